From an optimization exercise on the open Yosys and OpenROAD flow, aimed at small area, a short achievable clock period and few clock cycles; shortcuts taken in it are not production practice. RTL that was checked went through simulation tests only; none was proved equivalent to the original. Runs are listed by start time; runs that overlapped did not see each other's results, and the first one shown may already differ from the original design. Not every run is shown, and edits may drop behaviour that the tests do not exercise. Function not checked in run 3: the RTL went through the layout flow alone. Power figures rest on the tool's default switching activity, not on a simulated workload.

==> flow/design.v <==
`timescale 1ns/100ps
package cpu_pkg;
    typedef logic [32-1:0]  word_t;
    typedef logic [5-1:0] reg_idx_t;
    typedef enum logic [4:0] {
        ALU_OP_ADD = 5'b00000,
        ALU_OP_SUB = 5'b00001,
        ALU_OP_AND = 5'b00010,
        ALU_OP_OR  = 5'b00011,
        ALU_OP_SLL = 5'b00100,
        ALU_OP_SRA = 5'b00101
    } alu_op_e;
    typedef enum logic [2:0] {
        BR_NONE,
        BR_J,
        BR_JAL,
        BR_JR,
        BR_BNE,
        BR_BLT
    } branch_e;
    typedef struct packed {
        logic [4:0] alu_op;   
        logic     use_imm;    
        logic     is_load;
        logic     is_store;
        branch_e  branch;
        logic     reg_wr;
        reg_idx_t rd;         
    } ctrl_t;
    typedef struct packed {
        word_t pc;
        word_t instr;
    } fd_t;
    typedef struct packed {
        word_t    pc;
        ctrl_t    ctrl;
        reg_idx_t rs;
        reg_idx_t rt;         
        word_t    a;
        word_t    b;
        word_t    imm;
        logic [4:0] shamt;
        word_t    target;
    } dx_t;
    typedef struct packed {
        word_t pc;
        ctrl_t ctrl;
        word_t o;
        word_t b;
    } xm_t;
    typedef struct packed {
        ctrl_t ctrl;
        word_t o;
        word_t d;
    } mw_t;
    typedef struct packed {
        word_t addr;
        word_t wdata;
        logic  wren;
    } dmem_req_t;
    typedef struct packed {
        logic     we;
        reg_idx_t rd;
        word_t    data;
    } wb_t;
endpackage
`timescale 1ns/100ps
module fetch_stage(
    input  logic           clock,
    input  logic           reset_i,
    input  logic           stall_i,
    input  logic           jump_en_i,
    input  cpu_pkg::word_t jump_pc_i,
    input  cpu_pkg::word_t instr_i,
    output cpu_pkg::word_t imem_addr_o,
    output cpu_pkg::fd_t   fd_o
);
    cpu_pkg::word_t pc_q;
    cpu_pkg::word_t pc_next;
    cpu_pkg::fd_t   fd_q;
    always_comb begin
        if (jump_en_i) begin
            pc_next = jump_pc_i;
        end else if (stall_i) begin
            pc_next = pc_q;
        end else begin
            pc_next = pc_q + 32'd1;
        end
    end
    always_ff @(posedge clock) begin
        if (reset_i) begin
            pc_q <= '0;
            fd_q <= '0;
        end else begin
            pc_q <= pc_next;
            if (jump_en_i) begin
                fd_q <= '0;                                    
            end else if (!stall_i) begin
                fd_q <= {pc_q, instr_i};
            end
        end
    end
    assign imem_addr_o = pc_q;
    assign fd_o        = fd_q;
endmodule
`timescale 1ns/100ps
module decode_stage(
    input  logic              clock,
    input  logic              reset_i,
    input  cpu_pkg::fd_t      fd_i,
    input  logic              flush_i,
    input  cpu_pkg::ctrl_t    dx_ctrl_i,
    input  cpu_pkg::word_t    rdata_a_i,
    input  cpu_pkg::word_t    rdata_b_i,
    output cpu_pkg::reg_idx_t raddr_a_o,
    output cpu_pkg::reg_idx_t raddr_b_o,
    output logic              stall_o,
    output cpu_pkg::dx_t      dx_o
);
    logic [4:0] opcode;
    cpu_pkg::reg_idx_t   rd;
    cpu_pkg::reg_idx_t   rs;
    cpu_pkg::reg_idx_t   src2;
    cpu_pkg::ctrl_t      ctrl;
    cpu_pkg::dx_t        dx_q;
    assign opcode = fd_i.instr[31:27];
    assign rd     = fd_i.instr[26:22];
    assign rs     = fd_i.instr[21:17];
    assign src2   = (opcode == 5'b00000) ? fd_i.instr[16:12] : rd;    
    always_comb begin
        ctrl    = '0;
        ctrl.rd = rd;
        case (opcode)
            5'b00000: begin
                ctrl.alu_op = fd_i.instr[6:2];
                ctrl.reg_wr = 1'b1;
            end
            5'b00101: begin
                ctrl.use_imm = 1'b1;
                ctrl.reg_wr  = 1'b1;
            end
            5'b01000: begin
                ctrl.use_imm = 1'b1;
                ctrl.is_load = 1'b1;
                ctrl.reg_wr  = 1'b1;
            end
            5'b00111: begin
                ctrl.use_imm  = 1'b1;
                ctrl.is_store = 1'b1;
            end
            5'b00001:   ctrl.branch = cpu_pkg::BR_J;
            5'b00100:  ctrl.branch = cpu_pkg::BR_JR;
            5'b00011: begin
                ctrl.branch = cpu_pkg::BR_JAL;
                ctrl.reg_wr = 1'b1;
                ctrl.rd     = 5'd31;
            end
            5'b00010: begin
                ctrl.alu_op = cpu_pkg::ALU_OP_SUB;     
                ctrl.branch = cpu_pkg::BR_BNE;
            end
            5'b00110: begin
                ctrl.alu_op = cpu_pkg::ALU_OP_SUB;
                ctrl.branch = cpu_pkg::BR_BLT;
            end
            default: ctrl = '0;               
        endcase
    end
    assign stall_o = dx_ctrl_i.is_load && (dx_ctrl_i.rd != '0) &&
                     ((dx_ctrl_i.rd == rs) || ((dx_ctrl_i.rd == src2) && !ctrl.is_store));
    assign raddr_a_o = rs;
    assign raddr_b_o = src2;
    always_ff @(posedge clock) begin
        if (reset_i || flush_i || stall_o) begin
            dx_q <= '0;                       
        end else begin
            dx_q.pc     <= fd_i.pc;
            dx_q.ctrl   <= ctrl;
            dx_q.rs     <= rs;
            dx_q.rt     <= src2;
            dx_q.a      <= rdata_a_i;
            dx_q.b      <= rdata_b_i;
            dx_q.imm    <= {{15{fd_i.instr[16]}}, fd_i.instr[16:0]};
            dx_q.shamt  <= fd_i.instr[11:7];
            dx_q.target <= {{5{fd_i.instr[26]}}, fd_i.instr[26:0]};
        end
    end
    assign dx_o = dx_q;
endmodule
`timescale 1ns/100ps
module execute_stage(
    input  logic           clock,
    input  logic           reset_i,
    input  cpu_pkg::dx_t   dx_i,
    input  cpu_pkg::xm_t   xm_fwd_i,
    input  cpu_pkg::wb_t   wb_i,
    output logic           jump_en_o,
    output cpu_pkg::word_t jump_pc_o,
    output cpu_pkg::xm_t   xm_o
);
    cpu_pkg::word_t a_fwd;
    cpu_pkg::word_t b_fwd;
    cpu_pkg::word_t alu_x;
    cpu_pkg::word_t alu_y;
    cpu_pkg::word_t alu_res;
    cpu_pkg::word_t result;
    logic  is_cmp;
    logic  ne;
    logic  lt;
    cpu_pkg::xm_t   xm_q;
    always_comb begin
        a_fwd = dx_i.a;
        if (dx_i.rs != '0) begin
            if (xm_fwd_i.ctrl.reg_wr && !xm_fwd_i.ctrl.is_load && xm_fwd_i.ctrl.rd == dx_i.rs) begin
                a_fwd = xm_fwd_i.o;
            end else if (wb_i.we && wb_i.rd == dx_i.rs) begin
                a_fwd = wb_i.data;
            end
        end
    end
    always_comb begin
        b_fwd = dx_i.b;
        if (dx_i.rt != '0) begin
            if (xm_fwd_i.ctrl.reg_wr && !xm_fwd_i.ctrl.is_load && xm_fwd_i.ctrl.rd == dx_i.rt) begin
                b_fwd = xm_fwd_i.o;
            end else if (wb_i.we && wb_i.rd == dx_i.rt) begin
                b_fwd = wb_i.data;
            end
        end
    end
    assign is_cmp = (dx_i.ctrl.branch == cpu_pkg::BR_BNE) || (dx_i.ctrl.branch == cpu_pkg::BR_BLT);
    assign alu_x  = is_cmp ? b_fwd : a_fwd;
    assign alu_y  = is_cmp ? a_fwd : (dx_i.ctrl.use_imm ? dx_i.imm : b_fwd);
    always_comb begin
        case (dx_i.ctrl.alu_op)
            cpu_pkg::ALU_OP_ADD: alu_res = alu_x + alu_y;
            cpu_pkg::ALU_OP_SUB: alu_res = alu_x - alu_y;
            cpu_pkg::ALU_OP_AND: alu_res = alu_x & alu_y;
            cpu_pkg::ALU_OP_OR:  alu_res = alu_x | alu_y;
            cpu_pkg::ALU_OP_SLL: alu_res = alu_x << dx_i.shamt;
            cpu_pkg::ALU_OP_SRA: alu_res = $signed(alu_x) >>> dx_i.shamt;
            default:    alu_res = '0;
        endcase
    end
    assign ne = (alu_res != '0);
    assign lt = (alu_x[31] ^ alu_y[31]) ? alu_x[31] : alu_res[31];
    always_comb begin
        jump_en_o = 1'b0;
        jump_pc_o = dx_i.target;
        case (dx_i.ctrl.branch)
            cpu_pkg::BR_J, cpu_pkg::BR_JAL: jump_en_o = 1'b1;
            cpu_pkg::BR_JR: begin
                jump_en_o = 1'b1;
                jump_pc_o = b_fwd;            
            end
            cpu_pkg::BR_BNE: begin
                jump_en_o = ne;
                jump_pc_o = dx_i.pc + 32'd1 + dx_i.imm;
            end
            cpu_pkg::BR_BLT: begin
                jump_en_o = lt;
                jump_pc_o = dx_i.pc + 32'd1 + dx_i.imm;
            end
            default: jump_en_o = 1'b0;
        endcase
    end
    assign result = (dx_i.ctrl.branch == cpu_pkg::BR_JAL) ? dx_i.pc + 32'd1 : alu_res;   
    always_ff @(posedge clock) begin
        if (reset_i) begin
            xm_q <= '0;
        end else begin
            xm_q.pc   <= dx_i.pc;
            xm_q.ctrl <= dx_i.ctrl;
            xm_q.o    <= result;
            xm_q.b    <= b_fwd;
        end
    end
    assign xm_o = xm_q;
endmodule
`timescale 1ns/100ps
module memory_stage(
    input  logic                clock,
    input  logic                reset_i,
    input  cpu_pkg::xm_t        xm_i,
    input  cpu_pkg::wb_t        wb_i,
    input  cpu_pkg::word_t      dmem_rdata_i,
    output cpu_pkg::dmem_req_t  dmem_req_o,
    output cpu_pkg::mw_t        mw_o
);
    cpu_pkg::word_t store_data;
    cpu_pkg::mw_t   mw_q;
    assign store_data = (wb_i.we && wb_i.rd == xm_i.ctrl.rd) ? wb_i.data : xm_i.b;
    assign dmem_req_o.addr  = xm_i.o;
    assign dmem_req_o.wdata = store_data;
    assign dmem_req_o.wren  = xm_i.ctrl.is_store;
    always_ff @(posedge clock) begin
        if (reset_i) begin
            mw_q <= '0;
        end else begin
            mw_q.ctrl <= xm_i.ctrl;
            mw_q.o    <= xm_i.o;
            mw_q.d    <= dmem_rdata_i;
        end
    end
    assign mw_o = mw_q;
endmodule
`timescale 1ns/100ps
module writeback_regfile(
    input  logic              clock,
    input  logic              reset_i,
    input  cpu_pkg::mw_t      mw_i,
    input  cpu_pkg::reg_idx_t raddr_a_i,
    input  cpu_pkg::reg_idx_t raddr_b_i,
    output cpu_pkg::word_t    rdata_a_o,
    output cpu_pkg::word_t    rdata_b_o,
    output cpu_pkg::wb_t      wb_o
);
    cpu_pkg::word_t regs [32];
    cpu_pkg::wb_t   wb;
    assign wb.we   = mw_i.ctrl.reg_wr && (mw_i.ctrl.rd != '0);
    assign wb.rd   = mw_i.ctrl.rd;
    assign wb.data = mw_i.ctrl.is_load ? mw_i.d : mw_i.o;
    always_ff @(posedge clock) begin
        if (reset_i) begin
            for (int i = 0; i < 32; i++) begin
                regs[i] <= '0;
            end
        end else if (wb.we) begin
            regs[wb.rd] <= wb.data;
        end
    end
    assign rdata_a_o = (wb.we && wb.rd == raddr_a_i) ? wb.data : regs[raddr_a_i];
    assign rdata_b_o = (wb.we && wb.rd == raddr_b_i) ? wb.data : regs[raddr_b_i];
    assign wb_o = wb;
endmodule
`timescale 1ns/100ps
module cpu_core(
    input  logic                clock,
    input  logic                reset_i,
    input  logic [31:0]         instr_i,
    input  logic [31:0]         dmem_rdata_i,
    output logic [31:0]         imem_addr_o,
    output logic [31:0]         dmem_addr_o,
    output logic [31:0]         dmem_wdata_o,
    output logic                dmem_wren_o
);
    cpu_pkg::dmem_req_t dmem_req;
    assign dmem_addr_o  = dmem_req.addr;
    assign dmem_wdata_o = dmem_req.wdata;
    assign dmem_wren_o  = dmem_req.wren;
    cpu_pkg::fd_t      fd;
    cpu_pkg::dx_t      dx;
    cpu_pkg::xm_t      xm;
    cpu_pkg::mw_t      mw;
    cpu_pkg::wb_t      wb;
    logic     stall;
    logic     jump_en;
    cpu_pkg::word_t    jump_pc;
    cpu_pkg::reg_idx_t raddr_a;
    cpu_pkg::reg_idx_t raddr_b;
    cpu_pkg::word_t    rdata_a;
    cpu_pkg::word_t    rdata_b;
    fetch_stage i_fetch (
        .clock       (clock),
        .reset_i     (reset_i),
        .stall_i     (stall),
        .jump_en_i   (jump_en),
        .jump_pc_i   (jump_pc),
        .instr_i     (instr_i),
        .imem_addr_o (imem_addr_o),
        .fd_o        (fd)
    );
    decode_stage i_decode (
        .clock     (clock),
        .reset_i   (reset_i),
        .fd_i      (fd),
        .flush_i   (jump_en),
        .dx_ctrl_i (dx.ctrl),
        .rdata_a_i (rdata_a),
        .rdata_b_i (rdata_b),
        .raddr_a_o (raddr_a),
        .raddr_b_o (raddr_b),
        .stall_o   (stall),
        .dx_o      (dx)
    );
    execute_stage i_execute (
        .clock     (clock),
        .reset_i   (reset_i),
        .dx_i      (dx),
        .xm_fwd_i  (xm),
        .wb_i      (wb),
        .jump_en_o (jump_en),
        .jump_pc_o (jump_pc),
        .xm_o      (xm)
    );
    memory_stage i_memory (
        .clock        (clock),
        .reset_i      (reset_i),
        .xm_i         (xm),
        .wb_i         (wb),
        .dmem_rdata_i (dmem_rdata_i),
        .dmem_req_o   (dmem_req),
        .mw_o         (mw)
    );
    writeback_regfile i_regfile (
        .clock     (clock),
        .reset_i   (reset_i),
        .mw_i      (mw),
        .raddr_a_i (raddr_a),
        .raddr_b_i (raddr_b),
        .rdata_a_o (rdata_a),
        .rdata_b_o (rdata_b),
        .wb_o      (wb)
    );
endmodule
==> flow/run.sh <==
#!/bin/bash
# synth_recipe.tcl (not shown) runs the flow's synth.tcl, then flattens the netlist and writes it again
# the make line also repeats each setting of config.mk as NAME=value (left out here)
make -C /OpenROAD-flow-scripts/flow DESIGN_CONFIG=/design/flow/config.mk WORK_HOME=/design/flow/orfs CLKGATE_MAP_FILE= SYNTH_SCRIPT=/design/flow/synth_recipe.tcl finish
==> flow/config.mk <==
export PLATFORM = sky130hd
export DESIGN_NAME = cpu_core
export DESIGN_NICKNAME = cpu_core
export VERILOG_FILES = /design/flow/design.v
export SDC_FILE = /design/flow/constraint.sdc
export NUM_CORES = 4
export LEC_CHECK = 0
export CAP_MARGIN = 20
export CORE_MARGIN = 2
export CORE_UTILIZATION = 40
export SLEW_MARGIN = 20
==> flow/constraint.sdc <==
create_clock -name core_clock -period 9.0 [get_ports {clock}]
set_input_delay 1.8000 -clock core_clock [delete_from_list [all_inputs] [get_ports {clock}]]
set_output_delay 1.8000 -clock core_clock [all_outputs]
set_load 0.01 [all_outputs]
==> results of run 1 <==
[layout make-up]
cell class | count | area, sq um | share of cell area, %
multi-input combinational | 5082 | 40460 | 43.28
tap | 2672 | 3343 | 3.577
inverter | 71 | 266.5 | 0.2851
sequential | 1408 | 38460 | 41.15
clock inverter | 81 | 764.5 | 0.8179
clock buffer | 210 | 4343 | 4.646
timing repair buffer | 664 | 5798 | 6.203
antenna | 15 | 37.54 | 0.04016
[kinds of logic after synthesis]
family | share of synthesized area, %
AND/OR/NAND/NOR | 17.43
other | 0.004619
multiplexers | 19.16
XOR/XNOR | 1.983
buffers and inverters | 4.007
flip-flops | 47.34
adder cells (fa/ha/maj) | 1.390
AO/OA/AOI/OAI | 8.678
[what timing repair did]
| item | in CTS | in global routing |
|---|---|---|
| setup buffers | 4 | 8 |
| resized for setup | 8 | 14 |
| endpoints found under the setup margin | 241 | 240 |
| pin swaps | 0 | 0 |
[per-stage QoR]
step                      total power [mW]  hold slack [ns]  setup slack, ns  cells
after global placement               15.34           0.4594          -0.8396   9883
after global routing                 22.50           0.4628          0.02929  10190
after floorplan                      11.32           0.4138            1.756   7274
after detailed placement             15.32           0.4565          -0.8129   9885
final                                22.10           0.4634           0.2326  10200
after CTS                            21.79           0.4647          0.02334  10180
[cells in the final DEF, fill, tap and decap left out, drive strengths merged, types with 43 or more instances in the layout]
master,netlist,routed
edfxtp,1024,1024
inv,68,79
nand2,636,636
nor4,121,121
o211ai,45,45
nor2,1353,1353
ha,75,75
mux2i,138,138
xnor2,102,102
nand4,57,57
o21ai,193,193
clkbuf,518,210
nand3,273,273
xor2,81,81
clkdlybuf4s50,0,161
buf,195,503
o221ai,43,43
clkinv,3,58
nor2b,88,88
dfxtp,384,384
a211oi,87,87
nor3,174,174
nor4b,72,72
a31oi,58,58
mux4,608,608
mux2,43,43
a21oi,221,221
[sequential cells by signal (all words and copies together) (netlist names)]
signal / count
i_fetch.fd_q: 64
i_decode.dx_q: 145
i_execute.xm_q: 72
i_fetch.pc_q: 32
i_memory.mw_q: 71
i_regfile.regs: 1024
[where the power goes]
part | internal, mW | switching, mW
Clock | 3.62 | 2.87
Sequential | 7.33 | 0.652
Combinational | 2.67 | 4.95
Total | 13.6 | 8.47
[synth_stat cells, types with 35 or more instances]
library cell	n	share of area (%)
nor2_1	1350	6.2
edfxtp_1	1024	38
nand2_1	635	2.9
mux4_2	608	17
clkbuf_1	518	2.4
dfxtp_1	384	9.5
nand3_1	271	1.7
a21oi_1	220	1.4
o21ai_0	191	1.2
nor3_1	172	1.1
mux2i_1	138	1.7
xnor2_1	101	1.1
buf_1	95	0.44
nor2b_1	88	0.68
a211oi_1	86	0.80
xor2_1	81	0.87
nor4_2	80	1.2
ha_1	75	1.2
nor4b_2	60	1.1
a31oi_1	58	0.45
inv_1	58	0.27
nand4_1	56	0.43
buf_2	50	0.31
o221ai_1	43	0.46
o211ai_1	42	0.39
and3_1	41	0.32
mux2_2	41	0.57
nor4_1	41	0.32
a21o_1	35	0.32
[path summary, 6_finish.rpt]
path | from | endpoint | slack (ns) | cells after the start
worst min-delay path | i_decode.dx_q[152]$_SDFF_PP0_ | i_execute.xm_q[73]$_SDFF_PP0_ | 0.46 | 1
worst max-delay path | i_decode.dx_q[154]$_SDFF_PP0_ | i_decode.dx_q[111]$_SDFF_PP0_ | 0.23 | 28
worst max register to register | i_decode.dx_q[154]$_SDFF_PP0_ | i_decode.dx_q[111]$_SDFF_PP0_ | 0.23 | 28
worst min register to register | i_decode.dx_q[152]$_SDFF_PP0_ | i_execute.xm_q[73]$_SDFF_PP0_ | 0.46 | 1
[metal layers]
metal  up-vias  track usage (%)
li1      27560                -
met5         -                0
met1     34500            45.98
met4        16            29.18
met3      1245            9.413
met2      5204            58.56
[worst reg2reg max path, delay by kind of cell, from the launching register on]
kind / cells / cell delay [ns]
AND/OR/NAND/NOR: 14 / 4.04
adder cells (fa/ha/maj): 1 / 0.30
AO/OA/AOI/OAI: 7 / 2.25
buffers and inverters: 4 / 1.02
XOR/XNOR: 2 / 0.47
flip-flops: 1 / 0.56
==> run notes, run 1 <==
----------------------------------------------------
[Pwr]
  Pwr dens ... 236.4 nW/um^2
  Max VDD drop ... 0.0001772 V
  Static Leakage ... 32.08 nW

[Timing]
  RSZ-0062 raised after global routing ... false
  Slew margin rel. ... 19.83%
  Shortest period the worst path allows ... 8.767 ns
  Final clock skew ... 0.04298 ns
  Final setup TNS ... 0 ns
  Top achievable clock speed ... 114.1 MHz
  Number of pins with negative max-slew slack in the final report ... 0
  Share of the clock period used by the worst path after layout ... 97.42%
  Slew @ Worst Pin ... 1.203 ns
  Endpoints failing hold ... 0
  Number of endpoints failing setup at the final stage ... 0

[Clock tree]
  Reg clk slew, reported paths ... 0.06 ns
  Post-cts hold buffer count ... 0
  Root Driver ... clkbuf_16
  Inserted Clock Buffers ... 159
  H-tree depth ... 4
  Worst-Skew Late Latency ... 0.84 ns
  Clock sink count ... 1408
  CTS tree ... done
  Maximum root-to-sink buffer count ... 3

[Synthesis]
  Post-synthesis register bit count ... 1408
  Count of flip-flops with a built-in enable after synthesis ... 1024
  Distinct cells, synth ... 98
  Most instantiated flip-flop cell in the synthesis netlist ... edfxtp_1
  Area of the mapped netlist ... 81190 sq um
  Number of warnings printed during yosys synthesis ... 5
  Average cell area after synthesis ... 11.21 sq um
  Fraction of synthesis flops using an asynchronous set or reset pin ... 0%
  Portion of the post-synthesis area used by sequential elements ... 47.34%
  Gate count after technology mapping ... 7243

[Die]
  Die W ... 454.5 microns
  Core area ... 201900 sq um
  Core Rows ... 165
  Initial Util ... 40.21%
  Overall die height ... 454.5 microns
  Number of placed I/O pins ... 163
  Die area ... 206600 sq um

[Worst setup path]
  Crit path largest cell delay ... 0.56 ns
  Category of the worst setup path launch point ... register
  Count of buffering cells on the critical path with inverters included ... 4
  Endpoint kind of the worst setup timing path ... register
  CP Max Fanout ... 64
  CP max stage cell ... dfxtp_1
  Endpoint arrival time on the critical path ... 9.48 ns
  Top delay family on crit path ... simple AND/OR/NAND/NOR gates
  Category of the most critical setup path ... register to register
  Required time of the critical path ... 9.71 ns

[Drt]
  Residual DRC count ... 0
  TritonRoute pass-1 iters ... 9
  Length of routed met2 wiring ... 178700 microns
  Post-detailed-route count of antenna-violating nets ... 0
  Met1 WL ... 137100 microns
  DR vias/cell ... 6.716
  Routed vias ... 68530
  Total wire length after detailed routing ... 398700 microns
  Met3 wire length ... 44700 microns
  First DRT Iteration DRCs ... 10180
  Post-DR wirelength/cell ... 39.08 microns
  Uppermost routed layer ... met5

[Layout]
  Post-route standard cell area excluding fillers ... 93470 sq um
  Area growth from synthesis to layout ... 15.13%
  Count of nets after finishing ... 7529
  Fraction of the core area covered by cells at the end of the flow ... 46.30%
  Share of layout cells above drive strength 1 ... 22.90%
  Fillers ... 18490

[Place]
  Gp weighted congestion ... 1.082
  Dpl cell area ... 88100 sq um
  Number of input and output port buffers inserted ... 162
  Half-perimeter wire length after placement ... 269600 microns

[Status]
  Outcome ... complete, no violations

[GRT]
  Overall global routing resource usage ... 38.05%
  Largest net degree at the start of global routing ... 126
  Global-route wire length before repair ... 544100 microns
  Number of antenna violations at the first check in global routing ... 34
  Grt ovf ... 0
  Number of global-route vias before repair ... 65390

[Worst hold path]
  Type of the tightest min-delay check ... register to register

[Flow run]
  Count of maximum capacitance violations ... 0

----------------------------------------------------
Testbench counts, summed over its fixed seeds: cycles 59,275.
==> run 2, diff against run 1 <==
==> flow/design.v (replaced) <==
`timescale 1ns/100ps
package cpu_pkg;
    typedef logic [32-1:0]  word_t;
    typedef logic [5-1:0] reg_idx_t;
    typedef enum logic [4:0] {
        ALU_OP_ADD = 5'b00000,
        ALU_OP_SUB = 5'b00001,
        ALU_OP_AND = 5'b00010,
        ALU_OP_OR  = 5'b00011,
        ALU_OP_SLL = 5'b00100,
        ALU_OP_SRA = 5'b00101
    } alu_op_e;
    typedef enum logic [2:0] {
        BR_NONE,
        BR_J,
        BR_JAL,
        BR_JR,
        BR_BNE,
        BR_BLT
    } branch_e;
    typedef struct packed {
        logic [4:0] alu_op;   
        logic     use_imm;    
        logic     is_load;
        logic     is_store;
        branch_e  branch;
        logic     reg_wr;
        reg_idx_t rd;         
    } ctrl_t;
    typedef struct packed {
        word_t pc;
        word_t instr;
    } fd_t;
    typedef struct packed {
        word_t    pc;
        ctrl_t    ctrl;
        reg_idx_t rs;
        reg_idx_t rt;         
        word_t    a;
        word_t    b;
        word_t    imm;
        logic [4:0] shamt;
        word_t    target;
    } dx_t;
    typedef struct packed {
        word_t pc;
        ctrl_t ctrl;
        word_t o;
        word_t b;
    } xm_t;
    typedef struct packed {
        ctrl_t ctrl;
        word_t o;
        word_t d;
    } mw_t;
    typedef struct packed {
        word_t addr;
        word_t wdata;
        logic  wren;
    } dmem_req_t;
    typedef struct packed {
        logic     we;
        reg_idx_t rd;
        word_t    data;
    } wb_t;
endpackage
`timescale 1ns/100ps
`timescale 1ns/100ps
`timescale 1ns/100ps
`timescale 1ns/100ps
`timescale 1ns/100ps
`timescale 1ns/100ps
module cpu_core(
    input  logic                clock,
    input  logic                reset_i,
    input  logic [31:0]         instr_i,
    input  logic [31:0]         dmem_rdata_i,
    output logic [31:0]         imem_addr_o,
    output logic [31:0]         dmem_addr_o,
    output logic [31:0]         dmem_wdata_o,
    output logic                dmem_wren_o
);
    logic [31:0] pc_q;
    logic [31:0] f_pc1;
    logic [31:0] f_tgt_b;
    logic [31:0] f_tgt_j;
    logic [31:0] f_pred_pc;
    logic [31:0] f_alt;
    logic [4:0]  f_op;
    logic        f_isbr;
    logic        f_isj;
    logic        f_back;
    logic        f_pred;
    logic        redir;
    logic [31:0] redir_pc;
    assign f_op    = instr_i[31:27];
    assign f_isbr  = (f_op == 5'b00010) || (f_op == 5'b00110);
    assign f_isj   = (f_op == 5'b00001) || (f_op == 5'b00011);
    assign f_back  = instr_i[16];
    assign f_pc1   = pc_q + 32'd1;
    assign f_tgt_b = f_pc1 + {{15{instr_i[16]}}, instr_i[16:0]};
    assign f_tgt_j = {{5{instr_i[26]}}, instr_i[26:0]};
    assign f_pred  = f_isj || (f_isbr && f_back);
    always_comb begin
        if (f_isj)                f_pred_pc = f_tgt_j;
        else if (f_isbr && f_back) f_pred_pc = f_tgt_b;
        else                      f_pred_pc = f_pc1;
    end
    assign f_alt = (f_isbr && !f_back) ? f_tgt_b : f_pc1;
    logic        fd_v;
    logic [31:0] fd_instr;
    logic [31:0] fd_alt;
    logic        fd_pred;
    always_ff @(posedge clock) begin
        if (reset_i) begin
            pc_q <= '0;
            fd_v <= 1'b0;
        end else begin
            pc_q <= redir ? redir_pc : f_pred_pc;
            fd_v <= !redir;
        end
    end
    always_ff @(posedge clock) begin
        fd_instr <= instr_i;
        fd_alt   <= f_alt;
        fd_pred  <= f_pred;
    end
    assign imem_addr_o = pc_q;
    logic [4:0]  d_op;
    logic [4:0]  d_rd;
    logic [4:0]  d_rs;
    logic [4:0]  d_src2;
    logic [4:0]  d_dest;
    logic [4:0]  d_fn;
    logic        d_v;
    logic        d_isr;
    logic        d_regwr;
    logic        d_add;
    logic        d_sub;
    logic        d_and;
    logic        d_or;
    logic        d_sll;
    logic        d_sra;
    logic        d_link;
    logic        d_useimm;
    logic        d_load;
    logic        d_store;
    logic        d_bne;
    logic        d_blt;
    logic        d_jr;
    logic [31:0] d_a;
    logic [31:0] d_b;
    assign d_v    = fd_v && !redir;
    assign d_op   = fd_instr[31:27];
    assign d_rd   = fd_instr[26:22];
    assign d_rs   = fd_instr[21:17];
    assign d_fn   = fd_instr[6:2];
    assign d_isr  = (d_op == 5'b00000);
    assign d_src2 = d_isr ? fd_instr[16:12] : d_rd;    
    assign d_dest = (d_op == 5'b00011) ? 5'd31 : d_rd;
    assign d_regwr  = d_v && (d_isr || d_op == 5'b00101 || d_op == 5'b01000 || d_op == 5'b00011) &&
                      (d_dest != 5'd0);
    assign d_useimm = (d_op == 5'b00101) || (d_op == 5'b01000) || (d_op == 5'b00111);
    assign d_add    = d_useimm || (d_isr && d_fn == 5'b00000);
    assign d_sub    = d_isr && d_fn == 5'b00001;
    assign d_and    = d_isr && d_fn == 5'b00010;
    assign d_or     = d_isr && d_fn == 5'b00011;
    assign d_sll    = d_isr && d_fn == 5'b00100;
    assign d_sra    = d_isr && d_fn == 5'b00101;
    assign d_link   = (d_op == 5'b00011);
    assign d_load   = d_v && d_op == 5'b01000;
    assign d_store  = d_v && d_op == 5'b00111;
    assign d_bne    = d_v && d_op == 5'b00010;
    assign d_blt    = d_v && d_op == 5'b00110;
    assign d_jr     = d_v && d_op == 5'b00100;
    logic [31:0] rf [31:1];
    logic [31:1] rv;
    logic [31:0] rf_rd [32];
    logic [31:0] rv_rd;
    logic [31:0] xm_o;
    logic [31:0] xm_sd;
    logic [4:0]  xm_dest;
    logic        xm_regwr;
    logic        xm_load;
    logic        xm_store;
    logic [31:0] m_wd;
    always_comb begin
        rf_rd[0] = '0;
        rv_rd[0] = 1'b0;
        for (int i = 1; i < 32; i++) begin
            rf_rd[i] = rf[i];
            rv_rd[i] = rv[i];
        end
    end
    always_comb begin
        if (xm_regwr && xm_dest == d_rs)  d_a = m_wd;
        else if (rv_rd[d_rs])             d_a = rf_rd[d_rs];
        else                              d_a = '0;
    end
    always_comb begin
        if (xm_regwr && xm_dest == d_src2) d_b = m_wd;
        else if (rv_rd[d_src2])            d_b = rf_rd[d_src2];
        else                               d_b = '0;
    end
    logic        de_regwr;
    logic        de_load;
    logic        de_store;
    logic        de_bne;
    logic        de_blt;
    logic        de_jr;
    logic        de_add;
    logic        de_sub;
    logic        de_and;
    logic        de_or;
    logic        de_sll;
    logic        de_sra;
    logic        de_link;
    logic        de_useimm;
    logic        de_pred;
    logic [4:0]  de_dest;
    logic [16:0] de_imm;
    logic [31:0] de_a;
    logic [31:0] de_b;
    logic [31:0] de_alt;
    logic        de_fa_alu;
    logic        de_fa_ld;
    logic        de_fb_alu;
    logic        de_fb_ld;
    always_ff @(posedge clock) begin
        if (reset_i) begin
            de_regwr <= 1'b0;
            de_load  <= 1'b0;
            de_store <= 1'b0;
            de_bne   <= 1'b0;
            de_blt   <= 1'b0;
            de_jr    <= 1'b0;
        end else begin
            de_regwr <= d_regwr;
            de_load  <= d_load;
            de_store <= d_store;
            de_bne   <= d_bne;
            de_blt   <= d_blt;
            de_jr    <= d_jr;
        end
    end
    always_ff @(posedge clock) begin
        de_add    <= d_add;
        de_sub    <= d_sub;
        de_and    <= d_and;
        de_or     <= d_or;
        de_sll    <= d_sll;
        de_sra    <= d_sra;
        de_link   <= d_link;
        de_useimm <= d_useimm;
        de_pred   <= fd_pred;
        de_dest   <= d_dest;
        de_imm    <= fd_instr[16:0];
        de_a      <= d_a;
        de_b      <= d_b;
        de_alt    <= fd_alt;
        de_fa_alu <= de_regwr && !de_load && de_dest == d_rs;
        de_fa_ld  <= de_regwr &&  de_load && de_dest == d_rs;
        de_fb_alu <= de_regwr && !de_load && de_dest == d_src2;
        de_fb_ld  <= de_regwr &&  de_load && de_dest == d_src2;
    end
    logic [31:0] e_a;
    logic [31:0] e_b;
    logic [31:0] e_imm;
    logic [31:0] e_y;
    logic [31:0] e_sum;
    logic [31:0] e_res;
    logic [4:0]  e_sh;
    logic [31:0] e_sra;
    logic        e_ne;
    logic        e_lt;
    logic        e_taken;
    always_comb begin
        if (de_fa_ld)       e_a = dmem_rdata_i;
        else if (de_fa_alu) e_a = xm_o;
        else                e_a = de_a;
    end
    always_comb begin
        if (de_fb_ld)       e_b = dmem_rdata_i;
        else if (de_fb_alu) e_b = xm_o;
        else                e_b = de_b;
    end
    assign e_imm = {{15{de_imm[16]}}, de_imm};
    assign e_sh  = de_imm[11:7];
    assign e_y   = de_useimm ? e_imm : e_b;
    assign e_sra = $signed(e_a) >>> e_sh;
    assign e_sum = e_a + (de_sub ? ~e_y : e_y) + {31'd0, de_sub};
    always_comb begin
        e_res = '0;
        if (de_add || de_sub) e_res = e_res | e_sum;
        if (de_and)           e_res = e_res | (e_a & e_b);
        if (de_or)            e_res = e_res | (e_a | e_b);
        if (de_sll)           e_res = e_res | (e_a << e_sh);
        if (de_sra)           e_res = e_res | e_sra;
        if (de_link)          e_res = e_res | de_alt;
    end
    assign e_ne    = (e_a != e_b);
    assign e_lt    = ($signed(e_b) < $signed(e_a));
    assign e_taken = (de_bne && e_ne) || (de_blt && e_lt);
    assign redir    = ((de_bne || de_blt) && (e_taken != de_pred)) || de_jr;
    assign redir_pc = de_jr ? e_b : de_alt;
    always_ff @(posedge clock) begin
        if (reset_i) begin
            xm_regwr <= 1'b0;
            xm_load  <= 1'b0;
            xm_store <= 1'b0;
        end else begin
            xm_regwr <= de_regwr;
            xm_load  <= de_load;
            xm_store <= de_store;
        end
    end
    always_ff @(posedge clock) begin
        xm_o    <= e_res;
        xm_sd   <= e_b;
        xm_dest <= de_dest;
    end
    assign dmem_addr_o  = xm_o;
    assign dmem_wdata_o = xm_sd;
    assign dmem_wren_o  = xm_store;
    assign m_wd = xm_load ? dmem_rdata_i : xm_o;
    always_ff @(posedge clock) begin
        if (reset_i) begin
            rv <= '0;
        end else if (xm_regwr) begin
            rv[xm_dest] <= 1'b1;
        end
    end
    always_ff @(posedge clock) begin
        if (xm_regwr) begin
            rf[xm_dest] <= m_wd;
        end
    end
endmodule
--- a/flow/config.mk
+++ b/flow/config.mk
@@ -7,2 +7,3 @@
 export LEC_CHECK = 0
+export ABC_CLOCK_PERIOD_IN_PS = 4000
 export CAP_MARGIN = 20
@@ -10,2 +11,3 @@
 export CORE_UTILIZATION = 40
+export SETUP_SLACK_MARGIN = 5
 export SLEW_MARGIN = 20
==> run 2 against run 1 <==
Synthesized cell count decreased by 25%. Via count decreased by 16%. Non-clock buffer count decreased by 157. Clock skew decreased by 0.011 ns. Wire length decreased by 20%. Die area decreased by 20%. Critical path depth decreased by 9. Synthesized area decreased by 20%. Highest routed layer unchanged.
==> run notes, run 2 <==
----------------------------------------------------
[Synthesis]
  Fraction of synthesis flops using an asynchronous set or reset pin ... 0% (unchanged)
  Number of warnings printed during yosys synthesis ... 2 (was 5)
  Cell accounting for the most synthesized area ... edfxtp_1 (unchanged)
  Count of flip-flops with a built-in enable after synthesis ... 992 (was 1024)
  Area of the mapped netlist ... 64760 sq um (was 81190 sq um)
  Main area contributors after synthesis ... edfxtp_1, dfxtp_1, a22oi_1, mux2i_1, ha_1 (was edfxtp_1, mux4_2, dfxtp_1, nor2_1, nand2_1)
  Multiplexer share of the synthesized area ... 7.718% (was 19.16%)
  Gate count after technology mapping ... 5411 (was 7243)
  Area share of and/or/nand/nor cells after synthesis ... 8.624% (was 17.43%)
  Xor/xnor share of the synthesized area ... 1.880% (was 1.983%)
  Most instantiated flip-flop cell in the synthesis netlist ... edfxtp_1 (unchanged)
  Average cell area after synthesis ... 11.97 sq um (was 11.21 sq um)
  Area share of the leading cell type in the synthesized netlist ... 46.00% (was 37.87%)
  Share of the synthesized area in compound gates (AO/OA/AOI/OAI) ... 18.82% (was 8.678%)
  Distinct cells, synth ... 81 (was 98)
  Count leader, synth ... edfxtp_1 (was nor2_1)
  Post-synthesis register bit count ... 1330 (was 1408)
  Portion of the post-synthesis area used by sequential elements ... 56.45% (was 47.34%)
  Most common library cells after synthesis ... edfxtp_1, a22oi_1, nand2_1, dfxtp_1, mux2i_1 (was nor2_1, edfxtp_1, nand2_1, mux4_2, clkbuf_1)
  Area share of fa/ha/maj cells after synthesis ... 3.366% (was 1.390%)
  Main combinational cell family by area after synthesis ... compound AO/OA/AOI/OAI gates (was multiplexers)

[Pwr]
  Clock network power share ... 41.9% (was 29.4%)
  Cell Int Power ... 10.81 mW (was 13.62 mW)
  Final Power ... 14.66 mW (was 22.10 mW)
  Max VDD drop ... 0.0001434 V (was 0.0001772 V)
  Static Leakage ... 27.18 nW (was 32.08 nW)
  Pwr dens ... 186.7 nW/um^2 (was 236.4 nW/um^2)
  Fraction of power consumed by sequential logic ... 46.0% (was 36.1%)
  Net switching power ... 3.853 mW (was 8.474 mW)
  Proportion of power drawn by combinational gates ... 12.0% (was 34.5%)
  Switch share ... 26.27% (was 38.35%)

[Timing]
  Endpoints failing hold ... 0 (unchanged)
  Slew @ Worst Pin ... 1.246 ns (was 1.203 ns)
  Top achievable clock speed ... 237.9 MHz (was 114.1 MHz)
  Hold Worst Slack ... 0.3144 ns (was 0.4634 ns)
  Number of endpoints failing setup at the final stage ... 0 (unchanged)
  RSZ-0062 raised after global routing ... true (was false)
  Share of the clock period used by the worst path after layout ... 46.70% (was 97.42%)
  Shortest period the worst path allows ... 4.203 ns (was 8.767 ns)
  Final clock skew ... 0.03185 ns (was 0.04298 ns)
  Slack of the critical path ... 4.797 ns (was 0.2326 ns)
  Number of pins with negative max-slew slack in the final report ... 0 (unchanged)
  Final setup TNS ... 0 ns (unchanged)
  Slew margin rel. ... 14.54% (was 19.83%)

[GRT]
  Overall global routing resource usage ... 37.74% (was 38.05%)
  Number of global-route vias before repair ... 53950 (was 65390)
  Global-route wire length before repair ... 433600 microns (was 544100 microns)
  Number of antenna violations at the first check in global routing ... 28 (was 34)
  Grt ovf ... 0 (unchanged)
  Largest net degree at the start of global routing ... 70 (was 126)

[Worst setup path]
  Endpoint kind of the worst setup timing path ... register (unchanged)
  CP Max Fanout ... 8 (was 64)
  Category of the worst setup path launch point ... input port (was register)
  Endpoint arrival time on the critical path ... 4.85 ns (was 9.48 ns)
  Category of the most critical setup path ... input port to register (was register to register)
  Required time of the critical path ... 9.64 ns (was 9.71 ns)

[Flow run]
  Count of maximum capacitance violations ... 0 (unchanged)

[Layout]
  Fraction of the core area covered by cells at the end of the flow ... 48.87% (was 46.30%)
  Count of nets after finishing ... 5932 (was 7529)
  Flip-flop count of the largest register, all copies and words added ... 992 (was 1024)
  Most frequent cells in the layout ... edfxtp_1, a22oi_1, nand2_1 (was nor2_1, edfxtp_1, mux4_2)
  Commonest non-fill, non-tap cell in the layout ... edfxtp_1 (was nor2_1)
  Share of layout cells above drive strength 1 ... 20.43% (was 22.90%)
  Area taken by multi-input logic gates ... 29210 sq um (was 40460 sq um)
  FF/Latch Area ... 36600 sq um (was 38460 sq um)
  Fillers ... 14230 (was 18490)
  Register with the most flip-flops ... rf (was i_regfile.regs)
  Post-route standard cell area excluding fillers ... 78560 sq um (was 93470 sq um)
  Area growth from synthesis to layout ... 21.31% (was 15.13%)
  Non-filler instance count after layout ... 7990 (was 10200)

[Drt]
  Post-detailed-route count of antenna-violating nets ... 0 (unchanged)
  Routed vias ... 57730 (was 68530)
  TritonRoute pass-1 iters ... 17 (was 9)
  Total wire length after detailed routing ... 320800 microns (was 398700 microns)
  First DRT Iteration DRCs ... 11090 (was 10180)
  Residual DRC count ... 0 (unchanged)
  Post-DR wirelength/cell ... 40.15 microns (was 39.08 microns)
  DR vias/cell ... 7.225 (was 6.716)

[Clock tree]
  Post-cts hold buffer count ... 0 (unchanged)
  Maximum root-to-sink buffer count ... 3 (unchanged)
  H-tree depth ... 4 (unchanged)
  Inserted Clock Buffers ... 143 (was 159)
  Reg clk slew, reported paths ... 0.06 ns (about the same)
  Clock sink count ... 1330 (was 1408)
  Root Driver ... clkbuf_16 (unchanged)
  CTS tree ... done (unchanged)
  Worst-Skew Late Latency ... 0.83 ns (was 0.84 ns)

[Die]
  Die W ... 406.4 microns (was 454.5 microns)
  Initial Util ... 40.29% (was 40.21%)
  Die area ... 165100 sq um (was 206600 sq um)
  Core Rows ... 147 (was 165)
  Core area ... 160800 sq um (was 201900 sq um)
  Overall die height ... 406.4 microns (was 454.5 microns)
  Number of placed I/O pins ... 163 (unchanged)

[Place]
  Gp weighted congestion ... 1.026 (was 1.082)
  Number of input and output port buffers inserted ... 162 (unchanged)
  Dpl cell area ... 70150 sq um (was 88100 sq um)
  Worst slack after detailed placement ... 2.441 ns (was -0.8129 ns)
  Count of placed standard cells including taps ... 7526 (was 9885)
  Half-perimeter wire length after placement ... 186400 microns (was 269600 microns)

[Worst hold path]
  Type of the tightest min-delay check ... register to register (unchanged)

[Status]
  Outcome ... complete, no violations (unchanged)

----------------------------------------------------
run 2: cell types whose count changed after synthesis, moves of 99 or more:
cell	delta
a221oi_1	+131
a22o_1	+115
a22oi_1	+498
clkbuf_1	-221
inv_1	+99
mux2i_1	+163
mux4_2	-543
nand2_1	-260
nand3_1	-162
nor2_1	-1091
nor3_1	-102
run 2: power groups by stage:
stage	Sequential [mW]	Clock [mW]	Combinational [mW]
after floorplan	6.81	0	0.834
after global placement	6.87	0	1.41
after detailed placement	6.87	0	1.42
after CTS	6.74	6.16	1.60
after global routing	6.75	6.38	1.82
final	6.75	6.15	1.76
run 2: logic make-up after synthesis:
kind of cell | Yosys count
buffers and inverters | 532
flip-flops | 1330
AND/OR/NAND/NOR | 1165
AO/OA/AOI/OAI | 1661
adder cells (fa/ha/maj) | 173
XOR/XNOR | 139
multiplexers | 411
run 2: area by class of cell:
type / instances / area share [%]
diodes: 20 / 0.06370
clock buffers: 172 / 4.955
clock inverters: 90 / 1.215
inverters: 160 / 0.7724
multi-input cells: 3551 / 37.18
flip-flops and latches: 1330 / 46.58
well taps: 2160 / 3.440
repair buffers: 507 / 5.789
run 2: path summary, 6_finish.rpt:
kind                                         start             endpoint  slack, ns  depth (start not counted)
worst max register to register   de_fb_alu$_DFF_P_  pc_q[11]$_SDFF_PP0_       4.82                         19
worst max-delay path              dmem_rdata_i[20]  pc_q[11]$_SDFF_PP0_       4.80                         19
worst min register to register  fd_alt[11]$_DFF_P_   de_alt[11]$_DFF_P_       0.31                          0
worst min-delay path            fd_alt[11]$_DFF_P_   de_alt[11]$_DFF_P_       0.31                          0
run 2: metal layers:
| layer | up-vias | part of all wire [%] | global-route usage, % | wire length, microns |
|---|---|---|---|---|
| met2 | 5816 | 42 | 54.95 | 134000 |
| met1 | 28060 | 33 | 45.26 | 106900 |
| li1 | 22120 | - | - | - |
| met5 | - | 0.059 | 0 | 190 |
| met3 | 1717 | 16 | 14.91 | 50260 |
| met4 | 20 | 9.2 | 27.25 | 29480 |
run 2: what timing repair did:
action | in CTS | in global routing
pin swaps | 68 | 106
gates cloned | 4 | 1
setup buffers | 117 | 59
setup endpoints to repair | 118 | 112
endpoints found under the hold margin | 0 | 0
gates resized for setup | 361 | 232
run 2: worst max-delay path, cell delays in order:
cell and delay, ns:
buf_4 0.16, nand2_1 0.07, o21a_1 0.19, inv_2 0.07, ha_1 0.21, a21oi_2 0.14, nor3_1 0.07, o41ai_2 0.44
o311ai_4 0.22, buf_4 0.19, nor3_4 0.25, o221ai_4 0.18, buf_6 0.15, buf_6 0.10, buf_8 0.13, buf_6 0.12
buf_12 0.14, a211oi_2 0.14, a211oi_1 0.07
Testbench counts for the RTL of run 2, summed over its fixed seeds: cycles 45,237.
==> run 3, diff against run 2 <==
--- a/flow/design.v
+++ b/flow/design.v
@@ -82,2 +82,5 @@
 );
+    logic        redir;        
+    logic        kill_q;       
+    logic [31:0] redir_pc;
     logic [31:0] pc_q;
@@ -92,5 +95,2 @@
     logic        f_back;
-    logic        f_pred;
-    logic        redir;
-    logic [31:0] redir_pc;
     assign f_op    = instr_i[31:27];
@@ -100,11 +100,25 @@
     assign f_pc1   = pc_q + 32'd1;
-    assign f_tgt_b = f_pc1 + {{15{instr_i[16]}}, instr_i[16:0]};
     assign f_tgt_j = {{5{instr_i[26]}}, instr_i[26:0]};
-    assign f_pred  = f_isj || (f_isbr && f_back);
+    cpu_add i_tgt (
+        .a_i   (pc_q),
+        .b_i   ({{15{instr_i[16]}}, instr_i[16:0]}),
+        .c_i   (1'b1),
+        .sum_o (f_tgt_b)
+    );
     always_comb begin
-        if (f_isj)                f_pred_pc = f_tgt_j;
+        if (f_isj)                 f_pred_pc = f_tgt_j;
         else if (f_isbr && f_back) f_pred_pc = f_tgt_b;
-        else                      f_pred_pc = f_pc1;
+        else                       f_pred_pc = f_pc1;
     end
     assign f_alt = (f_isbr && !f_back) ? f_tgt_b : f_pc1;
+    logic [4:0]  f_src2;
+    logic [31:1] f_sel_a;
+    logic [31:1] f_sel_b;
+    assign f_src2 = (f_op == 5'b00000) ? instr_i[16:12] : instr_i[26:22];
+    always_comb begin
+        for (int i = 1; i < 32; i++) begin
+            f_sel_a[i] = (instr_i[21:17] == 5'(i));
+            f_sel_b[i] = (f_src2 == 5'(i));
+        end
+    end
     logic        fd_v;
@@ -112,3 +126,4 @@
     logic [31:0] fd_alt;
-    logic        fd_pred;
+    logic [31:1] fd_sel_a;
+    logic [31:1] fd_sel_b;
     always_ff @(posedge clock) begin
@@ -125,5 +140,33 @@
         fd_alt   <= f_alt;
-        fd_pred  <= f_pred;
+        fd_sel_a <= f_sel_a;
+        fd_sel_b <= f_sel_b;
     end
     assign imem_addr_o = pc_q;
+    logic        de_regwr;
+    logic        de_load;
+    logic        de_store;
+    logic        de_bne_t;     
+    logic        de_bne_n;     
+    logic        de_blt_t;
+    logic        de_blt_n;
+    logic        de_jr;
+    logic        de_add;
+    logic        de_sub;
+    logic        de_and;
+    logic        de_or;
+    logic        de_sll;
+    logic        de_sra;
+    logic        de_link;
+    logic [4:0]  de_dest;
+    logic [4:0]  de_sh;
+    logic [31:0] de_a;
+    logic [31:0] de_b;
+    logic [31:0] de_y;
+    logic [31:0] de_alt;
+    logic        de_fa_alu;
+    logic        de_fa_ld;
+    logic        de_fb_alu;
+    logic        de_fb_ld;
+    logic        de_fy_alu;
+    logic        de_fy_ld;
     logic [4:0]  d_op;
@@ -136,2 +179,3 @@
     logic        d_isr;
+    logic        d_back;
     logic        d_regwr;
@@ -150,5 +194,7 @@
     logic        d_jr;
+    logic        d_fa;
+    logic        d_fb;
     logic [31:0] d_a;
     logic [31:0] d_b;
-    assign d_v    = fd_v && !redir;
+    assign d_v    = fd_v;
     assign d_op   = fd_instr[31:27];
@@ -157,2 +203,3 @@
     assign d_fn   = fd_instr[6:2];
+    assign d_back = fd_instr[16];
     assign d_isr  = (d_op == 5'b00000);
@@ -177,4 +224,4 @@
     logic [31:1] rv;
-    logic [31:0] rf_rd [32];
-    logic [31:0] rv_rd;
+    logic [31:0] d_a_rf;
+    logic [31:0] d_b_rf;
     logic [31:0] xm_o;
@@ -187,43 +234,13 @@
     always_comb begin
-        rf_rd[0] = '0;
-        rv_rd[0] = 1'b0;
+        d_a_rf = '0;
+        d_b_rf = '0;
         for (int i = 1; i < 32; i++) begin
-            rf_rd[i] = rf[i];
-            rv_rd[i] = rv[i];
+            d_a_rf = d_a_rf | (rf[i] & {32{fd_sel_a[i] && rv[i]}});
+            d_b_rf = d_b_rf | (rf[i] & {32{fd_sel_b[i] && rv[i]}});
         end
     end
-    always_comb begin
-        if (xm_regwr && xm_dest == d_rs)  d_a = m_wd;
-        else if (rv_rd[d_rs])             d_a = rf_rd[d_rs];
-        else                              d_a = '0;
-    end
-    always_comb begin
-        if (xm_regwr && xm_dest == d_src2) d_b = m_wd;
-        else if (rv_rd[d_src2])            d_b = rf_rd[d_src2];
-        else                               d_b = '0;
-    end
-    logic        de_regwr;
-    logic        de_load;
-    logic        de_store;
-    logic        de_bne;
-    logic        de_blt;
-    logic        de_jr;
-    logic        de_add;
-    logic        de_sub;
-    logic        de_and;
-    logic        de_or;
-    logic        de_sll;
-    logic        de_sra;
-    logic        de_link;
-    logic        de_useimm;
-    logic        de_pred;
-    logic [4:0]  de_dest;
-    logic [16:0] de_imm;
-    logic [31:0] de_a;
-    logic [31:0] de_b;
-    logic [31:0] de_alt;
-    logic        de_fa_alu;
-    logic        de_fa_ld;
-    logic        de_fb_alu;
-    logic        de_fb_ld;
+    assign d_a = (xm_regwr && xm_dest == d_rs)   ? m_wd : d_a_rf;
+    assign d_b = (xm_regwr && xm_dest == d_src2) ? m_wd : d_b_rf;
+    assign d_fa = de_regwr && !kill_q && de_dest == d_rs;
+    assign d_fb = de_regwr && !kill_q && de_dest == d_src2;
     always_ff @(posedge clock) begin
@@ -233,4 +250,6 @@
             de_store <= 1'b0;
-            de_bne   <= 1'b0;
-            de_blt   <= 1'b0;
+            de_bne_t <= 1'b0;
+            de_bne_n <= 1'b0;
+            de_blt_t <= 1'b0;
+            de_blt_n <= 1'b0;
             de_jr    <= 1'b0;
@@ -240,4 +259,6 @@
             de_store <= d_store;
-            de_bne   <= d_bne;
-            de_blt   <= d_blt;
+            de_bne_t <= d_bne &&  d_back;
+            de_bne_n <= d_bne && !d_back;
+            de_blt_t <= d_blt &&  d_back;
+            de_blt_n <= d_blt && !d_back;
             de_jr    <= d_jr;
@@ -253,25 +274,26 @@
         de_link   <= d_link;
-        de_useimm <= d_useimm;
-        de_pred   <= fd_pred;
         de_dest   <= d_dest;
-        de_imm    <= fd_instr[16:0];
+        de_sh     <= fd_instr[11:7];
         de_a      <= d_a;
         de_b      <= d_b;
+        de_y      <= (d_useimm ? {{15{fd_instr[16]}}, fd_instr[16:0]} : d_b) ^ {32{d_sub}};
         de_alt    <= fd_alt;
-        de_fa_alu <= de_regwr && !de_load && de_dest == d_rs;
-        de_fa_ld  <= de_regwr &&  de_load && de_dest == d_rs;
-        de_fb_alu <= de_regwr && !de_load && de_dest == d_src2;
-        de_fb_ld  <= de_regwr &&  de_load && de_dest == d_src2;
+        de_fa_alu <= d_fa && !de_load;
+        de_fa_ld  <= d_fa &&  de_load;
+        de_fb_alu <= d_fb && !de_load;
+        de_fb_ld  <= d_fb &&  de_load;
+        de_fy_alu <= d_fb && !de_load && !d_useimm;
+        de_fy_ld  <= d_fb &&  de_load && !d_useimm;
     end
     logic [31:0] e_a;
-    logic [31:0] e_b;
-    logic [31:0] e_imm;
     logic [31:0] e_y;
+    logic [31:0] e_c;
+    logic [31:0] e_b;
     logic [31:0] e_sum;
+    logic [31:0] e_shx;
+    logic [31:0] e_shr;
+    logic [31:0] e_shl;
     logic [31:0] e_res;
-    logic [4:0]  e_sh;
-    logic [31:0] e_sra;
     logic        e_ne;
     logic        e_lt;
-    logic        e_taken;
     always_comb begin
@@ -282,2 +304,12 @@
     always_comb begin
+        if (de_fy_ld)       e_c = dmem_rdata_i;
+        else if (de_fy_alu) e_c = xm_o;
+        else                e_c = de_y;
+    end
+    always_comb begin
+        if (de_fy_ld)       e_y = dmem_rdata_i ^ {32{de_sub}};
+        else if (de_fy_alu) e_y = xm_o ^ {32{de_sub}};
+        else                e_y = de_y;
+    end
+    always_comb begin
         if (de_fb_ld)       e_b = dmem_rdata_i;
@@ -286,7 +318,19 @@
     end
-    assign e_imm = {{15{de_imm[16]}}, de_imm};
-    assign e_sh  = de_imm[11:7];
-    assign e_y   = de_useimm ? e_imm : e_b;
-    assign e_sra = $signed(e_a) >>> e_sh;
-    assign e_sum = e_a + (de_sub ? ~e_y : e_y) + {31'd0, de_sub};
+    cpu_add i_add (
+        .a_i   (e_a),
+        .b_i   (e_y),
+        .c_i   (de_sub),
+        .sum_o (e_sum)
+    );
+    always_comb begin
+        for (int i = 0; i < 32; i++) begin
+            e_shx[i] = de_sll ? e_a[31-i] : e_a[i];
+        end
+    end
+    assign e_shr = $signed({de_sra && e_a[31], e_shx}) >>> de_sh;
+    always_comb begin
+        for (int i = 0; i < 32; i++) begin
+            e_shl[i] = e_shr[31-i];
+        end
+    end
     always_comb begin
@@ -294,15 +338,21 @@
         if (de_add || de_sub) e_res = e_res | e_sum;
-        if (de_and)           e_res = e_res | (e_a & e_b);
-        if (de_or)            e_res = e_res | (e_a | e_b);
-        if (de_sll)           e_res = e_res | (e_a << e_sh);
-        if (de_sra)           e_res = e_res | e_sra;
+        if (de_and)           e_res = e_res | (e_a & e_c);
+        if (de_or)            e_res = e_res | (e_a | e_c);
+        if (de_sll)           e_res = e_res | e_shl;
+        if (de_sra)           e_res = e_res | e_shr;
         if (de_link)          e_res = e_res | de_alt;
     end
-    assign e_ne    = (e_a != e_b);
-    assign e_lt    = ($signed(e_b) < $signed(e_a));
-    assign e_taken = (de_bne && e_ne) || (de_blt && e_lt);
-    assign redir    = ((de_bne || de_blt) && (e_taken != de_pred)) || de_jr;
-    assign redir_pc = de_jr ? e_b : de_alt;
+    cpu_lt i_lt (
+        .a_i  (e_c),
+        .b_i  (e_a),
+        .lt_o (e_lt)
+    );
+    assign e_ne = (e_a != e_c);
+    assign redir    = !kill_q &&
+                      ((de_bne_t && !e_ne) || (de_bne_n && e_ne) ||
+                       (de_blt_t && !e_lt) || (de_blt_n && e_lt) || de_jr);
+    assign redir_pc = de_jr ? e_c : de_alt;
     always_ff @(posedge clock) begin
         if (reset_i) begin
+            kill_q   <= 1'b0;
             xm_regwr <= 1'b0;
@@ -311,5 +361,6 @@
         end else begin
-            xm_regwr <= de_regwr;
-            xm_load  <= de_load;
-            xm_store <= de_store;
+            kill_q   <= redir;
+            xm_regwr <= de_regwr && !kill_q;
+            xm_load  <= de_load && !kill_q;
+            xm_store <= de_store && !kill_q;
         end
@@ -338 +389,79 @@
 endmodule
+module cpu_add(
+    input  logic [31:0] a_i,
+    input  logic [31:0] b_i,
+    input  logic        c_i,
+    output logic [31:0] sum_o
+);
+    logic [31:0] p0;
+    logic [31:0] g [6];
+    logic [31:0] p [6];
+    logic [31:0] c;
+    assign p0   = a_i ^ b_i;
+    assign g[0] = a_i & b_i;
+    assign p[0] = p0;
+    for (genvar l = 0; l < 5; l++) begin : g_lvl
+        for (genvar i = 0; i < 32; i++) begin : g_bit
+            if (i >= (1 << l)) begin : g_join
+                cpu_pg_cell i_cell (
+                    .gh_i (g[l][i]),
+                    .ph_i (p[l][i]),
+                    .gl_i (g[l][i - (1 << l)]),
+                    .pl_i (p[l][i - (1 << l)]),
+                    .g_o  (g[l+1][i]),
+                    .p_o  (p[l+1][i])
+                );
+            end else begin : g_pass
+                assign g[l+1][i] = g[l][i];
+                assign p[l+1][i] = p[l][i];
+            end
+        end
+    end
+    assign c[0] = c_i;
+    for (genvar i = 1; i < 32; i++) begin : g_carry
+        assign c[i] = g[5][i-1] | (p[5][i-1] & c_i);
+    end
+    assign sum_o = p0 ^ c;
+endmodule
+module cpu_pg_cell(
+    input  logic gh_i,
+    input  logic ph_i,
+    input  logic gl_i,
+    input  logic pl_i,
+    output logic g_o,
+    output logic p_o
+);
+    assign g_o = gh_i | (ph_i & gl_i);
+    assign p_o = ph_i & pl_i;
+endmodule
+module cpu_lt(
+    input  logic [31:0] a_i,
+    input  logic [31:0] b_i,
+    output logic        lt_o
+);
+    logic [31:0] x;
+    logic [31:0] y;
+    logic [31:0] g [6];
+    logic [31:0] p [6];
+    assign x = {~a_i[31], a_i[30:0]};
+    assign y = ~{~b_i[31], b_i[30:0]};
+    assign g[0] = x & y;
+    assign p[0] = x | y;
+    for (genvar l = 0; l < 5; l++) begin : g_lvl
+        for (genvar i = 0; i < (32 >> (l + 1)); i++) begin : g_node
+            cpu_pg_cell i_cell (
+                .gh_i (g[l][2*i+1]),
+                .ph_i (p[l][2*i+1]),
+                .gl_i (g[l][2*i]),
+                .pl_i (p[l][2*i]),
+                .g_o  (g[l+1][i]),
+                .p_o  (p[l+1][i])
+            );
+        end
+        for (genvar i = (32 >> (l + 1)); i < 32; i++) begin : g_fill
+            assign g[l+1][i] = 1'b0;
+            assign p[l+1][i] = 1'b0;
+        end
+    end
+    assign lt_o = !(g[5][0] | p[5][0]);
+endmodule
--- a/flow/config.mk
+++ b/flow/config.mk
@@ -7,3 +7,2 @@
 export LEC_CHECK = 0
-export ABC_CLOCK_PERIOD_IN_PS = 4000
 export CAP_MARGIN = 20
@@ -11,3 +10,6 @@
 export CORE_UTILIZATION = 40
+export PLACE_DENSITY = 0.5
 export SETUP_SLACK_MARGIN = 5
 export SLEW_MARGIN = 20
+export SYNTH_HIERARCHICAL = 1
+export TNS_END_PERCENT = 10
==> run 3 against run 2 <==
Worst hold slack gained 0.0023 ns. Combinational power down 62%. Clock skew is 0.036 ns higher. First-iteration DRC count grew 8.0%. Core utilization decreased by 2.2 points. Power down 2.1%. Fmax decreased by 1.9%. Sequential power is 3.9% higher. Critical path type is now register to register. Largest power group unchanged. Highest routed layer unchanged.
==> run notes, run 3 <==
----------------------------------------------------
[Synthesis]
  Average cell area after synthesis ... 11.61 sq um (was 11.97 sq um)
  Number of warnings printed during yosys synthesis ... 17 (was 2)
  Portion of the post-synthesis area used by sequential elements ... 54.86% (was 56.45%)
  Main area contributors after synthesis ... edfxtp_1, dfxtp_1, a22oi_1, and2_1, a221oi_1 (was edfxtp_1, dfxtp_1, a22oi_1, mux2i_1, ha_1)
  Most common library cells after synthesis ... edfxtp_1, a22oi_1, dfxtp_1, clkbuf_1, and2_1 (was edfxtp_1, a22oi_1, nand2_1, dfxtp_1, mux2i_1)
  Most instantiated flip-flop cell in the synthesis netlist ... edfxtp_1 (unchanged)
  Area of the mapped netlist ... 69690 sq um (was 64760 sq um)
  Fraction of synthesis flops using an asynchronous set or reset pin ... 0% (unchanged)
  Cell accounting for the most synthesized area ... edfxtp_1 (unchanged)
  Count of flip-flops with a built-in enable after synthesis ... 992 (unchanged)
  Distinct cells, synth ... 84 (was 81)
  Gate count after technology mapping ... 6003 (was 5411)
  Area share of the leading cell type in the synthesized netlist ... 42.74% (was 46.00%)
  Post-synthesis register bit count ... 1414 (was 1330)
  Count leader, synth ... edfxtp_1 (unchanged)

[Pwr]
  Net switching power ... 3.391 mW (was 3.853 mW)
  Switch share ... 23.63% (was 26.27%)
  Fraction of power consumed by sequential logic ... 48.9% (was 46.0%)
  Clock network power share ... 46.5% (was 41.9%)
  Pwr dens ... 177.2 nW/um^2 (was 186.7 nW/um^2)
  Proportion of power drawn by combinational gates ... 4.6% (was 12.0%)
  Cell Int Power ... 10.96 mW (was 10.81 mW)
  Final Power ... 14.35 mW (was 14.66 mW)
  Static Leakage ... 29.21 nW (was 27.18 nW)
  Max VDD drop ... 0.0002040 V (was 0.0001434 V)

[Worst setup path]
  Endpoint kind of the worst setup timing path ... register (unchanged)
  Endpoint arrival time on the critical path ... 4.99 ns (was 4.85 ns)
  Worst path cell trace ... and2_1, o211ai_1, nand4_1, o21ai_0, o22a_1, a32o_1, a31oi_1, a221o_1 (was buf_4, nand2_1, o21a_1, inv_2, ha_1, a21oi_2, nor3_1, o41ai_2, o311ai_4, buf_4, nor3_4, o221ai_4, buf_6, buf_6, buf_8, buf_6, buf_12, a211oi_2, a211oi_1)
  Count of buffering cells on the critical path with inverters included ... 0 (was 8)
  Category of the most critical setup path ... register to register (was input port to register)
  Crit path largest cell delay ... 0.91 ns (was 0.44 ns)
  Category of the worst setup path launch point ... register (was input port)
  Top delay family on crit path ... compound AO/OA/AOI/OAI gates (unchanged)
  Required time of the critical path ... 9.71 ns (was 9.64 ns)
  CP Max Fanout ... 16 (was 8)
  CP max stage cell ... and2_1 (was o41ai_2)

[Timing]
  Number of endpoints failing setup at the final stage ... 0 (unchanged)
  Final setup TNS ... 0 ns (unchanged)
  Endpoints failing hold ... 0 (unchanged)
  Slew margin rel. ... 13.69% (was 14.54%)
  Share of the clock period used by the worst path after layout ... 47.59% (was 46.70%)
  Shortest period the worst path allows ... 4.283 ns (was 4.203 ns)
  Number of pins with negative max-slew slack in the final report ... 0 (unchanged)
  Slew @ Worst Pin ... 1.292 ns (was 1.246 ns)
  Final clock skew ... 0.06825 ns (was 0.03185 ns)
  Top achievable clock speed ... 233.5 MHz (was 237.9 MHz)
  Hold Worst Slack ... 0.3167 ns (was 0.3144 ns)
  Slack of the critical path ... 4.717 ns (was 4.797 ns)
  RSZ-0062 raised after global routing ... true (unchanged)

[Clock tree]
  Inserted Clock Buffers ... 155 (was 143)
  Worst-Skew Late Latency ... 0.86 ns (was 0.83 ns)
  Reg clk slew, reported paths ... 0.07 ns (was 0.06 ns)
  Post-cts hold buffer count ... 0 (unchanged)
  Root Driver ... clkbuf_16 (unchanged)
  Maximum root-to-sink buffer count ... 3 (unchanged)
  Clock sink count ... 1414 (was 1330)
  H-tree depth ... 4 (unchanged)
  CTS tree ... done (unchanged)

[Die]
  Die area ... 177600 sq um (was 165100 sq um)
  Core Rows ... 153 (was 147)
  Overall die height ... 421.4 microns (was 406.4 microns)
  Number of placed I/O pins ... 163 (unchanged)
  Die W ... 421.4 microns (was 406.4 microns)
  Initial Util ... 40.18% (was 40.29%)
  Core area ... 173400 sq um (was 160800 sq um)

[Place]
  Worst slack after detailed placement ... 2.761 ns (was 2.441 ns)
  Dpl cell area ... 74550 sq um (was 70150 sq um)
  Half-perimeter wire length after placement ... 236400 microns (was 186400 microns)
  Gp weighted congestion ... 1.039 (was 1.026)
  Count of placed standard cells including taps ... 8196 (was 7526)
  Number of input and output port buffers inserted ... 162 (unchanged)

[Drt]
  DR vias/cell ... 7.147 (was 7.225)
  Post-DR wirelength/cell ... 45.31 microns (was 40.15 microns)
  Routed vias ... 61200 (was 57730)
  Total wire length after detailed routing ... 388000 microns (was 320800 microns)
  TritonRoute pass-1 iters ... 8 (was 17)
  Post-detailed-route count of antenna-violating nets ... 0 (unchanged)
  Residual DRC count ... 0 (unchanged)
  First DRT Iteration DRCs ... 11980 (was 11090)

[Layout]
  Post-route standard cell area excluding fillers ... 81000 sq um (was 78560 sq um)
  Register with the most flip-flops ... rf (unchanged)
  Non-filler instance count after layout ... 8562 (was 7990)
  Commonest non-fill, non-tap cell in the layout ... edfxtp_1 (unchanged)
  Flip-flop count of the largest register, all copies and words added ... 992 (unchanged)
  Count of nets after finishing ... 6285 (was 5932)
  Area growth from synthesis to layout ... 16.23% (was 21.31%)
  Fraction of the core area covered by cells at the end of the flow ... 46.70% (was 48.87%)
  Share of layout cells above drive strength 1 ... 15.48% (was 20.43%)
  Most frequent cells in the layout ... edfxtp_1, a22oi_1, dfxtp_1 (was edfxtp_1, a22oi_1, nand2_1)

[GRT]
  Global-route wire length before repair ... 510500 microns (was 433600 microns)
  Overall global routing resource usage ... 42.05% (was 37.74%)
  Grt ovf ... 0 (unchanged)
  Number of global-route vias before repair ... 57150 (was 53950)
  Largest net degree at the start of global routing ... 70 (unchanged)
  Number of antenna violations at the first check in global routing ... 39 (was 28)

[Worst hold path]
  Type of the tightest min-delay check ... register to register (unchanged)

[Flow run]
  Count of maximum capacitance violations ... 0 (unchanged)

[Status]
  Outcome ... complete, no violations (unchanged)

----------------------------------------------------
-- run 3: cell types whose count changed after synthesis, moves of 84 or more --
cell,delta
and2_1,+332
a21o_1,+252
nand2_1,-187
mux2i_1,-179
a22o_1,+122
a221oi_1,+87
dfxtp_1,+84
-- run 3: area by class of cell --
cell class                      count  area [sq um]
Fill cell                       15850         92440
Sequential cell                  1414         38270
Multi-Input combinational cell   4053         30860
Clock buffer                      190          4203
Timing Repair Buffer              359          3242
Tap cell                         2325          2909
Clock inverter                     99          1084
Inverter                           95         369.1
Antenna cell                       27         67.56
-- run 3: Yosys stat by module, one instance, submodules excluded --
module	cells inside	flops+latches	times used	cell area, sq um
cpu_core	5186	1414	1	63620
cpu_add	97	0	2	875.8
cpu_pg_cell	2	0	279	13.76
cpu_lt	65	0	1	484.2
-- run 3: cell families after synthesis --
kind of cell | Yosys count | synth area share, %
XOR/XNOR | 215 | 2.702
multiplexers | 262 | 4.596
AND/OR/NAND/NOR | 1428 | 11.00
adder cells (fa/ha/maj) | 141 | 2.553
flip-flops | 1414 | 54.86
buffers and inverters | 541 | 3.020
AO/OA/AOI/OAI | 2001 | 21.26
other | 1 | 0.005381
-- run 3: worst register-to-register path, stage by stage (launching register included) --
cell and delay, ns:
dfxtp_2 0.70, and2_1 0.91, o211ai_1 0.55, nand4_1 0.33, o21ai_0 0.10, o22a_1 0.27
a32o_1 0.24, a31oi_1 0.67, a221o_1 0.41
-- run 3: worst paths after layout --
kind,to,depth (start not counted),startpoint,slack [ns]
worst max-delay path,xm_o[6]$_DFF_P_,8,de_sh[0]$_DFF_P_,4.72
worst min-delay path,de_alt[20]$_DFF_P_,0,fd_alt[20]$_DFF_P_,0.32
worst max register to register,xm_o[6]$_DFF_P_,8,de_sh[0]$_DFF_P_,4.72
worst min register to register,de_alt[20]$_DFF_P_,0,fd_alt[20]$_DFF_P_,0.32
-- run 3: routing by layer --
layer  wire, microns  vias to the layer above  GRT usage (%)
li1                -                    23760              -
met1          140500                    30480          52.18
met2          165400                     5413          62.69
met3           47720                     1530          12.56
met4           34240                       16          29.50
met5             146                        -              0
-- run 3: timing repair --
action / CTS / global route
cloned: 2 / 0
endpoints found under the hold margin: 0 / 0
pin swaps: 14 / 19
setup buffers: 27 / 21
resized for setup: 226 / 100
endpoints found under the setup margin: 103 / 94
-- run 3: power by group through the flow --
| stage | logic [mW] | registers [mW] | clock network, mW |
|---|---|---|---|
| 2_1_floorplan | 0.354 | 7.11 | 0 |
| 3_3_place_gp | 0.628 | 7.15 | 0 |
| 3_5_place_dp | 0.622 | 7.15 | 0 |
| 4_1_cts | 0.634 | 7.01 | 6.69 |
| 5_1_grt | 0.688 | 7.01 | 6.96 |
| 6_report | 0.661 | 7.01 | 6.68 |
==> run 4, diff against run 3 <==
--- a/flow/design.v
+++ b/flow/design.v
@@ -113,6 +113,4 @@
     assign f_alt = (f_isbr && !f_back) ? f_tgt_b : f_pc1;
-    logic [4:0]  f_src2;
     logic [31:1] f_sel_a;
     logic [31:1] f_sel_b;
-    assign f_src2 = (f_op == 5'b00000) ? instr_i[16:12] : instr_i[26:22];
     always_comb begin
@@ -120,3 +118,3 @@
             f_sel_a[i] = (instr_i[21:17] == 5'(i));
-            f_sel_b[i] = (f_src2 == 5'(i));
+            f_sel_b[i] = (f_op == 5'b00000) ? (instr_i[16:12] == 5'(i)) : (instr_i[26:22] == 5'(i));
         end
@@ -154,2 +152,3 @@
     logic        de_sub;
+    logic        de_issum;     
     logic        de_and;
@@ -165,8 +164,14 @@
     logic [31:0] de_alt;
-    logic        de_fa_alu;
     logic        de_fa_ld;
-    logic        de_fb_alu;
+    logic        de_fa_sum;
+    logic        de_fa_oth;
+    logic        de_fa_no;
     logic        de_fb_ld;
-    logic        de_fy_alu;
+    logic        de_fb_sum;
+    logic        de_fb_oth;
+    logic        de_fb_no;
     logic        de_fy_ld;
+    logic        de_fy_sum;
+    logic        de_fy_oth;
+    logic        de_fy_no;
     logic [4:0]  d_op;
@@ -226,3 +231,5 @@
     logic [31:0] d_b_rf;
-    logic [31:0] xm_o;
+    logic [31:0] xm_sum;
+    logic [31:0] xm_oth;
+    logic        xm_issum;
     logic [31:0] xm_sd;
@@ -266,2 +273,3 @@
     end
+    assign de_issum = de_add || de_sub;
     always_ff @(posedge clock) begin
@@ -280,8 +288,14 @@
         de_alt    <= fd_alt;
-        de_fa_alu <= d_fa && !de_load;
-        de_fa_ld  <= d_fa &&  de_load;
-        de_fb_alu <= d_fb && !de_load;
-        de_fb_ld  <= d_fb &&  de_load;
-        de_fy_alu <= d_fb && !de_load && !d_useimm;
-        de_fy_ld  <= d_fb &&  de_load && !d_useimm;
+        de_fa_ld  <= d_fa && de_load;
+        de_fa_sum <= d_fa && !de_load && de_issum;
+        de_fa_oth <= d_fa && !de_load && !de_issum;
+        de_fa_no  <= !d_fa;
+        de_fb_ld  <= d_fb && de_load;
+        de_fb_sum <= d_fb && !de_load && de_issum;
+        de_fb_oth <= d_fb && !de_load && !de_issum;
+        de_fb_no  <= !d_fb;
+        de_fy_ld  <= d_fb && !d_useimm && de_load;
+        de_fy_sum <= d_fb && !d_useimm && !de_load && de_issum;
+        de_fy_oth <= d_fb && !d_useimm && !de_load && !de_issum;
+        de_fy_no  <= !(d_fb && !d_useimm);
     end
@@ -295,25 +309,15 @@
     logic [31:0] e_shl;
-    logic [31:0] e_res;
+    logic [31:0] e_oth;
     logic        e_ne;
     logic        e_lt;
-    always_comb begin
-        if (de_fa_ld)       e_a = dmem_rdata_i;
-        else if (de_fa_alu) e_a = xm_o;
-        else                e_a = de_a;
-    end
-    always_comb begin
-        if (de_fy_ld)       e_c = dmem_rdata_i;
-        else if (de_fy_alu) e_c = xm_o;
-        else                e_c = de_y;
-    end
-    always_comb begin
-        if (de_fy_ld)       e_y = dmem_rdata_i ^ {32{de_sub}};
-        else if (de_fy_alu) e_y = xm_o ^ {32{de_sub}};
-        else                e_y = de_y;
-    end
-    always_comb begin
-        if (de_fb_ld)       e_b = dmem_rdata_i;
-        else if (de_fb_alu) e_b = xm_o;
-        else                e_b = de_b;
-    end
+    assign e_a = ({32{de_fa_ld}}  & dmem_rdata_i) | ({32{de_fa_sum}} & xm_sum) |
+                 ({32{de_fa_oth}} & xm_oth)       | ({32{de_fa_no}}  & de_a);
+    assign e_c = ({32{de_fy_ld}}  & dmem_rdata_i) | ({32{de_fy_sum}} & xm_sum) |
+                 ({32{de_fy_oth}} & xm_oth)       | ({32{de_fy_no}}  & de_y);
+    assign e_y = ({32{de_fy_ld}}  & (dmem_rdata_i ^ {32{de_sub}})) |
+                 ({32{de_fy_sum}} & (xm_sum ^ {32{de_sub}})) |
+                 ({32{de_fy_oth}} & (xm_oth ^ {32{de_sub}})) |
+                 ({32{de_fy_no}}  & de_y);
+    assign e_b = ({32{de_fb_ld}}  & dmem_rdata_i) | ({32{de_fb_sum}} & xm_sum) |
+                 ({32{de_fb_oth}} & xm_oth)       | ({32{de_fb_no}}  & de_b);
     cpu_add i_add (
@@ -336,9 +340,8 @@
     always_comb begin
-        e_res = '0;
-        if (de_add || de_sub) e_res = e_res | e_sum;
-        if (de_and)           e_res = e_res | (e_a & e_c);
-        if (de_or)            e_res = e_res | (e_a | e_c);
-        if (de_sll)           e_res = e_res | e_shl;
-        if (de_sra)           e_res = e_res | e_shr;
-        if (de_link)          e_res = e_res | de_alt;
+        e_oth = '0;
+        if (de_and)           e_oth = e_oth | (e_a & e_c);
+        if (de_or)            e_oth = e_oth | (e_a | e_c);
+        if (de_sll)           e_oth = e_oth | e_shl;
+        if (de_sra)           e_oth = e_oth | e_shr;
+        if (de_link)          e_oth = e_oth | de_alt;
     end
@@ -368,10 +371,12 @@
     always_ff @(posedge clock) begin
-        xm_o    <= e_res;
-        xm_sd   <= e_b;
+        xm_sum   <= e_sum;
+        xm_oth   <= e_oth;
+        xm_issum <= de_issum;
+        xm_sd    <= e_b;
         xm_dest <= de_dest;
     end
-    assign dmem_addr_o  = xm_o;
+    assign dmem_addr_o  = xm_sum;
     assign dmem_wdata_o = xm_sd;
     assign dmem_wren_o  = xm_store;
-    assign m_wd = xm_load ? dmem_rdata_i : xm_o;
+    assign m_wd = xm_load ? dmem_rdata_i : (xm_issum ? xm_sum : xm_oth);
     always_ff @(posedge clock) begin
==> flow/flow/run.sh (new file) <==
#!/bin/bash
set -euo pipefail
cd "$(dirname "${BASH_SOURCE[0]}")/.."
bash standard.sh SETUP_SLACK_MARGIN=5.7 finish > standard.log 2>&1
==> flow/standard.sh (new file) <==
#!/bin/bash
# synth_recipe.tcl (not shown) runs the flow's synth.tcl, then flattens the netlist and writes it again
# the make line also repeats each setting of config.mk as NAME=value (left out here)
make -C /OpenROAD-flow-scripts/flow DESIGN_CONFIG=/design/flow/config.mk WORK_HOME=/design/flow/orfs CLKGATE_MAP_FILE= SYNTH_SCRIPT=/design/flow/synth_recipe.tcl "${@:-finish}"
--- a/flow/config.mk
+++ b/flow/config.mk
@@ -10,4 +10,5 @@
 export CORE_UTILIZATION = 40
-export PLACE_DENSITY = 0.5
-export SETUP_SLACK_MARGIN = 5
+export CTS_BUF_LIST = sky130_fd_sc_hd__clkbuf_8
+export CTS_CLUSTER_SIZE = 20
+export PLACE_DENSITY = 0.55
 export SLEW_MARGIN = 20
removed: flow/run.sh
==> run 4 against run 3 <==
Sequential share of layout area grew 0.93 points. Count of clock-buffer cells in the layout rose by 76. Synthesized cell count grew 2.3%. Global-route usage fell by 2.3 points. Worst hold slack better by 0.0018 ns. Synthesized area barely moved. Register-to-register slack better by 0.51 ns. Fmax rose by 13%. Via count is 3.1% higher. Critical path depth fell by 1. Power down 4.2%. Largest power group unchanged.
==> run notes, run 4 <==
----------------------------------------------------
[Timing]
  Shortest period the worst path allows ... 3.776 ns (was 4.283 ns)
  Endpoints failing hold ... 0 (unchanged)
  Slew @ Worst Pin ... 1.265 ns (was 1.292 ns)
  RSZ-0062 raised after global routing ... true (unchanged)
  Final clock skew ... 0.09063 ns (was 0.06825 ns)
  Final setup TNS ... 0 ns (unchanged)
  Number of pins with negative max-slew slack in the final report ... 0 (unchanged)
  Top achievable clock speed ... 264.8 MHz (was 233.5 MHz)
  Slew margin rel. ... 15.25% (was 13.69%)
  Share of the clock period used by the worst path after layout ... 41.95% (was 47.59%)
  Number of endpoints failing setup at the final stage ... 0 (unchanged)

[Die]
  Overall die height ... 421.4 microns (about the same)
  Core area ... 173400 sq um (unchanged)
  Die W ... 421.4 microns (about the same)
  Die area ... 177500 sq um (was 177600 sq um)
  Initial Util ... 40.17% (was 40.18%)
  Core Rows ... 153 (unchanged)
  Number of placed I/O pins ... 163 (unchanged)

[Place]
  Half-perimeter wire length after placement ... 222000 microns (was 236400 microns)
  Count of placed standard cells including taps ... 8357 (was 8196)
  Number of input and output port buffers inserted ... 162 (unchanged)
  Dpl cell area ... 74350 sq um (was 74550 sq um)
  Gp weighted congestion ... 1.040 (was 1.039)

[Layout]
  Flip-flop count of the largest register, all copies and words added ... 992 (unchanged)
  Non-filler instance count after layout ... 8960 (was 8562)
  Most frequent cells in the layout ... edfxtp_1, a22oi_1, dfxtp_1 (unchanged)
  Share of layout cells above drive strength 1 ... 17.81% (was 15.48%)
  Count of nets after finishing ... 6633 (was 6285)
  Post-route standard cell area excluding fillers ... 81380 sq um (was 81000 sq um)
  Commonest non-fill, non-tap cell in the layout ... edfxtp_1 (unchanged)
  Register with the most flip-flops ... rf (unchanged)
  Fraction of the core area covered by cells at the end of the flow ... 46.92% (was 46.70%)
  Area growth from synthesis to layout ... 16.80% (was 16.23%)

[Worst setup path]
  Count of buffering cells on the critical path with inverters included ... 1 (was 0)
  CP max stage cell ... a31oi_1 (was and2_1)
  Endpoint arrival time on the critical path ... 4.55 ns (was 4.99 ns)
  Top delay family on crit path ... simple AND/OR/NAND/NOR gates (was compound AO/OA/AOI/OAI gates)
  Category of the most critical setup path ... register to register (unchanged)
  Endpoint kind of the worst setup timing path ... register (unchanged)
  Required time of the critical path ... 9.78 ns (was 9.71 ns)
  Worst path cell trace ... xor2_1, nor4_1, nand3_4, buf_4, nand4_1, nor3_1, a31oi_1 (was and2_1, o211ai_1, nand4_1, o21ai_0, o22a_1, a32o_1, a31oi_1, a221o_1)
  Crit path largest cell delay ... 0.93 ns (was 0.91 ns)
  Category of the worst setup path launch point ... register (unchanged)
  CP Max Fanout ... 24 (was 16)

[Synthesis]
  Average cell area after synthesis ... 11.35 sq um (was 11.61 sq um)
  Most instantiated flip-flop cell in the synthesis netlist ... edfxtp_1 (unchanged)
  Count of flip-flops with a built-in enable after synthesis ... 992 (unchanged)
  Distinct cells, synth ... 80 (was 84)
  Area share of the leading cell type in the synthesized netlist ... 42.75% (was 42.74%)
  Count leader, synth ... edfxtp_1 (unchanged)
  Number of warnings printed during yosys synthesis ... 17 (unchanged)
  Post-synthesis register bit count ... 1453 (was 1414)
  Portion of the post-synthesis area used by sequential elements ... 56.00% (was 54.86%)
  Main area contributors after synthesis ... edfxtp_1, dfxtp_1, a22oi_1, a221oi_1, a22o_1 (was edfxtp_1, dfxtp_1, a22oi_1, and2_1, a221oi_1)
  Most common library cells after synthesis ... edfxtp_1, a22oi_1, dfxtp_1, nand2_1, clkbuf_1 (was edfxtp_1, a22oi_1, dfxtp_1, clkbuf_1, and2_1)
  Cell accounting for the most synthesized area ... edfxtp_1 (unchanged)
  Gate count after technology mapping ... 6139 (was 6003)
  Fraction of synthesis flops using an asynchronous set or reset pin ... 0% (unchanged)
  Area of the mapped netlist ... 69670 sq um (was 69690 sq um)

[Drt]
  First DRT Iteration DRCs ... 12540 (was 11980)
  DR vias/cell ... 7.039 (was 7.147)
  Routed vias ... 63070 (was 61200)
  Post-DR wirelength/cell ... 40.94 microns (was 45.31 microns)
  Post-detailed-route count of antenna-violating nets ... 0 (unchanged)
  Total wire length after detailed routing ... 366800 microns (was 388000 microns)
  TritonRoute pass-1 iters ... 14 (was 8)
  Residual DRC count ... 0 (unchanged)

[GRT]
  Number of antenna violations at the first check in global routing ... 30 (was 39)
  Number of global-route vias before repair ... 59090 (was 57150)
  Grt ovf ... 0 (unchanged)
  Global-route wire length before repair ... 491900 microns (was 510500 microns)
  Largest net degree at the start of global routing ... 69 (was 70)
  Overall global routing resource usage ... 39.72% (was 42.05%)

[Clock tree]
  Clock sink count ... 1453 (was 1414)
  Worst-Skew Late Latency ... 1.03 ns (was 0.86 ns)
  CTS tree ... done (unchanged)
  H-tree depth ... 4 (unchanged)
  Reg clk slew, reported paths ... 0.08 ns (was 0.07 ns)
  Root Driver ... clkbuf_8 (was clkbuf_16)
  Maximum root-to-sink buffer count ... 3 (unchanged)
  Post-cts hold buffer count ... 0 (unchanged)
  Inserted Clock Buffers ... 235 (was 155)

[Pwr]
  Max VDD drop ... 0.0001551 V (was 0.0002040 V)
  Static Leakage ... 31.71 nW (was 29.21 nW)
  Pwr dens ... 169.0 nW/um^2 (was 177.2 nW/um^2)

[Flow run]
  Count of maximum capacitance violations ... 0 (unchanged)

[Worst hold path]
  Type of the tightest min-delay check ... register to register (unchanged)

[Status]
  Outcome ... complete, no violations (unchanged)

----------------------------------------------------
[run 4: final cells by class]
class | instances | area (sq um)
Tap cell | 2325 | 2909
Fill cell | 15970 | 92060
Sequential cell | 1453 | 39210
Inverter | 124 | 486.7
Clock inverter | 167 | 1092
Multi-Input combinational cell | 4129 | 30060
Clock buffer | 266 | 3661
Antenna cell | 15 | 37.54
Timing Repair Buffer | 481 | 3930
[run 4: metrics by stage]
step           total power [mW]  hold slack (ns)  setup WS, ns
6_report                  13.75           0.3185         5.224
5_1_grt                   14.07           0.3271         5.241
4_1_cts                   13.71           0.3163         5.316
3_5_place_dp              7.942           0.3136         2.414
3_3_place_gp              7.943           0.3133         2.378
2_1_floorplan             7.649           0.3096         4.908
[run 4: timing repair]
action                     CTS  global route
setup endpoints to repair  291           316
gates resized for setup    458           119
pin swaps                   65            51
setup buffers              127            23
gates cloned                 3             0
[run 4: kinds of logic after synthesis]
family          share of synthesized area, %
fa+ha+maj                              2.590
buf+inv                                3.130
flops                                  56.00
xor+xnor                               1.886
other cells                         0.005382
mux                                    2.421
simple gates                           12.69
compound gates                         21.28
[run 4: layer usage]
layer / up-vias / share of wire (%) / track usage (%)
met1: 30800 / 35 / 47.89
li1: 24570 / - / -
met3: 1739 / 14 / 14.58
met4: 24 / 8.6 / 26.34
met2: 5944 / 42 / 59.44
met5: - / 0.052 / 0.1344
[run 4: final timing paths]
path	cells past startpoint	start	endpoint	slack [ns]
hold / removal	0	fd_alt[8]$_DFF_P_	de_alt[8]$_DFF_P_	0.32
setup / recovery	7	xm_dest[4]$_DFF_P_	de_a[12]$_DFF_P_	5.22
hold reg to reg	0	fd_alt[8]$_DFF_P_	de_alt[8]$_DFF_P_	0.32
setup reg to reg	7	xm_dest[4]$_DFF_P_	de_a[12]$_DFF_P_	5.22
[run 4: modules after synthesis (local to each module, per instance)]
module	flops+latches	cells	area, sq um
cpu_lt	0	65	484.2
cpu_pg_cell	0	2	13.76
cpu_add	0	97	875.8
cpu_core	1453	5322	63600
[run 4: power breakdown]
part | total, mW | switching, mW | internal [mW] | leakage (nW)
registers | 7.19 | 0.0736 | 7.11 | 13.3
clock network | 5.88 | 2.89 | 2.98 | 2.67
logic | 0.686 | 0.437 | 0.249 | 15.7
total | 13.7 | 3.40 | 10.3 | 31.7
Testbench counts for the RTL of run 4, summed over its fixed seeds: cycles 45,237.
==> run 5, diff against run 4 <==
==> flow/run.sh (new file) <==
#!/bin/bash
# synth_recipe.tcl (not shown) runs the flow's synth.tcl, then flattens the netlist and writes it again
# the make line also repeats each setting of config.mk as NAME=value (left out here)
make -C /OpenROAD-flow-scripts/flow DESIGN_CONFIG=/design/flow/config.mk WORK_HOME=/design/flow/orfs CLKGATE_MAP_FILE= SYNTH_SCRIPT=/design/flow/synth_recipe.tcl finish
--- a/flow/config.mk
+++ b/flow/config.mk
@@ -13,2 +13,3 @@
 export PLACE_DENSITY = 0.55
+export SETUP_SLACK_MARGIN = 5
 export SLEW_MARGIN = 20
removed: flow/flow/run.sh
removed: flow/standard.sh
==> run 5 against run 4 <==
Still clean on timing, DRC and antenna. Synthesized cell count is the same. Worst setup slack lost 0.31 ns. Design area fell by 1.5%. Synthesized area did not move. Worst hold slack got worse by 0.0027 ns. Clock skew grew 0.00076 ns. Fmax fell by 7.5%. Sequential power is essentially flat. Count of clock-buffer cells in the layout is the same. Non-clock buffer count fell by 64.
==> run notes, run 5 <==
----------------------------------------------------
[Drt]
  TritonRoute pass-1 iters ... 10 (was 14)
  Met3 wire length ... 51860 microns (was 51570 microns)
  First DRT Iteration DRCs ... 12670 (was 12540)
  Uppermost routed layer ... met5 (unchanged)
  Length of routed met2 wiring ... 155100 microns (was 155300 microns)
  Residual DRC count ... 0 (unchanged)
  Met1 WL ... 127200 microns (was 128300 microns)
  Total wire length after detailed routing ... 364300 microns (was 366800 microns)
  DR vias/cell ... 7.002 (was 7.039)
  Routed vias ... 62310 (was 63070)
  Post-detailed-route count of antenna-violating nets ... 0 (unchanged)
  Post-DR wirelength/cell ... 40.94 microns (about the same)

[Synthesis]
  Count of flip-flops with a built-in enable after synthesis ... 992 (unchanged)
  Most common library cells after synthesis ... edfxtp_1, a22oi_1, dfxtp_1, nand2_1, clkbuf_1 (unchanged)
  Area of the mapped netlist ... 69670 sq um (unchanged)
  Area share of the leading cell type in the synthesized netlist ... 42.75% (unchanged)
  Average cell area after synthesis ... 11.35 sq um (unchanged)
  Distinct cells, synth ... 80 (unchanged)
  Cell accounting for the most synthesized area ... edfxtp_1 (unchanged)
  Post-synthesis register bit count ... 1453 (unchanged)
  Number of warnings printed during yosys synthesis ... 17 (unchanged)
  Fraction of synthesis flops using an asynchronous set or reset pin ... 0% (unchanged)
  Gate count after technology mapping ... 6139 (unchanged)
  Portion of the post-synthesis area used by sequential elements ... 56.00% (unchanged)
  Count leader, synth ... edfxtp_1 (unchanged)
  Most instantiated flip-flop cell in the synthesis netlist ... edfxtp_1 (unchanged)
  Main area contributors after synthesis ... edfxtp_1, dfxtp_1, a22oi_1, a221oi_1, a22o_1 (unchanged)

[Timing]
  RSZ-0062 raised after global routing ... true (unchanged)
  Hold Worst Slack ... 0.3158 ns (was 0.3185 ns)
  Final clock skew ... 0.09138 ns (was 0.09063 ns)
  Number of pins with negative max-slew slack in the final report ... 0 (unchanged)
  Endpoints failing hold ... 0 (unchanged)
  Share of the clock period used by the worst path after layout ... 45.36% (was 41.95%)
  Slew margin rel. ... 13.10% (was 15.25%)
  Slew @ Worst Pin ... 1.297 ns (was 1.265 ns)
  Shortest period the worst path allows ... 4.083 ns (was 3.776 ns)
  Final setup TNS ... 0 ns (unchanged)
  Top achievable clock speed ... 244.9 MHz (was 264.8 MHz)
  Number of endpoints failing setup at the final stage ... 0 (unchanged)

[Layout]
  Share of layout cells above drive strength 1 ... 13.83% (was 17.81%)
  Register with the most flip-flops ... rf (unchanged)
  Count of nets after finishing ... 6569 (was 6633)
  Post-route standard cell area excluding fillers ... 80190 sq um (was 81380 sq um)
  Flip-flop count of the largest register, all copies and words added ... 992 (unchanged)
  Most frequent cells in the layout ... edfxtp_1, a22oi_1, dfxtp_1 (unchanged)
  Area growth from synthesis to layout ... 15.09% (was 16.80%)
  Non-filler instance count after layout ... 8898 (was 8960)
  Commonest non-fill, non-tap cell in the layout ... edfxtp_1 (unchanged)

[Pwr]
  Fraction of power consumed by sequential logic ... 52.4% (was 52.3%)
  Switch share ... 24.68% (was 24.74%)
  Static Leakage ... 30.89 nW (was 31.71 nW)
  Proportion of power drawn by combinational gates ... 4.8% (was 5.0%)
  Cell Int Power ... 10.34 mW (was 10.35 mW)
  Clock network power share ... 42.8% (was 42.7%)
  Max VDD drop ... 0.0001516 V (was 0.0001551 V)
  Net switching power ... 3.388 mW (was 3.401 mW)
  Pwr dens ... 171.2 nW/um^2 (was 169.0 nW/um^2)

[Worst setup path]
  Crit path largest cell delay ... 0.65 ns (was 0.93 ns)
  Endpoint arrival time on the critical path ... 2.28 ns (was 4.55 ns)
  Top delay family on crit path ... flip-flops (was simple AND/OR/NAND/NOR gates)
  Category of the worst setup path launch point ... register (unchanged)
  Worst path cell trace ... clkdlybuf4s50_1 (was xor2_1, nor4_1, nand3_4, buf_4, nand4_1, nor3_1, a31oi_1)
  Count of buffering cells on the critical path with inverters included ... 1 (unchanged)
  Category of the most critical setup path ... register to output port (was register to register)
  Required time of the critical path ... 7.20 ns (was 9.78 ns)
  CP max stage cell ... dfxtp_1 (was a31oi_1)
  Endpoint kind of the worst setup timing path ... output port (was register)
  CP Max Fanout ... 6 (was 24)

[GRT]
  Grt ovf ... 0 (unchanged)
  Overall global routing resource usage ... 39.46% (was 39.72%)
  Global-route wire length before repair ... 488300 microns (was 491900 microns)
  Largest net degree at the start of global routing ... 69 (unchanged)
  Number of global-route vias before repair ... 58650 (was 59090)
  Number of antenna violations at the first check in global routing ... 30 (unchanged)

[Clock tree]
  Clock sink count ... 1453 (unchanged)
  Inserted Clock Buffers ... 235 (unchanged)
  Reg clk slew, reported paths ... 0.07 ns (was 0.08 ns)
  Worst-Skew Late Latency ... 1.04 ns (was 1.03 ns)
  H-tree depth ... 4 (unchanged)
  Root Driver ... clkbuf_8 (unchanged)
  Maximum root-to-sink buffer count ... 3 (unchanged)
  CTS tree ... done (unchanged)

[Worst hold path]
  Type of the tightest min-delay check ... register to register (unchanged)

[Status]
  Outcome ... complete, no violations (unchanged)

[Place]
  Dpl cell area ... 74350 sq um (unchanged)
  Count of placed standard cells including taps ... 8357 (unchanged)
  Gp weighted congestion ... 1.040 (unchanged)
  Half-perimeter wire length after placement ... 222000 microns (unchanged)
  Number of input and output port buffers inserted ... 162 (unchanged)

[Die]
  Die area ... 177500 sq um (unchanged)
  Overall die height ... 421.4 microns (unchanged)
  Die W ... 421.4 microns (unchanged)
  Core area ... 173400 sq um (unchanged)
  Core Rows ... 153 (unchanged)
  Number of placed I/O pins ... 163 (unchanged)
  Initial Util ... 40.17% (unchanged)

[Flow run]
  Count of maximum capacitance violations ... 0 (unchanged)

----------------------------------------------------
==> run 5: changes by cell type in the layout (fill, tap and decap cells not counted), moves of 20 or more <==
cell             before  now
dfxtp_1             381  447
dfxtp_2              45    7
dfxtp_4              35    7
a22oi_2              33    5
buf_4               302  251
dlygate4sd2_1        96   25
a21oi_2              22    2
clkdlybuf4s50_1      31  130
a21oi_1             210  230
a22oi_1             513  541
==> run 5: power by group through the flow <==
stage | Combinational (mW) | Sequential, mW | Clock [mW]
3_5_place_dp | 0.611 | 7.33 | 0
3_3_place_gp | 0.612 | 7.33 | 0
6_report | 0.656 | 7.19 | 5.88
5_1_grt | 0.688 | 7.19 | 6.17
4_1_cts | 0.627 | 7.19 | 5.88
2_1_floorplan | 0.353 | 7.30 | 0
==> run 5: worst paths after layout <==
path,start,to,slack [ns],cells past startpoint
worst min register to register,fd_alt[8]$_DFF_P_,de_alt[8]$_DFF_P_,0.32,0
worst min-delay path,fd_alt[8]$_DFF_P_,de_alt[8]$_DFF_P_,0.32,0
worst max-delay path,xm_sum[1]$_DFF_P_,dmem_addr_o[1],4.92,1
worst max register to register,de_fy_sum$_DFF_P_,pc_q[22]$_SDFF_PP0_,5.02,17
==> run 5: final cells by class <==
cell class              instances  area, sq um
flip-flops and latches       1453        39050
clock inverters               167         1092
multi-input cells            4129        29400
inverters                     124        469.2
well taps                    2325         2909
fillers                     16040        93250
diodes                         17        42.54
clock buffers                 266         3661
repair buffers                417         3562
==> run 5: cell families after synthesis <==
group | Yosys count | synth area share (%)
buffers and inverters | 562 | 3.130
adder cells (fa/ha/maj) | 143 | 2.590
multiplexers | 138 | 2.421
XOR/XNOR | 150 | 1.886
AO/OA/AOI/OAI | 1985 | 21.28
other | 1 | 0.005382
flip-flops | 1453 | 56.00
AND/OR/NAND/NOR | 1707 | 12.69
==> run 5: repair_timing <==
| action | CTS | global route |
|---|---|---|
| gates cloned | 2 | 0 |
| setup buffers | 76 | 11 |
| pin swaps | 32 | 9 |
| hold buffers | 0 | 0 |
| endpoints found under the setup margin | 122 | 115 |
| gates resized for setup | 96 | 31 |
==> run 5: stage by stage <==
stage	total power, mW	setup slack, ns	utilization [%]
after CTS	13.70	4.876	46.06
after global routing	14.04	4.893	46.22
after floorplan	7.649	4.908	-
final	13.72	4.917	46.23
after detailed placement	7.942	2.414	42.87
after global placement	7.943	2.378	42.86
==> run 5: layer usage <==
metal	up-vias	track usage (%)
li1	24440	-
met1	30290	47.71
met2	5935	58.91
met3	1629	14.45
met4	22	26.19
met5	-	0.1344
==> run 5: per-module statistics from Yosys, one instance, submodules excluded <==
| module | copies in the design | cells |
|---|---|---|
| cpu_pg_cell | 279 | 2 |
| cpu_lt | 1 | 65 |
| cpu_core | 1 | 5322 |
| cpu_add | 2 | 97 |
==> run 6, diff against run 5 <==
==> flow/flow/run.sh (new file) <==
#!/bin/bash
set -euo pipefail
cd "$(dirname "${BASH_SOURCE[0]}")/.."
bash standard.sh SETUP_SLACK_MARGIN=5.7 \
    "BUFFER_PORTS_ARGS=-buffer_cell sky130_fd_sc_hd__buf_4" \
    finish > standard.log 2>&1
==> flow/standard.sh (new file) <==
#!/bin/bash
# synth_recipe.tcl (not shown) runs the flow's synth.tcl, then flattens the netlist and writes it again
# the make line also repeats each setting of config.mk as NAME=value (left out here)
make -C /OpenROAD-flow-scripts/flow DESIGN_CONFIG=/design/flow/config.mk WORK_HOME=/design/flow/orfs CLKGATE_MAP_FILE= SYNTH_SCRIPT=/design/flow/synth_recipe.tcl "${@:-finish}"
--- a/flow/config.mk
+++ b/flow/config.mk
@@ -13,3 +13,2 @@
 export PLACE_DENSITY = 0.55
-export SETUP_SLACK_MARGIN = 5
 export SLEW_MARGIN = 20
removed: flow/run.sh
==> run 6 against run 5 <==
Still clean on timing, DRC and antenna. Synthesized area stayed put. Worst setup slack gained 0.28 ns. Cell count is essentially flat. Clock skew down 0.0089 ns. Clock power up 3%. Synthesized cell count did not move. Wire length increased by 1.5%. Worst hold slack better by 0.0078 ns. Sequential power hardly changed. Fmax up 7.3%. Critical endpoint is now xm_oth[27]$_DFF_P_. Highest routed layer unchanged.
==> run notes, run 6 <==
----------------------------------------------------
[Timing]
  RSZ-0062 raised after global routing ... true (unchanged)
  Endpoints failing hold ... 0 (unchanged)
  Slew @ Worst Pin ... 1.194 ns (was 1.297 ns)
  Top achievable clock speed ... 262.8 MHz (was 244.9 MHz)
  Final setup TNS ... 0 ns (unchanged)
  Number of pins with negative max-slew slack in the final report ... 0 (unchanged)
  Shortest period the worst path allows ... 3.806 ns (was 4.083 ns)
  Hold Worst Slack ... 0.3235 ns (was 0.3158 ns)
  Slew margin rel. ... 19.80% (was 13.10%)
  Share of the clock period used by the worst path after layout ... 42.29% (was 45.36%)
  Final clock skew ... 0.08247 ns (was 0.09138 ns)
  Number of endpoints failing setup at the final stage ... 0 (unchanged)
  Slack of the critical path ... 5.194 ns (was 4.917 ns)

[Place]
  Half-perimeter wire length after placement ... 224000 microns (was 222000 microns)
  Number of input and output port buffers inserted ... 162 (unchanged)
  Worst slack after detailed placement ... 2.990 ns (was 2.414 ns)
  Gp weighted congestion ... 1.045 (was 1.040)
  Count of placed standard cells including taps ... 8360 (was 8357)
  Dpl cell area ... 73970 sq um (was 74350 sq um)

[Layout]
  FF/Latch Area ... 39050 sq um (unchanged)
  Count of nets after finishing ... 6556 (was 6569)
  Area growth from synthesis to layout ... 15.21% (was 15.09%)
  Most frequent cells in the layout ... edfxtp_1, a22oi_1, dfxtp_1 (unchanged)
  Non-filler instance count after layout ... 8891 (was 8898)
  Commonest non-fill, non-tap cell in the layout ... edfxtp_1 (unchanged)
  Post-route standard cell area excluding fillers ... 80270 sq um (was 80190 sq um)
  Register with the most flip-flops ... rf (unchanged)
  Fraction of the core area covered by cells at the end of the flow ... 46.28% (was 46.23%)
  Area taken by multi-input logic gates ... 29680 sq um (was 29400 sq um)
  Flip-flop count of the largest register, all copies and words added ... 992 (unchanged)
  Share of layout cells above drive strength 1 ... 16.92% (was 13.83%)
  Fillers ... 16040 (about the same)

[Pwr]
  Proportion of power drawn by combinational gates ... 4.9% (was 4.8%)
  Fraction of power consumed by sequential logic ... 51.6% (was 52.4%)
  Static Leakage ... 31.08 nW (was 30.89 nW)
  Switch share ... 24.41% (was 24.68%)
  Pwr dens ... 173.6 nW/um^2 (was 171.2 nW/um^2)
  Final Power ... 13.93 mW (was 13.72 mW)
  Net switching power ... 3.401 mW (was 3.388 mW)
  Max VDD drop ... 0.0001369 V (was 0.0001516 V)
  Cell Int Power ... 10.53 mW (was 10.34 mW)
  Clock network power share ... 43.6% (was 42.8%)

[Drt]
  Residual DRC count ... 0 (unchanged)
  Total wire length after detailed routing ... 369900 microns (was 364300 microns)
  Post-DR wirelength/cell ... 41.60 microns (was 40.94 microns)
  Routed vias ... 62810 (was 62310)
  TritonRoute pass-1 iters ... 11 (was 10)
  First DRT Iteration DRCs ... 11940 (was 12670)
  Post-detailed-route count of antenna-violating nets ... 0 (unchanged)
  DR vias/cell ... 7.065 (was 7.002)

[Die]
  Initial Util ... 40.17% (unchanged)
  Core area ... 173400 sq um (unchanged)
  Number of placed I/O pins ... 163 (unchanged)
  Die area ... 177500 sq um (unchanged)
  Overall die height ... 421.4 microns (unchanged)
  Die W ... 421.4 microns (unchanged)
  Core Rows ... 153 (unchanged)

[Synthesis]
  Main combinational cell family by area after synthesis ... compound AO/OA/AOI/OAI gates (unchanged)
  Multiplexer share of the synthesized area ... 2.421% (unchanged)
  Most instantiated flip-flop cell in the synthesis netlist ... edfxtp_1 (unchanged)
  Count leader, synth ... edfxtp_1 (unchanged)
  Cell accounting for the most synthesized area ... edfxtp_1 (unchanged)
  Count of flip-flops with a built-in enable after synthesis ... 992 (unchanged)
  Main area contributors after synthesis ... edfxtp_1, dfxtp_1, a22oi_1, a221oi_1, a22o_1 (unchanged)
  Area of the mapped netlist ... 69670 sq um (unchanged)
  Number of warnings printed during yosys synthesis ... 17 (unchanged)
  Area share of fa/ha/maj cells after synthesis ... 2.590% (unchanged)
  Distinct cells, synth ... 80 (unchanged)
  Fraction of synthesis flops using an asynchronous set or reset pin ... 0% (unchanged)
  Area share of the leading cell type in the synthesized netlist ... 42.75% (unchanged)
  Xor/xnor share of the synthesized area ... 1.886% (unchanged)
  Gate count after technology mapping ... 6139 (unchanged)
  Area share of and/or/nand/nor cells after synthesis ... 12.69% (unchanged)
  Post-synthesis register bit count ... 1453 (unchanged)
  Share of the synthesized area in compound gates (AO/OA/AOI/OAI) ... 21.28% (unchanged)
  Average cell area after synthesis ... 11.35 sq um (unchanged)
  Most common library cells after synthesis ... edfxtp_1, a22oi_1, dfxtp_1, nand2_1, clkbuf_1 (unchanged)
  Portion of the post-synthesis area used by sequential elements ... 56.00% (unchanged)

[Worst setup path]
  Required time of the critical path ... 9.70 ns (was 7.20 ns)
  Category of the worst setup path launch point ... register (unchanged)
  Endpoint arrival time on the critical path ... 4.51 ns (was 2.28 ns)
  Endpoint kind of the worst setup timing path ... register (was output port)
  CP max stage cell ... o21ai_0 (was dfxtp_1)
  Register-to-register setup slack ... 5.19 ns (was 5.02 ns)
  Category of the most critical setup path ... register to register (was register to output port)
  CP Max Fanout ... 49 (was 6)
  Count of buffering cells on the critical path with inverters included ... 2 (was 1)
  Top delay family on crit path ... simple AND/OR/NAND/NOR gates (was flip-flops)
  Crit path largest cell delay ... 0.58 ns (was 0.65 ns)
  Worst path cell trace ... buf_6, nor2b_2, buf_4, nand3_1, nand4_1, mux2i_1, o21ai_0, nand2_1, a21oi_1, o211ai_1 (was clkdlybuf4s50_1)

[GRT]
  Grt ovf ... 0 (unchanged)
  Largest net degree at the start of global routing ... 66 (was 69)
  Overall global routing resource usage ... 40.02% (was 39.46%)
  Global-route wire length before repair ... 494700 microns (was 488300 microns)
  Number of antenna violations at the first check in global routing ... 28 (was 30)
  Number of global-route vias before repair ... 58940 (was 58650)

[Status]
  Outcome ... complete, no violations (unchanged)

[Clock tree]
  Post-cts hold buffer count ... 0 (unchanged)
  Root Driver ... clkbuf_8 (unchanged)
  Inserted Clock Buffers ... 233 (was 235)
  Maximum root-to-sink buffer count ... 3 (unchanged)
  H-tree depth ... 4 (unchanged)
  Reg clk slew, reported paths ... 0.07 ns (about the same)
  Worst-Skew Late Latency ... 1.02 ns (was 1.04 ns)
  Clock sink count ... 1453 (unchanged)
  CTS tree ... done (unchanged)

[Flow run]
  Count of maximum capacitance violations ... 0 (unchanged)

[Worst hold path]
  Type of the tightest min-delay check ... register to register (unchanged)

----------------------------------------------------
-- run 6: cell counts after synthesis --
Identical to the previous run, type by type.
-- run 6: what timing repair did --
action / CTS / global route
endpoints found under the setup margin: 221 / 260
setup buffers: 46 / 26
gates cloned: 2 / 1
pin swaps: 37 / 26
resized for setup: 125 / 41
-- run 6: cell families (layout without fill, tap and decap cells) --
logic type / Yosys count / after routing
DFF: 1453 / 1453
other: 1 / 20
and+or+nand+nor: 1707 / 1708
adders and majority gates: 143 / 143
xor gates and xnor gates: 150 / 150
muxes: 138 / 138
AOI/OAI and AO/OA: 1985 / 1985
buffers and inverters: 562 / 969
-- run 6: power groups by stage --
| stage | Sequential, mW | Combinational [mW] | Clock, mW |
|---|---|---|---|
| after global routing | 7.19 | 0.711 | 6.38 |
| after floorplan | 7.30 | 0.353 | 0 |
| after CTS | 7.18 | 0.649 | 6.09 |
| final | 7.19 | 0.678 | 6.07 |
| after detailed placement | 7.33 | 0.602 | 0 |
| after global placement | 7.33 | 0.604 | 0 |
-- run 6: metal layers --
layer / part of all wire [%] / GRT usage, % / vias up
li1: - / - / 24420
met1: 35 / 48.94 / 30690
met2: 43 / 60.15 / 5959
met3: 14 / 12.98 / 1720
met4: 8.7 / 27.09 / 20
met5: 0.081 / 0 / -
-- run 6: cell type report --
type | count | share of cell area, %
antenna | 16 | 0.04988
clock buffer | 254 | 4.355
clock inverter | 184 | 1.766
inverter | 124 | 0.6094
multi-input combinational | 4128 | 36.97
sequential | 1453 | 48.65
tap | 2325 | 3.624
timing repair buffer | 407 | 3.973
-- run 6: per-module statistics from Yosys (local to each module, per instance) --
module | flip-flops and latches | area, sq um | times used | cells
cpu_add | 0 | 875.8 | 2 | 97
cpu_core | 1453 | 63600 | 1 | 5322
cpu_lt | 0 | 484.2 | 1 | 65
cpu_pg_cell | 0 | 13.76 | 279 | 2
-- run 6: path summary, 6_finish.rpt --
| path | endpoint | startpoint | depth (start not counted) |
|---|---|---|---|
| min reg2reg | de_alt[2]$_DFF_P_ | fd_alt[2]$_DFF_P_ | 0 |
| max reg2reg | xm_oth[27]$_DFF_P_ | de_sll$_DFF_P_ | 10 |
| min | de_alt[2]$_DFF_P_ | fd_alt[2]$_DFF_P_ | 0 |
| max | xm_oth[27]$_DFF_P_ | de_sll$_DFF_P_ | 10 |
==> run 7, diff against run 6 <==
--- a/flow/design.v
+++ b/flow/design.v
@@ -94,3 +94,5 @@
     logic        f_isj;
+    logic        f_isjr;
     logic        f_back;
+    logic [9:0]  ras_q;
     assign f_op    = instr_i[31:27];
@@ -98,2 +100,3 @@
     assign f_isj   = (f_op == 5'b00001) || (f_op == 5'b00011);
+    assign f_isjr  = (f_op == 5'b00100);
     assign f_back  = instr_i[16];
@@ -109,2 +112,3 @@
         if (f_isj)                 f_pred_pc = f_tgt_j;
+        else if (f_isjr)           f_pred_pc = {22'd0, ras_q};
         else if (f_isbr && f_back) f_pred_pc = f_tgt_b;
@@ -112,3 +116,14 @@
     end
-    assign f_alt = (f_isbr && !f_back) ? f_tgt_b : f_pc1;
+    always_comb begin
+        if (f_isbr && !f_back) f_alt = f_tgt_b;
+        else if (f_isjr)       f_alt = {22'd0, ras_q};
+        else                   f_alt = f_pc1;
+    end
+    always_ff @(posedge clock) begin
+        if (reset_i) begin
+            ras_q <= '0;
+        end else if (!redir && f_op == 5'b00011) begin
+            ras_q <= f_pc1[9:0];
+        end
+    end
     logic [31:1] f_sel_a;
@@ -311,2 +326,3 @@
     logic        e_ne;
+    logic        e_jrne;
     logic        e_lt;
@@ -353,5 +369,6 @@
     assign e_ne = (e_a != e_c);
+    assign e_jrne = (e_c != de_alt);
     assign redir    = !kill_q &&
                       ((de_bne_t && !e_ne) || (de_bne_n && e_ne) ||
-                       (de_blt_t && !e_lt) || (de_blt_n && e_lt) || de_jr);
+                       (de_blt_t && !e_lt) || (de_blt_n && e_lt) || (de_jr && e_jrne));
     assign redir_pc = de_jr ? e_c : de_alt;
==> run 7 against run 6 <==
Worst setup slack got worse by 0.14 ns. Combinational power grew 22%. Clock skew rose by 0.041 ns. Still clean on timing, DRC and antenna. Fmax shrank 3.6%. Clock power increased by 5.3%. Non-clock buffer count is 124 higher. Largest cell class unchanged. Synthesized cell count up 8.3%.
==> run notes, run 7 <==
----------------------------------------------------
[Status]
  Outcome ... complete, no violations (unchanged)

[Timing]
  Slack of the critical path ... 5.051 ns (was 5.194 ns)
  Shortest period the worst path allows ... 3.949 ns (was 3.806 ns)
  Slew @ Worst Pin ... 1.356 ns (was 1.194 ns)
  Hold Worst Slack ... 0.3067 ns (was 0.3235 ns)
  Number of pins with negative max-slew slack in the final report ... 0 (unchanged)
  Endpoints failing hold ... 0 (unchanged)
  Final clock skew ... 0.1231 ns (was 0.08247 ns)
  RSZ-0062 raised after global routing ... true (unchanged)
  Top achievable clock speed ... 253.2 MHz (was 262.8 MHz)
  Number of endpoints failing setup at the final stage ... 0 (unchanged)
  Final setup TNS ... 0 ns (unchanged)
  Share of the clock period used by the worst path after layout ... 43.88% (was 42.29%)
  Slew margin rel. ... 8.933% (was 19.80%)

[Synthesis]
  Average cell area after synthesis ... 11.00 sq um (was 11.35 sq um)
  Count of flip-flops with a built-in enable after synthesis ... 992 (unchanged)
  Cell accounting for the most synthesized area ... edfxtp_1 (unchanged)
  Fraction of synthesis flops using an asynchronous set or reset pin ... 0% (unchanged)
  Area share of the leading cell type in the synthesized netlist ... 40.74% (was 42.75%)
  Area of the mapped netlist ... 73110 sq um (was 69670 sq um)
  Post-synthesis register bit count ... 1463 (was 1453)
  Main area contributors after synthesis ... edfxtp_1, dfxtp_1, a22oi_1, nand3_1, a21o_1 (was edfxtp_1, dfxtp_1, a22oi_1, a221oi_1, a22o_1)
  Portion of the post-synthesis area used by sequential elements ... 53.64% (was 56.00%)
  Count leader, synth ... edfxtp_1 (unchanged)
  Number of warnings printed during yosys synthesis ... 17 (unchanged)
  Gate count after technology mapping ... 6647 (was 6139)
  Distinct cells, synth ... 90 (was 80)
  Most instantiated flip-flop cell in the synthesis netlist ... edfxtp_1 (unchanged)
  Most common library cells after synthesis ... edfxtp_1, a22oi_1, nand3_1, dfxtp_1, clkbuf_1 (was edfxtp_1, a22oi_1, dfxtp_1, nand2_1, clkbuf_1)

[Place]
  Number of input and output port buffers inserted ... 162 (unchanged)
  Half-perimeter wire length after placement ... 278000 microns (was 224000 microns)
  Worst slack after detailed placement ... 3.416 ns (was 2.990 ns)
  Gp weighted congestion ... 1.003 (was 1.045)

[GRT]
  Largest net degree at the start of global routing ... 66 (unchanged)
  Overall global routing resource usage ... 45.24% (was 40.02%)
  Number of antenna violations at the first check in global routing ... 43 (was 28)
  Grt ovf ... 0 (unchanged)
  Global-route wire length before repair ... 571300 microns (was 494700 microns)
  Number of global-route vias before repair ... 64980 (was 58940)

[Worst setup path]
  Required time of the critical path ... 9.77 ns (was 9.70 ns)
  CP Max Fanout ... 27 (was 49)
  Crit path largest cell delay ... 0.85 ns (was 0.58 ns)
  Most common cell on crit path ... buf_4
  Worst flop-to-flop path startpoint ... xm_dest[4]$_DFF_P_ (was de_sll$_DFF_P_)
  Endpoint arrival time on the critical path ... 4.72 ns (was 4.51 ns)
  Category of the worst setup path launch point ... register (unchanged)
  Category of the most critical setup path ... register to register (unchanged)
  Worst path cell trace ... xor2_1, nor4_1, nand3_4, buf_4, buf_4, nand4_1, nor3_1, a31oi_1 (was buf_6, nor2b_2, buf_4, nand3_1, nand4_1, mux2i_1, o21ai_0, nand2_1, a21oi_1, o211ai_1)
  CP max stage cell ... a31oi_1 (was o21ai_0)
  Top delay family on crit path ... simple AND/OR/NAND/NOR gates (unchanged)
  Endpoint of the worst-slack reg-to-reg timing path ... de_a[21]$_DFF_P_ (was xm_oth[27]$_DFF_P_)
  Number of cell instances on the worst register-to-register path ... 8 (was 10)
  Register-to-register setup slack ... 5.05 ns (was 5.19 ns)
  Count of buffering cells on the critical path with inverters included ... 2 (unchanged)
  Endpoint kind of the worst setup timing path ... register (unchanged)

[Drt]
  Routed vias ... 70740 (was 62810)
  Post-DR wirelength/cell ... 45.82 microns (was 41.60 microns)
  Post-detailed-route count of antenna-violating nets ... 0 (unchanged)
  First DRT Iteration DRCs ... 15010 (was 11940)
  Total wire length after detailed routing ... 438500 microns (was 369900 microns)
  TritonRoute pass-1 iters ... 14 (was 11)
  Residual DRC count ... 0 (unchanged)
  DR vias/cell ... 7.393 (was 7.065)

[Clock tree]
  CTS tree ... done (unchanged)
  Worst-Skew Late Latency ... 1.07 ns (was 1.02 ns)
  Root Driver ... clkbuf_8 (unchanged)
  Inserted Clock Buffers ... 275 (was 233)
  Reg clk slew, reported paths ... 0.07 ns (about the same)
  Clock sink count ... 1463 (was 1453)
  Post-cts hold buffer count ... 0 (unchanged)
  Maximum root-to-sink buffer count ... 4 (was 3)
  H-tree depth ... 5 (was 4)

[Die]
  Number of placed I/O pins ... 163 (unchanged)
  Core area ... 181100 sq um (was 173400 sq um)
  Die area ... 186200 sq um (was 177500 sq um)
  Core Rows ... 156 (was 153)
  Die W ... 431.5 microns (was 421.4 microns)
  Overall die height ... 431.5 microns (was 421.4 microns)
  Initial Util ... 40.36% (was 40.17%)

[Layout]
  Area growth from synthesis to layout ... 17.40% (was 15.21%)
  Count of nets after finishing ... 7184 (was 6556)
  Register with the most flip-flops ... rf (unchanged)
  Fillers ... 16740 (was 16040)
  Most frequent cells in the layout ... edfxtp_1, a22oi_1, buf_4 (was edfxtp_1, a22oi_1, dfxtp_1)
  Fraction of the core area covered by cells at the end of the flow ... 47.38% (was 46.28%)
  Share of layout cells above drive strength 1 ... 20.01% (was 16.92%)
  Flip-flop count of the largest register, all copies and words added ... 992 (unchanged)
  Commonest non-fill, non-tap cell in the layout ... edfxtp_1 (unchanged)

[Pwr]
  Pwr dens ... 168.7 nW/um^2 (was 173.6 nW/um^2)
  Max VDD drop ... 0.0001280 V (was 0.0001369 V)
  Static Leakage ... 33.68 nW (was 31.08 nW)

[Worst hold path]
  Number of cells on the worst hold path ... 0 (unchanged)
  Worst Hold End ... de_alt[29]$_DFF_P_ (was de_alt[2]$_DFF_P_)
  Type of the tightest min-delay check ... register to register (unchanged)
  Worst min-delay path startpoint ... fd_alt[29]$_DFF_P_ (was fd_alt[2]$_DFF_P_)

[Flow run]
  Count of maximum capacitance violations ... 0 (unchanged)

----------------------------------------------------
==> run 7: changes by cell type after synthesis, moves of 54 or more <==
cell,delta
nand3_1,+260
a22oi_1,+124
and3_1,+119
a221oi_1,-95
xor2_1,+86
a22o_1,-63
nand2_1,-54
==> run 7: logic make-up after synthesis <==
family,after synthesis,synth area share [%]
buffers and inverters,591,3.257
xor gates and xnor gates,240,2.875
adders and majority gates,143,2.468
AOI/OAI and AO/OA,1999,20.45
muxes,84,1.682
other,1,0.005129
and+or+nand+nor,2126,15.62
DFF,1463,53.64
==> run 7: metrics by stage <==
step / power [mW] / instance area (sq um) / std cells
floorplan: 7.753 / 73250 / 6650
CTS: 14.39 / 84010 / 9445
global placement: 8.118 / 77810 / 8940
detailed placement: 8.116 / 77830 / 8940
finish: 14.48 / 85830 / 9569
global route: 14.78 / 85740 / 9533
==> run 7: cell type report <==
| type | count | area [sq um] | area share, % |
|---|---|---|---|
| antenna | 44 | 110.1 | 0.1283 |
| clock buffer | 300 | 4129 | 4.811 |
| clock inverter | 157 | 974.7 | 1.136 |
| inverter | 108 | 425.4 | 0.4956 |
| multi-input combinational | 4596 | 33500 | 39.04 |
| sequential | 1463 | 39270 | 45.75 |
| tap | 2370 | 2965 | 3.455 |
| timing repair buffer | 531 | 4454 | 5.190 |
==> run 7: timing repair <==
item,4_1_cts,5_1_grt
setup buffers,44,75
gates resized for setup,138,242
pin swaps,32,64
cloned,4,4
setup endpoints to repair,317,288
==> run 7: worst max path at each step <==
| stage | startpoint | endpoint | slack (ns) | depth (start not counted) |
|---|---|---|---|---|
| finish | xm_dest[4]$_DFF_P_ | de_a[21]$_DFF_P_ | 5.05 | 8 |
| floorplan | dmem_rdata_i[31] | ras_q[0]$_SDFFE_PP0P_ | 4.49 | 14 |
| global placement | dmem_rdata_i[18] | ras_q[2]$_SDFFE_PP0P_ | 3.45 | 11 |
| CTS | de_sll$_DFF_P_ | xm_oth[21]$_DFF_P_ | 5.13 | 8 |
| global route | xm_dest[4]$_DFF_P_ | de_a[21]$_DFF_P_ | 5.03 | 8 |
| detailed placement | dmem_rdata_i[19] | ras_q[0]$_SDFFE_PP0P_ | 3.42 | 11 |
==> run 7: report_power, final <==
group / switching (mW) / internal, mW
combinational: 0.541 / 0.285
clock: 2.97 / 3.41
sequential: 0.105 / 7.16
total: 3.62 / 10.9
==> run 7: routing by layer <==
layer,vias up,GRT usage [%],wire (microns)
met5,-,3.175,968
met4,40,38.35,49080
met3,2473,18.99,65480
met2,7491,64.56,178000
met1,34010,52.13,144900
li1,26730,-,-
==> run 7: Yosys stat by module, one instance, submodules excluded <==
module	flops+latches	area, sq um	times used	cells
cpu_pg_cell	0	13.76	279	2
cpu_core	1463	67030	1	5830
cpu_lt	0	484.2	1	65
cpu_add	0	875.8	2	97
Testbench counts for the RTL of run 7, summed over its fixed seeds: cycles 44,459.
==> run 8, diff against run 7 <==
--- a/flow/design.v
+++ b/flow/design.v
@@ -94,5 +94,3 @@
     logic        f_isj;
-    logic        f_isjr;
     logic        f_back;
-    logic [9:0]  ras_q;
     assign f_op    = instr_i[31:27];
@@ -100,3 +98,2 @@
     assign f_isj   = (f_op == 5'b00001) || (f_op == 5'b00011);
-    assign f_isjr  = (f_op == 5'b00100);
     assign f_back  = instr_i[16];
@@ -112,3 +109,2 @@
         if (f_isj)                 f_pred_pc = f_tgt_j;
-        else if (f_isjr)           f_pred_pc = {22'd0, ras_q};
         else if (f_isbr && f_back) f_pred_pc = f_tgt_b;
@@ -116,14 +112,3 @@
     end
-    always_comb begin
-        if (f_isbr && !f_back) f_alt = f_tgt_b;
-        else if (f_isjr)       f_alt = {22'd0, ras_q};
-        else                   f_alt = f_pc1;
-    end
-    always_ff @(posedge clock) begin
-        if (reset_i) begin
-            ras_q <= '0;
-        end else if (!redir && f_op == 5'b00011) begin
-            ras_q <= f_pc1[9:0];
-        end
-    end
+    assign f_alt = (f_isbr && !f_back) ? f_tgt_b : f_pc1;
     logic [31:1] f_sel_a;
@@ -326,3 +311,2 @@
     logic        e_ne;
-    logic        e_jrne;
     logic        e_lt;
@@ -369,6 +353,5 @@
     assign e_ne = (e_a != e_c);
-    assign e_jrne = (e_c != de_alt);
     assign redir    = !kill_q &&
                       ((de_bne_t && !e_ne) || (de_bne_n && e_ne) ||
-                       (de_blt_t && !e_lt) || (de_blt_n && e_lt) || (de_jr && e_jrne));
+                       (de_blt_t && !e_lt) || (de_blt_n && e_lt) || de_jr);
     assign redir_pc = de_jr ? e_c : de_alt;
--- a/flow/config.mk
+++ b/flow/config.mk
@@ -12,3 +12,3 @@
 export CTS_CLUSTER_SIZE = 20
-export PLACE_DENSITY = 0.55
+export PLACE_DENSITY = 0.65
 export SLEW_MARGIN = 20
==> run 8 against run 7 <==
Still clean on timing, DRC and antenna. Wire length down 19%. Via count fell by 11%. Fmax increased by 5.1%. Die area decreased by 4.7%. Non-clock buffer count fell by 135. Synthesized cell count down 7.6%. Register-to-register slack improved by 0.20 ns. Synthesized area down 4.7%.
==> run notes, run 8 <==
----------------------------------------------------
[Status]
  Outcome ... complete, no violations (unchanged)

[Worst setup path]
  Worst flop-to-flop path startpoint ... de_sll$_DFF_P_ (was xm_dest[4]$_DFF_P_)
  Endpoint of the worst-slack reg-to-reg timing path ... xm_oth[29]$_DFF_P_ (was de_a[21]$_DFF_P_)
  Register-to-register setup slack ... 5.25 ns (was 5.05 ns)
  Number of cell instances on the worst register-to-register path ... 9 (was 8)
  Endpoint kind of the worst setup timing path ... register (unchanged)
  Category of the worst setup path launch point ... input port (was register)
  CP Max Fanout ... 5 (was 27)
  Required time of the critical path ... 9.72 ns (was 9.77 ns)
  Category of the most critical setup path ... input port to register (was register to register)
  Endpoint arrival time on the critical path ... 4.48 ns (was 4.72 ns)

[Layout]
  Share of layout cells above drive strength 1 ... 16.55% (was 20.01%)
  Commonest non-fill, non-tap cell in the layout ... edfxtp_1 (unchanged)
  FF/Latch Area ... 39050 sq um (was 39270 sq um)
  Area growth from synthesis to layout ... 14.60% (was 17.40%)
  Fillers ... 15860 (was 16740)
  Most frequent cells in the layout ... edfxtp_1, a22oi_1, dfxtp_1 (was edfxtp_1, a22oi_1, buf_4)
  Area taken by multi-input logic gates ... 29660 sq um (was 33500 sq um)
  Flip-flop count of the largest register, all copies and words added ... 992 (unchanged)
  Count of nets after finishing ... 6542 (was 7184)
  Register with the most flip-flops ... rf (unchanged)

[Drt]
  First DRT Iteration DRCs ... 13460 (was 15010)
  Post-DR wirelength/cell ... 39.87 microns (was 45.82 microns)
  Total wire length after detailed routing ... 353500 microns (was 438500 microns)
  Residual DRC count ... 0 (unchanged)
  Routed vias ... 62940 (was 70740)
  TritonRoute pass-1 iters ... 11 (was 14)
  DR vias/cell ... 7.099 (was 7.393)
  Post-detailed-route count of antenna-violating nets ... 0 (unchanged)

[Synthesis]
  Count of flip-flops with a built-in enable after synthesis ... 992 (unchanged)
  Number of warnings printed during yosys synthesis ... 17 (unchanged)
  Distinct cells, synth ... 80 (was 90)
  Area of the mapped netlist ... 69670 sq um (was 73110 sq um)
  Fraction of synthesis flops using an asynchronous set or reset pin ... 0% (unchanged)
  Count leader, synth ... edfxtp_1 (unchanged)
  Main area contributors after synthesis ... edfxtp_1, dfxtp_1, a22oi_1, a221oi_1, a22o_1 (was edfxtp_1, dfxtp_1, a22oi_1, nand3_1, a21o_1)
  Portion of the post-synthesis area used by sequential elements ... 56.00% (was 53.64%)
  Post-synthesis register bit count ... 1453 (was 1463)
  Cell accounting for the most synthesized area ... edfxtp_1 (unchanged)
  Most instantiated flip-flop cell in the synthesis netlist ... edfxtp_1 (unchanged)
  Most common library cells after synthesis ... edfxtp_1, a22oi_1, dfxtp_1, nand2_1, clkbuf_1 (was edfxtp_1, a22oi_1, nand3_1, dfxtp_1, clkbuf_1)
  Average cell area after synthesis ... 11.35 sq um (was 11.00 sq um)
  Gate count after technology mapping ... 6139 (was 6647)
  Area share of the leading cell type in the synthesized netlist ... 42.75% (was 40.74%)

[Place]
  Half-perimeter wire length after placement ... 213300 microns (was 278000 microns)
  Gp weighted congestion ... 1.049 (was 1.003)
  Number of input and output port buffers inserted ... 162 (unchanged)

[Worst hold path]
  Worst min-delay path startpoint ... fd_alt[11]$_DFF_P_ (was fd_alt[29]$_DFF_P_)
  Type of the tightest min-delay check ... register to register (unchanged)
  Number of cells on the worst hold path ... 0 (unchanged)
  Worst Hold End ... de_alt[11]$_DFF_P_ (was de_alt[29]$_DFF_P_)

[GRT]
  Number of antenna violations at the first check in global routing ... 12 (was 43)
  Grt ovf ... 0 (unchanged)
  Largest net degree at the start of global routing ... 66 (unchanged)
  Number of global-route vias before repair ... 58550 (was 64980)
  Global-route wire length before repair ... 475100 microns (was 571300 microns)
  Overall global routing resource usage ... 38.12% (was 45.24%)

[Timing]
  Slew margin rel. ... 14.67% (was 8.933%)
  Top achievable clock speed ... 266.2 MHz (was 253.2 MHz)
  Slew @ Worst Pin ... 1.277 ns (was 1.356 ns)
  Number of pins with negative max-slew slack in the final report ... 0 (unchanged)
  Final setup TNS ... 0 ns (unchanged)
  Shortest period the worst path allows ... 3.757 ns (was 3.949 ns)
  Number of endpoints failing setup at the final stage ... 0 (unchanged)
  Share of the clock period used by the worst path after layout ... 41.74% (was 43.88%)
  RSZ-0062 raised after global routing ... true (unchanged)
  Final clock skew ... 0.1033 ns (was 0.1231 ns)
  Endpoints failing hold ... 0 (unchanged)

[Flow run]
  Count of maximum capacitance violations ... 0 (unchanged)

[Clock tree]
  Root Driver ... clkbuf_8 (unchanged)
  H-tree depth ... 4 (was 5)
  Post-cts hold buffer count ... 0 (unchanged)
  Clock sink count ... 1453 (was 1463)
  CTS tree ... done (unchanged)
  Worst-Skew Late Latency ... 1.06 ns (was 1.07 ns)
  Inserted Clock Buffers ... 228 (was 275)
  Reg clk slew, reported paths ... 0.07 ns (about the same)
  Maximum root-to-sink buffer count ... 3 (was 4)

[Die]
  Core Rows ... 153 (was 156)
  Core area ... 173400 sq um (was 181100 sq um)
  Number of placed I/O pins ... 163 (unchanged)
  Die W ... 421.4 microns (was 431.5 microns)
  Initial Util ... 40.17% (was 40.36%)
  Die area ... 177500 sq um (was 186200 sq um)
  Overall die height ... 421.4 microns (was 431.5 microns)

[Pwr]
  Final Power ... 13.64 mW (was 14.48 mW)
  Static Leakage ... 30.95 nW (was 33.68 nW)
  Pwr dens ... 170.8 nW/um^2 (was 168.7 nW/um^2)
  Max VDD drop ... 0.0001500 V (was 0.0001280 V)

----------------------------------------------------
## run 8: changes by cell type after synthesis, sizes merged, moves of 49 or more
cell / previous run / this run
xor2: 123 / 37
nand2: 331 / 380
nand3: 480 / 220
a22oi: 688 / 546
a221oi: 159 / 254
a22o: 191 / 254
nor4: 94 / 21
and3: 132 / 13
## run 8: area by class of cell
class | instances | area share (%)
antenna | 17 | 0.05328
clock buffer | 244 | 4.206
clock inverter | 177 | 1.598
inverter | 124 | 0.6096
multi-input combinational | 4130 | 37.15
sequential | 1453 | 48.91
tap | 2325 | 3.643
timing repair buffer | 396 | 3.836
## run 8: cell families after synthesis
group | share of synthesized area [%]
other | 0.005382
xor gates and xnor gates | 1.886
AOI/OAI and AO/OA | 21.28
adders and majority gates | 2.590
muxes | 2.421
DFF | 56.00
buffers and inverters | 3.130
and+or+nand+nor | 12.69
## run 8: critical path: stages
cell and delay [ns]:
buf_4 0.13, a22oi_1 0.31, nand3_1 0.26, nand4_1 0.38
mux2i_1 0.16, o21ai_0 0.68, nand2_1 0.19, a21oi_1 0.23
o211ai_1 0.33
## run 8: what timing repair did
item	CTS	global route
pin swaps	47	23
gates cloned	3	0
gates resized for setup	125	48
endpoints found under the setup margin	215	250
setup buffers	59	24
## run 8: report_power, final
group	leakage [nW]	switching [mW]	total, mW	internal, mW
logic	15.0	0.435	0.679	0.244
clock network	2.62	2.88	5.78	2.89
registers	13.3	0.0695	7.19	7.12
total	30.9	3.39	13.6	10.3
## run 8: Yosys stat by module (local to each module, per instance)
module / flip-flops and latches / cell area [sq um] / copies in the design / cells
cpu_core: 1453 / 63600 / 1 / 5322
cpu_add: 0 / 875.8 / 2 / 97
cpu_pg_cell: 0 / 13.76 / 279 / 2
cpu_lt: 0 / 484.2 / 1 / 65
## run 8: worst max-delay path by stage
stage | cells after the start | slack [ns] | startpoint | end
3_5_place_dp | 11 | 3.12 | dmem_rdata_i[24] | pc_q[20]$_SDFF_PP0_
3_3_place_gp | 11 | 3.17 | dmem_rdata_i[1] | pc_q[22]$_SDFF_PP0_
6_report | 9 | 5.24 | dmem_rdata_i[29] | xm_oth[27]$_DFF_P_
4_1_cts | 11 | 5.33 | de_sub$_DFF_P_ | xm_sum[23]$_DFF_P_
2_1_floorplan | 15 | 4.91 | dmem_rdata_i[31] | pc_q[0]$_SDFF_PP0_
5_1_grt | 16 | 5.21 | dmem_rdata_i[1] | pc_q[3]$_SDFF_PP0_
## run 8: stage by stage
step	cell area [sq um]	setup WS (ns)	hold WS, ns	std cells	utilization (%)
final	79850	5.243	0.3239	8866	46.04
after CTS	79420	5.326	0.3210	8825	45.79
after global placement	73770	3.175	0.3125	8340	42.53
after floorplan	69780	4.908	0.3096	6142	-
after global routing	79820	5.214	0.3286	8855	46.02
after detailed placement	73800	3.124	0.3121	8342	42.55
## run 8: layer usage
layer | GRT usage (%) | share of wire [%] | vias to the layer above
met5 | 0 | 0.032 | -
met4 | 26.54 | 9.1 | 10
met3 | 14.19 | 15 | 1905
met2 | 55.82 | 42 | 6495
met1 | 46.41 | 34 | 30140
li1 | - | - | 24390
Testbench counts for the RTL of run 8, summed over its fixed seeds: cycles 45,237.
==> run 9, diff against run 8 <==
--- a/flow/config.mk
+++ b/flow/config.mk
@@ -12,3 +12,3 @@
 export CTS_CLUSTER_SIZE = 20
-export PLACE_DENSITY = 0.65
+export PLACE_DENSITY = 0.75
 export SLEW_MARGIN = 20
==> run 9 against run 8 <==
First-iteration DRC count increased by 7.1%. Via count rose by 1.3%. Count of clock-buffer cells in the layout decreased by 4. Combinational power grew 3%. Core utilization up 0.36 points. Sequential cell count is the same. Fmax is 3.1% lower. Synthesized cell count unchanged. Worst hold slack worse by 0.056 ns. Sequential share of layout area is 0.35 points lower. Global-route usage down 0.97 points. Critical path depth grew 5. Critical path type is now register to register. Critical endpoint is now rv[31]$_SDFFE_PP0P_. Largest power group unchanged.
==> run notes, run 9 <==
----------------------------------------------------
[Status]
  Outcome ... complete, no violations (unchanged)

[Die]
  Overall die height ... 421.4 microns (unchanged)
  Core Rows ... 153 (unchanged)
  Core area ... 173400 sq um (unchanged)
  Die W ... 421.4 microns (unchanged)
  Number of placed I/O pins ... 163 (unchanged)
  Die area ... 177500 sq um (unchanged)
  Initial Util ... 40.17% (unchanged)

[Layout]
  Area taken by multi-input logic gates ... 29980 sq um (was 29660 sq um)
  Share of layout cells above drive strength 1 ... 17.61% (was 16.55%)
  Most frequent cells in the layout ... edfxtp_1, a22oi_1, dfxtp_1 (unchanged)
  Non-filler instance count after layout ... 8880 (was 8866)
  Fraction of the core area covered by cells at the end of the flow ... 46.40% (was 46.04%)
  Commonest non-fill, non-tap cell in the layout ... edfxtp_1 (unchanged)
  Fillers ... 15620 (was 15860)
  FF/Latch Area ... 39080 sq um (was 39050 sq um)
  Register with the most flip-flops ... rf (unchanged)
  Area growth from synthesis to layout ... 15.49% (was 14.60%)
  Flip-flop count of the largest register, all copies and words added ... 992 (unchanged)
  Count of nets after finishing ... 6549 (was 6542)

[Pwr]
  Cell Int Power ... 10.40 mW (was 10.25 mW)
  Max VDD drop ... 0.0001630 V (was 0.0001500 V)
  Pwr dens ... 171.3 nW/um^2 (was 170.8 nW/um^2)
  Net switching power ... 3.383 mW (was 3.388 mW)
  Clock network power share ... 42.8% (was 42.3%)
  Switch share ... 24.54% (was 24.84%)
  Static Leakage ... 31.04 nW (was 30.95 nW)
  Proportion of power drawn by combinational gates ... 5.0% (about the same)
  Fraction of power consumed by sequential logic ... 52.1% (was 52.7%)

[Timing]
  Slew @ Worst Pin ... 1.421 ns (was 1.277 ns)
  Top achievable clock speed ... 257.9 MHz (was 266.2 MHz)
  Final setup TNS ... 0 ns (unchanged)
  Slack of the critical path ... 5.123 ns (was 5.243 ns)
  Number of pins with negative max-slew slack in the final report ... 0 (unchanged)
  Slew margin rel. ... 4.512% (was 14.67%)
  Number of endpoints failing setup at the final stage ... 0 (unchanged)
  Shortest period the worst path allows ... 3.877 ns (was 3.757 ns)
  Final clock skew ... 0.1310 ns (was 0.1033 ns)
  RSZ-0062 raised after global routing ... true (unchanged)
  Share of the clock period used by the worst path after layout ... 43.08% (was 41.74%)
  Endpoints failing hold ... 0 (unchanged)

[Flow run]
  Count of maximum capacitance violations ... 0 (unchanged)

[GRT]
  Grt ovf ... 0 (unchanged)
  Overall global routing resource usage ... 37.15% (was 38.12%)
  Largest net degree at the start of global routing ... 69 (was 66)
  Global-route wire length before repair ... 466400 microns (was 475100 microns)
  Number of antenna violations at the first check in global routing ... 23 (was 12)
  Number of global-route vias before repair ... 59910 (was 58550)

[Drt]
  TritonRoute pass-1 iters ... 12 (was 11)
  Residual DRC count ... 0 (unchanged)
  Routed vias ... 63770 (was 62940)
  DR vias/cell ... 7.181 (was 7.099)
  Post-detailed-route count of antenna-violating nets ... 0 (unchanged)
  First DRT Iteration DRCs ... 14420 (was 13460)
  Post-DR wirelength/cell ... 39.18 microns (was 39.87 microns)
  Total wire length after detailed routing ... 347900 microns (was 353500 microns)

[Place]
  Number of input and output port buffers inserted ... 162 (unchanged)
  Gp weighted congestion ... 1.048 (was 1.049)
  Half-perimeter wire length after placement ... 206700 microns (was 213300 microns)
  Count of placed standard cells including taps ... 8348 (was 8342)
  Worst slack after detailed placement ... 2.940 ns (was 3.124 ns)

[Clock tree]
  Inserted Clock Buffers ... 223 (was 228)
  Post-cts hold buffer count ... 0 (unchanged)
  Worst-Skew Late Latency ... 1.08 ns (was 1.06 ns)
  Maximum root-to-sink buffer count ... 3 (unchanged)
  CTS tree ... done (unchanged)
  H-tree depth ... 4 (unchanged)
  Clock sink count ... 1453 (unchanged)
  Root Driver ... clkbuf_8 (unchanged)
  Reg clk slew, reported paths ... 0.06 ns (was 0.07 ns)

[Synthesis]
  Count of flip-flops with a built-in enable after synthesis ... 992 (unchanged)
  Area share of the leading cell type in the synthesized netlist ... 42.75% (unchanged)
  Number of warnings printed during yosys synthesis ... 17 (unchanged)
  Most instantiated flip-flop cell in the synthesis netlist ... edfxtp_1 (unchanged)
  Gate count after technology mapping ... 6139 (unchanged)
  Main area contributors after synthesis ... edfxtp_1, dfxtp_1, a22oi_1, a221oi_1, a22o_1 (unchanged)
  Average cell area after synthesis ... 11.35 sq um (unchanged)
  Count leader, synth ... edfxtp_1 (unchanged)
  Post-synthesis register bit count ... 1453 (unchanged)
  Area of the mapped netlist ... 69670 sq um (unchanged)
  Fraction of synthesis flops using an asynchronous set or reset pin ... 0% (unchanged)
  Cell accounting for the most synthesized area ... edfxtp_1 (unchanged)
  Distinct cells, synth ... 80 (unchanged)
  Most common library cells after synthesis ... edfxtp_1, a22oi_1, dfxtp_1, nand2_1, clkbuf_1 (unchanged)
  Portion of the post-synthesis area used by sequential elements ... 56.00% (unchanged)

[Worst setup path]
  Worst flop-to-flop path startpoint ... xm_dest[0]$_DFF_P_ (was de_sll$_DFF_P_)
  Register-to-register setup slack ... 5.12 ns (was 5.25 ns)
  Category of the most critical setup path ... register to register (was input port to register)
  Number of cell instances on the worst register-to-register path ... 14 (was 9)
  Endpoint of the worst-slack reg-to-reg timing path ... rv[31]$_SDFFE_PP0P_ (was xm_oth[29]$_DFF_P_)
  Category of the worst setup path launch point ... register (was input port)
  Endpoint arrival time on the critical path ... 4.79 ns (was 4.48 ns)
  Endpoint kind of the worst setup timing path ... register (unchanged)
  Required time of the critical path ... 9.91 ns (was 9.72 ns)
  CP Max Fanout ... 11 (was 5)

[Worst hold path]
  Type of the tightest min-delay check ... register to register (unchanged)
  Worst Hold End ... de_alt[15]$_DFF_P_ (was de_alt[11]$_DFF_P_)
  Worst min-delay path startpoint ... fd_alt[15]$_DFF_P_ (was fd_alt[11]$_DFF_P_)
  Number of cells on the worst hold path ... 0 (unchanged)

----------------------------------------------------
## run 9: cell counts after synthesis
No cell type changed its count.
## run 9: cell type report
cell class,count,area share [%]
sequential,1453,48.56
multi-input combinational,4130,37.25
clock buffer,240,4.105
timing repair buffer,408,4.016
tap,2325,3.615
clock inverter,180,1.794
inverter,124,0.5955
antenna,20,0.06220
## run 9: power by group through the flow
stage               combinational, mW  sequential [mW]  clock, mW
detailed placement              0.594             7.33          0
CTS                             0.638             7.18       5.87
finish                          0.696             7.19       5.90
floorplan                       0.353             7.30          0
global route                    0.724             7.18       6.16
global placement                0.591             7.33          0
## run 9: timing repair
| action | CTS | global route |
|---|---|---|
| resized for setup | 131 | 99 |
| pin swaps | 46 | 48 |
| setup endpoints to repair | 226 | 244 |
| setup buffers | 52 | 36 |
| cloned | 3 | 0 |
## run 9: worst max-delay path by stage
| stage | from | endpoint | cells past startpoint |
|---|---|---|---|
| 2_1_floorplan | dmem_rdata_i[31] | pc_q[0]$_SDFF_PP0_ | 15 |
| 3_3_place_gp | dmem_rdata_i[1] | pc_q[22]$_SDFF_PP0_ | 11 |
| 3_5_place_dp | dmem_rdata_i[1] | pc_q[22]$_SDFF_PP0_ | 11 |
| 4_1_cts | xm_sum[12]$_DFF_P_ | dmem_addr_o[12] | 1 |
| 5_1_grt | xm_dest[0]$_DFF_P_ | rv[31]$_SDFFE_PP0P_ | 16 |
| 6_report | xm_dest[0]$_DFF_P_ | rv[31]$_SDFFE_PP0P_ | 14 |
## run 9: through the flow
stage          instance area [sq um]  hold slack [ns]  power (mW)
3_5_place_dp                   73840           0.3121       7.923
5_1_grt                        80450           0.2964       14.07
2_1_floorplan                  69780           0.3096       7.649
4_1_cts                        79530           0.2747       13.69
6_report                       80470           0.2679       13.79
3_3_place_gp                   73830           0.3141       7.920
## run 9: cells by family (layout without fill, tap and decap cells)
kind of cell / Yosys count / in the layout / synth area share, %
AO/OA/AOI/OAI: 1985 / 1988 / 21.28
XOR/XNOR: 150 / 150 / 1.886
adder cells (fa/ha/maj): 143 / 143 / 2.590
buffers and inverters: 562 / 952 / 3.130
flip-flops: 1453 / 1453 / 56.00
multiplexers: 138 / 138 / 2.421
other: 1 / 24 / 0.005382
AND/OR/NAND/NOR: 1707 / 1707 / 12.69
## run 9: per-module statistics from Yosys, one instance, submodules excluded
| module | cells | area (sq um) | times used | flip-flops and latches |
|---|---|---|---|---|
| cpu_pg_cell | 2 | 13.76 | 279 | 0 |
| cpu_lt | 65 | 484.2 | 1 | 0 |
| cpu_add | 97 | 875.8 | 2 | 0 |
| cpu_core | 5322 | 63600 | 1 | 1453 |
## run 9: per-layer routing
| layer | up-vias | share of wire [%] | global-route usage, % |
|---|---|---|---|
| met5 | - | 0.15 | 1.801 |
| met4 | 35 | 11 | 28.35 |
| met3 | 2306 | 17 | 17.93 |
| met2 | 6950 | 40 | 52.84 |
| met1 | 30070 | 32 | 42.74 |
| li1 | 24410 | - | - |
## run 9: worst max-delay path: stages, from the launching register on
cell      delay (ns)
dfxtp_4         0.36
buf_4           0.20
a21boi_4        0.28
xnor2_4         0.19
buf_6           0.15
nand4_1         0.24
ha_4            0.32
or4_4           0.43
nor4_4          0.30
o21ai_2         0.13
nor3b_4         0.27
nor3b_4         0.29
nor3b_4         0.38
a21oi_2         0.11
nor2_1          0.12
==> run 10, diff against run 9 <==
--- a/flow/config.mk
+++ b/flow/config.mk
@@ -9,6 +9,6 @@
 export CORE_MARGIN = 2
-export CORE_UTILIZATION = 40
+export CORE_UTILIZATION = 55
 export CTS_BUF_LIST = sky130_fd_sc_hd__clkbuf_8
 export CTS_CLUSTER_SIZE = 20
-export PLACE_DENSITY = 0.75
+export PLACE_DENSITY = 0.65
 export SLEW_MARGIN = 20
==> run 10 against run 9 <==
Global-route usage increased by 15 points. Worst hold slack improved by 0.036 ns. First-iteration DRC count increased by 6.1%. Still clean on timing, DRC and antenna. Combinational power about the same. Sequential cell count unchanged. Count of clock-buffer cells in the layout increased by 6. Largest cell class unchanged. Non-clock buffer count increased by 17. Clock skew decreased by 0.063 ns. Synthesized cell count unchanged. Cell count decreased by 7.3%. Critical path type is now input port to register.
==> run notes, run 10 <==
----------------------------------------------------
[Layout]
  Fillers ... 9788 (was 15620)
  Share of layout cells above drive strength 1 ... 17.91% (was 17.61%)
  Register with the most flip-flops ... rf (unchanged)
  Count of nets after finishing ... 6570 (was 6549)
  Most frequent cells in the layout ... edfxtp_1, a22oi_1, dfxtp_1 (unchanged)
  Area growth from synthesis to layout ... 14.49% (was 15.49%)
  Flip-flop count of the largest register, all copies and words added ... 992 (unchanged)
  Post-route standard cell area excluding fillers ... 79770 sq um (was 80470 sq um)
  Commonest non-fill, non-tap cell in the layout ... edfxtp_1 (unchanged)

[Worst setup path]
  CP max stage cell ... nand4_1 (was or4_4)
  Worst path cell trace ... buf_4, a22oi_1, nand3_1, nand4_1, mux2i_1, mux2i_1, o221ai_1, or2_2, a221o_1 (was buf_4, a21boi_4, xnor2_4, buf_6, nand4_1, ha_4, or4_4, nor4_4, o21ai_2, nor3b_4, nor3b_4, nor3b_4, a21oi_2, nor2_1)
  Most common cell on crit path ... mux2i_1 (was nor3b_4)
  Category of the worst setup path launch point ... input port (was register)
  Endpoint arrival time on the critical path ... 4.74 ns (was 4.79 ns)
  Count of buffering cells on the critical path with inverters included ... 1 (was 2)
  CP Max Fanout ... 5 (was 11)
  Register-to-register setup slack ... 5.29 ns (was 5.12 ns)
  Top delay family on crit path ... simple AND/OR/NAND/NOR gates (unchanged)
  Endpoint kind of the worst setup timing path ... register (unchanged)
  Crit path largest cell delay ... 0.60 ns (was 0.43 ns)
  Required time of the critical path ... 9.90 ns (was 9.91 ns)
  Category of the most critical setup path ... input port to register (was register to register)

[Timing]
  Share of the clock period used by the worst path after layout ... 42.67% (was 43.08%)
  Top achievable clock speed ... 260.4 MHz (was 257.9 MHz)
  Endpoints failing hold ... 0 (unchanged)
  Final setup TNS ... 0 ns (unchanged)
  Shortest period the worst path allows ... 3.840 ns (was 3.877 ns)
  Final clock skew ... 0.06795 ns (was 0.1310 ns)
  Hold Worst Slack ... 0.3039 ns (was 0.2679 ns)
  Number of pins with negative max-slew slack in the final report ... 0 (unchanged)
  Number of endpoints failing setup at the final stage ... 0 (unchanged)
  Slew @ Worst Pin ... 1.243 ns (was 1.421 ns)
  RSZ-0062 raised after global routing ... true (unchanged)
  Slew margin rel. ... 17.13% (was 4.512%)

[Drt]
  Total wire length after detailed routing ... 348000 microns (was 347900 microns)
  DR vias/cell ... 7.736 (was 7.181)
  Routed vias ... 63690 (was 63770)
  Post-DR wirelength/cell ... 42.27 microns (was 39.18 microns)
  First DRT Iteration DRCs ... 15300 (was 14420)
  Post-detailed-route count of antenna-violating nets ... 0 (unchanged)
  TritonRoute pass-1 iters ... 12 (unchanged)
  Residual DRC count ... 0 (unchanged)

[Die]
  Core area ... 125700 sq um (was 173400 sq um)
  Die W ... 359.9 microns (was 421.4 microns)
  Initial Util ... 55.41% (was 40.17%)
  Number of placed I/O pins ... 163 (unchanged)
  Core Rows ... 130 (was 153)
  Die area ... 129500 sq um (was 177500 sq um)
  Overall die height ... 359.9 microns (was 421.4 microns)

[Place]
  Half-perimeter wire length after placement ... 212100 microns (was 206700 microns)
  Number of input and output port buffers inserted ... 162 (unchanged)
  Gp weighted congestion ... 1.055 (was 1.048)
  Dpl cell area ... 73030 sq um (was 73840 sq um)

[Status]
  Outcome ... complete, no violations (unchanged)

[Pwr]
  Final Power ... 13.76 mW (was 13.79 mW)
  Max VDD drop ... 0.0001969 V (was 0.0001630 V)
  Pwr dens ... 172.5 nW/um^2 (was 171.3 nW/um^2)
  Static Leakage ... 31.27 nW (was 31.04 nW)

[Clock tree]
  H-tree depth ... 4 (unchanged)
  Maximum root-to-sink buffer count ... 3 (unchanged)
  Root Driver ... clkbuf_8 (unchanged)
  CTS tree ... done (unchanged)
  Clock sink count ... 1453 (unchanged)
  Worst-Skew Late Latency ... 1.03 ns (was 1.08 ns)
  Reg clk slew, reported paths ... 0.07 ns (was 0.06 ns)
  Inserted Clock Buffers ... 227 (was 223)

[GRT]
  Global-route wire length before repair ... 467000 microns (was 466400 microns)
  Largest net degree at the start of global routing ... 71 (was 69)
  Number of antenna violations at the first check in global routing ... 23 (unchanged)
  Number of global-route vias before repair ... 59210 (was 59910)
  Overall global routing resource usage ... 52.02% (was 37.15%)
  Grt ovf ... 0 (unchanged)

[Synthesis]
  Area share of fa/ha/maj cells after synthesis ... 2.590% (unchanged)
  Cell accounting for the most synthesized area ... edfxtp_1 (unchanged)
  Area share of the leading cell type in the synthesized netlist ... 42.75% (unchanged)
  Multiplexer share of the synthesized area ... 2.421% (unchanged)
  Gate count after technology mapping ... 6139 (unchanged)
  Fraction of synthesis flops using an asynchronous set or reset pin ... 0% (unchanged)
  Portion of the post-synthesis area used by sequential elements ... 56.00% (unchanged)
  Xor/xnor share of the synthesized area ... 1.886% (unchanged)
  Main combinational cell family by area after synthesis ... compound AO/OA/AOI/OAI gates (unchanged)
  Average cell area after synthesis ... 11.35 sq um (unchanged)
  Count of flip-flops with a built-in enable after synthesis ... 992 (unchanged)
  Most instantiated flip-flop cell in the synthesis netlist ... edfxtp_1 (unchanged)
  Area of the mapped netlist ... 69670 sq um (unchanged)
  Distinct cells, synth ... 80 (unchanged)
  Post-synthesis register bit count ... 1453 (unchanged)
  Main area contributors after synthesis ... edfxtp_1, dfxtp_1, a22oi_1, a221oi_1, a22o_1 (unchanged)
  Area share of and/or/nand/nor cells after synthesis ... 12.69% (unchanged)
  Most common library cells after synthesis ... edfxtp_1, a22oi_1, dfxtp_1, nand2_1, clkbuf_1 (unchanged)
  Number of warnings printed during yosys synthesis ... 17 (unchanged)
  Share of the synthesized area in compound gates (AO/OA/AOI/OAI) ... 21.28% (unchanged)
  Count leader, synth ... edfxtp_1 (unchanged)

[Worst hold path]
  Type of the tightest min-delay check ... register to register (unchanged)

[Flow run]
  Count of maximum capacitance violations ... 0 (unchanged)

----------------------------------------------------
run 10: area by class of cell:
| class | count | area [sq um] | share of cell area (%) |
|---|---|---|---|
| Clock buffer | 246 | 3386 | 4.245 |
| Inverter | 124 | 481.7 | 0.6039 |
| Tap cell | 1650 | 2064 | 2.588 |
| Timing Repair Buffer | 425 | 3400 | 4.262 |
| Sequential cell | 1453 | 39080 | 49.00 |
| Clock inverter | 184 | 1375 | 1.724 |
| Multi-Input combinational cell | 4130 | 29930 | 37.52 |
| Antenna cell | 20 | 50.05 | 0.06274 |
run 10: power breakdown:
part	internal, mW	leakage (nW)	total, mW	switching, mW
Clock	3.00	2.70	5.88	2.88
Combinational	0.254	15.3	0.695	0.441
Sequential	7.11	13.3	7.18	0.0678
Total	10.4	31.3	13.8	3.39
run 10: per-module statistics from Yosys, one instance, submodules excluded:
| module | times used | cell area [sq um] |
|---|---|---|
| cpu_add | 2 | 875.8 |
| cpu_core | 1 | 63600 |
| cpu_lt | 1 | 484.2 |
| cpu_pg_cell | 279 | 13.76 |
run 10: through the flow:
stage               std cells  utilization [%]  setup slack [ns]
floorplan                6142                -             4.908
global placement         7673            58.07             3.089
detailed placement       7673            58.09             3.054
CTS                      8171            62.79             5.431
global route             8218            63.41             5.213
finish                   8232            63.44             5.160
run 10: final timing paths:
kind	start	to	cells after the start
max reg2reg	de_sh[1]$_DFF_P_	xm_oth[23]$_DFF_P_	9
min reg2reg	fd_alt[20]$_DFF_P_	de_alt[20]$_DFF_P_	0
max	dmem_rdata_i[26]	xm_oth[5]$_DFF_P_	9
min	fd_alt[20]$_DFF_P_	de_alt[20]$_DFF_P_	0
run 10: layer usage:
layer	wire length (microns)	global-route usage [%]	vias to the layer above
li1	-	-	24470
met1	111800	60.91	29830
met2	140000	73.28	7070
met3	58130	23.73	2300
met4	37720	41.96	14
met5	332	1.110	-
run 10: worst reg2reg max path: stages (launching register included):
cell	delay [ns]
dfxtp_1	0.31
buf_4	0.38
nor2b_1	0.23
buf_4	0.27
nand3_1	0.27
nand4_1	0.41
mux2i_1	0.27
mux2_2	0.38
a221o_1	0.46
a211o_1	0.52
run 10: repair_timing:
item,4_1_cts,5_1_grt
hold buffers,0,0
cloned,2,1
setup buffers,66,39
pin swaps,55,46
gates resized for setup,159,90
setup endpoints to repair,207,224
run 10: logic make-up after synthesis:
family | after synthesis
AO/OA/AOI/OAI | 1985
buffers and inverters | 562
other | 1
adder cells (fa/ha/maj) | 143
multiplexers | 138
flip-flops | 1453
XOR/XNOR | 150
AND/OR/NAND/NOR | 1707

re-timing with driven ports:
How much do the figures lean on ideal ports? The routed layouts below were timed once more, with nothing changed but the port constraints.
Step 1 assumes that a clkbuf_16 drives the clock port and a buf_2 every other input.
Step 2 times the ports against the registers' clock, not the clock port: input delays grow and output delays shrink by t, the midpoint of the rising clock arrivals with the driver on.
Slacks: ideal ports / drivers / drivers and shift; pairs: ideal ports / drivers.
run	shift t [ns]	setup slack, ns	clock arrival spread, ns
run 1	0.910	0.233 / 0.233 / 0.233	0.049 / 0.048
run 2	0.891	4.797 / 4.772 / 3.882	0.033 / 0.033
run 3	0.918	4.717 / 4.717 / 3.981	0.069 / 0.069
run 4	1.077	5.224 / 5.224 / 4.189	0.095 / 0.095
run 5	1.074	4.917 / 4.836 / 3.828	0.096 / 0.097
run 6	1.069	5.194 / 5.171 / 4.102	0.086 / 0.086
run 7	1.100	5.051 / 5.017 / 4.009	0.127 / 0.127
run 8	1.104	5.243 / 5.245 / 4.164	0.104 / 0.104
run 9	1.093	5.123 / 5.123 / 4.223	0.132 / 0.133
run 10	1.082	5.160 / 5.202 / 4.120	0.075 / 0.075
After both steps setup and hold are still met in every run listed. The setup slack of run 6, which loses most, moves by -0.023 ns with the drivers and by -1.092 ns with both steps.
